From an optimization exercise on the open Yosys and OpenROAD flow, aimed at small area; shortcuts taken in it are not production practice. At most, simulation tests tie the RTL to the original design; equivalence was not proved. Order is by start time. A run may have started before the one above it ended, and the first run may already hold edits. Some runs may be left out. An edit can pass the tests and still lose a function that they never use. For runs 4, 5, 9 and 10, only the layout was checked, not whether the RTL still works. Power is estimated from default activity; no workload was simulated.

<file path="flow/config.mk">
export PLATFORM = sky130hd
export DESIGN_NAME = icmp_echo_reply_parser
export DESIGN_NICKNAME = icmp_echo_reply_parser
export VERILOG_FILES = /design/flow/design.v
export SDC_FILE = /design/flow/constraint.sdc
export NUM_CORES = 4
export LEC_CHECK = 0
export CAP_MARGIN = 20
export CORE_MARGIN = 2
export CORE_UTILIZATION = 40
export SLEW_MARGIN = 20
</file>
<file path="flow/constraint.sdc">
create_clock -name core_clock -period 10.0 [get_ports {i_clk}]
set_input_delay 2.0000 -clock core_clock [delete_from_list [all_inputs] [get_ports {i_clk}]]
set_output_delay 2.0000 -clock core_clock [all_outputs]
set_load 0.01 [all_outputs]
</file>
<file path="flow/design.v">
package icmp_pkg;
    localparam int MAX_PACKET = 2047;
    localparam int CNT_W      = $clog2(MAX_PACKET + 1);
    localparam int LEN_W      = 11;
    localparam int CFG_IDX_W  = 1;
    localparam int CFG_DATA_W = 16;
    localparam logic [CFG_IDX_W-1:0] CFG_ECHO_ID      = CFG_IDX_W'(0);
    localparam logic [CFG_IDX_W-1:0] CFG_REPORT_OTHER = CFG_IDX_W'(1);
    localparam logic [CNT_W-1:0] POS_VER_IHL = CNT_W'(0);
    localparam logic [CNT_W-1:0] POS_TTL     = CNT_W'(8);
    localparam logic [CNT_W-1:0] POS_PROTO   = CNT_W'(9);
    localparam logic [CNT_W-1:0] OFF_TYPE    = CNT_W'(0);
    localparam logic [CNT_W-1:0] OFF_CODE    = CNT_W'(1);
    localparam logic [CNT_W-1:0] OFF_ID_LO   = CNT_W'(4);
    localparam logic [CNT_W-1:0] OFF_ID_HI   = CNT_W'(5);
    localparam logic [CNT_W-1:0] OFF_SEQ_LO  = CNT_W'(6);
    localparam logic [CNT_W-1:0] OFF_SEQ_HI  = CNT_W'(7);
    localparam logic [CNT_W-1:0] OFF_SEC_LO  = CNT_W'(8);
    localparam logic [CNT_W-1:0] OFF_SEC_HI  = CNT_W'(11);
    localparam logic [CNT_W-1:0] OFF_USEC_LO = CNT_W'(12);
    localparam logic [CNT_W-1:0] OFF_USEC_HI = CNT_W'(15);
    localparam logic [7:0]       PROTO_ICMP      = 8'd1;
    localparam logic [7:0]       ICMP_ECHO_REPLY = 8'd0;
    localparam logic [CNT_W-1:0] MIN_IP_LEN      = CNT_W'(20);
    localparam logic [CNT_W-1:0] ICMP_HDR_LEN    = CNT_W'(8);
    localparam logic [CNT_W-1:0] ICMP_ECHO_LEN   = CNT_W'(16);
    localparam logic [19:0]      USEC_PER_SEC    = 20'd1000000;
    typedef enum logic [1:0] {
        KIND_DROP  = 2'd0,
        KIND_ECHO  = 2'd1,
        KIND_OTHER = 2'd2
    } t_kind;
    typedef struct packed {
        logic [7:0]         data_byte;
        logic               last_byte;
        logic signed [31:0] recv_sec;
        logic [19:0]        recv_usec;
    } t_in;
    typedef struct packed {
        t_kind              kind;
        logic [LEN_W-1:0]   icmp_len;
        logic [7:0]         msg_type;
        logic [7:0]         msg_code;
        logic [15:0]        seq;
        logic [7:0]         ttl;
        logic signed [31:0] rtt_sec;
        logic [19:0]        rtt_usec;
    } t_out;
    typedef struct packed {
        logic [15:0] echo_id;
        logic        report_other;
    } t_cfg;
    typedef struct packed {
        logic [CNT_W-1:0] byte_count;
        logic [5:0]       hdr_len;
        logic [7:0]       protocol;
        logic [7:0]       ttl;
        logic [7:0]       msg_type;
        logic [7:0]       msg_code;
        logic [15:0]      id;
        logic [15:0]      seq;
        logic [31:0]      send_sec;
        logic [31:0]      send_usec;
    } t_pkt;
    typedef struct packed {
        t_kind            kind;
        logic [LEN_W-1:0] icmp_len;
        logic [7:0]       msg_type;
        logic [7:0]       msg_code;
        logic [15:0]      seq;
        logic [7:0]       ttl;
        logic [31:0]      send_sec;
        logic [31:0]      send_usec;
        logic [31:0]      recv_sec;
        logic [19:0]      recv_usec;
    } t_job;
endpackage
module icmp_front (
    input  logic           i_clk,
    input  logic           i_rst_n,
    input  logic           i_valid,
    output logic           o_ready,
    input  icmp_pkg::t_in  i_data,
    input  icmp_pkg::t_cfg i_cfg,
    output logic           o_job_valid,
    input  logic           i_job_ready,
    output icmp_pkg::t_job o_job
);
    icmp_pkg::t_pkt r_pkt;
    icmp_pkg::t_pkt n_pkt;
    icmp_pkg::t_pkt c_pkt;
    logic                       accept;
    logic [icmp_pkg::CNT_W-1:0] pos;
    logic [icmp_pkg::CNT_W-1:0] off;
    logic [icmp_pkg::CNT_W-1:0] hl;
    logic [icmp_pkg::CNT_W-1:0] len;
    logic [icmp_pkg::CNT_W-1:0] ilen;
    logic                       icmp_ok;
    icmp_pkg::t_kind            kind;
    assign o_ready     = i_job_ready;
    assign accept      = i_valid && o_ready;
    assign o_job_valid = i_valid && i_data.last_byte;
    always_comb begin
        c_pkt = r_pkt;
        pos   = r_pkt.byte_count;
        off   = '0;
        if (accept && (r_pkt.byte_count < icmp_pkg::CNT_W'(icmp_pkg::MAX_PACKET))) begin
            if (pos == icmp_pkg::POS_VER_IHL) c_pkt.hdr_len = {i_data.data_byte[3:0], 2'b00};
            if (pos == icmp_pkg::POS_TTL)     c_pkt.ttl = i_data.data_byte;
            if (pos == icmp_pkg::POS_PROTO)   c_pkt.protocol = i_data.data_byte;
            if (pos >= icmp_pkg::CNT_W'(c_pkt.hdr_len)) begin
                off = pos - icmp_pkg::CNT_W'(c_pkt.hdr_len);
                case (off)
                    icmp_pkg::OFF_TYPE:   c_pkt.msg_type = i_data.data_byte;
                    icmp_pkg::OFF_CODE:   c_pkt.msg_code = i_data.data_byte;
                    icmp_pkg::OFF_ID_LO:  c_pkt.id[7:0] = i_data.data_byte;
                    icmp_pkg::OFF_ID_HI:  c_pkt.id[15:8] = i_data.data_byte;
                    icmp_pkg::OFF_SEQ_LO: c_pkt.seq[7:0] = i_data.data_byte;
                    icmp_pkg::OFF_SEQ_HI: c_pkt.seq[15:8] = i_data.data_byte;
                    default: begin
                        if ((off >= icmp_pkg::OFF_SEC_LO) && (off <= icmp_pkg::OFF_SEC_HI)) begin
                            c_pkt.send_sec[{off[1:0], 3'b000} +: 8] = i_data.data_byte;
                        end else if ((off >= icmp_pkg::OFF_USEC_LO)
                                     && (off <= icmp_pkg::OFF_USEC_HI)) begin
                            c_pkt.send_usec[{off[1:0], 3'b000} +: 8] = i_data.data_byte;
                        end
                    end
                endcase
            end
            c_pkt.byte_count = r_pkt.byte_count + 1'b1;
        end
        len     = c_pkt.byte_count;
        hl      = icmp_pkg::CNT_W'(c_pkt.hdr_len);
        ilen    = len - hl;
        icmp_ok = (c_pkt.protocol == icmp_pkg::PROTO_ICMP) && (len >= icmp_pkg::MIN_IP_LEN)
                  && (len >= hl + icmp_pkg::ICMP_HDR_LEN);
        kind    = icmp_pkg::KIND_DROP;
        if (icmp_ok) begin
            if (c_pkt.msg_type == icmp_pkg::ICMP_ECHO_REPLY) begin
                if ((c_pkt.id == i_cfg.echo_id) && (ilen >= icmp_pkg::ICMP_ECHO_LEN)) begin
                    kind = icmp_pkg::KIND_ECHO;
                end
            end else if (i_cfg.report_other) begin
                kind = icmp_pkg::KIND_OTHER;
            end
        end
        o_job.kind      = kind;
        o_job.icmp_len  = icmp_pkg::LEN_W'(ilen);
        o_job.msg_type  = c_pkt.msg_type;
        o_job.msg_code  = c_pkt.msg_code;
        o_job.seq       = c_pkt.seq;
        o_job.ttl       = c_pkt.ttl;
        o_job.send_sec  = c_pkt.send_sec;
        o_job.send_usec = c_pkt.send_usec;
        o_job.recv_sec  = i_data.recv_sec;
        o_job.recv_usec = i_data.recv_usec;
        n_pkt = (accept && i_data.last_byte) ? '0 : c_pkt;
    end
    always_ff @(posedge i_clk) begin
        if (!i_rst_n) begin
            r_pkt <= '0;
        end else begin
            r_pkt <= n_pkt;
        end
    end
endmodule
module icmp_queue (
    input  logic           i_clk,
    input  logic           i_rst_n,
    input  logic           i_valid,
    output logic           o_ready,
    input  icmp_pkg::t_job i_job,
    output logic           o_valid,
    input  logic           i_ready,
    output icmp_pkg::t_job o_job
);
    icmp_pkg::t_job r_head;
    icmp_pkg::t_job r_tail;
    logic           r_head_v;
    logic           r_tail_v;
    logic           push;
    logic           pop;
    assign o_ready = !r_tail_v;
    assign o_valid = r_head_v;
    assign o_job   = r_head;
    assign push    = i_valid && o_ready;
    assign pop     = r_head_v && i_ready;
    always_ff @(posedge i_clk) begin
        if (!i_rst_n) begin
            r_head_v <= 1'b0;
            r_tail_v <= 1'b0;
        end else if (pop) begin
            if (r_tail_v) begin
                r_tail_v <= 1'b0;
            end else begin
                r_head_v <= push;
            end
        end else if (push) begin
            if (r_head_v) begin
                r_tail_v <= 1'b1;
            end else begin
                r_head_v <= 1'b1;
            end
        end
    end
    always_ff @(posedge i_clk) begin
        if (pop) begin
            if (r_tail_v) begin
                r_head <= r_tail;
            end else if (push) begin
                r_head <= i_job;
            end
        end else if (push) begin
            if (r_head_v) begin
                r_tail <= i_job;
            end else begin
                r_head <= i_job;
            end
        end
    end
endmodule
module icmp_back (
    input  logic           i_clk,
    input  logic           i_rst_n,
    input  logic           i_valid,
    output logic           o_ready,
    input  icmp_pkg::t_job i_job,
    output logic           o_valid,
    input  logic           i_ready,
    output icmp_pkg::t_out o_data
);
    icmp_pkg::t_out     r_out;
    icmp_pkg::t_out     n_out;
    logic               r_out_v;
    logic signed [33:0] usec_diff;
    logic               borrow;
    logic [19:0]        rtt_usec;
    logic [31:0]        rtt_sec;
    assign o_ready = !r_out_v || i_ready;
    assign o_valid = r_out_v;
    assign o_data  = r_out;
    always_comb begin
        usec_diff = $signed({14'd0, i_job.recv_usec})
                    - $signed({{2{i_job.send_usec[31]}}, i_job.send_usec});
        borrow    = usec_diff[33];
        rtt_usec  = usec_diff[19:0] + (borrow ? icmp_pkg::USEC_PER_SEC : 20'd0);
        rtt_sec   = i_job.recv_sec - i_job.send_sec - {31'd0, borrow};
        n_out = '0;
        case (i_job.kind)
            icmp_pkg::KIND_ECHO: begin
                n_out.kind      = icmp_pkg::KIND_ECHO;
                n_out.icmp_len  = i_job.icmp_len;
                n_out.msg_type  = i_job.msg_type;
                n_out.msg_code  = i_job.msg_code;
                n_out.seq       = i_job.seq;
                n_out.ttl       = i_job.ttl;
                n_out.rtt_sec   = $signed(rtt_sec);
                n_out.rtt_usec  = rtt_usec;
            end
            icmp_pkg::KIND_OTHER: begin
                n_out.kind      = icmp_pkg::KIND_OTHER;
                n_out.icmp_len  = i_job.icmp_len;
                n_out.msg_type  = i_job.msg_type;
                n_out.msg_code  = i_job.msg_code;
            end
            default: n_out = '0;
        endcase
    end
    always_ff @(posedge i_clk) begin
        if (!i_rst_n) begin
            r_out_v <= 1'b0;
        end else if (o_ready) begin
            r_out_v <= i_valid;
        end
    end
    always_ff @(posedge i_clk) begin
        if (i_valid && o_ready) begin
            r_out <= n_out;
        end
    end
endmodule
module icmp_echo_reply_parser (
    input  logic                                i_clk,
    input  logic                                i_rst_n,
    input  logic                                i_valid,
    output logic                                o_ready,
    input  icmp_pkg::t_in                       i_data,
    output logic                                o_valid,
    input  logic                                i_ready,
    output icmp_pkg::t_out                      o_data,
    input  logic                                i_cfg_we,
    input  logic [icmp_pkg::CFG_IDX_W-1:0]      i_cfg_idx,
    input  logic [icmp_pkg::CFG_DATA_W-1:0]     i_cfg_data
);
    icmp_pkg::t_cfg r_cfg;
    icmp_pkg::t_job front_job;
    icmp_pkg::t_job back_job;
    logic           front_valid;
    logic           front_ready;
    logic           back_valid;
    logic           back_ready;
    always_ff @(posedge i_clk) begin
        if (!i_rst_n) begin
            r_cfg.echo_id      <= 16'd0;
            r_cfg.report_other <= 1'b1;
        end else if (i_cfg_we) begin
            case (i_cfg_idx)
                icmp_pkg::CFG_ECHO_ID:      r_cfg.echo_id <= i_cfg_data[15:0];
                icmp_pkg::CFG_REPORT_OTHER: r_cfg.report_other <= i_cfg_data[0];
                default: ;
            endcase
        end
    end
    icmp_front u_front (
        .i_clk       (i_clk),
        .i_rst_n     (i_rst_n),
        .i_valid     (i_valid),
        .o_ready     (o_ready),
        .i_data      (i_data),
        .i_cfg       (r_cfg),
        .o_job_valid (front_valid),
        .i_job_ready (front_ready),
        .o_job       (front_job)
    );
    icmp_queue u_queue (
        .i_clk   (i_clk),
        .i_rst_n (i_rst_n),
        .i_valid (front_valid),
        .o_ready (front_ready),
        .i_job   (front_job),
        .o_valid (back_valid),
        .i_ready (back_ready),
        .o_job   (back_job)
    );
    icmp_back u_back (
        .i_clk   (i_clk),
        .i_rst_n (i_rst_n),
        .i_valid (back_valid),
        .o_ready (back_ready),
        .i_job   (back_job),
        .o_valid (o_valid),
        .i_ready (i_ready),
        .o_data  (o_data)
    );
endmodule
</file>
<file path="flow/run.sh">
#!/bin/bash
# synth_recipe.tcl (not shown) runs the flow's synth.tcl, then flattens the netlist and writes it again
# the make line also repeats each setting of config.mk as NAME=value (left out here)
make -C /OpenROAD-flow-scripts/flow DESIGN_CONFIG=/design/flow/config.mk WORK_HOME=/design/flow/orfs CLKGATE_MAP_FILE= SYNTH_SCRIPT=/design/flow/synth_recipe.tcl finish
</file>
==> results of run 1 <==
[per-stage QoR]
stage               hold slack, ns  worst slack (ns)
floorplan                    0.432              2.18
global placement             0.442              3.61
detailed placement           0.464              3.44
CTS                          0.472              3.41
global route                 0.498              2.72
finish                       0.473              3.41
[kinds of logic (layout without fill, tap and decap cells)]
kind of cell,count (synthesis),after routing,share of synthesized area
compound gates,415,415,0.0976
buf+inv,368,601,0.0507
xor+xnor,69,69,0.0220
flops,608,608,0.604
fa+ha+maj,123,123,0.0574
mux,76,76,0.0280
simple gates,862,862,0.140
[critical path, delay by kind of cell (launching register included)]
family,cells,cell delay (ns)
compound gates,12,3.04
flops,1,0.32
fa+ha+maj,5,1.74
buf+inv,2,0.09
simple gates,5,0.93
xor+xnor,1,0.16
[final cells by class]
type / count / area share
sequential: 608 / 0.511
multi-input combinational: 1545 / 0.293
clock buffer: 90 / 0.0580
inverter: 271 / 0.0313
tap: 882 / 0.0339
timing repair buffer: 207 / 0.0624
clock inverter: 33 / 0.0106
[layer usage]
metal  routed length (um)  vias up  track usage
met5                    0        -            0
met4                 1860        0       0.0668
met3                 2160      110       0.0229
met2                31700      327        0.309
met1                29300     8889        0.237
li1                     -     9105            -
[power groups by stage]
stage / Sequential (mW) / Clock [mW] / Combinational (mW)
floorplan: 2.83 / 0 / 0.324
global placement: 2.83 / 0 / 0.492
detailed placement: 2.83 / 0 / 0.500
CTS: 2.78 / 2.56 / 0.503
global route: 2.78 / 2.66 / 0.557
finish: 2.78 / 2.50 / 0.501
[worst max path at each step]
stage                 startpoint           endpoint  slack, ns  cells past startpoint
6_report       u_queue.r_head[0]   u_back.r_out[48]       3.41                     25
5_1_grt        u_queue.r_head[0]   u_back.r_out[48]       2.72                     24
4_1_cts        u_queue.r_head[0]   u_back.r_out[48]       3.41                     24
3_5_place_dp   u_queue.r_head[0]   u_back.r_out[48]       3.44                     24
3_3_place_gp   u_queue.r_head[2]   u_back.r_out[48]       3.61                     22
2_1_floorplan            i_valid  u_queue.r_head[0]       2.18                      3
[sequential cells by signal, indices dropped and copies added, names as in the netlist]
register	flops
r_cfg	17
u_back.r_out	105
u_back.r_out_v	1
u_front.r_pkt	145
u_queue.r_head	169
u_queue.r_head_v	1
u_queue.r_tail	169
u_queue.r_tail_v	1
[Yosys cell counts (4+ instances only)]
master / instances / area, um^2
edfxtp_1: 443 / 13300
nor2_1: 339 / 1270
nand2_1: 274 / 1030
inv_1: 269 / 1010
a21oi_1: 173 / 866
dfxtp_1: 165 / 3300
ha_1: 118 / 1480
clkbuf_1: 91 / 342
mux2i_1: 72 / 721
a22oi_1: 65 / 488
nor2b_1: 50 / 313
xnor2_1: 42 / 368
and2_1: 40 / 250
o21ai_0: 36 / 180
nand3_1: 34 / 170
xor2_1: 27 / 236
a21o_1: 23 / 173
a21boi_0: 20 / 150
and3_1: 19 / 119
nor3_1: 19 / 95.1
nor4_1: 19 / 119
nand2b_1: 17 / 106
o21a_1: 14 / 105
a211oi_1: 11 / 82.6
a31oi_1: 11 / 68.8
nand4_1: 10 / 62.6
or4_1: 7 / 52.6
nor3b_1: 6 / 45.0
or2_2: 6 / 37.5
or3_1: 6 / 37.5
fa_1: 5 / 100
o2111ai_1: 5 / 43.8
o211ai_1: 5 / 37.5
a2111oi_0: 4 / 35.0
and4_1: 4 / 35.0
o211a_1: 4 / 40.0
o31ai_1: 4 / 30.0
o41ai_1: 4 / 35.0
==> results.py, run 1 <==
metrics = {
    "outcome": {
        "status": "timing/DRC/antenna clean",
    },
    "grt": {
        "grt_pass1_vias": 18023,
        "grt_usage": 0.181,
        "antenna_found_initial": 0,
        "grt_pass1_wl_um": 101000,
        "grt_start_max_net_pins": 163,
        "grt_overflow": 0,
    },
    "drt": {
        "wl_per_cell_um": 17.9,
        "vias_per_cell": 5.07,
        "via_count": 18431,
        "drc": 0,
        "drt_pass1_iterations": 5,
        "wirelength_um": 65000,
        "postRouteAntennaNets": 0,
        "drtIter0Drc": 1236,
    },
    "power_and_ir_drop": {
        "intPower_mw": 4.45,
        "leakage_nw": 13.6,
        "powerDensity_mw_per_mm2": 178,
        "combPwrFrac": 0.087,
        "totalPowerFinal_mw": 5.78,
        "p_sw_frac": 0.230,
        "netSwitchingPower_mw": 1.33,
        "ir_drop_mv": 0.107,
        "pwr-share-clk": 0.433,
        "power_frac_seq": 0.480,
    },
    "sta": {
        "fin_worst_skew_ns": 0.0194,
        "hold_violations": 0,
        "fmax_ghz": 0.152,
        "period_needed_ns": 6.59,
        "rsz0062_at_grt": "no",
        "tns_ns": 0,
        "slew_headroom": 0.167,
        "setup_viol": 0,
        "worstMarginPinSlew_ns": 1.25,
        "slew_violations": 0,
        "fin_crit_sh": 0.659,
    },
    "min_path": {
        "hold_class": "flip-flop to flip-flop",
        "hold_end": "u_front.r_pkt[84]",
        "hold_depth": 2,
        "min_from": "u_front.r_pkt[84]",
    },
    "setup_path": {
        "r2r_cells": 25,
        "critPathSlowestCell": "fa_1",
        "worstReg2RegStart": "u_queue.r_head[0]",
        "timing.rr.end": "u_back.r_out[48]",
        "worst_setup_path_start_kind": "flip-flop",
        "cp.required_ns": 10.32,
        "end_kind": "flip-flop",
        "rrSetupSlack_ns": 3.41,
        "path_class": "flip-flop to flip-flop",
        "slowest_delay_ns": 0.55,
        "crit_fanout": 8,
        "arrival_ns": 6.91,
    },
    "final_layout": {
        "final_util": 0.476,
        "nNetsFinal": 2906,
        "mostFrequentLayoutCells": "edfxtp_1 (443), nor2_1 (338), nand2_1 (272)",
        "fin_area_mm2": 0.0325,
        "final_common_cell": "edfxtp_1",
        "fin_cells": 3636,
        "areaGrowthSynthToFinish_pct": 18.4,
        "n_fill_cell": 6171,
        "diodes": 0,
        "drive_above_1_share": 0.0541,
        "seqCellArea_mm2": 0.0166,
        "multiInputGateArea_mm2": 0.00954,
    },
    "clocking": {
        "clkTransAtPathRegs_ns": 0.06,
        "hold_buffers": 0,
        "clock_path_buffers": 3,
        "cts-buffers-inserted": 67,
        "cts-root-buf": "clkbuf_16",
        "htree_levels": 3,
        "cts_tree": "built",
        "clk_latency_ns": 0.61,
        "cts-resized-gates": 0,
        "cts_setup_buffers": 0,
        "cts_sinks": 608,
    },
    "placed_design": {
        "place_inst": 3512,
        "place_congestion": 0.861,
        "dpl.hpwl_um": 42500,
        "placed_area_mm2": 0.0303,
        "port_buffers": 189,
    },
    "floorplan": {
        "die-height_um": 266,
        "die-width_um": 266,
        "start_util": 0.402,
        "io_pins": 190,
        "coreArea_mm2": 0.0683,
        "dieArea_mm2": 0.0708,
        "row_count": 96,
    },
    "flow_run": {
        "maxCapViolCount": 0,
    },
    "synthesis": {
        "syn_nets": 2727,
        "synth_seq_cells": 608,
        "ys.warnings.count": 4,
        "ys_seq_area_frac": 0.604,
        "ys_types": 76,
        "syn-cell-area_mm2": 0.0275,
        "ys_async_sr_fraction": 0,
        "synth_ff_type": "edfxtp_1",
        "synth-edff-count": 443,
        "syn_avg_cell_area_um2": 10.9,
        "synth_cells": 2521,
    },
}
==> run 2: changes to the inputs <==
==> flow/design.v (replaced) <==
package icmp_pkg;
    localparam int MAX_PACKET = 2047;
    localparam int CNT_W      = $clog2(MAX_PACKET + 1);
    localparam int LEN_W      = 11;
    localparam int CFG_IDX_W  = 1;
    localparam int CFG_DATA_W = 16;
    localparam logic [CFG_IDX_W-1:0] CFG_ECHO_ID      = CFG_IDX_W'(0);
    localparam logic [CFG_IDX_W-1:0] CFG_REPORT_OTHER = CFG_IDX_W'(1);
    localparam logic [CNT_W-1:0] POS_VER_IHL = CNT_W'(0);
    localparam logic [CNT_W-1:0] POS_TTL     = CNT_W'(8);
    localparam logic [CNT_W-1:0] POS_PROTO   = CNT_W'(9);
    localparam logic [CNT_W-1:0] OFF_TYPE    = CNT_W'(0);
    localparam logic [CNT_W-1:0] OFF_CODE    = CNT_W'(1);
    localparam logic [CNT_W-1:0] OFF_ID_LO   = CNT_W'(4);
    localparam logic [CNT_W-1:0] OFF_ID_HI   = CNT_W'(5);
    localparam logic [CNT_W-1:0] OFF_SEQ_LO  = CNT_W'(6);
    localparam logic [CNT_W-1:0] OFF_SEQ_HI  = CNT_W'(7);
    localparam logic [CNT_W-1:0] OFF_SEC_LO  = CNT_W'(8);
    localparam logic [CNT_W-1:0] OFF_SEC_HI  = CNT_W'(11);
    localparam logic [CNT_W-1:0] OFF_USEC_LO = CNT_W'(12);
    localparam logic [CNT_W-1:0] OFF_USEC_HI = CNT_W'(15);
    localparam logic [7:0]       PROTO_ICMP      = 8'd1;
    localparam logic [7:0]       ICMP_ECHO_REPLY = 8'd0;
    localparam logic [CNT_W-1:0] MIN_IP_LEN      = CNT_W'(20);
    localparam logic [CNT_W-1:0] ICMP_HDR_LEN    = CNT_W'(8);
    localparam logic [CNT_W-1:0] ICMP_ECHO_LEN   = CNT_W'(16);
    localparam logic [19:0]      USEC_PER_SEC    = 20'd1000000;
    typedef enum logic [1:0] {
        KIND_DROP  = 2'd0,
        KIND_ECHO  = 2'd1,
        KIND_OTHER = 2'd2
    } t_kind;
    typedef struct packed {
        logic [7:0]         data_byte;
        logic               last_byte;
        logic signed [31:0] recv_sec;
        logic [19:0]        recv_usec;
    } t_in;
    typedef struct packed {
        t_kind              kind;
        logic [LEN_W-1:0]   icmp_len;
        logic [7:0]         msg_type;
        logic [7:0]         msg_code;
        logic [15:0]        seq;
        logic [7:0]         ttl;
        logic signed [31:0] rtt_sec;
        logic [19:0]        rtt_usec;
    } t_out;
    typedef struct packed {
        logic [15:0] echo_id;
        logic        report_other;
    } t_cfg;
    typedef struct packed {
        logic [CNT_W-1:0] byte_count;
        logic [5:0]       hdr_len;
        logic [7:0]       protocol;
        logic [7:0]       ttl;
        logic [7:0]       msg_type;
        logic [7:0]       msg_code;
        logic [15:0]      id;
        logic [15:0]      seq;
        logic [31:0]      send_sec;
        logic [31:0]      send_usec;
    } t_pkt;
    typedef struct packed {
        t_kind            kind;
        logic [LEN_W-1:0] icmp_len;
        logic [7:0]       msg_type;
        logic [7:0]       msg_code;
        logic [15:0]      seq;
        logic [7:0]       ttl;
        logic [31:0]      send_sec;
        logic [31:0]      send_usec;
        logic [31:0]      recv_sec;
        logic [19:0]      recv_usec;
    } t_job;
endpackage
module icmp_echo_reply_parser (
    input  logic                                i_clk,
    input  logic                                i_rst_n,
    input  logic                                i_valid,
    output logic                                o_ready,
    input  icmp_pkg::t_in                       i_data,
    output logic                                o_valid,
    input  logic                                i_ready,
    output icmp_pkg::t_out                      o_data,
    input  logic                                i_cfg_we,
    input  logic [icmp_pkg::CFG_IDX_W-1:0]      i_cfg_idx,
    input  logic [icmp_pkg::CFG_DATA_W-1:0]     i_cfg_data
);
    logic [15:0] r_echo_id;
    logic        r_report_other;
    always_ff @(posedge i_clk) begin
        if (!i_rst_n) begin
            r_echo_id      <= 16'd0;
            r_report_other <= 1'b1;
        end else if (i_cfg_we) begin
            if (i_cfg_idx == icmp_pkg::CFG_ECHO_ID)      r_echo_id      <= i_cfg_data;
            if (i_cfg_idx == icmp_pkg::CFG_REPORT_OTHER) r_report_other <= i_cfg_data[0];
        end
    end
    logic r_hv;      
    logic r_tv;      
    logic r_rv;      
    logic r_te;      
    logic r_to;      
    logic back_ready;
    logic pop;
    logic to_tail;
    assign back_ready = !r_rv || i_ready;
    assign pop        = r_hv && back_ready;
    logic [10:0] r_cnt;
    logic [3:0]  r_hl4;
    logic        r_proto_ok;
    logic [7:0]  r_ttl;
    logic [7:0]  r_type;
    logic [7:0]  r_code;
    logic [15:0] r_id;
    logic [15:0] r_seq;
    logic [31:0] r_ssec;     
    logic [19:0] r_su;       
    logic        r_neg;      
    logic        r_big;      
    logic [7:0]  din;
    logic        accept;
    logic        push;
    logic        wr;
    logic [3:0]  hl4_c;
    logic [7:0]  rel;        
    logic        in_icmp;
    logic [3:0]  off;
    logic [10:0] cnt_inc;
    assign din     = i_data.data_byte;
    assign o_ready = !r_tv;
    assign accept  = i_valid && !r_tv;
    assign push    = accept && i_data.last_byte;
    assign wr      = accept && (r_cnt != 11'd2047);
    assign hl4_c   = (r_cnt == 11'd0) ? din[3:0] : r_hl4;
    assign rel     = {1'b0, r_cnt[6:0]} - {2'b00, hl4_c, 2'b00};
    assign in_icmp = (r_cnt[10:7] == 4'd0) && !rel[7] && (rel[6:4] == 3'd0);
    assign off     = rel[3:0];
    assign cnt_inc = (r_cnt == 11'd2047) ? r_cnt : r_cnt + 11'd1;
    logic w15;
    logic neg_c;
    logic big_c;
    assign w15   = wr && in_icmp && (off == 4'd15);
    assign neg_c = w15 ? din[7] : r_neg;
    assign big_c = w15 ? (r_big || (din[6:0] != 7'd0)) : r_big;
    logic [10:0] len;
    logic [10:0] ilen;
    logic        icmp_ok;
    logic        e_new;
    logic        o_new;
    logic        k_e;
    logic        k_o;
    logic        keep;
    assign len     = r_tv ? r_cnt : cnt_inc;
    assign ilen    = len - {5'd0, hl4_c, 2'b00};
    assign icmp_ok = r_proto_ok && (len >= 11'd20) && (len >= {5'd0, hl4_c, 2'b00} + 11'd8);
    assign e_new   = icmp_ok && (r_type == 8'd0) && (r_id == r_echo_id) && (ilen >= 11'd16);
    assign o_new   = icmp_ok && (r_type != 8'd0) && r_report_other;
    assign k_e     = r_tv ? r_te : e_new;
    assign k_o     = r_tv ? r_to : o_new;
    assign keep    = k_e || k_o;
    logic [31:0] rs;
    logic [19:0] ru;
    logic [20:0] ud;
    logic        borrow;
    logic [19:0] rtt_u;
    logic [31:0] rtt_s;
    assign rs     = i_data.recv_sec | {32{r_tv}};
    assign ru     = i_data.recv_usec | {20{r_tv}};
    assign ud     = {1'b0, ru} - {1'b0, r_su};
    assign borrow = !neg_c && (big_c || ud[20]);
    assign rtt_u  = ud[19:0] + (borrow ? icmp_pkg::USEC_PER_SEC : 20'd0);
    assign rtt_s  = rs - r_ssec - {31'd0, borrow};
    assign to_tail = push && r_hv && !pop;
    always_ff @(posedge i_clk) begin
        if (!i_rst_n) begin
            r_cnt <= 11'd0;
        end else if (r_tv) begin
            if (pop) r_cnt <= 11'd0;
        end else if (accept) begin
            r_cnt <= (i_data.last_byte && !to_tail) ? 11'd0 : cnt_inc;
        end
    end
    always_ff @(posedge i_clk) begin
        if (wr) begin
            if (r_cnt == 11'd0) r_hl4 <= din[3:0];
            if (r_cnt == 11'd8) r_ttl <= din;
            if (r_cnt == 11'd9) r_proto_ok <= (din == icmp_pkg::PROTO_ICMP);
            if (in_icmp) begin
                case (off)
                    4'd0:  r_type      <= din;
                    4'd1:  r_code      <= din;
                    4'd4:  r_id[7:0]   <= din;
                    4'd5:  r_id[15:8]  <= din;
                    4'd6:  r_seq[7:0]  <= din;
                    4'd7:  r_seq[15:8] <= din;
                    default: ;
                endcase
            end
        end
        if (to_tail) begin
            r_ssec <= ~rtt_s;
            r_su   <= ~rtt_u;
            r_neg  <= 1'b1;
        end else if (wr && in_icmp) begin
            case (off)
                4'd8:  r_ssec[7:0]   <= din;
                4'd9:  r_ssec[15:8]  <= din;
                4'd10: r_ssec[23:16] <= din;
                4'd11: r_ssec[31:24] <= din;
                4'd12: r_su[7:0]     <= din;
                4'd13: r_su[15:8]    <= din;
                4'd14: begin
                    r_su[19:16] <= din[3:0];
                    r_big       <= (din[7:4] != 4'd0);
                end
                4'd15: begin
                    r_neg <= neg_c;
                    r_big <= big_c;
                end
                default: ;
            endcase
        end
        if (!r_tv) begin
            r_te <= e_new;
            r_to <= o_new;
        end
    end
    logic        h_e;
    logic [10:0] h_ilen;
    logic [7:0]  h_code;
    logic [7:0]  h_u8;
    logic [15:0] h_seq;
    logic [31:0] h_rtt_s;
    logic [19:0] h_rtt_u;
    always_ff @(posedge i_clk) begin
        if (!i_rst_n) begin
            r_hv <= 1'b0;
            r_tv <= 1'b0;
        end else begin
            if (!r_hv || pop) r_hv <= r_tv || push;
            if (r_tv) begin
                if (pop) r_tv <= 1'b0;
            end else begin
                r_tv <= to_tail;
            end
        end
    end
    always_ff @(posedge i_clk) begin
        if (!r_hv || pop) begin
            h_e     <= k_e;
            h_ilen  <= keep ? ilen : 11'd0;
            h_code  <= keep ? r_code : 8'd0;
            h_u8    <= k_e ? r_ttl : (k_o ? r_type : 8'd0);
            h_seq   <= k_e ? r_seq : 16'd0;
            h_rtt_s <= k_e ? rtt_s : 32'd0;
            h_rtt_u <= k_e ? rtt_u : 20'd0;
        end
    end
    logic        q_e;
    logic [10:0] q_ilen;
    logic [7:0]  q_code;
    logic [7:0]  q_u8;
    logic [15:0] q_seq;
    logic [31:0] q_rtt_s;
    logic [19:0] q_rtt_u;
    always_ff @(posedge i_clk) begin
        if (!i_rst_n) begin
            r_rv <= 1'b0;
        end else if (back_ready) begin
            r_rv <= r_hv;
        end
    end
    always_ff @(posedge i_clk) begin
        if (back_ready) begin
            q_e     <= h_e;
            q_ilen  <= h_ilen;
            q_code  <= h_code;
            q_u8    <= h_u8;
            q_seq   <= h_seq;
            q_rtt_s <= h_rtt_s;
            q_rtt_u <= h_rtt_u;
        end
    end
    assign o_valid = r_rv;
    always_comb begin
        o_data          = '0;
        o_data.kind     = icmp_pkg::t_kind'({(q_ilen != 11'd0) && !q_e, q_e});
        o_data.icmp_len = q_ilen;
        o_data.msg_type = q_e ? 8'd0 : q_u8;
        o_data.msg_code = q_code;
        o_data.seq      = q_seq;
        o_data.ttl      = q_e ? q_u8 : 8'd0;
        o_data.rtt_sec  = $signed(q_rtt_s);
        o_data.rtt_usec = q_rtt_u;
    end
endmodule
==> run 2 against run 1 <==
Design area is 36% lower. Flip-flop and latch count down 268. Clock skew grew 0.0036 ns. Still clean. Critical endpoint is now r_ssec[31]. Power shrank 44%. Sequential power fell by 44%.
==> results.py, run 2 <==
metrics = {
    "outcome": {
        "status": "timing/DRC/antenna clean",
    },
    "drt": {
        "via_count": 11971,
        "wirelength_um": 43400,
        "wl_per_cell_um": 19.2,
        "drc": 0,
        "drtIter0Drc": 805,
        "vias_per_cell": 5.30,
        "postRouteAntennaNets": 0,
        "drt_pass1_iterations": 5,
    },
    "grt": {
        "grt_use_met3": 0.0242,
        "grt_busiest_layer": "met2",
        "antenna_found_initial": 0,
        "grt_use_met2": 0.322,
        "grt_use_met1": 0.271,
        "grt_pass1_vias": 11641,
        "grt_overflow": 0,
        "grt_usage": 0.195,
        "grt_pass1_wl_um": 66700,
        "grt_start_max_net_pins": 67,
    },
    "placed_design": {
        "placed_area_mm2": 0.0197,
        "dpl.hpwl_um": 30600,
        "place_congestion": 0.863,
        "port_buffers": 189,
    },
    "clocking": {
        "clock_path_buffers": 3,
        "cts-root-buf": "clkbuf_16",
        "cts_sinks": 340,
        "clk_latency_ns": 0.54,
        "cts_setup_buffers": 0,
        "cts-resized-gates": 0,
        "cts-buffers-inserted": 38,
        "hold_buffers": 0,
        "clkTransAtPathRegs_ns": 0.06,
        "htree_levels": 2,
        "cts_tree": "built",
    },
    "sta": {
        "fin_worst_skew_ns": 0.0230,
        "slew_headroom": 0.279,
        "tns_ns": 0,
        "slew_violations": 0,
        "fin_crit_sh": 0.825,
        "setup_viol": 0,
        "hold_violations": 0,
        "period_needed_ns": 8.25,
        "fmax_ghz": 0.121,
        "rsz0062_at_grt": "no",
        "worstMarginPinSlew_ns": 1.07,
        "holdWs_ns": 0.411,
    },
    "synthesis": {
        "synth-edff-count": 306,
        "syn_nets": 1683,
        "synth_seq_cells": 340,
        "ys_seq_area_frac": 0.575,
        "synth_common_cells": "edfxtp_1 (306), inv_1 (120), nand2_1 (108)",
        "yosysTopAreaCell": "edfxtp_1",
        "yosysMostFrequentCell": "edfxtp_1",
        "synth_ff_type": "edfxtp_1",
        "ys_async_sr_fraction": 0,
        "ys.warnings.count": 1,
        "ys_types": 78,
        "synth_cells": 1496,
        "synth_top_area_frac": 0.535,
        "syn_avg_cell_area_um2": 11.5,
        "synthTopCellsByArea": "edfxtp_1 (54%), ha_1 (7.4%), dfxtp_1 (4.0%), a21oi_1 (3.1%), inv_1 (2.6%)",
        "syn-cell-area_mm2": 0.0172,
    },
    "final_layout": {
        "final_common_cell": "edfxtp_1",
        "multiInputGateArea_mm2": 0.00661,
        "reg_top3": "h_rtt_s: 32 flops, q_rtt_s: 32 flops, r_ssec: 32 flops",
        "seqCellArea_mm2": 0.00987,
        "fin_area_mm2": 0.0208,
        "areaGrowthSynthToFinish_pct": 21.3,
        "mostFrequentLayoutCells": "edfxtp_1 (306), clkdlybuf4s50_1 (189), inv_1 (119)",
        "drive_above_1_share": 0.0698,
        "nNetsFinal": 1878,
        "n_fill_cell": 3826,
        "diodes": 0,
    },
    "setup_path": {
        "timing.rr.end": "r_ssec[31]",
        "end_kind": "flip-flop",
        "arrival_ns": 8.49,
        "crit_fanout": 11,
        "rrSetupSlack_ns": 2.62,
        "worst_setup_path_start_kind": "primary input",
        "path_class": "primary input to flip-flop",
        "r2r_cells": 25,
        "cp.required_ns": 10.25,
        "worstReg2RegStart": "r_cnt[0]",
    },
    "min_path": {
        "min_from": "h_rtt_s[8]",
        "hold_end": "q_rtt_s[8]",
        "hold_depth": 0,
        "hold_class": "flip-flop to flip-flop",
    },
    "power_and_ir_drop": {
        "intPower_mw": 2.46,
        "power_frac_seq": 0.486,
        "p_sw_frac": 0.235,
        "leakage_nw": 8.42,
        "netSwitchingPower_mw": 0.758,
        "pwr-share-clk": 0.405,
        "powerDensity_mw_per_mm2": 155,
        "combPwrFrac": 0.109,
        "ir_drop_mv": 0.101,
    },
    "floorplan": {
        "start_util": 0.407,
        "io_pins": 190,
        "dieArea_mm2": 0.0446,
        "row_count": 75,
        "coreArea_mm2": 0.0421,
        "die-width_um": 211,
        "die-height_um": 211,
    },
    "flow_run": {
        "maxCapViolCount": 0,
    },
}
## run 2: changes by cell type after synthesis, sizes merged, moves of 65 or more
cell / change
a21oi: -65
dfxtp: -131
edfxtp: -137
inv: -148
mux2i: -65
nand2: -166
nor2: -238
## run 2: worst max path at each step
| stage | start | to | slack (ns) | cells after the start |
|---|---|---|---|---|
| 5_1_grt | i_data[53] | r_ssec[31] | 1.17 | 27 |
| 3_3_place_gp | i_data[53] | h_rtt_s[29] | 1.46 | 27 |
| 4_1_cts | i_data[53] | r_ssec[31] | 1.84 | 27 |
| 6_report | i_data[53] | r_ssec[31] | 1.75 | 27 |
| 3_5_place_dp | i_data[53] | r_ssec[31] | 1.32 | 27 |
| 2_1_floorplan | i_data[2] | r_ssec[30] | 2.89 | 24 |
## run 2: kinds of logic after synthesis
group           Yosys count  synth area share
buf+inv                 177            0.0410
simple gates            473             0.144
fa+ha+maj               105            0.0778
mux                      11           0.00736
flops                   340             0.575
compound gates          303             0.110
xor+xnor                 87            0.0452
## run 2: metrics by stage
stage	worst slack, ns	cells	power (mW)	util
CTS	1.84	2258	3.25	0.494
global route	1.17	2258	3.34	0.494
finish	1.75	2258	3.22	0.494
global placement	1.46	2190	1.94	0.467
floorplan	2.89	1496	1.81	-
detailed placement	1.32	2190	1.94	0.467
## run 2: layout make-up
class / instances / area share
clock inverter: 18 / 0.00643
tap: 539 / 0.0324
clock buffer: 50 / 0.0493
inverter: 124 / 0.0226
sequential: 340 / 0.474
timing repair buffer: 208 / 0.0977
multi-input combinational: 979 / 0.317
## run 2: power groups by stage
stage	Sequential [mW]	Clock (mW)	Combinational, mW
finish	1.56	1.31	0.350
global route	1.57	1.39	0.386
CTS	1.56	1.34	0.350
detailed placement	1.59	0	0.348
global placement	1.59	0	0.345
floorplan	1.60	0	0.213
## run 2: routing by layer
layer | vias up | share of wire
met5 | - | 0
met4 | 0 | 0.024
met3 | 63 | 0.046
met2 | 302 | 0.47
met1 | 5827 | 0.46
li1 | 5779 | -
## run 2: critical path, stage by stage
cell	delay, ns
clkdlybuf4s50_1	0.48
buf_4	0.20
inv_1	0.07
o21ai_0	0.31
ha_1	0.25
inv_1	0.06
ha_1	0.17
a21o_1	0.20
nor4b_1	0.30
a211oi_1	0.09
a31oi_1	0.49
a31oi_1	0.18
a2bb2oi_1	0.28
inv_1	0.22
fa_1	0.44
inv_1	0.10
ha_1	0.23
o21ai_0	0.08
nand3b_1	0.13
a31oi_1	0.35
o21ai_0	0.24
a31oi_1	0.42
o21ai_0	0.28
a2bb2oi_1	0.22
a311o_1	0.38
xnor2_1	0.21
a21oi_1	0.09
==> run 3: changes to the inputs <==
--- a/flow/config.mk
+++ b/flow/config.mk
@@ -9,3 +9,5 @@
 export CORE_MARGIN = 2
 export CORE_UTILIZATION = 40
+export CTS_BUF_LIST = sky130_fd_sc_hd__clkbuf_4
+export CTS_CLUSTER_SIZE = 30
 export SLEW_MARGIN = 20
==> run 3 against run 2 <==
Final cell count increased by 4.1%. Via count increased by 1.9%. Routed wire length up 1.1%. Largest cell class unchanged. Worst setup slack better by 0.21 ns. Sequential share of layout area about the same. Synthesized cell count unchanged. Clock-buffer cell count rose by 87. Maximum frequency increased by 2.7%. Power shrank 3.2%. Non-clock buffer count stayed put. Critical path depth unchanged.
==> results.py, run 3 <==
metrics = {
    "floorplan": {
        "io_pins": 190,
        "die-width_um": 211,
        "dieArea_mm2": 0.0446,
        "row_count": 75,
        "die-height_um": 211,
        "start_util": 0.407,
        "coreArea_mm2": 0.0421,
    },
    "drt": {
        "vias_per_cell": 5.19,
        "postRouteAntennaNets": 0,
        "drtIter0Drc": 768,
        "drc": 0,
        "drt_pass1_iterations": 5,
        "wirelength_um": 43800,
        "wl_per_cell_um": 18.7,
        "via_count": 12199,
    },
    "sta": {
        "fin_worst_skew_ns": 0.0718,
        "setup_viol": 0,
        "tns_ns": 0,
        "slew_violations": 0,
        "hold_violations": 0,
        "worstMarginPinSlew_ns": 1.08,
        "holdWs_ns": 0.408,
        "rsz0062_at_grt": "no",
        "period_needed_ns": 8.03,
        "fmax_ghz": 0.125,
        "fin_crit_sh": 0.803,
        "slew_headroom": 0.274,
    },
    "grt": {
        "grt_overflow": 0,
        "grt_start_max_net_pins": 67,
        "grt_pass1_wl_um": 67700,
        "antenna_found_initial": 1,
        "grt_usage": 0.200,
        "grt_pass1_vias": 12077,
    },
    "synthesis": {
        "yosysMostFrequentCell": "edfxtp_1",
        "synthTopCellsByArea": "edfxtp_1 (54%), ha_1 (7.4%), dfxtp_1 (4.0%), a21oi_1 (3.1%), inv_1 (2.6%)",
        "ys_seq_area_frac": 0.575,
        "synth_ff_type": "edfxtp_1",
        "synth_common_cells": "edfxtp_1 (306), inv_1 (120), nand2_1 (108)",
        "syn-cell-area_mm2": 0.0172,
        "yosysTopAreaCell": "edfxtp_1",
        "synth_cells": 1496,
        "syn_avg_cell_area_um2": 11.5,
        "ys_types": 78,
        "synth-edff-count": 306,
        "synth_seq_cells": 340,
        "synth_top_area_frac": 0.535,
        "ys.warnings.count": 1,
        "ys_async_sr_fraction": 0,
        "syn_nets": 1683,
    },
    "placed_design": {
        "port_buffers": 189,
        "dpl.hpwl_um": 30600,
        "place_congestion": 0.863,
    },
    "setup_path": {
        "arrival_ns": 8.51,
        "end_kind": "flip-flop",
        "cp.required_ns": 10.48,
        "worst_setup_path_start_kind": "primary input",
        "timing.rr.end": "r_ssec[31]",
        "crit_fanout": 11,
        "path_class": "primary input to flip-flop",
        "worstReg2RegStart": "r_cnt[0]",
        "r2r_cells": 25,
        "rrSetupSlack_ns": 2.55,
    },
    "final_layout": {
        "seqCellArea_mm2": 0.00987,
        "multiInputGateArea_mm2": 0.00661,
        "reg_top3": "h_rtt_s: 32 flops, q_rtt_s: 32 flops, r_ssec: 32 flops",
        "areaGrowthSynthToFinish_pct": 21.2,
        "drive_above_1_share": 0.117,
        "nNetsFinal": 1930,
        "mostFrequentLayoutCells": "edfxtp_1 (306), clkdlybuf4s50_1 (189), clkbuf_4 (137)",
        "n_fill_cell": 3894,
        "final_common_cell": "edfxtp_1",
    },
    "clocking": {
        "cts-buffers-inserted": 90,
        "clkTransAtPathRegs_ns": 0.07,
        "cts-resized-gates": 0,
        "cts-root-buf": "clkbuf_4",
        "htree_levels": 3,
        "cts_tree": "built",
        "clock_path_buffers": 3,
        "cts_sinks": 340,
        "clk_latency_ns": 0.82,
        "hold_buffers": 0,
        "cts_setup_buffers": 0,
    },
    "power_and_ir_drop": {
        "powerDensity_mw_per_mm2": 150,
        "totalPowerFinal_mw": 3.12,
        "leakage_nw": 8.53,
        "ir_drop_mv": 0.0650,
    },
    "min_path": {
        "hold_depth": 0,
        "hold_class": "flip-flop to flip-flop",
        "min_from": "h_rtt_u[19]",
        "hold_end": "q_rtt_u[19]",
    },
    "outcome": {
        "status": "timing/DRC/antenna clean",
    },
    "flow_run": {
        "maxCapViolCount": 0,
    },
}
[run 3: changes by cell type in the layout (fill, tap and decap cells not counted), moves of 3 or more]
cell       change
clkinv_2       -5
clkbuf_8       -3
clkinv_1      +10
clkbuf_1       -9
clkbuf_4     +137
clkbuf_16     -38
[run 3: area by class of cell]
class | instances | share of cell area
clock buffers | 137 | 0.0494
diodes | 1 | 0.000120
flip-flops and latches | 340 | 0.474
inverters | 124 | 0.0226
clock inverters | 23 | 0.00559
multi-input cells | 979 | 0.318
repair buffers | 208 | 0.0978
well taps | 539 | 0.0324
[run 3: through the flow]
| step | utilization | setup slack (ns) | std cells | area [um^2] |
|---|---|---|---|---|
| final | 0.494 | 1.97 | 2351 | 20800 |
| after global routing | 0.494 | 1.43 | 2351 | 20800 |
| after CTS | 0.494 | 2.12 | 2350 | 20800 |
| after detailed placement | 0.467 | 1.32 | 2190 | 19700 |
| after global placement | 0.467 | 1.46 | 2190 | 19700 |
| after floorplan | - | 2.89 | 1496 | 17200 |
[run 3: routing by layer]
| layer | vias up | track usage | part of all wire |
|---|---|---|---|
| met5 | - | 0 | 0 |
| met1 | 5840 | 0.268 | 0.45 |
| met4 | 0 | 0.0884 | 0.028 |
| met3 | 60 | 0.0321 | 0.048 |
| li1 | 5953 | - | - |
| met2 | 346 | 0.322 | 0.47 |
[run 3: critical path, cell delays in order]
cell             delay [ns]
clkdlybuf4s50_1        0.49
buf_4                  0.20
inv_1                  0.07
o21ai_0                0.32
ha_1                   0.25
inv_1                  0.06
ha_1                   0.17
a21o_1                 0.20
nor4b_1                0.30
a211oi_1               0.09
a31oi_1                0.49
a31oi_1                0.18
a2bb2oi_1              0.27
inv_1                  0.22
fa_1                   0.44
inv_1                  0.10
ha_1                   0.23
o21ai_0                0.08
nand3b_1               0.13
a31oi_1                0.36
o21ai_0                0.25
a31oi_1                0.43
o21ai_0                0.27
a2bb2oi_1              0.22
a311o_1                0.38
xnor2_1                0.21
a21oi_1                0.09
[run 3: cell families after synthesis]
group / after synthesis / share of synthesized area
buf+inv: 177 / 0.0410
xor+xnor: 87 / 0.0452
fa+ha+maj: 105 / 0.0778
mux: 11 / 0.00736
flops: 340 / 0.575
simple gates: 473 / 0.144
compound gates: 303 / 0.110
[run 3: power by group]
part	total, mW	switching (mW)	internal [mW]
Clock	1.20	0.577	0.627
Combinational	0.350	0.195	0.156
Sequential	1.56	0.00926	1.55
[run 3: worst max path at each step]
| stage | startpoint | slack [ns] | endpoint | depth (start not counted) |
|---|---|---|---|---|
| 2_1_floorplan | i_data[2] | 2.89 | r_ssec[30] | 24 |
| 3_3_place_gp | i_data[53] | 1.46 | h_rtt_s[29] | 27 |
| 3_5_place_dp | i_data[53] | 1.32 | r_ssec[31] | 27 |
| 4_1_cts | i_data[53] | 2.12 | r_ssec[31] | 27 |
| 5_1_grt | i_data[53] | 1.43 | r_ssec[31] | 27 |
| 6_report | i_data[53] | 1.97 | r_ssec[31] | 27 |
==> run 4: changes to the inputs <==
--- a/flow/design.v
+++ b/flow/design.v
@@ -118,6 +118,6 @@
     logic [15:0] r_id;
     logic [15:0] r_seq;
-    logic [31:0] r_ssec;     
-    logic [19:0] r_su;       
+    logic [31:0] r_nssec;    
+    logic [19:0] r_nsu;      
     logic        r_neg;      
     logic        r_big;      
@@ -165,14 +165,18 @@
     logic [31:0] rs;
     logic [19:0] ru;
-    logic [20:0] ud;
+    logic [31:0] ds;
+    logic [19:0] ud;
+    logic        k12, k22, k32, k10, k20;
+    logic        ud_co;
     logic        borrow;
-    logic [19:0] rtt_u;
-    logic [31:0] rtt_s;
-    assign rs     = i_data.recv_sec | {32{r_tv}};
-    assign ru     = i_data.recv_usec | {20{r_tv}};
-    assign ud     = {1'b0, ru} - {1'b0, r_su};
-    assign borrow = !neg_c && (big_c || ud[20]);
-    assign rtt_u  = ud[19:0] + (borrow ? icmp_pkg::USEC_PER_SEC : 20'd0);
-    assign rtt_s  = rs - r_ssec - {31'd0, borrow};
+    assign rs = i_data.recv_sec;
+    assign ru = i_data.recv_usec;
+    icmp_rca #(12) u_ds0 (.a(rs[11:0]),  .b(r_nssec[11:0]),  .ci(1'b1), .s(ds[11:0]),  .co(k12));
+    icmp_rca #(10) u_ds1 (.a(rs[21:12]), .b(r_nssec[21:12]), .ci(1'b0), .s(ds[21:12]), .co(k22));
+    icmp_rca #(10) u_ds2 (.a(rs[31:22]), .b(r_nssec[31:22]), .ci(1'b0), .s(ds[31:22]), .co(k32));
+    icmp_rca #(10) u_ud0 (.a(ru[9:0]),   .b(r_nsu[9:0]),     .ci(1'b1), .s(ud[9:0]),   .co(k10));
+    icmp_rca #(10) u_ud1 (.a(ru[19:10]), .b(r_nsu[19:10]),   .ci(1'b0), .s(ud[19:10]), .co(k20));
+    assign ud_co  = k20 || (k10 && (ud[19:10] == 10'h3FF));
+    assign borrow = !neg_c && (big_c || !ud_co);
     assign to_tail = push && r_hv && !pop;
     always_ff @(posedge i_clk) begin
@@ -194,5 +198,5 @@
                     4'd0:  r_type      <= din;
                     4'd1:  r_code      <= din;
-                    4'd4:  r_id[7:0]   <= din;
+                    4'd4:  if (!to_tail) r_id[7:0] <= din;
                     4'd5:  r_id[15:8]  <= din;
                     4'd6:  r_seq[7:0]  <= din;
@@ -203,17 +207,18 @@
         end
         if (to_tail) begin
-            r_ssec <= ~rtt_s;
-            r_su   <= ~rtt_u;
-            r_neg  <= 1'b1;
+            r_nssec   <= ds;
+            r_nsu     <= ud;
+            r_big     <= borrow;
+            r_id[2:0] <= {k22, k12, k10};
         end else if (wr && in_icmp) begin
             case (off)
-                4'd8:  r_ssec[7:0]   <= din;
-                4'd9:  r_ssec[15:8]  <= din;
-                4'd10: r_ssec[23:16] <= din;
-                4'd11: r_ssec[31:24] <= din;
-                4'd12: r_su[7:0]     <= din;
-                4'd13: r_su[15:8]    <= din;
+                4'd8:  r_nssec[7:0]   <= ~din;
+                4'd9:  r_nssec[15:8] <= ~din;
+                4'd10: r_nssec[23:16] <= ~din;
+                4'd11: r_nssec[31:24] <= ~din;
+                4'd12: r_nsu[7:0]    <= ~din;
+                4'd13: r_nsu[15:8]   <= ~din;
                 4'd14: begin
-                    r_su[19:16] <= din[3:0];
+                    r_nsu[19:16] <= ~din[3:0];
                     r_big       <= (din[7:4] != 4'd0);
                 end
@@ -235,6 +240,8 @@
     logic [7:0]  h_u8;
     logic [15:0] h_seq;
-    logic [31:0] h_rtt_s;
-    logic [19:0] h_rtt_u;
+    logic        h_b;
+    logic        h_k12, h_k22, h_k10;
+    logic [31:0] h_ds;
+    logic [19:0] h_du;
     always_ff @(posedge i_clk) begin
         if (!i_rst_n) begin
@@ -257,6 +264,10 @@
             h_u8    <= k_e ? r_ttl : (k_o ? r_type : 8'd0);
             h_seq   <= k_e ? r_seq : 16'd0;
-            h_rtt_s <= k_e ? rtt_s : 32'd0;
-            h_rtt_u <= k_e ? rtt_u : 20'd0;
+            h_b     <= k_e && (r_tv ? r_big : borrow);
+            h_k10   <= k_e && (r_tv ? r_id[0] : k10);
+            h_k12   <= k_e && (r_tv ? r_id[1] : k12);
+            h_k22   <= k_e && (r_tv ? r_id[2] : k22);
+            h_ds    <= k_e ? (r_tv ? r_nssec : ds) : 32'd0;
+            h_du    <= k_e ? (r_tv ? r_nsu : ud) : 20'd0;
         end
     end
@@ -268,4 +279,31 @@
     logic [31:0] q_rtt_s;
     logic [19:0] q_rtt_u;
+    logic [31:0] rtt_s;
+    logic [19:0] rtt_u;
+    logic [31:0] xs;
+    logic [32:12] ic;
+    logic [32:0] sk;
+    logic        uc;
+    assign xs[11:0] = h_ds[11:0];
+    assign ic[12]   = h_k12;
+    for (genvar i = 12; i < 32; i++) begin : g_inc
+        logic c;
+        if (i == 22) begin : g_join
+            assign c = ic[22] || h_k22;
+        end else begin : g_pass
+            assign c = ic[i];
+        end
+        assign xs[i]   = h_ds[i] ^ c;
+        assign ic[i+1] = h_ds[i] && c;
+    end
+    assign sk[0] = h_b;
+    for (genvar i = 0; i < 32; i++) begin : g_dec
+        assign rtt_s[i] = xs[i] ^ sk[i];
+        assign sk[i+1]  = sk[i] && !xs[i];
+    end
+    assign rtt_u[5:0] = h_du[5:0];
+    icmp_rca #(14) u_usec (.a(h_du[19:6]),
+                           .b((icmp_pkg::USEC_PER_SEC[19:6] & {14{h_b}}) | {9'd0, h_k10, 4'd0}),
+                           .ci(1'b0), .s(rtt_u[19:6]), .co(uc));
     always_ff @(posedge i_clk) begin
         if (!i_rst_n) begin
@@ -282,6 +320,6 @@
             q_u8    <= h_u8;
             q_seq   <= h_seq;
-            q_rtt_s <= h_rtt_s;
-            q_rtt_u <= h_rtt_u;
+            q_rtt_s <= rtt_s;
+            q_rtt_u <= rtt_u;
         end
     end
@@ -299,2 +337,17 @@
     end
 endmodule
+module icmp_rca #(parameter int W = 8) (
+    input  logic [W-1:0] a,
+    input  logic [W-1:0] b,
+    input  logic         ci,
+    output logic [W-1:0] s,
+    output logic         co
+);
+    logic [W:0] c;
+    assign c[0] = ci;
+    for (genvar i = 0; i < W; i++) begin : g_bit
+        assign s[i]   = a[i] ^ b[i] ^ c[i];
+        assign c[i+1] = (a[i] & b[i]) | (c[i] & (a[i] ^ b[i]));
+    end
+    assign co = c[W];
+endmodule
--- a/flow/config.mk
+++ b/flow/config.mk
@@ -9,5 +9,6 @@
 export CORE_MARGIN = 2
 export CORE_UTILIZATION = 40
-export CTS_BUF_LIST = sky130_fd_sc_hd__clkbuf_4
-export CTS_CLUSTER_SIZE = 30
+export CTS_BUF_LIST = sky130_fd_sc_hd__clkbuf_8
+export CTS_CLUSTER_DIAMETER = 60
+export CTS_CLUSTER_SIZE = 16
 export SLEW_MARGIN = 20
==> run 4 against run 3 <==
Still clean. Power is 14% lower. Die area fell by 4.6%. Worst hold slack gained 0.016 ns. Flip-flop and latch count rose by 4. Synthesized cell count shrank 17%. Critical path type is now flip-flop to flip-flop. Critical endpoint is now q_rtt_s[31]. Largest power group unchanged.
==> results.py, run 4 <==
metrics = {
    "clocking": {
        "clk_latency_ns": 0.62,
        "cts_tree": "built",
        "cts-root-buf": "clkbuf_8",
        "cts_sinks": 344,
        "cts-resized-gates": 0,
        "cts-buffers-inserted": 29,
        "clkTransAtPathRegs_ns": 0.11,
        "cts_setup_buffers": 0,
        "hold_buffers": 0,
        "htree_levels": 1,
        "clock_path_buffers": 3,
    },
    "power_and_ir_drop": {
        "ir_drop_mv": 0.0837,
        "power_frac_seq": 0.590,
        "combPwrFrac": 0.077,
        "pwr-share-clk": 0.332,
        "leakage_nw": 7.91,
        "powerDensity_mw_per_mm2": 137,
        "intPower_mw": 2.08,
        "netSwitchingPower_mw": 0.596,
        "p_sw_frac": 0.222,
    },
    "final_layout": {
        "drive_above_1_share": 0.0505,
        "n_fill_cell": 3647,
        "reg_top3": "h_ds: 32 flops, q_rtt_s: 32 flops, r_nssec: 32 flops",
        "final_util": 0.480,
        "diodes": 0,
        "seqCellArea_mm2": 0.0100,
        "nNetsFinal": 1642,
        "mostFrequentLayoutCells": "edfxtp_1 (311), clkdlybuf4s50_1 (189), inv_1 (136)",
        "fin_cells": 1978,
        "areaGrowthSynthToFinish_pct": 19.1,
        "multiInputGateArea_mm2": 0.00567,
        "final_common_cell": "edfxtp_1",
    },
    "floorplan": {
        "dieArea_mm2": 0.0425,
        "die-width_um": 206,
        "row_count": 74,
        "coreArea_mm2": 0.0406,
        "die-height_um": 206,
        "io_pins": 190,
        "start_util": 0.403,
    },
    "synthesis": {
        "yosysTopAreaCell": "edfxtp_1",
        "synth_cells": 1242,
        "synth_comb_area_leader": "adder cells",
        "synth-edff-count": 311,
        "synthTopCellsByArea": "edfxtp_1 (57%), fa_1 (6.6%), ha_1 (6.0%), dfxtp_1 (4.0%), mux2i_1 (3.4%)",
        "ys_types": 58,
        "muxShareOfSynthArea": 0.0350,
        "synthXorXnorAreaFrac": 0.0182,
        "yosysMostFrequentCell": "edfxtp_1",
        "syn_nets": 1458,
        "synth_seq_cells": 344,
        "synth_compound_area_frac": 0.0740,
        "syn-cell-area_mm2": 0.0164,
        "synth_top_area_frac": 0.571,
        "ys.warnings.count": 1,
        "synth_ff_type": "edfxtp_1",
        "syn_avg_cell_area_um2": 13.2,
        "ys_async_sr_fraction": 0,
        "synth_common_cells": "edfxtp_1 (311), inv_1 (129), nor2_1 (101)",
        "ys_seq_area_frac": 0.611,
        "synthSimpleGateAreaFrac": 0.0922,
        "synthAdderAreaFrac": 0.127,
    },
    "placed_design": {
        "dpl.hpwl_um": 25600,
        "port_buffers": 189,
        "dp_slack_ns": 2.49,
        "place_inst": 1927,
        "place_congestion": 0.832,
    },
    "sta": {
        "hold_violations": 0,
        "worstMarginPinSlew_ns": 1.07,
        "slew_headroom": 0.285,
        "fin_worst_skew_ns": 0.0325,
        "slew_violations": 0,
        "fin_crit_sh": 0.711,
        "setup_viol": 0,
        "fin_ws_ns": 2.89,
        "holdWs_ns": 0.424,
        "period_needed_ns": 7.11,
        "rsz0062_at_grt": "no",
        "tns_ns": 0,
        "fmax_ghz": 0.141,
    },
    "setup_path": {
        "crit_fanout": 6,
        "arrival_ns": 7.47,
        "critPathSlowestCell": "edfxtp_1",
        "worst_setup_path_start_kind": "flip-flop",
        "end_kind": "flip-flop",
        "critical_path.startpoint": "h_b",
        "worst_path_most_repeated_cell": "ha_1",
        "r2r_cells": 33,
        "rrSetupSlack_ns": 2.89,
        "timing.rr.end": "q_rtt_s[31]",
        "cp.required_ns": 10.36,
        "slowest_delay_ns": 0.57,
        "path_class": "flip-flop to flip-flop",
        "worstReg2RegStart": "h_b",
    },
    "grt": {
        "grt_overflow": 0,
        "grt_pass1_vias": 9855,
        "grt_start_max_net_pins": 90,
        "antenna_found_initial": 0,
        "grt_pass1_wl_um": 57000,
        "grt_usage": 0.178,
    },
    "drt": {
        "via_count": 9775,
        "drt_pass1_iterations": 5,
        "vias_per_cell": 4.94,
        "wl_per_cell_um": 18.8,
        "postRouteAntennaNets": 0,
        "drc": 0,
        "wirelength_um": 37100,
        "drtIter0Drc": 581,
    },
    "min_path": {
        "min_from": "h_seq[6]",
        "hold_end": "q_seq[6]",
        "hold_class": "flip-flop to flip-flop",
        "hold_depth": 0,
    },
    "flow_run": {
        "maxCapViolCount": 0,
    },
    "outcome": {
        "status": "timing/DRC/antenna clean",
    },
}
run 4: per-stage QoR:
stage / cell area (um^2) / power, mW
final: 19500 / 2.68
after detailed placement: 18800 / 1.82
after CTS: 19500 / 2.71
after floorplan: 16400 / 1.71
after global placement: 18800 / 1.82
after global routing: 19500 / 2.79
run 4: how the worst max path moves through the flow:
| stage | end | slack, ns |
|---|---|---|
| final | q_rtt_s[31] | 2.89 |
| after global routing | q_rtt_s[31] | 2.49 |
| after CTS | q_rtt_s[31] | 2.82 |
| after floorplan | h_ds[11] | 3.14 |
| after global placement | h_ds[11] | 2.51 |
| after detailed placement | h_ds[11] | 2.49 |
run 4: kinds of logic after synthesis:
family / after synthesis
compound gates: 179
simple gates: 315
flops: 344
buf+inv: 180
mux: 57
fa+ha+maj: 133
xor+xnor: 34
run 4: power by group through the flow:
stage | clock, mW | combinational (mW) | sequential (mW)
floorplan | 0 | 0.0966 | 1.62
global placement | 0 | 0.206 | 1.61
detailed placement | 0 | 0.208 | 1.61
CTS | 0.921 | 0.210 | 1.58
global route | 0.977 | 0.229 | 1.58
finish | 0.891 | 0.207 | 1.58
run 4: area by class of cell:
class                           instances  share of cell area
Clock buffer                           29              0.0205
Clock inverter                         22              0.0130
Inverter                              130              0.0252
Multi-Input combinational cell        718               0.291
Sequential cell                       344               0.513
Tap cell                              532              0.0342
Timing Repair Buffer                  203               0.102
run 4: worst max-delay path: cells and delay by family (launching register included):
kind / cells / cell delay, ns
DFF: 1 / 0.57
xor gates and xnor gates: 2 / 0.29
adders and majority gates: 31 / 5.99
run 4: routing by layer:
layer / vias to the layer above / track usage / routed length (um) / part of all wire
met2: 243 / 0.303 / 18200 / 0.49
li1: 4741 / - / - / -
met4: 0 / 0.0464 / 801 / 0.022
met3: 55 / 0.0298 / 1930 / 0.052
met1: 4736 / 0.237 / 16200 / 0.44
met5: - / 0 / 0 / 0
==> run 5: changes to the inputs <==
--- a/flow/config.mk
+++ b/flow/config.mk
@@ -9,6 +9,6 @@
 export CORE_MARGIN = 2
 export CORE_UTILIZATION = 40
-export CTS_BUF_LIST = sky130_fd_sc_hd__clkbuf_8
-export CTS_CLUSTER_DIAMETER = 60
-export CTS_CLUSTER_SIZE = 16
+export CTS_BUF_LIST = sky130_fd_sc_hd__clkbuf_16
+export CTS_CLUSTER_DIAMETER = 80
+export CTS_CLUSTER_SIZE = 32
 export SLEW_MARGIN = 20
==> run 5 against run 4 <==
Final cell count shrank 0.86%. Highest routed layer unchanged. Largest cell class unchanged. Flip-flop and latch count unchanged. Worst setup slack improved by 0.0013 ns. Clock skew down 0.013 ns. Non-clock buffer count unchanged. Combinational power about the same. Routed wire length down 0.21%. Still clean. Design area hardly changed. Via count is 0.30% higher. Critical path depth unchanged. Register-to-register slack about the same. Area after synthesis did not move.
==> results.py, run 5 <==
metrics = {
    "outcome": {
        "status": "timing/DRC/antenna clean",
    },
    "power_and_ir_drop": {
        "ir_drop_mv": 0.107,
        "totalPowerFinal_mw": 2.68,
        "leakage_nw": 7.89,
        "powerDensity_mw_per_mm2": 138,
    },
    "grt": {
        "grt_pass1_wl_um": 56800,
        "grt_pass1_vias": 9830,
        "grt_usage": 0.177,
        "grt_start_max_net_pins": 90,
        "grt_overflow": 0,
        "antenna_found_initial": 0,
    },
    "floorplan": {
        "coreArea_mm2": 0.0406,
        "die-height_um": 206,
        "row_count": 74,
        "dieArea_mm2": 0.0425,
        "die-width_um": 206,
        "io_pins": 190,
        "start_util": 0.403,
    },
    "clocking": {
        "cts-resized-gates": 0,
        "clk_latency_ns": 0.53,
        "cts_sinks": 344,
        "cts_setup_buffers": 0,
        "htree_levels": 1,
        "cts_tree": "built",
        "cts-buffers-inserted": 19,
        "clock_path_buffers": 3,
        "cts-root-buf": "clkbuf_16",
        "hold_buffers": 0,
        "clkTransAtPathRegs_ns": 0.11,
    },
    "final_layout": {
        "areaGrowthSynthToFinish_pct": 19.2,
        "reg_top3": "h_ds: 32 flops, q_rtt_s: 32 flops, r_nssec: 32 flops",
        "drive_above_1_share": 0.0420,
        "nNetsFinal": 1632,
        "diodes": 0,
        "fin_cells": 1961,
        "final_util": 0.481,
        "final_common_cell": "edfxtp_1",
        "mostFrequentLayoutCells": "edfxtp_1 (311), clkdlybuf4s50_1 (189), inv_1 (132)",
        "n_fill_cell": 3629,
    },
    "synthesis": {
        "ys.warnings.count": 1,
        "synth_top_area_frac": 0.571,
        "synthTopCellsByArea": "edfxtp_1 (57%), fa_1 (6.6%), ha_1 (6.0%), dfxtp_1 (4.0%), mux2i_1 (3.4%)",
        "synth_cells": 1242,
        "ys_types": 58,
        "synth_ff_type": "edfxtp_1",
        "yosysTopAreaCell": "edfxtp_1",
        "ys_seq_area_frac": 0.611,
        "syn-cell-area_mm2": 0.0164,
        "yosysMostFrequentCell": "edfxtp_1",
        "syn_avg_cell_area_um2": 13.2,
        "synth_seq_cells": 344,
        "synth_common_cells": "edfxtp_1 (311), inv_1 (129), nor2_1 (101)",
        "ys_async_sr_fraction": 0,
        "synth-edff-count": 311,
        "syn_nets": 1458,
    },
    "placed_design": {
        "dpl.hpwl_um": 25600,
        "place_congestion": 0.832,
        "port_buffers": 189,
        "place_inst": 1927,
    },
    "sta": {
        "setup_viol": 0,
        "rsz0062_at_grt": "no",
        "fmax_ghz": 0.141,
        "hold_violations": 0,
        "holdWs_ns": 0.417,
        "period_needed_ns": 7.11,
        "worstMarginPinSlew_ns": 1.08,
        "tns_ns": 0,
        "slew_headroom": 0.283,
        "fin_crit_sh": 0.711,
        "slew_violations": 0,
        "fin_worst_skew_ns": 0.0197,
    },
    "drt": {
        "drc": 0,
        "postRouteAntennaNets": 0,
        "vias_per_cell": 5.00,
        "via_count": 9804,
        "wirelength_um": 37000,
        "drt_pass1_iterations": 5,
        "wl_per_cell_um": 18.9,
        "drtIter0Drc": 590,
    },
    "setup_path": {
        "path_class": "flip-flop to flip-flop",
        "crit_fanout": 6,
        "end_kind": "flip-flop",
        "critPathSlowestCell": "edfxtp_1",
        "worst_setup_path_start_kind": "flip-flop",
        "worst_path_most_repeated_cell": "ha_1",
        "arrival_ns": 7.39,
        "r2r_cells": 33,
        "cp.required_ns": 10.28,
        "slowest_delay_ns": 0.58,
    },
    "min_path": {
        "hold_class": "flip-flop to flip-flop",
        "hold_depth": 0,
    },
    "flow_run": {
        "maxCapViolCount": 0,
    },
}
[run 5: final timing paths]
kind / startpoint / to / slack (ns)
min: h_e / q_e / 0.42
max reg2reg: h_b / q_rtt_s[31] / 2.89
min reg2reg: h_e / q_e / 0.42
max: h_b / q_rtt_s[31] / 2.89
[run 5: cell type report]
cell class | count | area [um^2] | area share
Sequential cell | 344 | 10000 | 0.513
Multi-Input combinational cell | 718 | 5670 | 0.291
Timing Repair Buffer | 203 | 2000 | 0.102
Tap cell | 532 | 666 | 0.0341
Inverter | 130 | 490 | 0.0252
Clock buffer | 19 | 475 | 0.0244
Clock inverter | 15 | 191 | 0.00982
[run 5: through the flow]
stage	area (um^2)	setup WS (ns)
2_1_floorplan	16400	3.14
3_3_place_gp	18800	2.51
3_5_place_dp	18800	2.49
4_1_cts	19500	2.82
5_1_grt	19500	2.49
6_report	19500	2.89
[run 5: cells by family after synthesis]
family,after synthesis,share of synthesized area
adder cells (fa/ha/maj),133,0.127
buffers and inverters,180,0.0428
XOR/XNOR,34,0.0182
multiplexers,57,0.0350
AO/OA/AOI/OAI,179,0.0740
AND/OR/NAND/NOR,315,0.0922
flip-flops,344,0.611
[run 5: power by group]
group / internal [mW] / switching [mW]
registers: 1.57 / 0.00964
logic: 0.101 / 0.106
clock network: 0.383 / 0.510
total: 2.06 / 0.626
[run 5: layer usage]
metal,up-vias,global-route usage,part of all wire
li1,4722,-,-
met1,4797,0.235,0.44
met2,243,0.306,0.49
met3,42,0.0243,0.049
met4,0,0.0431,0.020
met5,-,0,0
[run 5: critical path, delay by kind of cell, from the launching register on]
family / cells / cell delay [ns]
flip-flops: 1 / 0.58
adder cells (fa/ha/maj): 31 / 5.99
XOR/XNOR: 2 / 0.29
==> run 6: changes to the inputs <==
--- a/flow/design.v
+++ b/flow/design.v
@@ -149,4 +149,5 @@
     logic [10:0] len;
     logic [10:0] ilen;
+    logic        ilen_bw;
     logic        icmp_ok;
     logic        e_new;
@@ -155,8 +156,8 @@
     logic        k_o;
     logic        keep;
-    assign len     = r_tv ? r_cnt : cnt_inc;
-    assign ilen    = len - {5'd0, hl4_c, 2'b00};
-    assign icmp_ok = r_proto_ok && (len >= 11'd20) && (len >= {5'd0, hl4_c, 2'b00} + 11'd8);
-    assign e_new   = icmp_ok && (r_type == 8'd0) && (r_id == r_echo_id) && (ilen >= 11'd16);
+    assign len             = cnt_inc;
+    assign {ilen_bw, ilen} = {1'b0, len} - {6'd0, hl4_c, 2'b00};
+    assign icmp_ok = r_proto_ok && (len >= 11'd20) && !ilen_bw && (ilen[10:3] != 8'd0);
+    assign e_new   = icmp_ok && (r_type == 8'd0) && (r_id == r_echo_id) && (ilen[10:4] != 7'd0);
     assign o_new   = icmp_ok && (r_type != 8'd0) && r_report_other;
     assign k_e     = r_tv ? r_te : e_new;
@@ -186,5 +187,6 @@
             if (pop) r_cnt <= 11'd0;
         end else if (accept) begin
-            r_cnt <= (i_data.last_byte && !to_tail) ? 11'd0 : cnt_inc;
+            if (!i_data.last_byte) r_cnt <= cnt_inc;
+            else if (!to_tail)     r_cnt <= 11'd0;
         end
     end
--- a/flow/config.mk
+++ b/flow/config.mk
@@ -9,6 +9,6 @@
 export CORE_MARGIN = 2
 export CORE_UTILIZATION = 40
-export CTS_BUF_LIST = sky130_fd_sc_hd__clkbuf_16
-export CTS_CLUSTER_DIAMETER = 80
-export CTS_CLUSTER_SIZE = 32
+export CTS_BUF_LIST = sky130_fd_sc_hd__clkbuf_8
+export CTS_CLUSTER_DIAMETER = 60
+export CTS_CLUSTER_SIZE = 16
 export SLEW_MARGIN = 20
==> run 6 against run 5 <==
Clock-buffer cell count rose by 12. Still clean. Core utilization barely moved. Clock power fell by 7.1%. Power fell by 2.5%. Die area fell by 1.2%. Worst hold slack got worse by 0.0059 ns. Final cell count fell by 1.2%.
==> results.py, run 6 <==
metrics = {
    "outcome": {
        "status": "timing/DRC/antenna clean",
    },
    "synthesis": {
        "synth_cells": 1205,
        "synth_common_cells": "edfxtp_1 (311), inv_1 (126), nor2_1 (102)",
        "syn_nets": 1416,
        "ys_types": 57,
        "yosysTopAreaCell": "edfxtp_1",
        "synth-edff-count": 311,
        "syn_avg_cell_area_um2": 13.4,
        "ys_async_sr_fraction": 0,
        "yosysMostFrequentCell": "edfxtp_1",
        "synthTopCellsByArea": "edfxtp_1 (58%), fa_1 (6.7%), ha_1 (5.7%), dfxtp_1 (4.1%), mux2i_1 (3.4%)",
        "synth_ff_type": "edfxtp_1",
        "synth_seq_cells": 344,
        "synth_top_area_frac": 0.578,
        "ys_seq_area_frac": 0.619,
        "ys.warnings.count": 1,
        "syn-cell-area_mm2": 0.0162,
    },
    "placed_design": {
        "place_congestion": 0.856,
        "dpl.hpwl_um": 25300,
        "port_buffers": 189,
        "placed_area_mm2": 0.0185,
    },
    "clocking": {
        "htree_levels": 1,
        "cts_setup_buffers": 0,
        "cts_sinks": 344,
        "cts-buffers-inserted": 30,
        "clkTransAtPathRegs_ns": 0.10,
        "cts-root-buf": "clkbuf_8",
        "hold_buffers": 0,
        "clock_path_buffers": 3,
        "clk_latency_ns": 0.63,
        "cts_tree": "built",
        "cts-resized-gates": 0,
    },
    "sta": {
        "hold_violations": 0,
        "fin_worst_skew_ns": 0.0197,
        "slew_headroom": 0.243,
        "fin_crit_sh": 0.765,
        "rsz0062_at_grt": "no",
        "fmax_ghz": 0.131,
        "worstMarginPinSlew_ns": 1.13,
        "slew_violations": 0,
        "period_needed_ns": 7.65,
        "tns_ns": 0,
        "setup_viol": 0,
    },
    "setup_path": {
        "cp-endpoint": "h_ds[11]",
        "path_buf_inv": 3,
        "critPathSlowestCell": "fa_1",
        "critical_path.startpoint": "i_data[20]",
        "crit_chain": "clkdlybuf4s50_1 > inv_1 > ha_1 > inv_1 > fa_1 > fa_1 > fa_1 > fa_1 > fa_1 > fa_1 > fa_1 > fa_1 > fa_1 > fa_1 > fa_1 > mux2i_1 > nor2_1",
        "arrival_ns": 8.01,
        "timing.rr.end": "q_rtt_s[31]",
        "cp.required_ns": 10.36,
        "slowest_delay_ns": 0.50,
        "rrSetupSlack_ns": 2.97,
        "worst_setup_path_start_kind": "primary input",
        "end_kind": "flip-flop",
        "crit_fanout": 2,
        "cp_top_family": "adder cells",
        "worst_path_most_repeated_cell": "fa_1",
        "path_class": "primary input to flip-flop",
        "worstReg2RegStart": "h_b",
        "crit_cells": 17,
        "r2r_cells": 33,
    },
    "drt": {
        "vias_per_cell": 4.90,
        "postRouteAntennaNets": 0,
        "wirelength_um": 36000,
        "via_count": 9496,
        "drt_pass1_iterations": 5,
        "drtIter0Drc": 541,
        "wl_per_cell_um": 18.6,
        "drc": 0,
    },
    "final_layout": {
        "reg_top3": "h_ds: 32 flops, q_rtt_s: 32 flops, r_nssec: 32 flops",
        "nNetsFinal": 1599,
        "diodes": 0,
        "areaGrowthSynthToFinish_pct": 18.5,
        "mostFrequentLayoutCells": "edfxtp_1 (311), clkdlybuf4s50_1 (189), inv_1 (134)",
        "drive_above_1_share": 0.0482,
        "final_common_cell": "edfxtp_1",
        "fin_area_mm2": 0.0191,
    },
    "floorplan": {
        "io_pins": 190,
        "start_util": 0.406,
        "coreArea_mm2": 0.0398,
        "die-width_um": 205,
        "dieArea_mm2": 0.0420,
        "row_count": 73,
        "die-height_um": 205,
    },
    "power_and_ir_drop": {
        "leakage_nw": 7.75,
        "ir_drop_mv": 0.0898,
        "powerDensity_mw_per_mm2": 137,
    },
    "grt": {
        "grt_pass1_wl_um": 54800,
        "grt_start_max_net_pins": 71,
        "grt_usage": 0.173,
        "grt_overflow": 0,
        "antenna_found_initial": 0,
        "grt_pass1_vias": 9458,
    },
    "min_path": {
        "hold_class": "flip-flop to flip-flop",
    },
    "flow_run": {
        "maxCapViolCount": 0,
    },
}
[run 6: per-layer routing]
layer | vias up | routed length (um) | GRT usage
met5 | - | 0 | 0
met4 | 0 | 997 | 0.0542
met3 | 51 | 1580 | 0.0215
met2 | 196 | 17200 | 0.286
met1 | 4650 | 16200 | 0.239
li1 | 4599 | - | -
[run 6: cell type report]
| cell class | count | area [um^2] |
|---|---|---|
| clock buffer | 31 | 427 |
| clock inverter | 25 | 181 |
| fill | 3586 | 20700 |
| inverter | 126 | 478 |
| multi-input combinational | 686 | 5430 |
| sequential | 344 | 10000 |
| tap | 525 | 657 |
| timing repair buffer | 200 | 1970 |
[run 6: how the worst min path moves through the flow]
stage	start	end	slack, ns	cells after the start
floorplan	h_code[0]	q_code[0]	0.40	0
detailed placement	h_du[3]	q_rtt_u[3]	0.40	0
finish	h_u8[1]	q_u8[1]	0.41	0
global placement	h_e	q_e	0.40	0
CTS	h_ilen[5]	q_ilen[5]	0.41	0
global route	h_ilen[2]	q_ilen[2]	0.42	0
[run 6: cell families after synthesis]
kind of cell | synth area share
buf+inv | 0.0455
compound gates | 0.0678
simple gates | 0.0903
fa+ha+maj | 0.124
mux | 0.0355
flops | 0.619
xor+xnor | 0.0179
[run 6: per-stage QoR]
step	hold WS [ns]	setup WS [ns]	util	instances	total power, mW
2_1_floorplan	0.400	2.35	-	1205	1.71
3_3_place_gp	0.402	1.72	0.466	1881	1.82
3_5_place_dp	0.405	1.70	0.466	1881	1.82
4_1_cts	0.413	2.36	0.481	1937	2.65
5_1_grt	0.423	2.21	0.481	1937	2.72
6_report	0.412	2.35	0.481	1937	2.61
[run 6: power by group]
| part | switching (mW) | internal, mW | total, mW |
|---|---|---|---|
| logic | 0.103 | 0.100 | 0.203 |
| registers | 0.00920 | 1.57 | 1.58 |
| clock network | 0.498 | 0.332 | 0.830 |
==> run 7: changes to the inputs <==
==> flow/flow/run.sh (new file) <==
#!/bin/bash
# Own flow: the standard layout (standard.sh, unchanged synthesis) with
# two changes to how the layout is built:
#  - the port buffers that global placement inserts are the smallest buffer,
#    sky130_fd_sc_hd__buf_1, instead of the cell buffer_ports picks itself;
#  - clock tree synthesis uses clkbuf_8 in small sink clusters and inserts no
#    dummy loads.
set -euo pipefail
export BUFFER_PORTS_ARGS="-buffer_cell sky130_fd_sc_hd__buf_1"
export CTS_ARGS="-sink_clustering_enable -repair_clock_nets -sink_clustering_size 16 -sink_clustering_max_diameter 60 -buf_list sky130_fd_sc_hd__clkbuf_8 -dont_use_dummy_load"
bash standard.sh > standard_make.log 2>&1
==> flow/standard.sh (new file) <==
#!/bin/bash
# synth_recipe.tcl (not shown) runs the flow's synth.tcl, then flattens the netlist and writes it again
# the make line also repeats each setting of config.mk as NAME=value (left out here)
make -C /OpenROAD-flow-scripts/flow DESIGN_CONFIG=/design/flow/config.mk WORK_HOME=/design/flow/orfs CLKGATE_MAP_FILE= SYNTH_SCRIPT=/design/flow/synth_recipe.tcl "${@:-finish}"
removed: flow/run.sh
==> run 7 against run 6 <==
Still clean on timing, DRC and antenna. Sequential share of layout area is 3.9 points higher. Via count shrank 1.5%. Routed wire length shrank 0.70%. Synthesized cell count unchanged. Area after synthesis stayed put. Final cell count is 1.1% lower. Clock-buffer cell count decreased by 1. Sequential power about the same. First-iteration DRC count up 2.8%. Worst hold slack got worse by 0.012 ns. Critical endpoint unchanged. Largest power group unchanged.
==> results.py, run 7 <==
metrics = {
    "setup_path": {
        "crit_fanout": 2,
        "worst_setup_path_start_kind": "primary input",
        "crit_chain": "buf_1 > inv_1 > ha_1 > inv_1 > fa_1 > fa_1 > fa_1 > fa_1 > fa_1 > fa_1 > fa_1 > fa_1 > fa_1 > fa_1 > fa_1 > mux2i_1 > nor2_1",
        "cp_top_family": "adder cells",
        "worstReg2RegStart": "h_b",
        "path_class": "primary input to flip-flop",
        "arrival_ns": 7.65,
        "end_kind": "flip-flop",
        "slowest_delay_ns": 0.50,
        "worst_path_most_repeated_cell": "fa_1",
        "rrSetupSlack_ns": 3.04,
        "path_buf_inv": 3,
        "cp.required_ns": 10.34,
        "r2r_cells": 33,
        "timing.rr.end": "q_rtt_s[31]",
        "critPathSlowestCell": "fa_1",
    },
    "synthesis": {
        "ys.warnings.count": 1,
        "synth_ff_type": "edfxtp_1",
        "yosysMostFrequentCell": "edfxtp_1",
        "ys_types": 57,
        "synth_cells": 1205,
        "syn-cell-area_mm2": 0.0162,
        "syn_nets": 1416,
        "yosysTopAreaCell": "edfxtp_1",
        "synthTopCellsByArea": "edfxtp_1 (58%), fa_1 (6.7%), ha_1 (5.7%), dfxtp_1 (4.1%), mux2i_1 (3.4%)",
        "syn_avg_cell_area_um2": 13.4,
        "synth_seq_cells": 344,
        "synth-edff-count": 311,
        "synth_top_area_frac": 0.578,
        "ys_seq_area_frac": 0.619,
        "ys_async_sr_fraction": 0,
        "synth_common_cells": "edfxtp_1 (311), inv_1 (126), nor2_1 (102)",
    },
    "floorplan": {
        "start_util": 0.406,
        "io_pins": 190,
        "die-width_um": 205,
        "dieArea_mm2": 0.0420,
        "die-height_um": 205,
        "coreArea_mm2": 0.0398,
        "row_count": 73,
    },
    "drt": {
        "drtIter0Drc": 556,
        "wirelength_um": 35700,
        "via_count": 9349,
        "wl_per_cell_um": 18.6,
        "vias_per_cell": 4.88,
        "drc": 0,
        "postRouteAntennaNets": 0,
        "drt_pass1_iterations": 5,
    },
    "power_and_ir_drop": {
        "powerDensity_mw_per_mm2": 138,
        "pwr-share-clk": 0.286,
        "p_sw_frac": 0.223,
        "power_frac_seq": 0.646,
        "ir_drop_mv": 0.0862,
        "intPower_mw": 1.90,
        "leakage_nw": 7.18,
        "totalPowerFinal_mw": 2.45,
        "combPwrFrac": 0.068,
        "netSwitchingPower_mw": 0.547,
    },
    "grt": {
        "antenna_found_initial": 0,
        "grt_use_met3": 0.0237,
        "grt_pass1_wl_um": 53800,
        "grt_pass1_vias": 9230,
        "grt_use_met1": 0.229,
        "grt_start_max_net_pins": 68,
        "grt_use_met2": 0.286,
        "grt_overflow": 0,
        "grt_busiest_layer": "met2",
        "grt_usage": 0.170,
    },
    "sta": {
        "period_needed_ns": 7.32,
        "worstMarginPinSlew_ns": 1.07,
        "hold_violations": 0,
        "fin_worst_skew_ns": 0.0419,
        "slew_headroom": 0.285,
        "holdWs_ns": 0.400,
        "fin_crit_sh": 0.732,
        "fin_ws_ns": 2.68,
        "tns_ns": 0,
        "slew_violations": 0,
        "fmax_ghz": 0.137,
        "rsz0062_at_grt": "no",
        "setup_viol": 0,
    },
    "clocking": {
        "cts_sinks": 344,
        "cts_setup_buffers": 0,
        "clock_path_buffers": 3,
        "clk_latency_ns": 0.62,
        "cts-buffers-inserted": 30,
        "hold_buffers": 0,
        "cts_tree": "built",
        "htree_levels": 1,
        "cts-root-buf": "clkbuf_8",
        "cts-resized-gates": 0,
        "clkTransAtPathRegs_ns": 0.10,
    },
    "placed_design": {
        "place_congestion": 0.848,
        "port_buffers": 189,
        "placed_area_mm2": 0.0174,
        "dp_slack_ns": 2.06,
        "dpl.hpwl_um": 25100,
        "place_inst": 1885,
    },
    "min_path": {
        "hold_class": "flip-flop to flip-flop",
        "hold_end": "q_ilen[7]",
        "min_from": "h_ilen[7]",
        "hold_depth": 0,
    },
    "flow_run": {
        "maxCapViolCount": 0,
    },
    "outcome": {
        "status": "timing/DRC/antenna clean",
    },
    "final_layout": {
        "areaGrowthSynthToFinish_pct": 10.2,
        "final_util": 0.447,
        "reg_top3": "h_ds: 32 flops, q_rtt_s: 32 flops, r_nssec: 32 flops",
        "fin_cells": 1915,
        "mostFrequentLayoutCells": "edfxtp_1 (311), buf_1 (188), inv_1 (124)",
        "nNetsFinal": 1603,
        "fin_area_mm2": 0.0178,
        "drive_above_1_share": 0.0424,
        "diodes": 0,
        "final_common_cell": "edfxtp_1",
    },
}
-- run 7: how the worst max path moves through the flow --
stage                           from       end  slack, ns  depth (start not counted)
after global routing      i_data[20]  h_ds[11]       2.49                         17
after floorplan           i_data[20]  h_ds[11]       2.35                         16
after CTS                 i_data[20]  h_ds[11]       2.70                         17
after detailed placement  i_data[20]  h_ds[11]       2.06                         17
final                     i_data[20]  h_ds[11]       2.68                         17
after global placement    i_data[20]  h_ds[11]       2.06                         17
-- run 7: worst register-to-register path, delay by kind of cell (launching register included) --
| kind | cells | cell delay (ns) |
|---|---|---|
| fa+ha+maj | 31 | 5.92 |
| flops | 1 | 0.54 |
| xor+xnor | 2 | 0.26 |
-- run 7: cell type report --
cell class | instances | area [um^2]
timing repair buffer | 204 | 823
multi-input combinational | 686 | 5440
sequential | 344 | 10000
tap | 525 | 657
inverter | 126 | 478
clock buffer | 30 | 413
fill | 3703 | 22000
-- run 7: routing by layer --
metal  wire (um)  part of all wire
met5           0                 0
met4         960             0.027
met3        1530             0.043
met2       17300              0.49
met1       15900              0.44
-- run 7: power by group through the flow --
stage	registers (mW)	logic [mW]	clock network (mW)
after CTS	1.58	0.170	0.730
after global routing	1.58	0.188	0.782
after floorplan	1.62	0.0930	0
final	1.58	0.167	0.701
after detailed placement	1.62	0.169	0
after global placement	1.61	0.165	0
-- run 7: logic make-up after synthesis --
logic type | Yosys count | share of synthesized area
muxes | 57 | 0.0355
and+or+nand+nor | 307 | 0.0903
AOI/OAI and AO/OA | 161 | 0.0678
xor gates and xnor gates | 33 | 0.0179
buffers and inverters | 175 | 0.0455
adders and majority gates | 128 | 0.124
DFF | 344 | 0.619
==> run 8: changes to the inputs <==
--- a/flow/design.v
+++ b/flow/design.v
@@ -259,4 +259,8 @@
         end
     end
+    logic sel_n;
+    logic sel_t;
+    assign sel_n = k_e && !r_tv;
+    assign sel_t = k_e && r_tv;
     always_ff @(posedge i_clk) begin
         if (!r_hv || pop) begin
@@ -264,12 +268,12 @@
             h_ilen  <= keep ? ilen : 11'd0;
             h_code  <= keep ? r_code : 8'd0;
-            h_u8    <= k_e ? r_ttl : (k_o ? r_type : 8'd0);
+            h_u8    <= (r_ttl & {8{k_e}}) | (r_type & {8{k_o}});
             h_seq   <= k_e ? r_seq : 16'd0;
-            h_b     <= k_e && (r_tv ? r_big : borrow);
-            h_k10   <= k_e && (r_tv ? r_id[0] : k10);
-            h_k12   <= k_e && (r_tv ? r_id[1] : k12);
-            h_k22   <= k_e && (r_tv ? r_id[2] : k22);
-            h_ds    <= k_e ? (r_tv ? r_nssec : ds) : 32'd0;
-            h_du    <= k_e ? (r_tv ? r_nsu : ud) : 20'd0;
+            h_b     <= (sel_n && borrow) || (sel_t && r_big);
+            h_k10   <= (sel_n && k10) || (sel_t && r_id[0]);
+            h_k12   <= (sel_n && k12) || (sel_t && r_id[1]);
+            h_k22   <= (sel_n && k22) || (sel_t && r_id[2]);
+            h_ds    <= (ds & {32{sel_n}}) | (r_nssec & {32{sel_t}});
+            h_du    <= (ud & {20{sel_n}}) | (r_nsu & {20{sel_t}});
         end
     end
==> run 8 against run 7 <==
Core utilization about the same. Synthesized cell count down 5.1%. Routed wire length up 2.1%. Non-clock buffer count up 4. Global-route usage grew 0.90 points. Power up 1.8%. Still clean on timing, DRC and antenna. First-iteration DRC count is 13% higher.
==> results.py, run 8 <==
metrics = {
    "min_path": {
        "hold_class": "flip-flop to flip-flop",
        "hold_depth": 0,
    },
    "final_layout": {
        "reg_top3": "h_ds: 32 flops, q_rtt_s: 32 flops, r_nssec: 32 flops",
        "drive_above_1_share": 0.0538,
        "diodes": 0,
        "mostFrequentLayoutCells": "edfxtp_1 (311), buf_1 (188), inv_1 (127)",
        "areaGrowthSynthToFinish_pct": 11.0,
        "nNetsFinal": 1552,
        "final_common_cell": "edfxtp_1",
        "final_util": 0.448,
    },
    "sta": {
        "hold_violations": 0,
        "period_needed_ns": 7.09,
        "tns_ns": 0,
        "setup_viol": 0,
        "worstMarginPinSlew_ns": 1.15,
        "fin_worst_skew_ns": 0.0675,
        "slew_headroom": 0.230,
        "fmax_ghz": 0.141,
        "slew_violations": 0,
        "fin_ws_ns": 2.91,
        "holdWs_ns": 0.421,
        "fin_crit_sh": 0.709,
        "rsz0062_at_grt": "no",
    },
    "setup_path": {
        "cp.required_ns": 10.32,
        "crit_fanout": 6,
        "worst_setup_path_start_kind": "flip-flop",
        "critPathSlowestCell": "edfxtp_1",
        "r2r_cells": 33,
        "path_class": "flip-flop to flip-flop",
        "worst_path_most_repeated_cell": "ha_1",
        "end_kind": "flip-flop",
        "slowest_delay_ns": 0.55,
        "arrival_ns": 7.41,
    },
    "placed_design": {
        "dpl.hpwl_um": 25500,
        "dp_slack_ns": 2.88,
        "port_buffers": 189,
        "place_congestion": 0.831,
    },
    "drt": {
        "drc": 0,
        "via_count": 9433,
        "wl_per_cell_um": 19.6,
        "vias_per_cell": 5.06,
        "postRouteAntennaNets": 0,
        "drtIter0Drc": 630,
        "wirelength_um": 36500,
        "drt_pass1_iterations": 4,
    },
    "floorplan": {
        "die-height_um": 204,
        "coreArea_mm2": 0.0395,
        "die-width_um": 204,
        "io_pins": 190,
        "start_util": 0.403,
        "dieArea_mm2": 0.0415,
        "row_count": 73,
    },
    "synthesis": {
        "synthTopCellsByArea": "edfxtp_1 (59%), fa_1 (6.8%), ha_1 (5.8%), dfxtp_1 (4.1%), inv_1 (3.0%)",
        "synth_common_cells": "edfxtp_1 (311), inv_1 (129), ha_1 (74)",
        "syn_nets": 1355,
        "syn_avg_cell_area_um2": 13.9,
        "ys_types": 62,
        "ys.warnings.count": 1,
        "yosysTopAreaCell": "edfxtp_1",
        "synth_ff_type": "edfxtp_1",
        "synth-edff-count": 311,
        "synth_seq_cells": 344,
        "ys_seq_area_frac": 0.627,
        "yosysMostFrequentCell": "edfxtp_1",
        "synth_top_area_frac": 0.586,
        "ys_async_sr_fraction": 0,
        "syn-cell-area_mm2": 0.0159,
        "synth_cells": 1144,
    },
    "grt": {
        "antenna_found_initial": 0,
        "grt_overflow": 0,
        "grt_pass1_vias": 9340,
        "grt_pass1_wl_um": 55500,
        "grt_usage": 0.179,
        "grt_start_max_net_pins": 75,
    },
    "clocking": {
        "cts-buffers-inserted": 34,
        "cts-resized-gates": 0,
        "cts_tree": "built",
        "htree_levels": 2,
        "clk_latency_ns": 0.60,
        "clkTransAtPathRegs_ns": 0.09,
        "cts_setup_buffers": 0,
        "cts-root-buf": "clkbuf_8",
        "clock_path_buffers": 3,
        "cts_sinks": 344,
        "hold_buffers": 0,
    },
    "power_and_ir_drop": {
        "totalPowerFinal_mw": 2.49,
        "powerDensity_mw_per_mm2": 141,
        "leakage_nw": 7.16,
        "ir_drop_mv": 0.0862,
    },
    "flow_run": {
        "maxCapViolCount": 0,
    },
    "outcome": {
        "status": "timing/DRC/antenna clean",
    },
}
run 8: cell type report:
type / instances / area (um^2)
Tap cell: 525 / 657
Inverter: 131 / 497
Multi-Input combinational cell: 622 / 5230
Timing Repair Buffer: 208 / 853
Clock buffer: 34 / 468
Sequential cell: 344 / 10000
Fill cell: 3614 / 21800
run 8: per-layer routing:
metal  wire length [um]  part of all wire  track usage
met3               1730             0.047       0.0268
met2              17000              0.47        0.286
met1              16600              0.46        0.248
met4               1090             0.030       0.0706
met5                  0                 0            0
run 8: cell families after synthesis:
family          count (synthesis)  share of synthesized area
flops                         344                      0.627
compound gates                228                      0.102
simple gates                  226                     0.0761
buf+inv                       178                     0.0454
fa+ha+maj                     128                      0.126
xor+xnor                       30                     0.0165
mux                            10                    0.00714
run 8: worst max-delay path, delay by kind of cell, from the launching register on:
family,cells,cell delay (ns)
xor gates and xnor gates,2,0.28
adders and majority gates,31,6.00
DFF,1,0.55
run 8: per-stage QoR:
stage	cell area [um^2]	cells
after floorplan	15900	1144
after global placement	17200	1830
after detailed placement	17200	1830
after CTS	17700	1864
after global routing	17700	1864
final	17700	1864
run 8: final timing paths:
kind | slack (ns) | start | end
max | 2.91 | h_b | q_rtt_s[31]
min | 0.42 | h_u8[2] | q_u8[2]
max reg2reg | 2.91 | h_b | q_rtt_s[31]
min reg2reg | 0.42 | h_u8[2] | q_u8[2]
run 8: report_power, final:
part | switching [mW] | internal, mW | leakage, nW
registers | 0.00988 | 1.57 | 3.69
logic | 0.0964 | 0.0576 | 3.23
clock network | 0.453 | 0.304 | 0.244
==> run 9: changes to the inputs <==
--- a/flow/design.v
+++ b/flow/design.v
@@ -113,9 +113,9 @@
     logic [3:0]  r_hl4;
     logic        r_proto_ok;
-    logic [7:0]  r_ttl;
-    logic [7:0]  r_type;
-    logic [7:0]  r_code;
+    logic [7:0]  r_nttl;     
+    logic [7:0]  r_ntype;
+    logic [7:0]  r_ncode;
     logic [15:0] r_id;
-    logic [15:0] r_seq;
+    logic [15:0] r_nseq;
     logic [31:0] r_nssec;    
     logic [19:0] r_nsu;      
@@ -159,6 +159,6 @@
     assign {ilen_bw, ilen} = {1'b0, len} - {6'd0, hl4_c, 2'b00};
     assign icmp_ok = r_proto_ok && (len >= 11'd20) && !ilen_bw && (ilen[10:3] != 8'd0);
-    assign e_new   = icmp_ok && (r_type == 8'd0) && (r_id == r_echo_id) && (ilen[10:4] != 7'd0);
-    assign o_new   = icmp_ok && (r_type != 8'd0) && r_report_other;
+    assign e_new   = icmp_ok && (r_ntype == 8'hFF) && (r_id == r_echo_id) && (ilen[10:4] != 7'd0);
+    assign o_new   = icmp_ok && (r_ntype != 8'hFF) && r_report_other;
     assign k_e     = r_tv ? r_te : e_new;
     assign k_o     = r_tv ? r_to : o_new;
@@ -194,14 +194,14 @@
         if (wr) begin
             if (r_cnt == 11'd0) r_hl4 <= din[3:0];
-            if (r_cnt == 11'd8) r_ttl <= din;
+            if (r_cnt == 11'd8) r_nttl <= ~din;
             if (r_cnt == 11'd9) r_proto_ok <= (din == icmp_pkg::PROTO_ICMP);
             if (in_icmp) begin
                 case (off)
-                    4'd0:  r_type      <= din;
-                    4'd1:  r_code      <= din;
+                    4'd0:  r_ntype     <= ~din;
+                    4'd1:  r_ncode     <= ~din;
                     4'd4:  if (!to_tail) r_id[7:0] <= din;
                     4'd5:  r_id[15:8]  <= din;
-                    4'd6:  r_seq[7:0]  <= din;
-                    4'd7:  r_seq[15:8] <= din;
+                    4'd6:  r_nseq[7:0]  <= ~din;
+                    4'd7:  r_nseq[15:8] <= ~din;
                     default: ;
                 endcase
@@ -267,7 +267,7 @@
             h_e     <= k_e;
             h_ilen  <= keep ? ilen : 11'd0;
-            h_code  <= keep ? r_code : 8'd0;
-            h_u8    <= (r_ttl & {8{k_e}}) | (r_type & {8{k_o}});
-            h_seq   <= k_e ? r_seq : 16'd0;
+            h_code  <= ~(r_ncode | {8{!keep}});
+            h_u8    <= ~((r_nttl | {8{!k_e}}) & (r_ntype | {8{!k_o}}));
+            h_seq   <= ~(r_nseq | {16{!k_e}});
             h_b     <= (sel_n && borrow) || (sel_t && r_big);
             h_k10   <= (sel_n && k10) || (sel_t && r_id[0]);
--- a/flow/flow/run.sh
+++ b/flow/flow/run.sh
@@ -8,4 +8,4 @@
 set -euo pipefail
 export BUFFER_PORTS_ARGS="-buffer_cell sky130_fd_sc_hd__buf_1"
-export CTS_ARGS="-sink_clustering_enable -repair_clock_nets -sink_clustering_size 16 -sink_clustering_max_diameter 60 -buf_list sky130_fd_sc_hd__clkbuf_8 -dont_use_dummy_load"
+export CTS_ARGS="-sink_clustering_enable -repair_clock_nets -sink_clustering_size 32 -sink_clustering_max_diameter 80 -buf_list sky130_fd_sc_hd__clkbuf_16 -dont_use_dummy_load"
 bash standard.sh > standard_make.log 2>&1
==> run 9 against run 8 <==
Critical path depth did not move. Critical path type unchanged. Clock power grew 4.6%. Design area shrank 0.33%. First-iteration DRC count fell by 2.7%. Still clean on timing, DRC and antenna. Largest cell class unchanged. Combinational power about the same.
==> results.py, run 9 <==
metrics = {
    "outcome": {
        "status": "timing/DRC/antenna clean",
    },
    "placed_design": {
        "place_congestion": 0.863,
        "placed_area_mm2": 0.0171,
        "port_buffers": 189,
        "dpl.hpwl_um": 25300,
    },
    "drt": {
        "drt_pass1_iterations": 6,
        "postRouteAntennaNets": 0,
        "via_count": 9322,
        "drtIter0Drc": 613,
        "wirelength_um": 35100,
        "drc": 0,
        "vias_per_cell": 5.01,
        "wl_per_cell_um": 18.9,
    },
    "final_layout": {
        "diodes": 0,
        "reg_top3": "h_ds: 32 flops, q_rtt_s: 32 flops, r_nssec: 32 flops",
        "fin_area_mm2": 0.0176,
        "areaGrowthSynthToFinish_pct": 11.0,
        "n_fill_cell": 3643,
        "final_common_cell": "edfxtp_1",
        "nNetsFinal": 1550,
        "mostFrequentLayoutCells": "edfxtp_1 (311), buf_1 (189), inv_1 (142)",
        "drive_above_1_share": 0.0344,
    },
    "synthesis": {
        "syn_avg_cell_area_um2": 13.7,
        "synth-edff-count": 311,
        "ys.warnings.count": 1,
        "yosysMostFrequentCell": "edfxtp_1",
        "synth_seq_cells": 344,
        "yosysTopAreaCell": "edfxtp_1",
        "ys_async_sr_fraction": 0,
        "synth_ff_type": "edfxtp_1",
        "ys_seq_area_frac": 0.629,
        "ys_types": 64,
        "synth_cells": 1160,
        "syn_nets": 1371,
        "syn-cell-area_mm2": 0.0159,
        "synth_common_cells": "edfxtp_1 (311), inv_1 (144), nand2_1 (81)",
        "synthTopCellsByArea": "edfxtp_1 (59%), fa_1 (6.8%), ha_1 (5.8%), dfxtp_1 (4.2%), inv_1 (3.4%)",
        "synth_top_area_frac": 0.588,
    },
    "power_and_ir_drop": {
        "pwr-share-clk": 0.313,
        "powerDensity_mw_per_mm2": 143,
        "ir_drop_mv": 0.0847,
        "intPower_mw": 1.99,
        "combPwrFrac": 0.061,
        "power_frac_seq": 0.626,
        "netSwitchingPower_mw": 0.541,
        "leakage_nw": 7.22,
        "p_sw_frac": 0.214,
    },
    "sta": {
        "slew_violations": 0,
        "period_needed_ns": 7.05,
        "fmax_ghz": 0.142,
        "holdWs_ns": 0.369,
        "fin_crit_sh": 0.705,
        "tns_ns": 0,
        "slew_headroom": 0.310,
        "rsz0062_at_grt": "no",
        "worstMarginPinSlew_ns": 1.03,
        "fin_worst_skew_ns": 0.0687,
        "setup_viol": 0,
        "hold_violations": 0,
    },
    "floorplan": {
        "row_count": 73,
        "die-height_um": 203,
        "coreArea_mm2": 0.0395,
        "die-width_um": 203,
        "dieArea_mm2": 0.0413,
        "start_util": 0.403,
        "io_pins": 190,
    },
    "clocking": {
        "cts-root-buf": "clkbuf_16",
        "cts_sinks": 344,
        "clkTransAtPathRegs_ns": 0.12,
        "htree_levels": 1,
        "clk_latency_ns": 0.55,
        "cts_setup_buffers": 0,
        "cts-resized-gates": 0,
        "cts_tree": "built",
        "cts-buffers-inserted": 20,
        "hold_buffers": 0,
        "clock_path_buffers": 3,
    },
    "grt": {
        "grt_pass1_vias": 9153,
        "antenna_found_initial": 0,
        "grt_pass1_wl_um": 53800,
        "grt_start_max_net_pins": 70,
        "grt_overflow": 0,
        "grt_usage": 0.171,
    },
    "setup_path": {
        "critPathSlowestCell": "edfxtp_1",
        "worst_path_most_repeated_cell": "ha_1",
        "crit_fanout": 6,
        "slowest_delay_ns": 0.57,
        "cp.required_ns": 10.24,
        "end_kind": "flip-flop",
        "path_class": "flip-flop to flip-flop",
        "rrSetupSlack_ns": 2.95,
        "worst_setup_path_start_kind": "flip-flop",
        "arrival_ns": 7.30,
    },
    "min_path": {
        "hold_class": "flip-flop to flip-flop",
    },
    "flow_run": {
        "maxCapViolCount": 0,
    },
}
==> run 9: final timing paths <==
check | start | end | cells after the start
max | h_b | q_rtt_s[31] | 33
min | h_ilen[9] | q_ilen[9] | 0
max reg2reg | h_b | q_rtt_s[31] | 33
min reg2reg | h_ilen[9] | q_ilen[9] | 0
==> run 9: cell type report <==
type	instances	area, um^2	share of cell area
inverters	144	546	0.0309
flip-flops and latches	344	10000	0.567
repair buffers	197	769	0.0436
multi-input cells	632	5170	0.293
clock buffers	20	500	0.0284
well taps	525	657	0.0372
==> run 9: metal layers <==
| layer | global-route usage | part of all wire | vias up |
|---|---|---|---|
| met2 | 0.282 | 0.48 | 257 |
| met1 | 0.246 | 0.46 | 4572 |
| li1 | - | - | 4468 |
| met5 | 0 | 0 | - |
| met4 | 0.0242 | 0.0094 | 0 |
| met3 | 0.0235 | 0.054 | 25 |
==> run 9: worst max-delay path: cells and delay by family, from the launching register on <==
| family | cells | cell delay (ns) |
|---|---|---|
| adders and majority gates | 31 | 5.93 |
| DFF | 1 | 0.57 |
| xor gates and xnor gates | 2 | 0.26 |
==> run 9: per-stage QoR <==
step                      utilization  power, mW  setup WS (ns)  std cells
after global placement          0.434       1.77           3.01       1842
after detailed placement        0.434       1.77           2.94       1842
after floorplan                     -       1.70           3.29       1160
final                           0.447       2.53           2.95       1862
after global routing            0.447       2.63           2.58       1862
after CTS                       0.447       2.56           2.86       1862
==> run 9: logic make-up after synthesis <==
group / Yosys count / synth area share
buf+inv: 184 / 0.0460
fa+ha+maj: 128 / 0.126
flops: 344 / 0.629
compound gates: 221 / 0.0986
xor+xnor: 29 / 0.0160
mux: 8 / 0.00520
simple gates: 246 / 0.0787
==> run 9: power by group through the flow <==
| stage | Clock [mW] | Combinational [mW] | Sequential [mW] |
|---|---|---|---|
| global route | 0.874 | 0.172 | 1.59 |
| detailed placement | 0 | 0.155 | 1.62 |
| finish | 0.793 | 0.153 | 1.58 |
| CTS | 0.824 | 0.156 | 1.58 |
| floorplan | 0 | 0.0842 | 1.62 |
| global placement | 0 | 0.151 | 1.62 |
==> run 10: changes to the inputs <==
--- a/flow/flow/run.sh
+++ b/flow/flow/run.sh
@@ -8,4 +8,4 @@
 set -euo pipefail
 export BUFFER_PORTS_ARGS="-buffer_cell sky130_fd_sc_hd__buf_1"
-export CTS_ARGS="-sink_clustering_enable -repair_clock_nets -sink_clustering_size 32 -sink_clustering_max_diameter 80 -buf_list sky130_fd_sc_hd__clkbuf_16 -dont_use_dummy_load"
+export CTS_ARGS="-sink_clustering_enable -repair_clock_nets -sink_clustering_size 20 -sink_clustering_max_diameter 45 -buf_list sky130_fd_sc_hd__clkbuf_8 -dont_use_dummy_load"
 bash standard.sh > standard_make.log 2>&1
==> run 10 against run 9 <==
Register-to-register slack better by 0.11 ns. Synthesized cell count did not move. Worst hold slack gained 0.0091 ns. Still clean on timing, DRC and antenna. Largest power group unchanged. Non-clock buffer count did not move. Worst setup slack gained 0.11 ns. Clock-buffer cell count grew 19. Area after synthesis unchanged. Power up 0.37%. Routed wire length is 0.75% higher. Critical path depth unchanged. Core utilization is 0.092 points higher.
==> results.py, run 10 <==
metrics = {
    "synthesis": {
        "syn_avg_cell_area_um2": 13.7,
        "synth_common_cells": "edfxtp_1 (311), inv_1 (144), nand2_1 (81)",
        "ys_types": 64,
        "syn_nets": 1371,
        "synthSimpleGateAreaFrac": 0.0787,
        "synthTopCellsByArea": "edfxtp_1 (59%), fa_1 (6.8%), ha_1 (5.8%), dfxtp_1 (4.2%), inv_1 (3.4%)",
        "yosysTopAreaCell": "edfxtp_1",
        "yosysMostFrequentCell": "edfxtp_1",
        "syn-cell-area_mm2": 0.0159,
        "synth_seq_cells": 344,
        "muxShareOfSynthArea": 0.00520,
        "synth_top_area_frac": 0.588,
        "ys_seq_area_frac": 0.629,
        "synth_ff_type": "edfxtp_1",
        "synthAdderAreaFrac": 0.126,
        "ys_async_sr_fraction": 0,
        "synth_compound_area_frac": 0.0986,
        "synth_comb_area_leader": "adder cells",
        "synthXorXnorAreaFrac": 0.0160,
        "ys.warnings.count": 1,
        "synth-edff-count": 311,
        "synth_cells": 1160,
    },
    "final_layout": {
        "mostFrequentLayoutCells": "edfxtp_1 (311), buf_1 (189), inv_1 (142)",
        "areaGrowthSynthToFinish_pct": 11.3,
        "reg_top3": "h_ds: 32 flops, q_rtt_s: 32 flops, r_nssec: 32 flops",
        "diodes": 0,
        "final_common_cell": "edfxtp_1",
        "final_util": 0.448,
        "drive_above_1_share": 0.0479,
        "n_fill_cell": 3644,
        "nNetsFinal": 1569,
    },
    "grt": {
        "grt_usage": 0.173,
        "grt_pass1_wl_um": 54100,
        "grt_start_max_net_pins": 70,
        "grt_overflow": 0,
        "grt_pass1_vias": 9326,
        "antenna_found_initial": 0,
    },
    "drt": {
        "via_count": 9405,
        "wl_per_cell_um": 18.8,
        "drtIter0Drc": 585,
        "wirelength_um": 35400,
        "vias_per_cell": 5.00,
        "postRouteAntennaNets": 0,
        "drt_pass1_iterations": 5,
        "drc": 0,
    },
    "sta": {
        "holdWs_ns": 0.378,
        "period_needed_ns": 6.94,
        "fin_worst_skew_ns": 0.0864,
        "rsz0062_at_grt": "no",
        "fin_ws_ns": 3.06,
        "fmax_ghz": 0.144,
        "slew_violations": 0,
        "setup_viol": 0,
        "hold_violations": 0,
        "slew_headroom": 0.306,
        "fin_crit_sh": 0.694,
        "worstMarginPinSlew_ns": 1.04,
        "tns_ns": 0,
    },
    "placed_design": {
        "port_buffers": 189,
        "dpl.hpwl_um": 25300,
        "place_congestion": 0.863,
        "dp_slack_ns": 2.94,
    },
    "clocking": {
        "htree_levels": 2,
        "hold_buffers": 0,
        "clock_path_buffers": 3,
        "cts-root-buf": "clkbuf_8",
        "cts_sinks": 344,
        "clk_latency_ns": 0.61,
        "clkTransAtPathRegs_ns": 0.11,
        "cts_tree": "built",
        "cts-resized-gates": 0,
        "cts_setup_buffers": 0,
        "cts-buffers-inserted": 39,
    },
    "floorplan": {
        "coreArea_mm2": 0.0395,
        "row_count": 73,
        "dieArea_mm2": 0.0413,
        "die-width_um": 203,
        "io_pins": 190,
        "start_util": 0.403,
        "die-height_um": 203,
    },
    "power_and_ir_drop": {
        "leakage_nw": 7.25,
        "ir_drop_mv": 0.0758,
        "powerDensity_mw_per_mm2": 144,
        "totalPowerFinal_mw": 2.54,
    },
    "setup_path": {
        "cp.required_ns": 10.32,
        "slowest_delay_ns": 0.54,
        "crit_fanout": 6,
        "critPathSlowestCell": "edfxtp_1",
        "worst_setup_path_start_kind": "flip-flop",
        "worst_path_most_repeated_cell": "ha_1",
        "r2r_cells": 33,
        "arrival_ns": 7.27,
        "path_class": "flip-flop to flip-flop",
        "end_kind": "flip-flop",
    },
    "flow_run": {
        "maxCapViolCount": 0,
    },
    "outcome": {
        "status": "timing/DRC/antenna clean",
    },
    "min_path": {
        "hold_depth": 0,
        "hold_class": "flip-flop to flip-flop",
    },
}
-- run 10: cell count changes in the layout (fill, tap and decap cells not counted) --
| cell | previous run | this run |
|---|---|---|
| clkbuf_16 | 20 | 0 |
| clkbuf_8 | 0 | 39 |
-- run 10: kinds of logic (layout without fill, tap and decap cells) --
kind of cell | after synthesis | count (layout)
and+or+nand+nor | 246 | 246
adders and majority gates | 128 | 128
DFF | 344 | 344
muxes | 8 | 8
buffers and inverters | 184 | 380
xor gates and xnor gates | 29 | 29
AOI/OAI and AO/OA | 221 | 221
-- run 10: per-layer routing --
layer  global-route usage  vias to the layer above  share of wire
met3               0.0270                       45          0.056
met4               0.0422                        0          0.018
li1                     -                     4505              -
met5                    0                        -              0
met1                0.243                     4575           0.45
met2                0.282                      280           0.48
-- run 10: worst paths after layout --
check | startpoint | end | slack (ns)
worst min-delay path | h_code[0] | q_code[0] | 0.38
worst max register to register | h_b | q_rtt_s[31] | 3.06
worst max-delay path | h_b | q_rtt_s[31] | 3.06
worst min register to register | h_code[0] | q_code[0] | 0.38
-- run 10: stage by stage --
step | std cells | cell area (um^2)
2_1_floorplan | 1160 | 15900
3_3_place_gp | 1842 | 17100
3_5_place_dp | 1842 | 17100
4_1_cts | 1881 | 17700
5_1_grt | 1881 | 17700
6_report | 1881 | 17700
-- run 10: where the power goes --
group / internal [mW] / switching (mW) / total [mW]
clock network: 0.347 / 0.454 / 0.801
registers: 1.57 / 0.00949 / 1.58
logic: 0.0565 / 0.0967 / 0.153
-- run 10: final cells by class --
cell class              instances  area [um^2]  area share
flip-flops and latches        344        10000       0.566
multi-input cells             632         5170       0.292
repair buffers                197          769      0.0435
well taps                     525          657      0.0372
inverters                     144          546      0.0309
clock buffers                  39          537      0.0304
-- run 10: worst max-delay path, delay by kind of cell, from the launching register on --
kind,cells,cell delay [ns]
adder cells (fa/ha/maj),31,5.90
flip-flops,1,0.54
XOR/XNOR,2,0.27
==> run 11: changes to the inputs <==
--- a/flow/design.v
+++ b/flow/design.v
@@ -103,6 +103,4 @@
     logic r_tv;      
     logic r_rv;      
-    logic r_te;      
-    logic r_to;      
     logic back_ready;
     logic pop;
@@ -112,5 +110,5 @@
     logic [10:0] r_cnt;
     logic [3:0]  r_hl4;
-    logic        r_proto_ok;
+    logic        r_proto_ok;  
     logic [7:0]  r_nttl;     
     logic [7:0]  r_ntype;
@@ -161,6 +159,6 @@
     assign e_new   = icmp_ok && (r_ntype == 8'hFF) && (r_id == r_echo_id) && (ilen[10:4] != 7'd0);
     assign o_new   = icmp_ok && (r_ntype != 8'hFF) && r_report_other;
-    assign k_e     = r_tv ? r_te : e_new;
-    assign k_o     = r_tv ? r_to : o_new;
+    assign k_e     = r_tv ? r_proto_ok : e_new;
+    assign k_o     = r_tv ? r_neg : o_new;
     assign keep    = k_e || k_o;
     logic [31:0] rs;
@@ -195,5 +193,5 @@
             if (r_cnt == 11'd0) r_hl4 <= din[3:0];
             if (r_cnt == 11'd8) r_nttl <= ~din;
-            if (r_cnt == 11'd9) r_proto_ok <= (din == icmp_pkg::PROTO_ICMP);
+            if (r_cnt == 11'd9 && !to_tail) r_proto_ok <= (din == icmp_pkg::PROTO_ICMP);
             if (in_icmp) begin
                 case (off)
@@ -213,4 +211,6 @@
             r_big     <= borrow;
             r_id[2:0] <= {k22, k12, k10};
+            r_neg     <= o_new;
+            r_proto_ok <= e_new;
         end else if (wr && in_icmp) begin
             case (off)
@@ -232,8 +232,4 @@
             endcase
         end
-        if (!r_tv) begin
-            r_te <= e_new;
-            r_to <= o_new;
-        end
     end
     logic        h_e;
--- a/flow/flow/run.sh
+++ b/flow/flow/run.sh
@@ -8,4 +8,4 @@
 set -euo pipefail
 export BUFFER_PORTS_ARGS="-buffer_cell sky130_fd_sc_hd__buf_1"
-export CTS_ARGS="-sink_clustering_enable -repair_clock_nets -sink_clustering_size 20 -sink_clustering_max_diameter 45 -buf_list sky130_fd_sc_hd__clkbuf_8 -dont_use_dummy_load"
+export CTS_ARGS="-sink_clustering_enable -repair_clock_nets -sink_clustering_size 20 -sink_clustering_max_diameter 60 -buf_list sky130_fd_sc_hd__clkbuf_8 -dont_use_dummy_load"
 bash standard.sh > standard_make.log 2>&1
--- a/flow/config.mk
+++ b/flow/config.mk
@@ -8,7 +8,4 @@
 export CAP_MARGIN = 20
 export CORE_MARGIN = 2
-export CORE_UTILIZATION = 40
-export CTS_BUF_LIST = sky130_fd_sc_hd__clkbuf_8
-export CTS_CLUSTER_DIAMETER = 60
-export CTS_CLUSTER_SIZE = 16
+export CORE_UTILIZATION = 65
 export SLEW_MARGIN = 20
==> run 11 against run 10 <==
Core utilization up 27 points. Clock skew decreased by 0.039 ns. Non-clock buffer count is 3 higher. Clock-buffer cell count shrank 15. First-iteration DRC count increased by 28%. Area after synthesis fell by 0.24%. Routed wire length decreased by 10%. Die area fell by 38%. Critical path type unchanged.
==> results.py, run 11 <==
metrics = {
    "outcome": {
        "status": "timing/DRC/antenna clean",
    },
    "setup_path": {
        "cp.required_ns": 10.34,
        "worstReg2RegStart": "h_b",
        "worst_setup_path_start_kind": "flip-flop",
        "arrival_ns": 7.37,
        "path_class": "flip-flop to flip-flop",
        "slowest_delay_ns": 0.56,
        "r2r_cells": 33,
        "critical_path.startpoint": "h_b",
        "end_kind": "flip-flop",
        "worst_path_most_repeated_cell": "ha_1",
        "crit_cells": 33,
        "path_buf_inv": 0,
        "critPathSlowestCell": "edfxtp_1",
        "cp-endpoint": "q_rtt_s[31]",
        "timing.rr.end": "q_rtt_s[31]",
        "cp_top_family": "adder cells",
        "crit_fanout": 6,
        "rrSetupSlack_ns": 2.97,
    },
    "drt": {
        "drt_pass1_iterations": 6,
        "wirelength_um": 31800,
        "wl_per_cell_um": 19.0,
        "drc": 0,
        "drtIter0Drc": 750,
        "vias_per_cell": 5.68,
        "postRouteAntennaNets": 0,
        "via_count": 9489,
    },
    "final_layout": {
        "fin_area_mm2": 0.0172,
        "fin_cells": 1671,
        "final_common_cell": "edfxtp_1",
        "diodes": 0,
        "nNetsFinal": 1560,
        "multiInputGateArea_mm2": 0.00514,
        "drive_above_1_share": 0.0401,
        "final_util": 0.713,
        "mostFrequentLayoutCells": "edfxtp_1 (311), buf_1 (188), inv_1 (146)",
        "reg_top3": "h_ds: 32 flops, q_rtt_s: 32 flops, r_nssec: 32 flops",
        "areaGrowthSynthToFinish_pct": 8.45,
        "seqCellArea_mm2": 0.00996,
        "n_fill_cell": 1766,
    },
    "clocking": {
        "clock_path_buffers": 3,
        "hold_buffers": 0,
        "htree_levels": 1,
        "cts_tree": "built",
        "cts-root-buf": "clkbuf_8",
        "cts_setup_buffers": 0,
        "clk_latency_ns": 0.57,
        "cts-buffers-inserted": 24,
        "cts-resized-gates": 0,
        "clkTransAtPathRegs_ns": 0.12,
        "cts_sinks": 342,
    },
    "power_and_ir_drop": {
        "leakage_nw": 7.17,
        "totalPowerFinal_mw": 2.35,
        "intPower_mw": 1.84,
        "power_frac_seq": 0.671,
        "ir_drop_mv": 0.0924,
        "pwr-share-clk": 0.264,
        "powerDensity_mw_per_mm2": 136,
        "netSwitchingPower_mw": 0.509,
        "p_sw_frac": 0.217,
        "combPwrFrac": 0.065,
    },
    "floorplan": {
        "dieArea_mm2": 0.0257,
        "start_util": 0.658,
        "io_pins": 190,
        "coreArea_mm2": 0.0241,
        "row_count": 57,
        "die-height_um": 160,
        "die-width_um": 160,
    },
    "synthesis": {
        "ys_seq_area_frac": 0.628,
        "ys_async_sr_fraction": 0,
        "synth_common_cells": "edfxtp_1 (311), inv_1 (148), ha_1 (74), nand2_1 (74), nor2_1 (70)",
        "syn_nets": 1381,
        "yosysTopAreaCell": "edfxtp_1",
        "ys_types": 59,
        "synth_cells": 1170,
        "syn_avg_cell_area_um2": 13.5,
        "synth_seq_cells": 342,
        "synthTopCellsByArea": "edfxtp_1 (59%), fa_1 (6.8%), ha_1 (5.8%), dfxtp_1 (3.9%), inv_1 (3.5%)",
        "syn-cell-area_mm2": 0.0159,
        "synth_top_area_frac": 0.589,
        "synth-edff-count": 311,
        "synth_ff_type": "edfxtp_1",
        "ys.warnings.count": 1,
        "yosysMostFrequentCell": "edfxtp_1",
    },
    "min_path": {
        "hold_class": "flip-flop to flip-flop",
    },
    "sta": {
        "worstMarginPinSlew_ns": 1.06,
        "slew_violations": 0,
        "holdWs_ns": 0.418,
        "fin_crit_sh": 0.703,
        "fmax_ghz": 0.142,
        "hold_violations": 0,
        "rsz0062_at_grt": "no",
        "fin_worst_skew_ns": 0.0474,
        "setup_viol": 0,
        "tns_ns": 0,
        "slew_headroom": 0.292,
        "period_needed_ns": 7.03,
        "fin_ws_ns": 2.97,
    },
    "grt": {
        "grt_pass1_vias": 9111,
        "grt_start_max_net_pins": 70,
        "grt_pass1_wl_um": 49800,
        "grt_overflow": 0,
        "antenna_found_initial": 0,
        "grt_usage": 0.251,
    },
    "placed_design": {
        "port_buffers": 189,
        "place_congestion": 0.861,
        "dp_slack_ns": 2.93,
        "placed_area_mm2": 0.0169,
        "place_inst": 1647,
        "dpl.hpwl_um": 22600,
    },
    "flow_run": {
        "maxCapViolCount": 0,
    },
}
-- run 11: worst reg2reg max path: cells and delay by family, from the launching register on --
family                   cells  cell delay [ns]
adder cells (fa/ha/maj)     31             5.97
XOR/XNOR                     2             0.26
flip-flops                   1             0.56
-- run 11: kinds of logic after synthesis --
group           count (synthesis)  synth area share
compound gates                211            0.0972
xor+xnor                       33            0.0182
fa+ha+maj                     128             0.127
buf+inv                       195            0.0474
flops                         342             0.628
mux                             7           0.00442
simple gates                  254            0.0778
-- run 11: area by class of cell --
class                           instances  area share
Clock buffer                           24      0.0192
Inverter                              148      0.0325
Multi-Input combinational cell        633       0.299
Sequential cell                       342       0.579
Tap cell                              324      0.0236
Timing Repair Buffer                  200      0.0461
-- run 11: layer usage --
layer  routed length [um]  track usage  vias to the layer above
met2                14500        0.392                      367
met5                    0            0                        -
met1                14400        0.385                     4587
met4                  705       0.0680                        0
met3                 2100       0.0283                       56
li1                     -            -                     4479
-- run 11: how the worst min path moves through the flow --
stage                          start  cells past startpoint         end  slack, ns
final                      h_ilen[4]                      0   q_ilen[4]       0.42
after global routing      h_ilen[10]                      0  q_ilen[10]       0.43
after CTS                  h_ilen[4]                      0   q_ilen[4]       0.42
after detailed placement   h_ilen[7]                      0   q_ilen[7]       0.40
after global placement     h_seq[10]                      0   q_seq[10]       0.40
after floorplan            h_code[0]                      0   q_code[0]       0.40
-- run 11: power groups by stage --
stage,logic [mW],registers [mW],clock network (mW)
floorplan,0.0856,1.61,0
global placement,0.149,1.61,0
detailed placement,0.152,1.61,0
CTS,0.153,1.57,0.636
global route,0.170,1.58,0.686
finish,0.153,1.57,0.619
==> run 12: changes to the inputs <==
==> flow/flow/run.sh (replaced) <==
#!/bin/bash
# Own flow: the standard layout (standard.sh with the standard flow's synthesis script
# synth_recipe.tcl), with three changes to how the layout is built:
#  - synthesis maps the logic with ABC's area script (ABC_AREA=1), and that
#    script (flow/abc_area.script, used from a copy of ORFS's scripts folder)
#    is an area-oriented one: dch + amap, twice. Registers are mapped before
#    ABC runs, so they are the standard synthesis's registers;
#  - the port buffers that global placement inserts are the smallest buffer,
#    sky130_fd_sc_hd__buf_1, instead of the cell buffer_ports picks itself;
#  - clock tree synthesis uses clkbuf_8 in small sink clusters and inserts no
#    dummy loads.
set -euo pipefail
here=$(pwd)
rm -rf "$here/scripts_abc"
cp -r "$FLOW_HOME/scripts" "$here/scripts_abc"
cp "$here/flow/abc_area.script" "$here/scripts_abc/abc_area.script"
export BUFFER_PORTS_ARGS="-buffer_cell sky130_fd_sc_hd__buf_1"
export CTS_ARGS="-sink_clustering_enable -repair_clock_nets -sink_clustering_size 16 -sink_clustering_max_diameter 60 -buf_list sky130_fd_sc_hd__clkbuf_8 -dont_use_dummy_load"
bash standard.sh SCRIPTS_DIR="$here/scripts_abc" ABC_AREA=1 finish > standard_make.log 2>&1
==> flow/flow/abc_area.script (new file) <==
strash
dch
amap
strash
dch
amap
topo
stime -c
--- a/flow/config.mk
+++ b/flow/config.mk
@@ -8,4 +8,4 @@
 export CAP_MARGIN = 20
 export CORE_MARGIN = 2
-export CORE_UTILIZATION = 65
+export CORE_UTILIZATION = 40
 export SLEW_MARGIN = 20
==> run 12 against run 11 <==
Worst hold slack lost 0.0081 ns. Clock skew grew 0.012 ns. Critical path type unchanged. Combinational power is essentially flat. Design area shrank 0.95%. Flip-flop and latch count is the same. Critical endpoint unchanged. Critical path depth is the same. Still clean. Global-route usage shrank 7.5 points.
==> results.py, run 12 <==
metrics = {
    "sta": {
        "worstMarginPinSlew_ns": 1.02,
        "period_needed_ns": 7.09,
        "rsz0062_at_grt": "no",
        "hold_violations": 0,
        "tns_ns": 0,
        "slew_violations": 0,
        "fin_ws_ns": 2.91,
        "fin_worst_skew_ns": 0.0597,
        "slew_headroom": 0.316,
        "fin_crit_sh": 0.709,
        "setup_viol": 0,
        "fmax_ghz": 0.141,
    },
    "grt": {
        "antenna_found_initial": 0,
        "grt_pass1_vias": 9232,
        "grt_pass1_wl_um": 52600,
        "grt_start_max_net_pins": 77,
        "grt_overflow": 0,
        "grt_usage": 0.177,
    },
    "synthesis": {
        "syn-cell-area_mm2": 0.0151,
        "ys_types": 34,
        "syn_avg_cell_area_um2": 13.0,
        "yosysMostFrequentCell": "edfxtp_1",
        "ys.warnings.count": 1,
        "synth-edff-count": 311,
        "synth_top_area_frac": 0.617,
        "ys_async_sr_fraction": 0,
        "ys_seq_area_frac": 0.658,
        "synthTopCellsByArea": "edfxtp_1 (62%), fa_1 (7.1%), ha_1 (6.1%), clkinv_1 (5.3%), dfxtp_1 (4.1%)",
        "synth_seq_cells": 342,
        "synth_common_cells": "edfxtp_1 (311), clkinv_1 (213), nor2_1 (123)",
        "syn_nets": 1378,
        "synth_ff_type": "edfxtp_1",
        "synth_cells": 1167,
        "yosysTopAreaCell": "edfxtp_1",
    },
    "clocking": {
        "cts_sinks": 342,
        "htree_levels": 1,
        "clock_path_buffers": 3,
        "clkTransAtPathRegs_ns": 0.10,
        "cts_setup_buffers": 0,
        "cts-resized-gates": 0,
        "cts-root-buf": "clkbuf_8",
        "clk_latency_ns": 0.62,
        "hold_buffers": 0,
        "cts_tree": "built",
        "cts-buffers-inserted": 30,
    },
    "setup_path": {
        "rrSetupSlack_ns": 2.91,
        "cp.required_ns": 10.31,
        "critPathSlowestCell": "edfxtp_1",
        "path_class": "flip-flop to flip-flop",
        "arrival_ns": 7.40,
        "crit_fanout": 7,
        "r2r_cells": 33,
        "worst_setup_path_start_kind": "flip-flop",
        "worst_path_most_repeated_cell": "ha_1",
        "timing.rr.end": "q_rtt_s[31]",
        "end_kind": "flip-flop",
        "worstReg2RegStart": "h_b",
        "slowest_delay_ns": 0.55,
    },
    "floorplan": {
        "die-width_um": 199,
        "dieArea_mm2": 0.0394,
        "die-height_um": 199,
        "coreArea_mm2": 0.0375,
        "row_count": 71,
        "io_pins": 190,
        "start_util": 0.404,
    },
    "power_and_ir_drop": {
        "intPower_mw": 1.88,
        "leakage_nw": 6.34,
        "pwr-share-clk": 0.287,
        "combPwrFrac": 0.063,
        "p_sw_frac": 0.225,
        "powerDensity_mw_per_mm2": 143,
        "totalPowerFinal_mw": 2.43,
        "netSwitchingPower_mw": 0.546,
        "ir_drop_mv": 0.0936,
        "power_frac_seq": 0.650,
    },
    "drt": {
        "drtIter0Drc": 726,
        "postRouteAntennaNets": 0,
        "via_count": 9518,
        "wl_per_cell_um": 18.4,
        "drt_pass1_iterations": 5,
        "vias_per_cell": 4.98,
        "drc": 0,
        "wirelength_um": 35100,
    },
    "flow_run": {
        "maxCapViolCount": 0,
    },
    "outcome": {
        "status": "timing/DRC/antenna clean",
    },
    "final_layout": {
        "nNetsFinal": 1612,
        "reg_top3": "h_ds: 32 flops, q_rtt_s: 32 flops, r_nssec: 32 flops",
        "n_fill_cell": 3510,
        "mostFrequentLayoutCells": "edfxtp_1 (311), clkinv_1 (212), buf_1 (189)",
        "diodes": 0,
        "fin_cells": 1910,
        "final_common_cell": "edfxtp_1",
        "final_util": 0.454,
        "areaGrowthSynthToFinish_pct": 12.5,
        "drive_above_1_share": 0.0343,
    },
    "placed_design": {
        "dpl.hpwl_um": 24800,
        "place_inst": 1879,
        "port_buffers": 189,
        "dp_slack_ns": 2.76,
        "place_congestion": 0.841,
    },
    "min_path": {
        "hold_class": "flip-flop to flip-flop",
        "min_from": "h_du[0]",
        "hold_depth": 0,
        "hold_end": "q_rtt_u[0]",
    },
}
## run 12: cell count changes after synthesis, moves of 39 or more
cell,delta
o21ai_0,+92
nor2_1,+53
inv_1,-148
a22o_1,-40
clkinv_1,+213
a21o_1,-39
## run 12: per-layer routing
metal	vias to the layer above	GRT usage	share of wire
met4	0	0.0451	0.021
met2	300	0.291	0.47
met5	-	0	0
li1	4537	-	-
met1	4628	0.247	0.45
met3	53	0.0261	0.058
## run 12: critical path, delay by kind of cell (launching register included)
kind                       cells  cell delay (ns)
AOI/OAI and AO/OA              1             0.05
adders and majority gates     31             6.11
and+or+nand+nor                1             0.10
DFF                            1             0.55
## run 12: cells by family (layout without fill, tap and decap cells)
group                      Yosys count  after routing  synth area share
buffers and inverters              214            446            0.0533
AOI/OAI and AO/OA                  226            226            0.0832
xor gates and xnor gates             3              3           0.00174
and+or+nand+nor                    254            254            0.0709
DFF                                342            342             0.658
adders and majority gates          128            128             0.133
## run 12: final cells by class
type,count,area (um^2),share of cell area
clock buffer,30,413,0.0243
timing repair buffer,203,832,0.0489
tap,511,639,0.0376
inverter,213,802,0.0471
sequential,342,9960,0.585
multi-input combinational,611,4380,0.257
## run 12: stage by stage
| step | hold slack (ns) | area, um^2 |
|---|---|---|
| after CTS | 0.412 | 17000 |
| after detailed placement | 0.406 | 16600 |
| final | 0.410 | 17000 |
| after floorplan | 0.400 | 15100 |
| after global placement | 0.403 | 16600 |
| after global routing | 0.430 | 17000 |
## run 12: worst max path at each step
stage	startpoint	slack, ns	to	depth (start not counted)
4_1_cts	h_b	2.84	q_rtt_s[31]	33
2_1_floorplan	i_ready	3.03	r_nssec[0]	5
3_3_place_gp	h_b	2.93	q_rtt_s[31]	33
3_5_place_dp	i_data[10]	2.76	h_b	21
6_report	h_b	2.91	q_rtt_s[31]	33
5_1_grt	h_b	2.60	q_rtt_s[31]	33
## run 12: power by group through the flow
| stage | combinational (mW) | sequential [mW] | clock (mW) |
|---|---|---|---|
| finish | 0.153 | 1.58 | 0.697 |
| global route | 0.173 | 1.58 | 0.772 |
| CTS | 0.155 | 1.58 | 0.722 |
| detailed placement | 0.154 | 1.61 | 0 |
| global placement | 0.151 | 1.61 | 0 |
| floorplan | 0.0808 | 1.62 | 0 |
==> run 13: changes to the inputs <==
--- a/flow/flow/run.sh
+++ b/flow/flow/run.sh
@@ -16,4 +16,4 @@
 cp "$here/flow/abc_area.script" "$here/scripts_abc/abc_area.script"
 export BUFFER_PORTS_ARGS="-buffer_cell sky130_fd_sc_hd__buf_1"
-export CTS_ARGS="-sink_clustering_enable -repair_clock_nets -sink_clustering_size 16 -sink_clustering_max_diameter 60 -buf_list sky130_fd_sc_hd__clkbuf_8 -dont_use_dummy_load"
+export CTS_ARGS="-sink_clustering_enable -repair_clock_nets -sink_clustering_size 18 -sink_clustering_max_diameter 50 -buf_list sky130_fd_sc_hd__clkbuf_8 -dont_use_dummy_load"
 bash standard.sh SCRIPTS_DIR="$here/scripts_abc" ABC_AREA=1 finish > standard_make.log 2>&1
--- a/flow/config.mk
+++ b/flow/config.mk
@@ -8,4 +8,4 @@
 export CAP_MARGIN = 20
 export CORE_MARGIN = 2
-export CORE_UTILIZATION = 40
+export CORE_UTILIZATION = 65
 export SLEW_MARGIN = 20
==> run 13 against run 12 <==
Via count barely moved. Core utilization grew 29 points. Still clean on timing, DRC and antenna. Register-to-register slack lost 0.07 ns. Largest power group unchanged. Final cell count down 10%. Combinational power about the same. Sequential power about the same. Maximum frequency decreased by 1.0%. Non-clock buffer count unchanged. Synthesized cell count did not move. Flip-flop and latch count unchanged. Worst setup slack got worse by 0.075 ns. Largest cell class unchanged. Global-route usage up 8.7 points.
==> results.py, run 13 <==
metrics = {
    "synthesis": {
        "ys_types": 34,
        "ys_seq_area_frac": 0.658,
        "yosysTopAreaCell": "edfxtp_1",
        "synth_ff_type": "edfxtp_1",
        "synth_cells": 1167,
        "syn-cell-area_mm2": 0.0151,
        "ys_async_sr_fraction": 0,
        "synth_common_cells": "edfxtp_1 (311), clkinv_1 (213), nor2_1 (123)",
        "ys.warnings.count": 1,
        "synth-edff-count": 311,
        "syn_nets": 1378,
        "syn_avg_cell_area_um2": 13.0,
        "synth_top_area_frac": 0.617,
        "synthTopCellsByArea": "edfxtp_1 (62%), fa_1 (7.1%), ha_1 (6.1%), clkinv_1 (5.3%), dfxtp_1 (4.1%)",
        "yosysMostFrequentCell": "edfxtp_1",
        "synth_seq_cells": 342,
    },
    "clocking": {
        "cts-buffers-inserted": 35,
        "clock_path_buffers": 3,
        "cts-root-buf": "clkbuf_8",
        "cts_tree": "built",
        "cts-resized-gates": 0,
        "hold_buffers": 0,
        "clkTransAtPathRegs_ns": 0.10,
        "htree_levels": 2,
        "clk_latency_ns": 0.54,
        "cts_sinks": 342,
        "cts_setup_buffers": 0,
    },
    "drt": {
        "wl_per_cell_um": 18.0,
        "vias_per_cell": 5.54,
        "wirelength_um": 30900,
        "drtIter0Drc": 770,
        "drc": 0,
        "drt_pass1_iterations": 5,
        "via_count": 9509,
        "postRouteAntennaNets": 0,
    },
    "final_layout": {
        "drive_above_1_share": 0.0377,
        "reg_top3": "h_ds: 32 flops, q_rtt_s: 32 flops, r_nssec: 32 flops",
        "diodes": 0,
        "nNetsFinal": 1617,
        "final_util": 0.740,
        "n_fill_cell": 1562,
        "areaGrowthSynthToFinish_pct": 11.4,
        "mostFrequentLayoutCells": "edfxtp_1 (311), clkinv_1 (212), buf_1 (189)",
        "final_common_cell": "edfxtp_1",
    },
    "setup_path": {
        "path_buf_inv": 0,
        "worst_path_most_repeated_cell": "ha_1",
        "worst_setup_path_start_kind": "flip-flop",
        "cp.required_ns": 10.27,
        "slowest_delay_ns": 0.57,
        "crit_fanout": 7,
        "cp_top_family": "adder cells",
        "critPathSlowestCell": "edfxtp_1",
        "arrival_ns": 7.43,
        "path_class": "flip-flop to flip-flop",
        "end_kind": "flip-flop",
    },
    "sta": {
        "period_needed_ns": 7.16,
        "fin_crit_sh": 0.716,
        "worstMarginPinSlew_ns": 0.941,
        "fin_worst_skew_ns": 0.0440,
        "rsz0062_at_grt": "no",
        "setup_viol": 0,
        "fmax_ghz": 0.140,
        "hold_violations": 0,
        "slew_violations": 0,
        "slew_headroom": 0.366,
        "tns_ns": 0,
    },
    "grt": {
        "grt_usage": 0.264,
        "grt_start_max_net_pins": 70,
        "grt_pass1_vias": 9293,
        "grt_overflow": 0,
        "grt_pass1_wl_um": 48900,
        "antenna_found_initial": 0,
    },
    "floorplan": {
        "io_pins": 190,
        "row_count": 55,
        "start_util": 0.664,
        "die-width_um": 157,
        "die-height_um": 157,
        "coreArea_mm2": 0.0228,
        "dieArea_mm2": 0.0245,
    },
    "flow_run": {
        "maxCapViolCount": 0,
    },
    "placed_design": {
        "dpl.hpwl_um": 21700,
        "port_buffers": 189,
        "place_congestion": 0.867,
    },
    "outcome": {
        "status": "timing/DRC/antenna clean",
    },
    "min_path": {
        "hold_class": "flip-flop to flip-flop",
    },
    "power_and_ir_drop": {
        "leakage_nw": 6.38,
        "ir_drop_mv": 0.104,
        "powerDensity_mw_per_mm2": 147,
    },
}
run 13: cell types whose count changed in the layout (fill, tap and decap cells not counted), sizes merged:
| cell | previous run | this run |
|---|---|---|
| clkbuf | 30 | 35 |
run 13: kinds of logic after synthesis:
group / synth area share
flops: 0.658
xor+xnor: 0.00174
simple gates: 0.0709
fa+ha+maj: 0.133
compound gates: 0.0832
buf+inv: 0.0533
run 13: stage by stage:
| step | cells | setup WS [ns] | hold WS [ns] | power [mW] | cell area, um^2 |
|---|---|---|---|---|---|
| 2_1_floorplan | 1167 | 3.03 | 0.400 | 1.70 | 15100 |
| 3_3_place_gp | 1680 | 2.94 | 0.403 | 1.76 | 16300 |
| 3_5_place_dp | 1680 | 2.81 | 0.405 | 1.76 | 16300 |
| 4_1_cts | 1715 | 2.77 | 0.397 | 2.48 | 16800 |
| 5_1_grt | 1717 | 2.48 | 0.407 | 2.55 | 16900 |
| 6_report | 1717 | 2.84 | 0.388 | 2.47 | 16900 |
run 13: power by group:
group | switching, mW | total (mW) | internal (mW) | leakage [nW]
registers | 0.0104 | 1.58 | 1.57 | 3.68
clock network | 0.429 | 0.742 | 0.313 | 0.252
logic | 0.100 | 0.151 | 0.0506 | 2.44
total | 0.539 | 2.47 | 1.93 | 6.38
run 13: path summary, 6_finish.rpt:
path | slack (ns) | to | depth (start not counted) | from
setup / recovery | 2.84 | q_rtt_s[31] | 33 | h_b
hold reg to reg | 0.39 | q_code[0] | 0 | h_code[0]
setup reg to reg | 2.84 | q_rtt_s[31] | 33 | h_b
hold / removal | 0.39 | q_code[0] | 0 | h_code[0]
run 13: cell type report:
type	count	area [um^2]	share of cell area
Tap cell	313	392	0.0232
Multi-Input combinational cell	611	4390	0.260
Timing Repair Buffer	203	832	0.0494
Sequential cell	342	9960	0.591
Inverter	213	802	0.0476
Clock buffer	35	482	0.0286
run 13: worst reg2reg max path: cells and delay by family, from the launching register on:
family	cells	cell delay, ns
compound gates	1	0.04
fa+ha+maj	31	6.20
flops	1	0.57
simple gates	1	0.10
run 13: metal layers:
| metal | routed length, um | vias up | GRT usage |
|---|---|---|---|
| met2 | 14500 | 418 | 0.419 |
| met1 | 13100 | 4512 | 0.384 |
| met5 | 0 | - | 0 |
| met4 | 502 | 0 | 0.0638 |
| li1 | - | 4541 | - |
| met3 | 2840 | 38 | 0.0510 |
==> run 14: changes to the inputs <==
==> flow/flow/run.sh (replaced) <==
#!/bin/bash
# Own flow: the standard layout (standard.sh with the standard flow's synthesis script
# synth_recipe.tcl), run from a copy of ORFS's scripts folder with these
# changes to how the layout is built:
#  - synthesis maps the logic with ABC's area script (ABC_AREA=1), and that
#    script (flow/abc_area.script) is an area-oriented one: dch + amap, twice;
#  - Yosys's extract_fa extracts full adders only (extract_fa -fa): half
#    adders are left to ABC, which maps them with fewer inverters.
#    Registers are mapped by dfflibmap as in the standard synthesis, so they
#    are the standard synthesis's registers (same names and cell types);
#  - the port buffers that global placement inserts are the smallest buffer,
#    sky130_fd_sc_hd__buf_1, instead of the cell buffer_ports picks itself;
#  - clock tree synthesis uses clkbuf_8 in small sink clusters and inserts no
#    dummy loads.
set -euo pipefail
here=$(pwd)
rm -rf "$here/scripts_abc"
cp -r "$FLOW_HOME/scripts" "$here/scripts_abc"
cp "$here/flow/abc_area.script" "$here/scripts_abc/abc_area.script"
sed -i 's/extract_fa {\*}\[dont_use_extract_fa_args\]/extract_fa -fa/' "$here/scripts_abc/synth.tcl"
grep -q 'extract_fa -fa$' "$here/scripts_abc/synth.tcl"
export BUFFER_PORTS_ARGS="-buffer_cell sky130_fd_sc_hd__buf_1"
export CTS_ARGS="-sink_clustering_enable -repair_clock_nets -sink_clustering_size 10 -sink_clustering_max_diameter 40 -buf_list {sky130_fd_sc_hd__clkbuf_4 sky130_fd_sc_hd__clkbuf_8} -dont_use_dummy_load"
bash standard.sh SCRIPTS_DIR="$here/scripts_abc" ABC_AREA=1 finish > standard_make.log 2>&1
==> run 14 against run 13 <==
Design area down 2.1%. Clock power is 11% higher. Still clean on timing, DRC and antenna. Clock skew grew 0.027 ns. Non-clock buffer count is 4 lower.
==> results.py, run 14 <==
metrics = {
    "synthesis": {
        "synth_top_area_frac": 0.633,
        "syn-cell-area_mm2": 0.0147,
        "yosysTopAreaCell": "edfxtp_1",
        "synth_ff_type": "edfxtp_1",
        "yosysMostFrequentCell": "edfxtp_1",
        "ys_types": 35,
        "ys_seq_area_frac": 0.675,
        "synthTopCellsByArea": "edfxtp_1 (63%), fa_1 (7.3%), o21ai_0 (5.7%), clkinv_1 (4.8%), dfxtp_1 (4.2%)",
        "synth_cells": 1210,
        "ys.warnings.count": 1,
        "syn_nets": 1347,
        "syn_avg_cell_area_um2": 12.2,
        "synth-edff-count": 311,
        "ys_async_sr_fraction": 0,
        "synth_seq_cells": 342,
        "synth_common_cells": "edfxtp_1 (311), clkinv_1 (188), o21ai_0 (167)",
    },
    "clocking": {
        "clkTransAtPathRegs_ns": 0.07,
        "htree_levels": 2,
        "clock_path_buffers": 3,
        "hold_buffers": 0,
        "clk_latency_ns": 0.57,
        "cts_sinks": 342,
        "cts-buffers-inserted": 43,
        "cts_setup_buffers": 0,
        "cts_tree": "built",
        "cts-root-buf": "clkbuf_8",
        "cts-resized-gates": 0,
    },
    "placed_design": {
        "place_inst": 1693,
        "dpl.hpwl_um": 21800,
        "placed_area_mm2": 0.0159,
        "port_buffers": 189,
        "place_congestion": 0.885,
    },
    "min_path": {
        "hold_class": "flip-flop to flip-flop",
        "min_from": "h_ilen[4]",
    },
    "drt": {
        "drc": 0,
        "drt_pass1_iterations": 5,
        "vias_per_cell": 5.60,
        "wl_per_cell_um": 18.0,
        "drtIter0Drc": 677,
        "wirelength_um": 31300,
        "postRouteAntennaNets": 0,
        "via_count": 9736,
    },
    "sta": {
        "period_needed_ns": 6.25,
        "slew_headroom": 0.282,
        "setup_viol": 0,
        "fin_crit_sh": 0.625,
        "slew_violations": 0,
        "hold_violations": 0,
        "rsz0062_at_grt": "no",
        "fmax_ghz": 0.160,
        "fin_worst_skew_ns": 0.0711,
        "worstMarginPinSlew_ns": 1.07,
        "tns_ns": 0,
    },
    "grt": {
        "grt_overflow": 0,
        "grt_start_max_net_pins": 87,
        "grt_pass1_wl_um": 49200,
        "grt_pass1_vias": 9472,
        "antenna_found_initial": 3,
        "grt_usage": 0.270,
    },
    "floorplan": {
        "die-width_um": 155,
        "start_util": 0.657,
        "io_pins": 190,
        "coreArea_mm2": 0.0224,
        "die-height_um": 155,
        "row_count": 55,
        "dieArea_mm2": 0.0239,
    },
    "outcome": {
        "status": "timing/DRC/antenna clean",
    },
    "final_layout": {
        "areaGrowthSynthToFinish_pct": 11.9,
        "reg_top3": "h_ds: 32 flops, q_rtt_s: 32 flops, r_nssec: 32 flops",
        "mostFrequentLayoutCells": "edfxtp_1 (311), buf_1 (189), clkinv_1 (187)",
        "drive_above_1_share": 0.0386,
        "final_common_cell": "edfxtp_1",
        "final_util": 0.735,
        "fin_cells": 1738,
        "nNetsFinal": 1590,
        "fin_area_mm2": 0.0165,
    },
    "power_and_ir_drop": {
        "leakage_nw": 6.02,
        "ir_drop_mv": 0.0972,
        "powerDensity_mw_per_mm2": 155,
        "totalPowerFinal_mw": 2.55,
    },
    "setup_path": {
        "arrival_ns": 6.59,
        "critical_path.startpoint": "i_data[20]",
        "crit_fanout": 2,
        "path_class": "primary input to flip-flop",
        "end_kind": "flip-flop",
        "worst_setup_path_start_kind": "primary input",
        "cp.required_ns": 10.34,
        "worstReg2RegStart": "r_cnt[3]",
    },
    "flow_run": {
        "maxCapViolCount": 0,
    },
}
run 14: cell types whose count changed after synthesis, moves of 7 or more:
cell      before  now
ha_1          74    0
o21ai_0      121  167
nand2_1       79  123
nor2_1       123  165
clkinv_1     213  188
a21o_1         1    8
run 14: critical path, cell delays in order:
cell	delay, ns
buf_1	0.09
clkinv_1	0.05
nand2_1	0.05
fa_1	0.37
fa_1	0.38
fa_1	0.39
fa_1	0.38
fa_1	0.39
clkinv_1	0.07
fa_1	0.16
clkinv_1	0.07
fa_1	0.38
fa_1	0.41
fa_1	0.39
fa_1	0.37
clkinv_1	0.07
fa_1	0.42
o22ai_1	0.15
run 14: cell families (layout without fill, tap and decap cells):
group	after synthesis	after routing	share of synthesized area
flops	342	342	0.675
simple gates	336	336	0.0928
compound gates	287	287	0.109
buf+inv	189	430	0.0484
fa+ha+maj	54	54	0.0733
xor+xnor	2	2	0.00119
other cells	0	2	0
run 14: area by class of cell:
| cell class | instances | area [um^2] |
|---|---|---|
| fillers | 1524 | 5940 |
| inverters | 188 | 708 |
| clock buffers | 43 | 592 |
| diodes | 2 | 5.00 |
| well taps | 285 | 357 |
| repair buffers | 199 | 788 |
| flip-flops and latches | 342 | 9960 |
| multi-input cells | 679 | 4090 |
run 14: final timing paths:
path / end / slack [ns] / cells past startpoint
min reg2reg: q_ilen[4] / 0.41 / 0
min: q_ilen[4] / 0.41 / 0
max reg2reg: h_ilen[8] / 4.16 / 28
max: h_ds[11] / 3.75 / 18
run 14: power breakdown:
| part | internal [mW] | switching [mW] |
|---|---|---|
| clock network | 0.381 | 0.444 |
| logic | 0.0475 | 0.0998 |
| registers | 1.57 | 0.0106 |
| total | 2.00 | 0.554 |
run 14: layer usage:
layer / track usage / up-vias / routed length (um)
li1: - / 4722 / -
met1: 0.381 / 4538 / 13100
met2: 0.432 / 408 / 14700
met3: 0.0600 / 66 / 2740
met4: 0.0807 / 2 / 688
met5: 0 / - / 12
run 14: stage by stage:
stage,hold slack [ns],worst slack [ns]
floorplan,0.400,3.00
global placement,0.400,3.31
detailed placement,0.405,3.19
CTS,0.409,3.75
global route,0.416,3.41
finish,0.414,3.75
==> run 15: changes to the inputs <==
--- a/flow/flow/run.sh
+++ b/flow/flow/run.sh
@@ -21,4 +21,4 @@
 grep -q 'extract_fa -fa$' "$here/scripts_abc/synth.tcl"
 export BUFFER_PORTS_ARGS="-buffer_cell sky130_fd_sc_hd__buf_1"
-export CTS_ARGS="-sink_clustering_enable -repair_clock_nets -sink_clustering_size 10 -sink_clustering_max_diameter 40 -buf_list {sky130_fd_sc_hd__clkbuf_4 sky130_fd_sc_hd__clkbuf_8} -dont_use_dummy_load"
+export CTS_ARGS="-sink_clustering_enable -repair_clock_nets -sink_clustering_size 16 -sink_clustering_max_diameter 60 -buf_list sky130_fd_sc_hd__clkbuf_8 -dont_use_dummy_load"
 bash standard.sh SCRIPTS_DIR="$here/scripts_abc" ABC_AREA=1 finish > standard_make.log 2>&1
--- a/flow/config.mk
+++ b/flow/config.mk
@@ -8,4 +8,4 @@
 export CAP_MARGIN = 20
 export CORE_MARGIN = 2
-export CORE_UTILIZATION = 65
+export CORE_UTILIZATION = 40
 export SLEW_MARGIN = 20
==> run 15 against run 14 <==
Critical endpoint unchanged. Die area up 61%. Non-clock buffer count is 4 higher. Clock skew is 0.0017 ns higher. Critical path type unchanged. Still clean. Design area grew 0.43%. Sequential share of layout area decreased by 0.26 points.
==> results.py, run 15 <==
metrics = {
    "outcome": {
        "status": "timing/DRC/antenna clean",
    },
    "sta": {
        "slew_headroom": 0.335,
        "worstMarginPinSlew_ns": 0.987,
        "setup_viol": 0,
        "fin_worst_skew_ns": 0.0729,
        "slew_violations": 0,
        "period_needed_ns": 6.27,
        "fmax_ghz": 0.160,
        "rsz0062_at_grt": "no",
        "fin_crit_sh": 0.627,
        "tns_ns": 0,
        "hold_violations": 0,
    },
    "floorplan": {
        "coreArea_mm2": 0.0364,
        "die-width_um": 196,
        "dieArea_mm2": 0.0384,
        "io_pins": 190,
        "start_util": 0.405,
        "die-height_um": 196,
        "row_count": 70,
    },
    "synthesis": {
        "synth_ff_type": "edfxtp_1",
        "syn_nets": 1347,
        "synth_seq_cells": 342,
        "ys.warnings.count": 1,
        "synth_common_cells": "edfxtp_1 (311), clkinv_1 (188), o21ai_0 (167)",
        "yosysMostFrequentCell": "edfxtp_1",
        "synth_cells": 1210,
        "synth_top_area_frac": 0.633,
        "syn-cell-area_mm2": 0.0147,
        "ys_async_sr_fraction": 0,
        "synth-edff-count": 311,
        "ys_seq_area_frac": 0.675,
        "synthTopCellsByArea": "edfxtp_1 (63%), fa_1 (7.3%), o21ai_0 (5.7%), clkinv_1 (4.8%), dfxtp_1 (4.2%)",
        "yosysTopAreaCell": "edfxtp_1",
        "ys_types": 35,
        "syn_avg_cell_area_um2": 12.2,
    },
    "setup_path": {
        "end_kind": "flip-flop",
        "worst_setup_path_start_kind": "primary input",
        "path_class": "primary input to flip-flop",
        "cp.required_ns": 10.41,
        "crit_fanout": 2,
        "rrSetupSlack_ns": 3.93,
        "arrival_ns": 6.67,
    },
    "grt": {
        "grt_overflow": 0,
        "grt_usage": 0.179,
        "grt_pass1_wl_um": 52500,
        "grt_start_max_net_pins": 73,
        "grt_pass1_vias": 9240,
        "antenna_found_initial": 0,
    },
    "power_and_ir_drop": {
        "combPwrFrac": 0.061,
        "totalPowerFinal_mw": 2.42,
        "powerDensity_mw_per_mm2": 146,
        "ir_drop_mv": 0.104,
        "leakage_nw": 5.95,
        "power_frac_seq": 0.652,
        "intPower_mw": 1.88,
        "pwr-share-clk": 0.287,
        "p_sw_frac": 0.223,
        "netSwitchingPower_mw": 0.539,
    },
    "clocking": {
        "cts-buffers-inserted": 30,
        "cts-resized-gates": 0,
        "clk_latency_ns": 0.61,
        "clkTransAtPathRegs_ns": 0.09,
        "cts_sinks": 342,
        "cts_setup_buffers": 0,
        "cts_tree": "built",
        "htree_levels": 1,
        "clock_path_buffers": 3,
        "cts-root-buf": "clkbuf_8",
        "hold_buffers": 0,
    },
    "placed_design": {
        "dpl.hpwl_um": 24300,
        "place_congestion": 0.872,
        "port_buffers": 189,
    },
    "flow_run": {
        "maxCapViolCount": 0,
    },
    "final_layout": {
        "mostFrequentLayoutCells": "edfxtp_1 (311), buf_1 (189), clkinv_1 (187)",
        "reg_top3": "h_ds: 32 flops, q_rtt_s: 32 flops, r_nssec: 32 flops",
        "nNetsFinal": 1581,
        "final_common_cell": "edfxtp_1",
        "diodes": 0,
        "drive_above_1_share": 0.0326,
        "n_fill_cell": 3404,
        "areaGrowthSynthToFinish_pct": 12.4,
    },
    "drt": {
        "drt_pass1_iterations": 5,
        "drtIter0Drc": 765,
        "via_count": 9694,
        "vias_per_cell": 5.08,
        "wl_per_cell_um": 18.0,
        "wirelength_um": 34400,
        "drc": 0,
        "postRouteAntennaNets": 0,
    },
    "min_path": {
        "hold_class": "flip-flop to flip-flop",
    },
}
run 15: logic make-up (layout without fill, tap and decap cells):
kind of cell	after synthesis	after routing	synth area share
xor+xnor	2	2	0.00119
compound gates	287	287	0.109
buf+inv	189	421	0.0484
fa+ha+maj	54	54	0.0733
simple gates	336	336	0.0928
flops	342	342	0.675
run 15: through the flow:
step	cell area [um^2]	hold slack, ns	cells	util	setup slack, ns
global placement	16200	0.402	1880	0.443	3.17
finish	16600	0.395	1910	0.455	3.73
floorplan	14700	0.400	1210	-	3.00
global route	16600	0.400	1910	0.455	3.32
detailed placement	16200	0.405	1880	0.443	3.14
CTS	16600	0.402	1910	0.455	3.75
run 15: routing by layer:
layer	wire [um]	GRT usage
met4	715	0.0424
met3	2250	0.0260
met1	14900	0.245
met2	16600	0.303
met5	0	0
run 15: worst max-delay path, stage by stage:
cell	delay (ns)
buf_1	0.09
clkinv_1	0.06
nand2_1	0.05
fa_1	0.38
fa_1	0.42
fa_1	0.40
fa_1	0.41
fa_1	0.38
clkinv_1	0.07
fa_1	0.16
clkinv_1	0.08
fa_1	0.38
fa_1	0.39
fa_1	0.41
fa_1	0.38
clkinv_1	0.06
fa_1	0.41
o22ai_1	0.14
run 15: path summary, 6_finish.rpt:
kind,cells past startpoint,startpoint,to
min,0,h_ilen[6],q_ilen[6]
min reg2reg,0,h_ilen[6],q_ilen[6]
max,18,i_data[20],h_ds[11]
max reg2reg,28,r_cnt[3],h_ilen[8]
run 15: area by class of cell:
type / count / area [um^2] / area share
Clock buffer: 30 / 413 / 0.0249
Inverter: 188 / 708 / 0.0427
Multi-Input combinational cell: 679 / 4090 / 0.247
Sequential cell: 342 / 9960 / 0.601
Tap cell: 468 / 586 / 0.0353
Timing Repair Buffer: 203 / 815 / 0.0492
run 15: power groups by stage:
stage                     clock network, mW  logic (mW)  registers (mW)
after floorplan                           0      0.0796            1.61
after global placement                    0       0.146            1.61
after detailed placement                  0       0.149            1.61
after CTS                             0.717       0.150            1.58
after global routing                  0.767       0.169            1.58
final                                 0.694       0.149            1.58
==> run 16: changes to the inputs <==
--- a/flow/flow/run.sh
+++ b/flow/flow/run.sh
@@ -21,4 +21,4 @@
 grep -q 'extract_fa -fa$' "$here/scripts_abc/synth.tcl"
 export BUFFER_PORTS_ARGS="-buffer_cell sky130_fd_sc_hd__buf_1"
-export CTS_ARGS="-sink_clustering_enable -repair_clock_nets -sink_clustering_size 16 -sink_clustering_max_diameter 60 -buf_list sky130_fd_sc_hd__clkbuf_8 -dont_use_dummy_load"
+export CTS_ARGS="-sink_clustering_enable -repair_clock_nets -sink_clustering_size 18 -sink_clustering_max_diameter 60 -buf_list sky130_fd_sc_hd__clkbuf_8 -dont_use_dummy_load"
 bash standard.sh SCRIPTS_DIR="$here/scripts_abc" ABC_AREA=1 finish > standard_make.log 2>&1
--- a/flow/config.mk
+++ b/flow/config.mk
@@ -8,4 +8,4 @@
 export CAP_MARGIN = 20
 export CORE_MARGIN = 2
-export CORE_UTILIZATION = 40
+export CORE_UTILIZATION = 55
 export SLEW_MARGIN = 20
==> run 16 against run 15 <==
Still clean on timing, DRC and antenna. Routed wire length down 5.7%. Final cell count down 7.1%. Flip-flop and latch count unchanged. Clock-buffer cell count down 1. First-iteration DRC count up 5.5%. Critical path type unchanged. Critical endpoint is now r_nssec[11]. Highest routed layer unchanged.
==> results.py, run 16 <==
metrics = {
    "outcome": {
        "status": "timing/DRC/antenna clean",
    },
    "clocking": {
        "cts-root-buf": "clkbuf_8",
        "cts_setup_buffers": 0,
        "hold_buffers": 0,
        "clkTransAtPathRegs_ns": 0.09,
        "cts-resized-gates": 0,
        "cts_sinks": 342,
        "htree_levels": 1,
        "cts_tree": "built",
        "clk_latency_ns": 0.59,
        "cts-buffers-inserted": 29,
        "clock_path_buffers": 3,
    },
    "grt": {
        "grt_start_max_net_pins": 74,
        "grt_pass1_wl_um": 50400,
        "antenna_found_initial": 1,
        "grt_overflow": 0,
        "grt_usage": 0.234,
        "grt_pass1_vias": 9291,
    },
    "sta": {
        "hold_violations": 0,
        "slew_violations": 0,
        "setup_viol": 0,
        "holdWs_ns": 0.400,
        "worstMarginPinSlew_ns": 1.14,
        "rsz0062_at_grt": "no",
        "period_needed_ns": 6.18,
        "fin_worst_skew_ns": 0.0432,
        "tns_ns": 0,
        "fmax_ghz": 0.162,
        "fin_crit_sh": 0.618,
        "slew_headroom": 0.229,
    },
    "setup_path": {
        "crit_fanout": 2,
        "path_class": "primary input to flip-flop",
        "worst_setup_path_start_kind": "primary input",
        "cp.required_ns": 10.42,
        "r2r_cells": 28,
        "arrival_ns": 6.60,
        "end_kind": "flip-flop",
    },
    "synthesis": {
        "synth-edff-count": 311,
        "synthTopCellsByArea": "edfxtp_1 (63%), fa_1 (7.3%), o21ai_0 (5.7%), clkinv_1 (4.8%), dfxtp_1 (4.2%)",
        "syn_avg_cell_area_um2": 12.2,
        "synth_ff_type": "edfxtp_1",
        "synth_cells": 1210,
        "synth_seq_cells": 342,
        "synth_common_cells": "edfxtp_1 (311), clkinv_1 (188), o21ai_0 (167)",
        "syn-cell-area_mm2": 0.0147,
        "yosysTopAreaCell": "edfxtp_1",
        "yosysMostFrequentCell": "edfxtp_1",
        "syn_nets": 1347,
        "ys_types": 35,
        "ys_seq_area_frac": 0.675,
        "synth_top_area_frac": 0.633,
        "ys.warnings.count": 1,
        "ys_async_sr_fraction": 0,
    },
    "drt": {
        "wl_met2_um": 15100,
        "top_layer": "met4",
        "drc": 0,
        "drtIter0Drc": 807,
        "via_count": 9695,
        "wirelength_um": 32500,
        "vias_per_cell": 5.47,
        "wl_per_cell_um": 18.3,
        "drt_pass1_iterations": 5,
        "drt-met1-wl_um": 14600,
        "postRouteAntennaNets": 0,
        "route.met3.wl_um": 2200,
    },
    "min_path": {
        "hold_class": "flip-flop to flip-flop",
        "hold_depth": 0,
    },
    "final_layout": {
        "reg_top3": "h_ds: 32 flops, q_rtt_s: 32 flops, r_nssec: 32 flops",
        "areaGrowthSynthToFinish_pct": 11.1,
        "nNetsFinal": 1577,
        "final_util": 0.625,
        "n_fill_cell": 2124,
        "mostFrequentLayoutCells": "edfxtp_1 (311), buf_1 (189), clkinv_1 (187)",
        "drive_above_1_share": 0.0299,
        "final_common_cell": "edfxtp_1",
    },
    "floorplan": {
        "dieArea_mm2": 0.0281,
        "start_util": 0.563,
        "io_pins": 190,
        "row_count": 59,
        "coreArea_mm2": 0.0262,
        "die-height_um": 168,
        "die-width_um": 168,
    },
    "flow_run": {
        "maxCapViolCount": 0,
    },
    "power_and_ir_drop": {
        "powerDensity_mw_per_mm2": 147,
        "ir_drop_mv": 0.0821,
        "leakage_nw": 5.93,
    },
    "placed_design": {
        "port_buffers": 189,
        "place_congestion": 0.881,
        "dpl.hpwl_um": 23000,
    },
}
-- run 16: worst max-delay path: stages --
cell and delay (ns):
buf_1 0.08, clkinv_1 0.05, nand2_1 0.06, fa_1 0.38
fa_1 0.39, fa_1 0.38, fa_1 0.40, fa_1 0.38
clkinv_1 0.06, fa_1 0.16, clkinv_1 0.08, fa_1 0.39
fa_1 0.39, fa_1 0.39, fa_1 0.37, clkinv_1 0.06
fa_1 0.41, o21ai_0 0.16
-- run 16: cell type report --
type	count	area [um^2]	share of cell area
antenna	1	2.50	0.000153
clock buffer	29	399	0.0244
inverter	188	708	0.0432
multi-input combinational	679	4090	0.249
sequential	342	9960	0.608
tap	335	419	0.0256
timing repair buffer	200	812	0.0496
-- run 16: path summary, 6_finish.rpt --
path / from / end / slack [ns]
worst min-delay path: h_ilen[4] / q_ilen[4] / 0.40
worst min register to register: h_ilen[4] / q_ilen[4] / 0.40
worst max register to register: r_cnt[1] / h_ilen[8] / 4.06
worst max-delay path: i_data[20] / r_nssec[11] / 3.82
-- run 16: per-stage QoR --
step / area [um^2] / total power, mW / instances / worst slack (ns)
2_1_floorplan: 14700 / 1.69 / 1210 / 3.00
3_3_place_gp: 16000 / 1.76 / 1743 / 3.27
3_5_place_dp: 16000 / 1.76 / 1743 / 3.13
4_1_cts: 16400 / 2.42 / 1772 / 3.79
5_1_grt: 16400 / 2.49 / 1773 / 3.30
6_report: 16400 / 2.40 / 1774 / 3.82
-- run 16: logic make-up (layout without fill, tap and decap cells) --
kind of cell	Yosys count	count (layout)	share of synthesized area
AO/OA/AOI/OAI	287	287	0.109
AND/OR/NAND/NOR	336	336	0.0928
other	0	1	0
flip-flops	342	342	0.675
XOR/XNOR	2	2	0.00119
buffers and inverters	189	417	0.0484
adder cells (fa/ha/maj)	54	54	0.0733
-- run 16: layer usage --
layer  track usage  vias up
li1              -     4694
met1         0.339     4614
met2         0.380      348
met3        0.0340       39
met4        0.0533        0
met5             0        -
-- run 16: report_power, final --
| part | internal (mW) | switching [mW] | leakage, nW | total, mW |
|---|---|---|---|---|
| sequential | 1.57 | 0.0101 | 3.68 | 1.58 |
| combinational | 0.0475 | 0.101 | 2.04 | 0.148 |
| clock | 0.258 | 0.418 | 0.209 | 0.676 |
| total | 1.87 | 0.528 | 5.93 | 2.40 |
==> run 17: changes to the inputs <==
--- a/flow/design.v
+++ b/flow/design.v
@@ -166,12 +166,11 @@
     logic [31:0] ds;
     logic [19:0] ud;
-    logic        k12, k22, k32, k10, k20;
+    logic        k16, k32, k10, k20;
     logic        ud_co;
     logic        borrow;
     assign rs = i_data.recv_sec;
     assign ru = i_data.recv_usec;
-    icmp_rca #(12) u_ds0 (.a(rs[11:0]),  .b(r_nssec[11:0]),  .ci(1'b1), .s(ds[11:0]),  .co(k12));
-    icmp_rca #(10) u_ds1 (.a(rs[21:12]), .b(r_nssec[21:12]), .ci(1'b0), .s(ds[21:12]), .co(k22));
-    icmp_rca #(10) u_ds2 (.a(rs[31:22]), .b(r_nssec[31:22]), .ci(1'b0), .s(ds[31:22]), .co(k32));
+    icmp_rca #(16) u_ds0 (.a(rs[15:0]),  .b(r_nssec[15:0]),  .ci(1'b1), .s(ds[15:0]),  .co(k16));
+    icmp_rca #(16) u_ds1 (.a(rs[31:16]), .b(r_nssec[31:16]), .ci(1'b0), .s(ds[31:16]), .co(k32));
     icmp_rca #(10) u_ud0 (.a(ru[9:0]),   .b(r_nsu[9:0]),     .ci(1'b1), .s(ud[9:0]),   .co(k10));
     icmp_rca #(10) u_ud1 (.a(ru[19:10]), .b(r_nsu[19:10]),   .ci(1'b0), .s(ud[19:10]), .co(k20));
@@ -210,5 +209,5 @@
             r_nsu     <= ud;
             r_big     <= borrow;
-            r_id[2:0] <= {k22, k12, k10};
+            r_id[1:0] <= {k16, k10};
             r_neg     <= o_new;
             r_proto_ok <= e_new;
@@ -239,5 +238,5 @@
     logic [15:0] h_seq;
     logic        h_b;
-    logic        h_k12, h_k22, h_k10;
+    logic        h_k16, h_k10;
     logic [31:0] h_ds;
     logic [19:0] h_du;
@@ -268,6 +267,5 @@
             h_b     <= (sel_n && borrow) || (sel_t && r_big);
             h_k10   <= (sel_n && k10) || (sel_t && r_id[0]);
-            h_k12   <= (sel_n && k12) || (sel_t && r_id[1]);
-            h_k22   <= (sel_n && k22) || (sel_t && r_id[2]);
+            h_k16   <= (sel_n && k16) || (sel_t && r_id[1]);
             h_ds    <= (ds & {32{sel_n}}) | (r_nssec & {32{sel_t}});
             h_du    <= (ud & {20{sel_n}}) | (r_nsu & {20{sel_t}});
@@ -284,18 +282,12 @@
     logic [19:0] rtt_u;
     logic [31:0] xs;
-    logic [32:12] ic;
+    logic [32:16] ic;
     logic [32:0] sk;
     logic        uc;
-    assign xs[11:0] = h_ds[11:0];
-    assign ic[12]   = h_k12;
-    for (genvar i = 12; i < 32; i++) begin : g_inc
-        logic c;
-        if (i == 22) begin : g_join
-            assign c = ic[22] || h_k22;
-        end else begin : g_pass
-            assign c = ic[i];
-        end
-        assign xs[i]   = h_ds[i] ^ c;
-        assign ic[i+1] = h_ds[i] && c;
+    assign xs[15:0] = h_ds[15:0];
+    assign ic[16]   = h_k16;
+    for (genvar i = 16; i < 32; i++) begin : g_inc
+        assign xs[i]   = h_ds[i] ^ ic[i];
+        assign ic[i+1] = h_ds[i] && ic[i];
     end
     assign sk[0] = h_b;
--- a/flow/flow/run.sh
+++ b/flow/flow/run.sh
@@ -21,4 +21,4 @@
 grep -q 'extract_fa -fa$' "$here/scripts_abc/synth.tcl"
 export BUFFER_PORTS_ARGS="-buffer_cell sky130_fd_sc_hd__buf_1"
-export CTS_ARGS="-sink_clustering_enable -repair_clock_nets -sink_clustering_size 18 -sink_clustering_max_diameter 60 -buf_list sky130_fd_sc_hd__clkbuf_8 -dont_use_dummy_load"
+export CTS_ARGS="-sink_clustering_enable -repair_clock_nets -sink_clustering_size 22 -sink_clustering_max_diameter 50 -buf_list sky130_fd_sc_hd__clkbuf_8 -dont_use_dummy_load"
 bash standard.sh SCRIPTS_DIR="$here/scripts_abc" ABC_AREA=1 finish > standard_make.log 2>&1
==> run 17 against run 16 <==
Still clean on timing, DRC and antenna. Synthesized cell count fell by 1.2%. Global-route usage about the same. Clock power increased by 3.1%. Area after synthesis is essentially flat. Via count is 0.56% lower. Clock skew is 0.0016 ns higher. Worst hold slack improved by 0.0046 ns. Clock-buffer cell count is 2 higher. Final cell count is 0.51% lower. Die area barely moved. Routed wire length shrank 1.5%. Critical path type unchanged. Largest cell class unchanged. Largest power group unchanged.
==> results.py, run 17 <==
metrics = {
    "outcome": {
        "status": "timing/DRC/antenna clean",
    },
    "grt": {
        "grt_pass1_wl_um": 50400,
        "grt_overflow": 0,
        "grt_start_max_net_pins": 79,
        "antenna_found_initial": 2,
        "grt_usage": 0.234,
        "grt_pass1_vias": 9168,
    },
    "floorplan": {
        "io_pins": 190,
        "start_util": 0.562,
        "row_count": 59,
        "coreArea_mm2": 0.0262,
        "dieArea_mm2": 0.0281,
        "die-height_um": 168,
        "die-width_um": 168,
    },
    "min_path": {
        "hold_class": "flip-flop to flip-flop",
        "hold_depth": 0,
        "hold_end": "q_seq[12]",
        "min_from": "h_seq[12]",
    },
    "final_layout": {
        "final_common_cell": "edfxtp_1",
        "n_fill_cell": 2142,
        "fin_area_mm2": 0.0164,
        "areaGrowthSynthToFinish_pct": 11.3,
        "drive_above_1_share": 0.0322,
        "mostFrequentLayoutCells": "edfxtp_1 (310), clkinv_1 (197), buf_1 (189)",
        "nNetsFinal": 1568,
        "reg_top3": "h_ds: 32 flops, q_rtt_s: 32 flops, r_nssec: 32 flops",
    },
    "placed_design": {
        "placed_area_mm2": 0.0160,
        "place_congestion": 0.849,
        "port_buffers": 189,
        "dpl.hpwl_um": 22400,
    },
    "synthesis": {
        "synth-edff-count": 310,
        "ys_types": 37,
        "synth_seq_cells": 341,
        "synth_ff_type": "edfxtp_1",
        "ys_seq_area_frac": 0.674,
        "ys_async_sr_fraction": 0,
        "yosysTopAreaCell": "edfxtp_1",
        "syn_avg_cell_area_um2": 12.3,
        "yosysMostFrequentCell": "edfxtp_1",
        "synth_top_area_frac": 0.632,
        "synth_cells": 1196,
        "syn_nets": 1334,
        "ys.warnings.count": 1,
        "syn-cell-area_mm2": 0.0147,
        "synthTopCellsByArea": "edfxtp_1 (63%), fa_1 (7.5%), o21ai_0 (5.3%), clkinv_1 (5.0%), dfxtp_1 (4.2%)",
        "synth_common_cells": "edfxtp_1 (310), clkinv_1 (198), o21ai_0 (157)",
    },
    "clocking": {
        "clk_latency_ns": 0.61,
        "clock_path_buffers": 3,
        "hold_buffers": 0,
        "clkTransAtPathRegs_ns": 0.09,
        "cts_sinks": 341,
        "htree_levels": 1,
        "cts-root-buf": "clkbuf_8",
        "cts_tree": "built",
        "cts-buffers-inserted": 31,
        "cts_setup_buffers": 0,
        "cts-resized-gates": 0,
    },
    "setup_path": {
        "rrSetupSlack_ns": 3.48,
        "slowest_delay_ns": 0.44,
        "end_kind": "flip-flop",
        "path_buf_inv": 6,
        "crit_chain": "buf_1 > clkinv_1 > nor2_1 > fa_1 > fa_1 > fa_1 > fa_1 > fa_1 > fa_1 > clkinv_1 > fa_1 > clkinv_1 > fa_1 > fa_1 > fa_1 > fa_1 > fa_1 > clkinv_1 > fa_1 > clkinv_1 > fa_1 > o21ai_0 > o21ai_0",
        "arrival_ns": 7.81,
        "worst_path_most_repeated_cell": "fa_1",
        "crit_cells": 23,
        "path_class": "primary input to flip-flop",
        "worst_setup_path_start_kind": "primary input",
        "timing.rr.end": "h_ilen[8]",
        "worstReg2RegStart": "r_cnt[10]",
        "critPathSlowestCell": "fa_1",
        "cp.required_ns": 10.30,
        "crit_fanout": 2,
        "cp_top_family": "adder cells",
        "r2r_cells": 22,
    },
    "sta": {
        "setup_viol": 0,
        "fmax_ghz": 0.133,
        "period_needed_ns": 7.51,
        "rsz0062_at_grt": "no",
        "tns_ns": 0,
        "hold_violations": 0,
        "fin_crit_sh": 0.751,
        "slew_headroom": 0.279,
        "slew_violations": 0,
        "worstMarginPinSlew_ns": 1.08,
        "fin_worst_skew_ns": 0.0448,
    },
    "power_and_ir_drop": {
        "powerDensity_mw_per_mm2": 147,
        "leakage_nw": 5.93,
        "ir_drop_mv": 0.115,
    },
    "drt": {
        "wl_per_cell_um": 18.1,
        "drt_pass1_iterations": 5,
        "vias_per_cell": 5.46,
        "drc": 0,
        "via_count": 9641,
        "postRouteAntennaNets": 0,
        "drtIter0Drc": 808,
        "wirelength_um": 32000,
    },
    "flow_run": {
        "maxCapViolCount": 0,
    },
}
[run 17: cell types whose count changed in the layout (fill, tap and decap cells not counted), sizes merged, moves of 3 or more]
cell and delta:
nand2 -41, o21ai -10, nor2b -4, nor3 +4, nand3 +40, o31ai +3, clkinv +10, a21oi -9
o22ai +6, nor2 -14
[run 17: power breakdown]
group          total, mW  switching, mW  internal, mW
Clock              0.697          0.423         0.274
Sequential          1.57        0.00951          1.56
Combinational      0.148          0.100        0.0479
Total               2.42          0.533          1.88
[run 17: worst max-delay path by stage]
stage | start | endpoint | slack [ns]
2_1_floorplan | i_data[36] | h_ds[31] | 2.31
3_3_place_gp | i_data[36] | r_nssec[31] | 2.02
3_5_place_dp | i_data[36] | h_ds[31] | 1.92
4_1_cts | i_data[36] | r_nssec[31] | 2.54
5_1_grt | i_data[36] | r_nssec[31] | 2.23
6_report | i_data[36] | r_nssec[31] | 2.49
[run 17: routing by layer]
layer | global-route usage | up-vias | part of all wire
met3 | 0.0381 | 45 | 0.070
met2 | 0.367 | 327 | 0.44
met4 | 0.0514 | 0 | 0.019
li1 | - | 4710 | -
met5 | 0 | - | 0
met1 | 0.349 | 4559 | 0.47
[run 17: stage by stage]
stage,setup slack (ns),power [mW],instances,hold WS [ns],utilization
floorplan,2.31,1.69,1196,0.400,-
global placement,2.02,1.75,1732,0.401,0.609
detailed placement,1.92,1.75,1732,0.405,0.609
CTS,2.54,2.43,1763,0.401,0.625
global route,2.23,2.51,1764,0.400,0.626
finish,2.49,2.42,1765,0.404,0.626
[run 17: layout make-up]
cell class | count | area (um^2) | share of cell area
Clock buffer | 31 | 427 | 0.0260
Multi-Input combinational cell | 656 | 4060 | 0.248
Antenna cell | 2 | 5.00 | 0.000305
Tap cell | 335 | 419 | 0.0256
Sequential cell | 341 | 9930 | 0.606
Inverter | 198 | 746 | 0.0455
Timing Repair Buffer | 202 | 807 | 0.0492
[run 17: cells by family after synthesis]
logic type | count (synthesis) | synth area share
AO/OA/AOI/OAI | 280 | 0.108
flip-flops | 341 | 0.674
adder cells (fa/ha/maj) | 55 | 0.0747
AND/OR/NAND/NOR | 321 | 0.0921
buffers and inverters | 199 | 0.0509
==> run 18: changes to the inputs <==
--- a/flow/flow/run.sh
+++ b/flow/flow/run.sh
@@ -21,4 +21,4 @@
 grep -q 'extract_fa -fa$' "$here/scripts_abc/synth.tcl"
 export BUFFER_PORTS_ARGS="-buffer_cell sky130_fd_sc_hd__buf_1"
-export CTS_ARGS="-sink_clustering_enable -repair_clock_nets -sink_clustering_size 22 -sink_clustering_max_diameter 50 -buf_list sky130_fd_sc_hd__clkbuf_8 -dont_use_dummy_load"
+export CTS_ARGS="-sink_clustering_enable -repair_clock_nets -sink_clustering_size 18 -sink_clustering_max_diameter 60 -buf_list sky130_fd_sc_hd__clkbuf_8 -dont_use_dummy_load"
 bash standard.sh SCRIPTS_DIR="$here/scripts_abc" ABC_AREA=1 finish > standard_make.log 2>&1
==> run 18 against run 17 <==
Still clean on timing, DRC and antenna. Non-clock buffer count unchanged. Clock skew rose by 0.0049 ns. Core utilization fell by 0.21 points. Sequential power is essentially flat. Global-route usage up 0.094 points. Clock-buffer cell count down 4. Critical path type unchanged. Highest routed layer unchanged.
==> results.py, run 18 <==
metrics = {
    "synthesis": {
        "yosysTopAreaCell": "edfxtp_1",
        "synthTopCellsByArea": "edfxtp_1 (63%), fa_1 (7.5%), o21ai_0 (5.3%), clkinv_1 (5.0%), dfxtp_1 (4.2%)",
        "synth-edff-count": 310,
        "ys_types": 37,
        "synth_seq_cells": 341,
        "syn-cell-area_mm2": 0.0147,
        "synth_ff_type": "edfxtp_1",
        "yosysMostFrequentCell": "edfxtp_1",
        "syn_avg_cell_area_um2": 12.3,
        "ys_seq_area_frac": 0.674,
        "synth_cells": 1196,
        "synth_top_area_frac": 0.632,
        "synth_common_cells": "edfxtp_1 (310), clkinv_1 (198), o21ai_0 (157)",
        "ys.warnings.count": 1,
        "ys_async_sr_fraction": 0,
        "syn_nets": 1334,
    },
    "grt": {
        "grt_pass1_vias": 9107,
        "antenna_found_initial": 2,
        "grt_start_max_net_pins": 79,
        "grt_overflow": 0,
        "grt_usage": 0.235,
        "grt_pass1_wl_um": 50500,
    },
    "setup_path": {
        "crit_fanout": 2,
        "cp.required_ns": 10.31,
        "path_buf_inv": 6,
        "path_class": "primary input to flip-flop",
        "worst_path_most_repeated_cell": "fa_1",
        "arrival_ns": 7.81,
        "cp_top_family": "adder cells",
        "worst_setup_path_start_kind": "primary input",
        "slowest_delay_ns": 0.44,
        "crit_chain": "buf_1 > clkinv_1 > nor2_1 > fa_1 > fa_1 > fa_1 > fa_1 > fa_1 > fa_1 > clkinv_1 > fa_1 > clkinv_1 > fa_1 > fa_1 > fa_1 > fa_1 > fa_1 > clkinv_1 > fa_1 > clkinv_1 > fa_1 > o21ai_0 > o21ai_0",
        "critPathSlowestCell": "fa_1",
        "rrSetupSlack_ns": 3.43,
        "end_kind": "flip-flop",
    },
    "floorplan": {
        "io_pins": 190,
        "die-width_um": 168,
        "dieArea_mm2": 0.0281,
        "coreArea_mm2": 0.0262,
        "row_count": 59,
        "start_util": 0.562,
        "die-height_um": 168,
    },
    "power_and_ir_drop": {
        "ir_drop_mv": 0.0968,
        "leakage_nw": 5.90,
        "powerDensity_mw_per_mm2": 145,
    },
    "clocking": {
        "clkTransAtPathRegs_ns": 0.10,
        "cts_setup_buffers": 0,
        "clock_path_buffers": 3,
        "htree_levels": 1,
        "cts_sinks": 341,
        "cts-root-buf": "clkbuf_8",
        "hold_buffers": 0,
        "cts-resized-gates": 0,
        "cts_tree": "built",
        "cts-buffers-inserted": 27,
        "clk_latency_ns": 0.59,
    },
    "final_layout": {
        "seqCellArea_mm2": 0.00993,
        "multiInputGateArea_mm2": 0.00406,
        "mostFrequentLayoutCells": "edfxtp_1 (310), clkinv_1 (197), buf_1 (189)",
        "fin_cells": 1761,
        "drive_above_1_share": 0.0295,
        "final_util": 0.624,
        "areaGrowthSynthToFinish_pct": 10.9,
        "n_fill_cell": 2151,
        "nNetsFinal": 1564,
        "final_common_cell": "edfxtp_1",
        "reg_top3": "h_ds: 32 flops, q_rtt_s: 32 flops, r_nssec: 32 flops",
    },
    "sta": {
        "fin_crit_sh": 0.750,
        "worstMarginPinSlew_ns": 1.09,
        "fin_worst_skew_ns": 0.0497,
        "setup_viol": 0,
        "period_needed_ns": 7.50,
        "tns_ns": 0,
        "slew_headroom": 0.274,
        "hold_violations": 0,
        "fmax_ghz": 0.133,
        "fin_ws_ns": 2.50,
        "slew_violations": 0,
        "rsz0062_at_grt": "no",
    },
    "drt": {
        "drc": 0,
        "wirelength_um": 32200,
        "vias_per_cell": 5.47,
        "via_count": 9637,
        "drt_pass1_iterations": 5,
        "wl_per_cell_um": 18.3,
        "drtIter0Drc": 696,
        "postRouteAntennaNets": 0,
    },
    "placed_design": {
        "place_congestion": 0.849,
        "port_buffers": 189,
        "dpl.hpwl_um": 22400,
        "place_inst": 1732,
        "dp_slack_ns": 1.92,
    },
    "outcome": {
        "status": "timing/DRC/antenna clean",
    },
    "flow_run": {
        "maxCapViolCount": 0,
    },
    "min_path": {
        "hold_class": "flip-flop to flip-flop",
    },
}
run 18: routing by layer:
metal / GRT usage / vias up / wire (um)
met5: 0 / - / 0
met1: 0.354 / 4592 / 15000
met3: 0.0357 / 30 / 2160
met2: 0.367 / 318 / 14500
li1: - / 4697 / -
met4: 0.0503 / 0 / 598
run 18: power by group:
part / total [mW] / switching [mW] / internal, mW
clock: 0.657 / 0.416 / 0.241
sequential: 1.57 / 0.00946 / 1.56
combinational: 0.148 / 0.101 / 0.0480
run 18: layout make-up:
| class | instances | share of cell area |
|---|---|---|
| clock buffers | 27 | 0.0227 |
| repair buffers | 202 | 0.0494 |
| flip-flops and latches | 341 | 0.608 |
| multi-input cells | 656 | 0.249 |
| inverters | 198 | 0.0456 |
| well taps | 335 | 0.0256 |
| diodes | 2 | 0.000306 |
run 18: stage by stage:
stage	hold WS [ns]	cell area, um^2	power (mW)
5_1_grt	0.401	16300	2.46
2_1_floorplan	0.400	14700	1.69
3_3_place_gp	0.401	16000	1.75
3_5_place_dp	0.405	16000	1.75
4_1_cts	0.399	16300	2.39
6_report	0.400	16300	2.38
run 18: cells by family (layout without fill, tap and decap cells):
| group | Yosys count | count (layout) | share of synthesized area |
|---|---|---|---|
| AOI/OAI and AO/OA | 280 | 280 | 0.108 |
| adders and majority gates | 55 | 55 | 0.0747 |
| buffers and inverters | 199 | 427 | 0.0509 |
| DFF | 341 | 341 | 0.674 |
| other | 0 | 2 | 0 |
| and+or+nand+nor | 321 | 321 | 0.0921 |
run 18: worst reg2reg max path, stage by stage (launching register included):
cell	delay, ns
dfxtp_1	0.36
clkinv_1	0.22
nor2_1	0.22
clkinv_1	0.16
nor2_1	0.17
clkinv_1	0.15
or3_1	0.38
nor3_1	0.49
or3_1	0.22
nor2_1	0.06
clkinv_1	0.05
o21ai_0	0.15
nor2_1	0.18
nor2_1	0.08
nand2_1	0.08
a31o_1	0.17
nand2_1	0.07
nor2_1	0.18
clkinv_1	0.11
nor3_1	0.23
o21ai_0	0.18
nand3_1	0.12
nor3_1	0.09
a2111oi_0	0.92
o22ai_1	0.46
and3_1	0.56
a221oi_1	0.33
run 18: path summary, 6_finish.rpt:
check,start,to,cells after the start
setup / recovery,i_data[36],h_ds[31],23
hold / removal,h_seq[15],q_seq[15],0
setup reg to reg,r_cnt[0],h_ilen[8],26
hold reg to reg,h_seq[15],q_seq[15],0
==> run 19: changes to the inputs <==
--- a/flow/design.v
+++ b/flow/design.v
@@ -259,16 +259,32 @@
     assign sel_t = k_e && r_tv;
     always_ff @(posedge i_clk) begin
-        if (!r_hv || pop) begin
-            h_e     <= k_e;
-            h_ilen  <= keep ? ilen : 11'd0;
-            h_code  <= ~(r_ncode | {8{!keep}});
-            h_u8    <= ~((r_nttl | {8{!k_e}}) & (r_ntype | {8{!k_o}}));
-            h_seq   <= ~(r_nseq | {16{!k_e}});
-            h_b     <= (sel_n && borrow) || (sel_t && r_big);
-            h_k10   <= (sel_n && k10) || (sel_t && r_id[0]);
-            h_k16   <= (sel_n && k16) || (sel_t && r_id[1]);
-            h_ds    <= (ds & {32{sel_n}}) | (r_nssec & {32{sel_t}});
-            h_du    <= (ud & {20{sel_n}}) | (r_nsu & {20{sel_t}});
-        end
+    end
+    logic h_ld;
+    logic h_hold;
+    logic ld_n;
+    logic ld_t;
+    logic ld_e;
+    logic ld_o;
+    logic ld_k;
+    assign h_ld   = !r_hv || pop;
+    assign h_hold = !h_ld;
+    assign ld_n   = h_ld && sel_n;
+    assign ld_t   = h_ld && sel_t;
+    assign ld_e   = h_ld && k_e;
+    assign ld_o   = h_ld && k_o;
+    assign ld_k   = h_ld && keep;
+    always_ff @(posedge i_clk) begin
+        if (h_ld) h_e <= k_e;
+    end
+    always_ff @(posedge i_clk) begin
+        h_ilen <= (ilen & {11{ld_k}}) | (h_ilen & {11{h_hold}});
+        h_code <= (~r_ncode & {8{ld_k}}) | (h_code & {8{h_hold}});
+        h_u8   <= (~r_nttl & {8{ld_e}}) | (~r_ntype & {8{ld_o}}) | (h_u8 & {8{h_hold}});
+        h_seq  <= (~r_nseq & {16{ld_e}}) | (h_seq & {16{h_hold}});
+        h_b    <= (ld_n && borrow) || (ld_t && r_big) || (h_hold && h_b);
+        h_k10  <= (ld_n && k10) || (ld_t && r_id[0]) || (h_hold && h_k10);
+        h_k16  <= (ld_n && k16) || (ld_t && r_id[1]) || (h_hold && h_k16);
+        h_ds   <= (ds & {32{ld_n}}) | (r_nssec & {32{ld_t}}) | (h_ds & {32{h_hold}});
+        h_du   <= (ud & {20{ld_n}}) | (r_nsu & {20{ld_t}}) | (h_du & {20{h_hold}});
     end
     logic        q_e;
==> run 19 against run 18 <==
Die area shrank 2.8%. Core utilization down 0.68 points. Worst setup slack better by 0.083 ns. Global-route usage rose by 0.78 points. Final cell count increased by 5.3%. Maximum frequency increased by 1.1%.
==> results.py, run 19 <==
metrics = {
    "sta": {
        "worstMarginPinSlew_ns": 1.04,
        "rsz0062_at_grt": "no",
        "slew_violations": 0,
        "fin_worst_skew_ns": 0.0487,
        "tns_ns": 0,
        "fmax_ghz": 0.135,
        "hold_violations": 0,
        "period_needed_ns": 7.42,
        "setup_viol": 0,
        "slew_headroom": 0.309,
        "fin_crit_sh": 0.742,
    },
    "floorplan": {
        "start_util": 0.554,
        "dieArea_mm2": 0.0273,
        "die-height_um": 165,
        "coreArea_mm2": 0.0258,
        "row_count": 59,
        "io_pins": 190,
        "die-width_um": 165,
    },
    "drt": {
        "postRouteAntennaNets": 0,
        "via_count": 9986,
        "drtIter0Drc": 820,
        "drc": 0,
        "wirelength_um": 32400,
        "wl_met2_um": 14800,
        "route.met3.wl_um": 1920,
        "top_layer": "met4",
        "drt-met1-wl_um": 14800,
        "vias_per_cell": 5.39,
        "drt_pass1_iterations": 5,
        "wl_per_cell_um": 17.5,
    },
    "synthesis": {
        "synth_cells": 1291,
        "synth_top_area_frac": 0.445,
        "ys.warnings.count": 1,
        "yosysMostFrequentCell": "clkinv_1",
        "synthTopCellsByArea": "edfxtp_1 (44%), dfxtp_1 (18%), fa_1 (7.7%), clkinv_1 (6.3%), o21ai_0 (6.0%)",
        "synth-edff-count": 212,
        "synth_common_cells": "clkinv_1 (241), edfxtp_1 (212), o21ai_0 (172)",
        "syn_nets": 1429,
        "syn-cell-area_mm2": 0.0143,
        "ys_seq_area_frac": 0.625,
        "syn_avg_cell_area_um2": 11.1,
        "synth_seq_cells": 341,
        "ys_types": 38,
        "yosysTopAreaCell": "edfxtp_1",
        "ys_async_sr_fraction": 0,
        "synth_ff_type": "edfxtp_1",
    },
    "setup_path": {
        "path_buf_inv": 7,
        "critPathSlowestCell": "fa_1",
        "cp_top_family": "adder cells",
        "crit_chain": "buf_1 > clkinv_1 > nor2_1 > fa_1 > fa_1 > fa_1 > fa_1 > fa_1 > fa_1 > clkinv_1 > fa_1 > clkinv_1 > fa_1 > fa_1 > fa_1 > fa_1 > fa_1 > clkinv_1 > fa_1 > clkinv_1 > fa_1 > clkinv_1 > o21ai_0",
        "end_kind": "flip-flop",
        "slowest_delay_ns": 0.48,
        "worst_setup_path_start_kind": "primary input",
        "worst_path_most_repeated_cell": "fa_1",
        "arrival_ns": 7.77,
        "path_class": "primary input to flip-flop",
        "cp.required_ns": 10.35,
        "crit_fanout": 2,
    },
    "clocking": {
        "cts_tree": "built",
        "cts_setup_buffers": 0,
        "htree_levels": 1,
        "cts-resized-gates": 0,
        "cts-root-buf": "clkbuf_8",
        "clk_latency_ns": 0.59,
        "clock_path_buffers": 3,
        "hold_buffers": 0,
        "clkTransAtPathRegs_ns": 0.09,
        "cts_sinks": 341,
        "cts-buffers-inserted": 26,
    },
    "power_and_ir_drop": {
        "ir_drop_mv": 0.0956,
        "leakage_nw": 5.43,
        "powerDensity_mw_per_mm2": 144,
    },
    "final_layout": {
        "reg_top3": "h_ds: 32 flops, q_rtt_s: 32 flops, r_nssec: 32 flops",
        "areaGrowthSynthToFinish_pct": 11.3,
        "mostFrequentLayoutCells": "clkinv_1 (241), edfxtp_1 (212), buf_1 (189)",
        "fin_cells": 1854,
        "n_fill_cell": 2223,
        "drive_above_1_share": 0.0290,
        "nNetsFinal": 1658,
        "final_common_cell": "clkinv_1",
    },
    "grt": {
        "grt_pass1_wl_um": 50900,
        "grt_usage": 0.242,
        "grt_overflow": 0,
        "antenna_found_initial": 1,
        "grt_pass1_vias": 9407,
        "grt_start_max_net_pins": 67,
    },
    "min_path": {
        "hold_class": "flip-flop to flip-flop",
    },
    "outcome": {
        "status": "timing/DRC/antenna clean",
    },
    "placed_design": {
        "port_buffers": 189,
        "dpl.hpwl_um": 22800,
        "place_inst": 1827,
        "place_congestion": 0.856,
    },
    "flow_run": {
        "maxCapViolCount": 0,
    },
}
-- run 19: changes by cell type in the layout (fill, tap and decap cells not counted), moves of 37 or more --
cell,before,now
clkinv_1,197,241
nand3_1,44,7
o221ai_1,2,56
nand2_1,81,144
dfxtp_1,31,129
edfxtp_1,310,212
-- run 19: report_power, final --
part / internal, mW / switching [mW]
combinational: 0.0458 / 0.0953
clock: 0.233 / 0.416
sequential: 1.50 / 0.00978
-- run 19: worst paths after layout --
path	endpoint	depth (start not counted)	start	slack, ns
setup / recovery	r_nssec[30]	23	i_data[36]	2.58
hold reg to reg	q_e	0	h_e	0.41
setup reg to reg	h_ilen[1]	32	r_cnt[0]	2.98
hold / removal	q_e	0	h_e	0.41
-- run 19: area by class of cell --
type	count	area [um^2]	share of cell area
repair buffers	202	820	0.0514
inverters	241	905	0.0568
flip-flops and latches	341	8950	0.562
multi-input cells	708	4480	0.281
diodes	1	2.50	0.000157
well taps	335	419	0.0263
clock buffers	26	358	0.0225
-- run 19: logic make-up after synthesis --
kind of cell | synth area share
xor+xnor | 0.00184
flops | 0.625
simple gates | 0.0903
buf+inv | 0.0637
compound gates | 0.142
fa+ha+maj | 0.0769
-- run 19: metrics by stage --
stage	hold WS (ns)	util	setup slack (ns)	total power, mW	cell area (um^2)
global placement	0.401	0.602	2.12	1.68	15600
global route	0.403	0.617	1.69	2.39	15900
detailed placement	0.405	0.603	1.97	1.69	15600
CTS	0.412	0.617	2.59	2.32	15900
finish	0.406	0.617	2.58	2.30	15900
floorplan	0.400	-	0.488	1.62	14300
-- run 19: routing by layer --
layer  track usage  vias to the layer above
li1              -                     4944
met1         0.349                     4681
met2         0.391                      302
met3        0.0342                       59
met4        0.0631                        0
met5             0                        -
==> run 20: changes to the inputs <==
--- a/flow/flow/run.sh
+++ b/flow/flow/run.sh
@@ -21,4 +21,4 @@
 grep -q 'extract_fa -fa$' "$here/scripts_abc/synth.tcl"
 export BUFFER_PORTS_ARGS="-buffer_cell sky130_fd_sc_hd__buf_1"
-export CTS_ARGS="-sink_clustering_enable -repair_clock_nets -sink_clustering_size 18 -sink_clustering_max_diameter 60 -buf_list sky130_fd_sc_hd__clkbuf_8 -dont_use_dummy_load"
+export CTS_ARGS="-sink_clustering_enable -repair_clock_nets -sink_clustering_size 20 -sink_clustering_max_diameter 55 -buf_list sky130_fd_sc_hd__clkbuf_8 -dont_use_dummy_load"
 bash standard.sh SCRIPTS_DIR="$here/scripts_abc" ABC_AREA=1 finish > standard_make.log 2>&1
==> run 20 against run 19 <==
Clock-buffer cell count increased by 2. Worst hold slack worse by 0.017 ns. First-iteration DRC count down 9.6%. Area after synthesis did not move. Highest routed layer unchanged. Worst setup slack gained 0.011 ns. Die area is the same. Largest cell class unchanged. Still clean on timing, DRC and antenna. Register-to-register slack improved by 0.09 ns.
==> results.py, run 20 <==
metrics = {
    "outcome": {
        "status": "timing/DRC/antenna clean",
    },
    "clocking": {
        "hold_buffers": 0,
        "htree_levels": 1,
        "cts-resized-gates": 0,
        "clock_path_buffers": 3,
        "cts_tree": "built",
        "cts-root-buf": "clkbuf_8",
        "cts_setup_buffers": 0,
        "cts_sinks": 341,
        "cts-buffers-inserted": 28,
        "clkTransAtPathRegs_ns": 0.10,
        "clk_latency_ns": 0.60,
    },
    "sta": {
        "fin_ws_ns": 2.59,
        "fin_crit_sh": 0.741,
        "setup_viol": 0,
        "tns_ns": 0,
        "holdWs_ns": 0.389,
        "period_needed_ns": 7.41,
        "fmax_ghz": 0.135,
        "worstMarginPinSlew_ns": 1.01,
        "slew_violations": 0,
        "hold_violations": 0,
        "slew_headroom": 0.326,
        "rsz0062_at_grt": "no",
        "fin_worst_skew_ns": 0.0584,
    },
    "floorplan": {
        "row_count": 59,
        "die-height_um": 165,
        "start_util": 0.554,
        "coreArea_mm2": 0.0258,
        "io_pins": 190,
        "die-width_um": 165,
        "dieArea_mm2": 0.0273,
    },
    "setup_path": {
        "critPathSlowestCell": "fa_1",
        "crit_fanout": 2,
        "arrival_ns": 7.72,
        "path_buf_inv": 6,
        "worst_setup_path_start_kind": "primary input",
        "cp.required_ns": 10.32,
        "slowest_delay_ns": 0.41,
        "crit_chain": "buf_1 > clkinv_1 > nor2_1 > fa_1 > fa_1 > fa_1 > fa_1 > fa_1 > fa_1 > clkinv_1 > fa_1 > clkinv_1 > fa_1 > fa_1 > fa_1 > fa_1 > fa_1 > clkinv_1 > fa_1 > clkinv_1 > fa_1 > a21oi_1 > o21ai_0",
        "cp_top_family": "adder cells",
        "worst_path_most_repeated_cell": "fa_1",
        "path_class": "primary input to flip-flop",
        "end_kind": "flip-flop",
    },
    "synthesis": {
        "ys_seq_area_frac": 0.625,
        "synth_cells": 1291,
        "syn_nets": 1429,
        "yosysMostFrequentCell": "clkinv_1",
        "ys_types": 38,
        "synth-edff-count": 212,
        "ys.warnings.count": 1,
        "synth_common_cells": "clkinv_1 (241), edfxtp_1 (212), o21ai_0 (172)",
        "synthTopCellsByArea": "edfxtp_1 (44%), dfxtp_1 (18%), fa_1 (7.7%), clkinv_1 (6.3%), o21ai_0 (6.0%)",
        "yosysTopAreaCell": "edfxtp_1",
        "synth_seq_cells": 341,
        "syn_avg_cell_area_um2": 11.1,
        "synth_top_area_frac": 0.445,
        "syn-cell-area_mm2": 0.0143,
        "ys_async_sr_fraction": 0,
        "synth_ff_type": "edfxtp_1",
    },
    "min_path": {
        "hold_class": "flip-flop to flip-flop",
    },
    "placed_design": {
        "port_buffers": 189,
        "dpl.hpwl_um": 22800,
        "place_congestion": 0.856,
        "dp_slack_ns": 1.97,
    },
    "drt": {
        "postRouteAntennaNets": 0,
        "via_count": 10000,
        "drc": 0,
        "drt_pass1_iterations": 5,
        "drtIter0Drc": 741,
        "vias_per_cell": 5.39,
        "wl_per_cell_um": 17.5,
        "wirelength_um": 32500,
    },
    "final_layout": {
        "mostFrequentLayoutCells": "clkinv_1 (241), edfxtp_1 (212), buf_1 (189)",
        "nNetsFinal": 1660,
        "drive_above_1_share": 0.0303,
        "areaGrowthSynthToFinish_pct": 11.5,
        "final_common_cell": "clkinv_1",
        "reg_top3": "h_ds: 32 flops, q_rtt_s: 32 flops, r_nssec: 32 flops",
        "final_util": 0.618,
    },
    "power_and_ir_drop": {
        "combPwrFrac": 0.061,
        "pwr-share-clk": 0.288,
        "netSwitchingPower_mw": 0.526,
        "p_sw_frac": 0.226,
        "intPower_mw": 1.80,
        "ir_drop_mv": 0.0977,
        "powerDensity_mw_per_mm2": 146,
        "power_frac_seq": 0.651,
        "totalPowerFinal_mw": 2.32,
        "leakage_nw": 5.44,
    },
    "flow_run": {
        "maxCapViolCount": 0,
    },
    "grt": {
        "grt_pass1_vias": 9447,
        "grt_overflow": 0,
        "grt_usage": 0.243,
        "antenna_found_initial": 1,
        "grt_pass1_wl_um": 51100,
        "grt_start_max_net_pins": 67,
    },
}
-- run 20: area by class of cell --
type	instances	area, um^2
fill	2220	9870
sequential	341	8950
multi-input combinational	708	4480
inverter	241	905
timing repair buffer	202	820
tap	335	419
clock buffer	28	385
antenna	1	2.50
-- run 20: kinds of logic after synthesis --
logic type                 count (synthesis)  share of synthesized area
AOI/OAI and AO/OA                        329                      0.142
xor gates and xnor gates                   3                    0.00184
adders and majority gates                 55                     0.0769
buffers and inverters                    242                     0.0637
DFF                                      341                      0.625
and+or+nand+nor                          321                     0.0903
-- run 20: metal layers --
layer / GRT usage / vias up / share of wire
met5: 0 / - / 0
li1: - / 4954 / -
met3: 0.0325 / 53 / 0.060
met2: 0.397 / 293 / 0.47
met4: 0.0549 / 0 / 0.019
met1: 0.350 / 4700 / 0.45
-- run 20: power by group through the flow --
stage	sequential [mW]	combinational, mW	clock [mW]
after floorplan	1.55	0.0784	0
after global placement	1.54	0.138	0
after detailed placement	1.54	0.141	0
after CTS	1.51	0.142	0.694
after global routing	1.51	0.160	0.740
final	1.51	0.141	0.670
-- run 20: worst paths after layout --
path,depth (start not counted),slack (ns),startpoint,to
worst max register to register,63,3.07,h_b,q_rtt_s[31]
worst max-delay path,23,2.59,i_data[36],r_nssec[31]
worst min-delay path,0,0.39,h_e,q_e
worst min register to register,0,0.39,h_e,q_e
-- run 20: through the flow --
stage          cells  area (um^2)
3_5_place_dp    1827        15600
3_3_place_gp    1826        15600
2_1_floorplan   1291        14300
6_report        1856        16000
5_1_grt         1855        16000
4_1_cts         1855        16000
==> run 21: changes to the inputs <==
--- a/flow/flow/run.sh
+++ b/flow/flow/run.sh
@@ -21,4 +21,4 @@
 grep -q 'extract_fa -fa$' "$here/scripts_abc/synth.tcl"
 export BUFFER_PORTS_ARGS="-buffer_cell sky130_fd_sc_hd__buf_1"
-export CTS_ARGS="-sink_clustering_enable -repair_clock_nets -sink_clustering_size 20 -sink_clustering_max_diameter 55 -buf_list sky130_fd_sc_hd__clkbuf_8 -dont_use_dummy_load"
+export CTS_ARGS="-sink_clustering_enable -repair_clock_nets -sink_clustering_size 18 -sink_clustering_max_diameter 60 -buf_list sky130_fd_sc_hd__clkbuf_8 -dont_use_dummy_load"
 bash standard.sh SCRIPTS_DIR="$here/scripts_abc" ABC_AREA=1 finish > standard_make.log 2>&1
--- a/flow/config.mk
+++ b/flow/config.mk
@@ -8,4 +8,4 @@
 export CAP_MARGIN = 20
 export CORE_MARGIN = 2
-export CORE_UTILIZATION = 55
+export CORE_UTILIZATION = 70
 export SLEW_MARGIN = 20
==> run 21 against run 20 <==
Final cell count fell by 3.8%. Worst setup slack got worse by 0.077 ns. Combinational power barely moved. Sequential power barely moved. Clock-buffer cell count fell by 5. Routed wire length fell by 2.0%. Clock skew fell by 0.028 ns. Core utilization rose by 17 points.
==> results.py, run 21 <==
metrics = {
    "outcome": {
        "status": "timing/DRC/antenna clean",
    },
    "synthesis": {
        "synthXorXnorAreaFrac": 0.00184,
        "synthAdderAreaFrac": 0.0769,
        "synth-edff-count": 212,
        "ys_async_sr_fraction": 0,
        "yosysTopAreaCell": "edfxtp_1",
        "syn_avg_cell_area_um2": 11.1,
        "synth_ff_type": "edfxtp_1",
        "ys_types": 38,
        "synthTopCellsByArea": "edfxtp_1 (44%), dfxtp_1 (18%), fa_1 (7.7%), clkinv_1 (6.3%), o21ai_0 (6.0%)",
        "synth_top_area_frac": 0.445,
        "syn_nets": 1429,
        "yosysMostFrequentCell": "clkinv_1",
        "synth_comb_area_leader": "compound AO/OA/AOI/OAI gates",
        "muxShareOfSynthArea": 0,
        "synth_compound_area_frac": 0.142,
        "ys.warnings.count": 1,
        "ys_seq_area_frac": 0.625,
        "synthSimpleGateAreaFrac": 0.0903,
        "synth_seq_cells": 341,
        "synth_cells": 1291,
        "syn-cell-area_mm2": 0.0143,
        "synth_common_cells": "clkinv_1 (241), edfxtp_1 (212), o21ai_0 (172)",
    },
    "clocking": {
        "cts-buffers-inserted": 23,
        "cts_setup_buffers": 0,
        "clock_path_buffers": 3,
        "cts-resized-gates": 0,
        "hold_buffers": 0,
        "clkTransAtPathRegs_ns": 0.10,
        "cts_tree": "built",
        "htree_levels": 1,
        "clk_latency_ns": 0.56,
        "cts-root-buf": "clkbuf_8",
        "cts_sinks": 341,
    },
    "setup_path": {
        "end_kind": "flip-flop",
        "path_class": "primary input to flip-flop",
        "worst_setup_path_start_kind": "primary input",
        "worstReg2RegStart": "r_cnt[0]",
        "cp-endpoint": "r_nssec[15]",
        "rrSetupSlack_ns": 2.96,
        "r2r_cells": 34,
        "crit_fanout": 2,
        "timing.rr.end": "h_ilen[2]",
        "cp.required_ns": 10.37,
        "arrival_ns": 7.85,
        "critical_path.startpoint": "i_data[20]",
    },
    "grt": {
        "grt_pass1_vias": 9902,
        "antenna_found_initial": 1,
        "grt_usage": 0.300,
        "grt_start_max_net_pins": 79,
        "grt_overflow": 0,
        "grt_pass1_wl_um": 50700,
    },
    "sta": {
        "slew_violations": 0,
        "tns_ns": 0,
        "slew_headroom": 0.287,
        "fin_worst_skew_ns": 0.0308,
        "period_needed_ns": 7.48,
        "worstMarginPinSlew_ns": 1.07,
        "rsz0062_at_grt": "no",
        "fin_ws_ns": 2.52,
        "hold_violations": 0,
        "fmax_ghz": 0.134,
        "fin_crit_sh": 0.748,
        "setup_viol": 0,
    },
    "placed_design": {
        "dpl.hpwl_um": 22400,
        "dp_slack_ns": 1.98,
        "placed_area_mm2": 0.0155,
        "port_buffers": 189,
        "place_congestion": 0.886,
    },
    "power_and_ir_drop": {
        "pwr-share-clk": 0.268,
        "p_sw_frac": 0.223,
        "combPwrFrac": 0.063,
        "totalPowerFinal_mw": 2.26,
        "ir_drop_mv": 0.139,
        "power_frac_seq": 0.669,
        "netSwitchingPower_mw": 0.505,
        "powerDensity_mw_per_mm2": 143,
        "intPower_mw": 1.76,
        "leakage_nw": 5.40,
    },
    "final_layout": {
        "areaGrowthSynthToFinish_pct": 10.4,
        "nNetsFinal": 1655,
        "drive_above_1_share": 0.0264,
        "diodes": 0,
        "reg_top3": "h_ds: 32 flops, q_rtt_s: 32 flops, r_nssec: 32 flops",
        "fin_area_mm2": 0.0158,
        "final_common_cell": "clkinv_1",
        "final_util": 0.783,
        "mostFrequentLayoutCells": "clkinv_1 (241), edfxtp_1 (212), buf_1 (189)",
    },
    "floorplan": {
        "coreArea_mm2": 0.0202,
        "row_count": 52,
        "die-height_um": 147,
        "dieArea_mm2": 0.0216,
        "io_pins": 190,
        "start_util": 0.710,
        "die-width_um": 147,
    },
    "flow_run": {
        "maxCapViolCount": 0,
    },
    "drt": {
        "via_count": 10353,
        "postRouteAntennaNets": 0,
        "vias_per_cell": 5.80,
        "wl_per_cell_um": 17.9,
        "wirelength_um": 31900,
        "drc": 0,
        "drt_pass1_iterations": 5,
        "drtIter0Drc": 781,
    },
    "min_path": {
        "hold_class": "flip-flop to flip-flop",
    },
}
-- run 21: critical path, stage by stage --
cell,delay [ns]
buf_1,0.09
clkinv_1,0.06
nand2_1,0.06
fa_1,0.39
fa_1,0.40
fa_1,0.43
fa_1,0.40
clkinv_1,0.07
fa_1,0.19
fa_1,0.21
fa_1,0.20
clkinv_1,0.08
fa_1,0.39
fa_1,0.41
fa_1,0.40
fa_1,0.39
fa_1,0.37
clkinv_1,0.06
fa_1,0.16
clkinv_1,0.07
fa_1,0.36
clkinv_1,0.07
fa_1,0.42
o21ai_0,0.17
-- run 21: final cells by class --
cell class                 instances  area [um^2]
inverter                         241          905
fill                            1357         4370
multi-input combinational        708         4490
sequential                       341         8950
tap                              270          338
clock buffer                      23          317
timing repair buffer             202          807
-- run 21: how the worst min path moves through the flow --
stage	start	to	slack, ns	depth (start not counted)
2_1_floorplan	h_e	q_e	0.40	0
3_3_place_gp	h_e	q_e	0.41	0
3_5_place_dp	h_code[7]	q_code[7]	0.41	0
6_report	h_ilen[4]	q_ilen[4]	0.40	0
4_1_cts	h_ilen[4]	q_ilen[4]	0.40	0
5_1_grt	h_ilen[6]	q_ilen[6]	0.42	0
-- run 21: through the flow --
step | hold WS, ns | instances
after floorplan | 0.400 | 1291
after global placement | 0.405 | 1762
after CTS | 0.396 | 1785
final | 0.400 | 1785
after detailed placement | 0.414 | 1762
after global routing | 0.420 | 1785
-- run 21: routing by layer --
| metal | share of wire | global-route usage | vias to the layer above |
|---|---|---|---|
| li1 | - | - | 4944 |
| met4 | 0.025 | 0.0904 | 2 |
| met3 | 0.072 | 0.0363 | 56 |
| met1 | 0.42 | 0.423 | 4961 |
| met2 | 0.48 | 0.501 | 390 |
| met5 | 0.00041 | 0 | - |
-- run 21: logic make-up (layout without fill, tap and decap cells) --
family,after synthesis,in the layout
AO/OA/AOI/OAI,329,329
XOR/XNOR,3,3
adder cells (fa/ha/maj),55,55
buffers and inverters,242,466
flip-flops,341,341
AND/OR/NAND/NOR,321,321
-- run 21: power by group through the flow --
stage | Combinational (mW) | Sequential [mW] | Clock, mW
after floorplan | 0.0784 | 1.55 | 0
after global placement | 0.136 | 1.54 | 0
after detailed placement | 0.141 | 1.54 | 0
after CTS | 0.142 | 1.51 | 0.611
after global routing | 0.160 | 1.51 | 0.659
final | 0.143 | 1.51 | 0.607
==> run 22: changes to the inputs <==
--- a/flow/flow/run.sh
+++ b/flow/flow/run.sh
@@ -22,3 +22,3 @@
 export BUFFER_PORTS_ARGS="-buffer_cell sky130_fd_sc_hd__buf_1"
 export CTS_ARGS="-sink_clustering_enable -repair_clock_nets -sink_clustering_size 18 -sink_clustering_max_diameter 60 -buf_list sky130_fd_sc_hd__clkbuf_8 -dont_use_dummy_load"
-bash standard.sh SCRIPTS_DIR="$here/scripts_abc" ABC_AREA=1 finish > standard_make.log 2>&1
+bash standard.sh SCRIPTS_DIR="$here/scripts_abc" ABC_AREA=1 ADDER_MAP_FILE= finish > standard_make.log 2>&1
==> run 22 against run 21 <==
Maximum frequency is 0.46% lower. Sequential share of layout area is 0.17 points higher. Via count is 11% higher. Routed wire length is 4.7% higher. Clock power is 4.3% higher. Clock-buffer cell count is 2 higher. Non-clock buffer count stayed put. Flip-flop and latch count stayed put. Design area is 0.30% lower. First-iteration DRC count is 15% higher. Largest cell class unchanged.
==> results.py, run 22 <==
metrics = {
    "drt": {
        "via_count": 11468,
        "drc": 0,
        "drtIter0Drc": 899,
        "drt_pass1_iterations": 5,
        "vias_per_cell": 5.99,
        "wl_per_cell_um": 17.4,
        "wirelength_um": 33400,
        "postRouteAntennaNets": 0,
    },
    "setup_path": {
        "worst_path_most_repeated_cell": "nor2_1",
        "cp.required_ns": 10.28,
        "critical_path.startpoint": "h_b",
        "end_kind": "flip-flop",
        "path_class": "flip-flop to flip-flop",
        "worst_setup_path_start_kind": "flip-flop",
        "worstReg2RegStart": "h_b",
        "critPathSlowestCell": "dfxtp_1",
        "slowest_delay_ns": 0.54,
        "arrival_ns": 7.80,
        "crit_fanout": 15,
    },
    "clocking": {
        "clock_path_buffers": 3,
        "cts-resized-gates": 0,
        "cts-buffers-inserted": 25,
        "cts_tree": "built",
        "htree_levels": 1,
        "cts_sinks": 341,
        "clk_latency_ns": 0.60,
        "hold_buffers": 0,
        "cts-root-buf": "clkbuf_8",
        "cts_setup_buffers": 0,
        "clkTransAtPathRegs_ns": 0.10,
    },
    "power_and_ir_drop": {
        "ir_drop_mv": 0.110,
        "powerDensity_mw_per_mm2": 146,
        "totalPowerFinal_mw": 2.29,
        "leakage_nw": 5.47,
    },
    "placed_design": {
        "dpl.hpwl_um": 23300,
        "port_buffers": 189,
        "place_congestion": 0.887,
    },
    "final_layout": {
        "areaGrowthSynthToFinish_pct": 10.7,
        "drive_above_1_share": 0.0262,
        "nNetsFinal": 1729,
        "reg_top3": "h_ds: 32 flops, q_rtt_s: 32 flops, r_nssec: 32 flops",
        "final_common_cell": "o21ai_0",
        "mostFrequentLayoutCells": "o21ai_0 (259), edfxtp_1 (212), clkinv_1 (198)",
        "n_fill_cell": 1371,
    },
    "sta": {
        "rsz0062_at_grt": "no",
        "fmax_ghz": 0.133,
        "setup_viol": 0,
        "slew_violations": 0,
        "worstMarginPinSlew_ns": 0.959,
        "period_needed_ns": 7.52,
        "slew_headroom": 0.356,
        "hold_violations": 0,
        "holdWs_ns": 0.416,
        "fin_worst_skew_ns": 0.0725,
        "fin_crit_sh": 0.752,
        "tns_ns": 0,
    },
    "synthesis": {
        "syn_avg_cell_area_um2": 10.0,
        "synth_top_area_frac": 0.447,
        "ys_seq_area_frac": 0.629,
        "synth_seq_cells": 341,
        "synth_cells": 1418,
        "syn-cell-area_mm2": 0.0142,
        "synth-edff-count": 212,
        "ys_types": 38,
        "yosysMostFrequentCell": "o21ai_0",
        "synthTopCellsByArea": "edfxtp_1 (45%), dfxtp_1 (18%), o21ai_0 (9.1%), clkinv_1 (5.2%), nand2_1 (4.8%)",
        "syn_nets": 1501,
        "ys.warnings.count": 1,
        "yosysTopAreaCell": "edfxtp_1",
        "ys_async_sr_fraction": 0,
        "synth_common_cells": "o21ai_0 (259), edfxtp_1 (212), clkinv_1 (198)",
        "synth_ff_type": "edfxtp_1",
    },
    "floorplan": {
        "die-width_um": 147,
        "row_count": 52,
        "io_pins": 190,
        "die-height_um": 147,
        "coreArea_mm2": 0.0201,
        "start_util": 0.708,
        "dieArea_mm2": 0.0215,
    },
    "grt": {
        "antenna_found_initial": 2,
        "grt_start_max_net_pins": 66,
        "grt_pass1_wl_um": 53900,
        "grt_pass1_vias": 10911,
        "grt_overflow": 0,
        "grt_usage": 0.312,
    },
    "min_path": {
        "min_from": "h_seq[13]",
        "hold_class": "flip-flop to flip-flop",
    },
    "outcome": {
        "status": "timing/DRC/antenna clean",
    },
    "flow_run": {
        "maxCapViolCount": 0,
    },
}
[run 22: cell types whose count changed after synthesis, sizes merged, moves of 8 or more]
cell	previous run	this run
o22a	9	1
nor2	133	147
o21ai	172	259
a21oi	27	58
a22oi	14	72
fa	55	0
o221ai	56	44
clkinv	241	198
nand2	145	181
a21o	0	10
[run 22: cells by family after synthesis]
logic type | after synthesis | synth area share
AOI/OAI and AO/OA | 499 | 0.210
buffers and inverters | 199 | 0.0527
DFF | 341 | 0.629
and+or+nand+nor | 377 | 0.108
xor gates and xnor gates | 2 | 0.00123
[run 22: per-stage QoR]
step	std cells	setup slack, ns	utilization	cell area [um^2]
5_1_grt	1914	1.43	0.783	15700
4_1_cts	1914	2.61	0.783	15700
2_1_floorplan	1418	0.239	-	14200
6_report	1916	2.48	0.784	15800
3_5_place_dp	1889	2.74	0.766	15400
3_3_place_gp	1889	3.14	0.766	15400
[run 22: cell type report]
| class | count | area (um^2) | area share |
|---|---|---|---|
| timing repair buffer | 202 | 807 | 0.0512 |
| multi-input combinational | 878 | 4570 | 0.290 |
| clock buffer | 25 | 344 | 0.0218 |
| antenna | 2 | 5.00 | 0.000318 |
| tap | 270 | 338 | 0.0214 |
| sequential | 341 | 8950 | 0.568 |
| inverter | 198 | 743 | 0.0472 |
[run 22: worst paths after layout]
| check | to | slack, ns | cells after the start |
|---|---|---|---|
| max reg2reg | q_rtt_s[31] | 2.48 | 47 |
| min | q_seq[13] | 0.42 | 0 |
| max | q_rtt_s[31] | 2.48 | 47 |
| min reg2reg | q_seq[13] | 0.42 | 0 |
[run 22: where the power goes]
| group | switching (mW) | total, mW | internal, mW |
|---|---|---|---|
| sequential | 0.0112 | 1.52 | 1.51 |
| combinational | 0.100 | 0.143 | 0.0433 |
| clock | 0.408 | 0.633 | 0.224 |
| total | 0.520 | 2.29 | 1.77 |
[run 22: metal layers]
layer / vias up / global-route usage / wire length [um]
met5: - / 0 / 13
met4: 2 / 0.0893 / 754
met3: 63 / 0.0459 / 2530
met2: 448 / 0.535 / 16200
met1: 5370 / 0.420 / 13900
li1: 5585 / - / -
[run 22: worst max-delay path: cells and delay by family, from the launching register on]
kind,cells,cell delay [ns]
DFF,1,0.54
and+or+nand+nor,32,4.85
buffers and inverters,14,1.79
AOI/OAI and AO/OA,1,0.04
==> run 23: changes to the inputs <==
--- a/flow/flow/run.sh
+++ b/flow/flow/run.sh
@@ -5,6 +5,6 @@
 #  - synthesis maps the logic with ABC's area script (ABC_AREA=1), and that
 #    script (flow/abc_area.script) is an area-oriented one: dch + amap, twice;
-#  - Yosys's extract_fa extracts full adders only (extract_fa -fa): half
-#    adders are left to ABC, which maps them with fewer inverters.
+#  - no adder cells: ADDER_MAP_FILE is empty, so Yosys's extract_fa does not
+#    run and ABC maps the adders' logic itself, with fewer inverters.
 #    Registers are mapped by dfflibmap as in the standard synthesis, so they
 #    are the standard synthesis's registers (same names and cell types);
@@ -18,6 +18,4 @@
 cp -r "$FLOW_HOME/scripts" "$here/scripts_abc"
 cp "$here/flow/abc_area.script" "$here/scripts_abc/abc_area.script"
-sed -i 's/extract_fa {\*}\[dont_use_extract_fa_args\]/extract_fa -fa/' "$here/scripts_abc/synth.tcl"
-grep -q 'extract_fa -fa$' "$here/scripts_abc/synth.tcl"
 export BUFFER_PORTS_ARGS="-buffer_cell sky130_fd_sc_hd__buf_1"
 export CTS_ARGS="-sink_clustering_enable -repair_clock_nets -sink_clustering_size 18 -sink_clustering_max_diameter 60 -buf_list sky130_fd_sc_hd__clkbuf_8 -dont_use_dummy_load"
==> run 23 against run 22 <==
First-iteration DRC count is the same. Global-route usage is the same. Combinational power is essentially flat. Sequential power is essentially flat. Maximum frequency is the same. Design area is the same. Worst hold slack is the same. Area after synthesis is the same. Clock power is essentially flat. Die area is the same. Critical endpoint unchanged. Highest routed layer unchanged.
==> results.py, run 23 <==
metrics = {
    "outcome": {
        "status": "timing/DRC/antenna clean",
    },
    "setup_path": {
        "worstReg2RegStart": "h_b",
        "slowest_delay_ns": 0.54,
        "cp-endpoint": "q_rtt_s[31]",
        "timing.rr.end": "q_rtt_s[31]",
        "cp.required_ns": 10.28,
        "crit_fanout": 15,
        "end_kind": "flip-flop",
        "path_class": "flip-flop to flip-flop",
        "rrSetupSlack_ns": 2.48,
        "r2r_cells": 47,
        "critical_path.startpoint": "h_b",
        "worst_path_most_repeated_cell": "nor2_1",
        "worst_setup_path_start_kind": "flip-flop",
        "arrival_ns": 7.80,
        "critPathSlowestCell": "dfxtp_1",
    },
    "power_and_ir_drop": {
        "p_sw_frac": 0.227,
        "ir_drop_mv": 0.110,
        "netSwitchingPower_mw": 0.520,
        "powerDensity_mw_per_mm2": 146,
        "pwr-share-clk": 0.276,
        "intPower_mw": 1.77,
        "combPwrFrac": 0.063,
        "power_frac_seq": 0.662,
        "leakage_nw": 5.47,
        "totalPowerFinal_mw": 2.29,
    },
    "drt": {
        "wirelength_um": 33400,
        "wl_met2_um": 16200,
        "via_count": 11468,
        "vias_per_cell": 5.99,
        "drc": 0,
        "drt_pass1_iterations": 5,
        "wl_per_cell_um": 17.4,
        "route.met3.wl_um": 2530,
        "drt-met1-wl_um": 13900,
        "postRouteAntennaNets": 0,
        "top_layer": "met5",
        "drtIter0Drc": 899,
    },
    "placed_design": {
        "place_congestion": 0.887,
        "dpl.hpwl_um": 23300,
        "port_buffers": 189,
    },
    "min_path": {
        "hold_depth": 0,
        "hold_class": "flip-flop to flip-flop",
    },
    "clocking": {
        "cts_sinks": 341,
        "cts_setup_buffers": 0,
        "clkTransAtPathRegs_ns": 0.10,
        "hold_buffers": 0,
        "cts-root-buf": "clkbuf_8",
        "cts-buffers-inserted": 25,
        "cts_tree": "built",
        "htree_levels": 1,
        "cts-resized-gates": 0,
        "clk_latency_ns": 0.60,
        "clock_path_buffers": 3,
    },
    "synthesis": {
        "syn_nets": 1501,
        "yosysMostFrequentCell": "o21ai_0",
        "synth_cells": 1418,
        "synth-edff-count": 212,
        "ys_seq_area_frac": 0.629,
        "ys_types": 38,
        "synth_top_area_frac": 0.447,
        "syn-cell-area_mm2": 0.0142,
        "syn_avg_cell_area_um2": 10.0,
        "synthTopCellsByArea": "edfxtp_1 (45%), dfxtp_1 (18%), o21ai_0 (9.1%), clkinv_1 (5.2%), nand2_1 (4.8%)",
        "synth_ff_type": "edfxtp_1",
        "synth_common_cells": "o21ai_0 (259), edfxtp_1 (212), clkinv_1 (198)",
        "ys_async_sr_fraction": 0,
        "synth_seq_cells": 341,
        "yosysTopAreaCell": "edfxtp_1",
        "ys.warnings.count": 1,
    },
    "floorplan": {
        "dieArea_mm2": 0.0215,
        "start_util": 0.708,
        "die-width_um": 147,
        "row_count": 52,
        "die-height_um": 147,
        "coreArea_mm2": 0.0201,
        "io_pins": 190,
    },
    "grt": {
        "grt_pass1_wl_um": 53900,
        "antenna_found_initial": 2,
        "grt_overflow": 0,
        "grt_usage": 0.312,
        "grt_start_max_net_pins": 66,
        "grt_pass1_vias": 10911,
    },
    "sta": {
        "setup_viol": 0,
        "fin_crit_sh": 0.752,
        "slew_headroom": 0.356,
        "rsz0062_at_grt": "no",
        "slew_violations": 0,
        "worstMarginPinSlew_ns": 0.959,
        "hold_violations": 0,
        "period_needed_ns": 7.52,
        "fmax_ghz": 0.133,
        "tns_ns": 0,
        "fin_worst_skew_ns": 0.0725,
    },
    "final_layout": {
        "areaGrowthSynthToFinish_pct": 10.7,
        "mostFrequentLayoutCells": "o21ai_0 (259), edfxtp_1 (212), clkinv_1 (198)",
        "reg_top3": "h_ds: 32 flops, q_rtt_s: 32 flops, r_nssec: 32 flops",
        "n_fill_cell": 1371,
        "nNetsFinal": 1729,
        "multiInputGateArea_mm2": 0.00457,
        "seqCellArea_mm2": 0.00895,
        "final_common_cell": "o21ai_0",
        "drive_above_1_share": 0.0262,
    },
    "flow_run": {
        "maxCapViolCount": 0,
    },
}
-- run 23: cell counts in the layout (fill, tap and decap cells not counted) --
Identical to the previous run, type by type.
-- run 23: through the flow --
step	cells	hold WS (ns)	util	setup slack [ns]	area, um^2
after floorplan	1418	0.400	-	0.239	14200
after global placement	1889	0.404	0.766	3.14	15400
after detailed placement	1889	0.409	0.766	2.74	15400
after CTS	1914	0.420	0.783	2.61	15700
after global routing	1914	0.439	0.783	1.43	15700
final	1916	0.416	0.784	2.48	15800
-- run 23: how the worst min path moves through the flow --
stage	from	endpoint	slack (ns)
2_1_floorplan	h_e	q_e	0.40
3_3_place_gp	h_e	q_e	0.40
3_5_place_dp	h_e	q_e	0.41
4_1_cts	h_seq[13]	q_seq[13]	0.42
5_1_grt	h_u8[0]	q_u8[0]	0.44
6_report	h_seq[13]	q_seq[13]	0.42
-- run 23: worst max-delay path, delay by kind of cell, from the launching register on --
family,cells,cell delay (ns)
AND/OR/NAND/NOR,32,4.85
buffers and inverters,14,1.79
flip-flops,1,0.54
AO/OA/AOI/OAI,1,0.04
-- run 23: logic make-up (layout without fill, tap and decap cells) --
family,Yosys count,count (layout),share of synthesized area
and+or+nand+nor,377,377,0.108
AOI/OAI and AO/OA,499,499,0.210
DFF,341,341,0.629
other,0,2,0
buffers and inverters,199,425,0.0527
xor gates and xnor gates,2,2,0.00123
-- run 23: layout make-up --
cell class                      count  area share
Sequential cell                   341       0.568
Multi-Input combinational cell    878       0.290
Timing Repair Buffer              202      0.0512
Inverter                          198      0.0472
Clock buffer                       25      0.0218
Tap cell                          270      0.0214
Antenna cell                        2    0.000318
-- run 23: metal layers --
layer,vias to the layer above,GRT usage
li1,5585,-
met1,5370,0.420
met2,448,0.535
met3,63,0.0459
met4,2,0.0893
met5,-,0
-- run 23: power by group through the flow --
stage | Clock [mW] | Combinational [mW] | Sequential, mW
detailed placement | 0 | 0.141 | 1.55
finish | 0.633 | 0.143 | 1.52
floorplan | 0 | 0.0801 | 1.55
global route | 0.681 | 0.161 | 1.52
CTS | 0.637 | 0.142 | 1.52
global placement | 0 | 0.136 | 1.55
==> run 24: changes to the inputs <==
--- a/flow/design.v
+++ b/flow/design.v
@@ -166,14 +166,11 @@
     logic [31:0] ds;
     logic [19:0] ud;
-    logic        k16, k32, k10, k20;
+    logic        k32;
     logic        ud_co;
     logic        borrow;
     assign rs = i_data.recv_sec;
     assign ru = i_data.recv_usec;
-    icmp_rca #(16) u_ds0 (.a(rs[15:0]),  .b(r_nssec[15:0]),  .ci(1'b1), .s(ds[15:0]),  .co(k16));
-    icmp_rca #(16) u_ds1 (.a(rs[31:16]), .b(r_nssec[31:16]), .ci(1'b0), .s(ds[31:16]), .co(k32));
-    icmp_rca #(10) u_ud0 (.a(ru[9:0]),   .b(r_nsu[9:0]),     .ci(1'b1), .s(ud[9:0]),   .co(k10));
-    icmp_rca #(10) u_ud1 (.a(ru[19:10]), .b(r_nsu[19:10]),   .ci(1'b0), .s(ud[19:10]), .co(k20));
-    assign ud_co  = k20 || (k10 && (ud[19:10] == 10'h3FF));
+    icmp_rca #(32) u_ds (.a(rs), .b(r_nssec), .ci(1'b1), .s(ds), .co(k32));
+    icmp_rca #(20) u_ud (.a(ru), .b(r_nsu),   .ci(1'b1), .s(ud), .co(ud_co));
     assign borrow = !neg_c && (big_c || !ud_co);
     assign to_tail = push && r_hv && !pop;
@@ -209,5 +206,4 @@
             r_nsu     <= ud;
             r_big     <= borrow;
-            r_id[1:0] <= {k16, k10};
             r_neg     <= o_new;
             r_proto_ok <= e_new;
@@ -238,5 +234,4 @@
     logic [15:0] h_seq;
     logic        h_b;
-    logic        h_k16, h_k10;
     logic [31:0] h_ds;
     logic [19:0] h_du;
@@ -283,6 +278,4 @@
         h_seq  <= (~r_nseq & {16{ld_e}}) | (h_seq & {16{h_hold}});
         h_b    <= (ld_n && borrow) || (ld_t && r_big) || (h_hold && h_b);
-        h_k10  <= (ld_n && k10) || (ld_t && r_id[0]) || (h_hold && h_k10);
-        h_k16  <= (ld_n && k16) || (ld_t && r_id[1]) || (h_hold && h_k16);
         h_ds   <= (ds & {32{ld_n}}) | (r_nssec & {32{ld_t}}) | (h_ds & {32{h_hold}});
         h_du   <= (ud & {20{ld_n}}) | (r_nsu & {20{ld_t}}) | (h_du & {20{h_hold}});
@@ -298,13 +291,7 @@
     logic [19:0] rtt_u;
     logic [31:0] xs;
-    logic [32:16] ic;
     logic [32:0] sk;
     logic        uc;
-    assign xs[15:0] = h_ds[15:0];
-    assign ic[16]   = h_k16;
-    for (genvar i = 16; i < 32; i++) begin : g_inc
-        assign xs[i]   = h_ds[i] ^ ic[i];
-        assign ic[i+1] = h_ds[i] && ic[i];
-    end
+    assign xs = h_ds;
     assign sk[0] = h_b;
     for (genvar i = 0; i < 32; i++) begin : g_dec
@@ -314,5 +301,5 @@
     assign rtt_u[5:0] = h_du[5:0];
     icmp_rca #(14) u_usec (.a(h_du[19:6]),
-                           .b((icmp_pkg::USEC_PER_SEC[19:6] & {14{h_b}}) | {9'd0, h_k10, 4'd0}),
+                           .b(icmp_pkg::USEC_PER_SEC[19:6] & {14{h_b}}),
                            .ci(1'b0), .s(rtt_u[19:6]), .co(uc));
     always_ff @(posedge i_clk) begin
==> run 24 against run 23 <==
Critical path depth increased by 19. Critical endpoint is now r_nssec[31]. Core utilization increased by 1.5 points. Area after synthesis is 0.88% lower. Synthesized cell count decreased by 1.6%. Critical path type is now primary input to flip-flop. Highest routed layer is now met4. Routed wire length down 2.5%. Sequential power is essentially flat. Non-clock buffer count grew 5. Final cell count is 1.4% lower. First-iteration DRC count up 6.2%.
==> results.py, run 24 <==
metrics = {
    "outcome": {
        "status": "timing/DRC/antenna clean",
    },
    "final_layout": {
        "n_fill_cell": 1322,
        "fin_area_mm2": 0.0156,
        "reg_top3": "h_ds: 32 flops, q_rtt_s: 32 flops, r_nssec: 32 flops",
        "diodes": 0,
        "nNetsFinal": 1710,
        "final_common_cell": "o21ai_0",
        "drive_above_1_share": 0.0289,
        "areaGrowthSynthToFinish_pct": 10.9,
        "mostFrequentLayoutCells": "o21ai_0 (242), clkinv_1 (233), edfxtp_1 (212)",
    },
    "clocking": {
        "cts-root-buf": "clkbuf_8",
        "hold_buffers": 0,
        "cts_tree": "built",
        "clkTransAtPathRegs_ns": 0.11,
        "clk_latency_ns": 0.58,
        "clock_path_buffers": 3,
        "cts-buffers-inserted": 23,
        "htree_levels": 1,
        "cts_sinks": 339,
    },
    "synthesis": {
        "syn-cell-area_mm2": 0.0141,
        "synthSimpleGateAreaFrac": 0.104,
        "synth_ff_type": "edfxtp_1",
        "muxShareOfSynthArea": 0,
        "synthAdderAreaFrac": 0,
        "synth_compound_area_frac": 0.201,
        "synth_cells": 1396,
        "synth_comb_area_leader": "compound AO/OA/AOI/OAI gates",
        "yosysTopAreaCell": "edfxtp_1",
        "ys_async_sr_fraction": 0,
        "ys_types": 39,
        "synth_common_cells": "o21ai_0 (242), clkinv_1 (234), edfxtp_1 (212)",
        "synth_seq_cells": 339,
        "ys.warnings.count": 1,
        "synthXorXnorAreaFrac": 0.000621,
        "synth-edff-count": 212,
        "syn_avg_cell_area_um2": 10.1,
        "synthTopCellsByArea": "edfxtp_1 (45%), dfxtp_1 (18%), o21ai_0 (8.6%), clkinv_1 (6.2%), nand2_1 (4.8%)",
        "yosysMostFrequentCell": "o21ai_0",
        "ys_seq_area_frac": 0.631,
        "syn_nets": 1479,
        "synth_top_area_frac": 0.451,
    },
    "drt": {
        "drtIter0Drc": 955,
        "postRouteAntennaNets": 0,
        "vias_per_cell": 5.96,
        "drt_pass1_iterations": 7,
        "via_count": 11260,
        "drc": 0,
        "wl_per_cell_um": 17.2,
        "wirelength_um": 32500,
    },
    "placed_design": {
        "place_congestion": 0.934,
        "port_buffers": 189,
        "dpl.hpwl_um": 22700,
        "placed_area_mm2": 0.0153,
    },
    "min_path": {
        "hold_class": "flip-flop to flip-flop",
    },
    "setup_path": {
        "worst_setup_path_start_kind": "primary input",
        "worstReg2RegStart": "h_b",
        "arrival_ns": 8.71,
        "critical_path.startpoint": "i_data[21]",
        "r2r_cells": 63,
        "end_kind": "flip-flop",
        "worst_path_most_repeated_cell": "o21ai_0",
        "critPathSlowestCell": "a22oi_1",
        "path_class": "primary input to flip-flop",
        "cp-endpoint": "r_nssec[31]",
        "cp.required_ns": 10.29,
        "cp_top_family": "compound AO/OA/AOI/OAI gates",
        "path_buf_inv": 2,
        "crit_cells": 66,
        "slowest_delay_ns": 0.18,
        "rrSetupSlack_ns": 1.62,
        "crit_fanout": 2,
        "timing.rr.end": "q_rtt_s[31]",
    },
    "sta": {
        "slew_violations": 0,
        "rsz0062_at_grt": "no",
        "fmax_ghz": 0.119,
        "period_needed_ns": 8.42,
        "setup_viol": 0,
        "worstMarginPinSlew_ns": 0.993,
        "holdWs_ns": 0.405,
        "fin_crit_sh": 0.842,
        "slew_headroom": 0.338,
        "tns_ns": 0,
        "hold_violations": 0,
        "fin_worst_skew_ns": 0.0649,
    },
    "power_and_ir_drop": {
        "leakage_nw": 5.42,
        "ir_drop_mv": 0.117,
        "totalPowerFinal_mw": 2.26,
        "powerDensity_mw_per_mm2": 144,
    },
    "floorplan": {
        "dieArea_mm2": 0.0213,
        "start_util": 0.720,
        "row_count": 51,
        "die-width_um": 146,
        "io_pins": 190,
        "die-height_um": 146,
        "coreArea_mm2": 0.0196,
    },
    "flow_run": {
        "maxCapViolCount": 0,
    },
    "grt": {
        "grt_usage": 0.302,
        "grt_pass1_vias": 10377,
        "grt_pass1_wl_um": 51900,
        "antenna_found_initial": 0,
        "grt_start_max_net_pins": 72,
        "grt_overflow": 0,
    },
}
==> run 24: cell count changes in the layout (fill, tap and decap cells not counted), sizes merged, moves of 5 or more <==
cell / delta
a21o: -9
a21oi: -23
a22oi: -18
buf: +5
clkinv: +35
nor2: -15
nor2b: +6
o21ai: -17
o221ai: +16
o22a: +9
==> run 24: per-stage QoR <==
step                      worst slack, ns   util  std cells
after global routing               0.0809  0.798       1890
after detailed placement             1.18  0.779       1862
final                                1.58  0.798       1890
after floorplan                     0.684      -       1396
after global placement               1.55  0.779       1862
after CTS                            1.30  0.795       1885
==> run 24: kinds of logic after synthesis <==
kind of cell | Yosys count
AOI/OAI and AO/OA | 462
buffers and inverters | 235
xor gates and xnor gates | 1
and+or+nand+nor | 359
DFF | 339
==> run 24: worst min path at each step <==
stage	from	end	slack (ns)	cells after the start
after floorplan	h_e	q_e	0.40	0
after global placement	h_e	q_e	0.40	0
after detailed placement	h_e	q_e	0.41	0
after CTS	h_du[0]	q_rtt_u[0]	0.41	0
after global routing	h_du[0]	q_rtt_u[0]	0.42	0
final	h_ilen[7]	q_ilen[7]	0.41	0
==> run 24: area by class of cell <==
class,count,area [um^2],share of cell area
repair buffers,207,862,0.0551
inverters,234,882,0.0564
clock buffers,23,317,0.0202
multi-input cells,822,4340,0.277
flip-flops and latches,339,8910,0.570
well taps,265,332,0.0212
==> run 24: what timing repair did <==
action / in CTS / in global routing
endpoints found under the setup margin: 0 / 2
endpoints found under the hold margin: 0 / 0
resized for setup: 0 / 2
setup buffers: 0 / 3
==> run 24: where the power goes <==
group | total (mW) | leakage (nW) | switching, mW | internal (mW)
logic | 0.144 | 2.02 | 0.101 | 0.0434
clock network | 0.605 | 0.165 | 0.398 | 0.207
registers | 1.51 | 3.24 | 0.0105 | 1.50
==> run 24: per-layer routing <==
layer | track usage | vias to the layer above | part of all wire
met5 | 0 | - | 0
met4 | 0.0777 | 0 | 0.027
met3 | 0.0448 | 73 | 0.087
met2 | 0.497 | 505 | 0.47
met1 | 0.429 | 5211 | 0.42
li1 | - | 5471 | -
==> run 25: changes to the inputs <==
--- a/flow/config.mk
+++ b/flow/config.mk
@@ -8,4 +8,4 @@
 export CAP_MARGIN = 20
 export CORE_MARGIN = 2
-export CORE_UTILIZATION = 70
+export CORE_UTILIZATION = 80
 export SLEW_MARGIN = 20
==> run 25 against run 24 <==
Still clean. Clock power increased by 3%. Via count increased by 9.9%. Clock skew decreased by 0.025 ns. Global-route usage increased by 11 points. Critical path type is now flip-flop to flip-flop.
==> results.py, run 25 <==
metrics = {
    "clocking": {
        "cts_tree": "built",
        "clk_latency_ns": 0.58,
        "clock_path_buffers": 3,
        "htree_levels": 1,
        "cts-buffers-inserted": 23,
        "cts_sinks": 339,
        "cts-root-buf": "clkbuf_8",
        "clkTransAtPathRegs_ns": 0.11,
    },
    "setup_path": {
        "arrival_ns": 9.53,
        "path_class": "flip-flop to flip-flop",
        "slowest_delay_ns": 0.43,
        "cp_top_family": "simple AND/OR/NAND/NOR gates",
        "worst_path_most_repeated_cell": "clkinv_1",
        "worst_setup_path_start_kind": "flip-flop",
        "path_buf_inv": 30,
        "cp.required_ns": 10.33,
        "end_kind": "flip-flop",
        "crit_fanout": 8,
        "critPathSlowestCell": "dfxtp_4",
    },
    "synthesis": {
        "synth_ff_type": "edfxtp_1",
        "syn_avg_cell_area_um2": 10.1,
        "ys.warnings.count": 1,
        "synth_comb_area_leader": "compound AO/OA/AOI/OAI gates",
        "yosysTopAreaCell": "edfxtp_1",
        "synthSimpleGateAreaFrac": 0.104,
        "synth_top_area_frac": 0.451,
        "ys_types": 39,
        "yosysMostFrequentCell": "o21ai_0",
        "synthAdderAreaFrac": 0,
        "synth_compound_area_frac": 0.201,
        "synth_common_cells": "o21ai_0 (242), clkinv_1 (234), edfxtp_1 (212)",
        "syn_nets": 1479,
        "muxShareOfSynthArea": 0,
        "synthXorXnorAreaFrac": 0.000621,
        "synthTopCellsByArea": "edfxtp_1 (45%), dfxtp_1 (18%), o21ai_0 (8.6%), clkinv_1 (6.2%), nand2_1 (4.8%)",
        "syn-cell-area_mm2": 0.0141,
        "ys_seq_area_frac": 0.631,
        "ys_async_sr_fraction": 0,
        "synth_cells": 1396,
        "synth_seq_cells": 339,
        "synth-edff-count": 212,
    },
    "placed_design": {
        "dpl.hpwl_um": 26100,
        "port_buffers": 189,
        "placed_area_mm2": 0.0152,
        "place_congestion": 0.892,
    },
    "grt": {
        "grt_pass1_wl_um": 58800,
        "grt_start_max_net_pins": 68,
        "antenna_found_initial": 2,
        "grt_overflow": 0,
        "grt_pass1_vias": 11888,
        "grt_usage": 0.410,
    },
    "power_and_ir_drop": {
        "power_frac_seq": 0.661,
        "powerDensity_mw_per_mm2": 147,
        "intPower_mw": 1.75,
        "pwr-share-clk": 0.272,
        "totalPowerFinal_mw": 2.29,
        "combPwrFrac": 0.067,
        "leakage_nw": 5.41,
        "netSwitchingPower_mw": 0.536,
        "ir_drop_mv": 0.120,
        "p_sw_frac": 0.235,
    },
    "outcome": {
        "status": "timing/DRC/antenna clean",
    },
    "sta": {
        "fmax_ghz": 0.109,
        "worstMarginPinSlew_ns": 1.07,
        "fin_worst_skew_ns": 0.0395,
        "slew_headroom": 0.284,
        "setup_viol": 0,
        "period_needed_ns": 9.20,
        "hold_violations": 0,
        "slew_violations": 0,
        "fin_crit_sh": 0.920,
    },
    "floorplan": {
        "die-width_um": 137,
        "row_count": 48,
        "coreArea_mm2": 0.0173,
        "dieArea_mm2": 0.0187,
        "start_util": 0.816,
        "io_pins": 190,
        "die-height_um": 137,
    },
    "final_layout": {
        "drive_above_1_share": 0.0308,
        "n_fill_cell": 760,
        "final_common_cell": "o21ai_0",
        "nNetsFinal": 1707,
        "diodes": 0,
        "areaGrowthSynthToFinish_pct": 10.6,
        "seqCellArea_mm2": 0.00891,
        "mostFrequentLayoutCells": "o21ai_0 (236), clkinv_1 (233), edfxtp_1 (212)",
        "reg_top3": "h_ds: 32 flops, q_rtt_s: 32 flops, r_nssec: 32 flops",
        "fin_area_mm2": 0.0156,
        "multiInputGateArea_mm2": 0.00436,
    },
    "flow_run": {
        "maxCapViolCount": 0,
    },
    "drt": {
        "drc": 0,
        "wl_per_cell_um": 21.0,
        "postRouteAntennaNets": 0,
        "drt_pass1_iterations": 9,
        "vias_per_cell": 6.70,
        "via_count": 12373,
        "wirelength_um": 38900,
        "drtIter0Drc": 1837,
    },
    "min_path": {
        "hold_class": "flip-flop to flip-flop",
    },
}
==> run 25: cell counts after synthesis <==
No cell type changed its count.
==> run 25: metal layers <==
| metal | vias up | wire, um | global-route usage |
|---|---|---|---|
| li1 | 5457 | - | - |
| met1 | 5610 | 12800 | 0.499 |
| met2 | 1066 | 18900 | 0.690 |
| met3 | 238 | 4930 | 0.0904 |
| met4 | 2 | 2190 | 0.210 |
| met5 | - | 11 | 0 |
==> run 25: worst paths after layout <==
check	from	to	slack [ns]	depth (start not counted)
worst max register to register	h_b	q_rtt_s[31]	0.80	63
worst min-delay path	h_du[5]	q_rtt_u[5]	0.42	0
worst max-delay path	h_b	q_rtt_s[31]	0.80	63
worst min register to register	h_du[5]	q_rtt_u[5]	0.42	0
==> run 25: worst reg2reg max path, delay by kind of cell (launching register included) <==
kind / cells / cell delay (ns)
and+or+nand+nor: 32 / 4.98
DFF: 1 / 0.43
AOI/OAI and AO/OA: 1 / 0.06
buffers and inverters: 30 / 3.48
==> run 25: area by class of cell <==
cell class	count	area share
Timing Repair Buffer	204	0.0540
Clock buffer	23	0.0203
Inverter	234	0.0566
Sequential cell	339	0.571
Multi-Input combinational cell	822	0.280
Tap cell	225	0.0180
==> run 25: timing repair <==
item / 4_1_cts / 5_1_grt
setup endpoints to repair: 0 / 8
hold buffers: 0 / 0
gates resized for setup: 0 / 13
endpoints found under the hold margin: 0 / 0
setup buffers: 0 / 2
==> run 25: kinds of logic after synthesis <==
| kind of cell | Yosys count |
|---|---|
| DFF | 339 |
| and+or+nand+nor | 359 |
| buffers and inverters | 235 |
| xor gates and xnor gates | 1 |
| AOI/OAI and AO/OA | 462 |
==> run 25: power groups by stage <==
stage	Sequential [mW]	Combinational [mW]	Clock, mW
4_1_cts	1.51	0.146	0.607
3_3_place_gp	1.54	0.134	0
5_1_grt	1.51	0.168	0.650
6_report	1.51	0.154	0.622
3_5_place_dp	1.54	0.144	0
2_1_floorplan	1.54	0.0807	0
==> run 25: stage by stage <==
stage	hold WS [ns]	worst slack (ns)	setup TNS, ns	cells	util
2_1_floorplan	0.400	0.684	0	1396	-
3_3_place_gp	0.403	1.59	0	1821	0.879
4_1_cts	0.424	0.513	0	1844	0.897
5_1_grt	0.434	-0.280	-0.583	1847	0.902
6_report	0.420	0.802	0	1847	0.902
3_5_place_dp	0.415	0.726	0	1821	0.879

[afterwards: timing with drivers on the ports]
Ports are ideal in the flow. The routed layouts listed here were re-timed in OpenROAD.
Step 1, drivers: a clkbuf_16 drives i_clk and a buf_2 each remaining input, both assumed.
Step 2 times the ports against the registers' clock, not the clock port: input delays grow and output delays shrink by t, the midpoint of the rising clock arrivals with the driver on.
Three values: ideal, step 1, step 2; two values: the first two.
| run | shift t [ns] | setup WS [ns] | worst hold slack (ns) | cell pins on the clock port's net |
|---|---|---|---|---|
| run 1 | 0.657 | 3.407 / 3.407 / 3.407 | 0.473 / 0.473 / 0.473 | 1 |
| run 2 | 0.585 | 1.754 / 1.786 / 1.202 | 0.411 / 0.411 / 0.411 | 1 |
| run 3 | 0.834 | 1.968 / 1.994 / 1.160 | 0.408 / 0.408 / 0.408 | 1 |
| run 4 | 0.651 | 2.888 / 2.888 / 2.492 | 0.424 / 0.424 / 0.424 | 1 |
| run 5 | 0.573 | 2.889 / 2.889 / 2.481 | 0.417 / 0.417 / 0.417 | 1 |
| run 6 | 0.664 | 2.351 / 2.367 / 1.703 | 0.412 / 0.412 / 0.412 | 1 |
| run 7 | 0.637 | 2.682 / 2.700 / 2.063 | 0.400 / 0.400 / 0.400 | 1 |
| run 8 | 0.614 | 2.909 / 2.909 / 2.909 | 0.421 / 0.421 / 0.421 | 1 |
| run 9 | 0.567 | 2.946 / 2.946 / 2.946 | 0.369 / 0.369 / 0.369 | 1 |
| run 10 | 0.618 | 3.057 / 3.057 / 3.016 | 0.378 / 0.378 / 0.378 | 1 |
| run 11 | 0.595 | 2.973 / 2.973 / 2.973 | 0.418 / 0.418 / 0.418 | 1 |
| run 12 | 0.637 | 2.914 / 2.914 / 2.775 | 0.410 / 0.410 / 0.410 | 1 |
| run 13 | 0.563 | 2.840 / 2.840 / 2.840 | 0.388 / 0.388 / 0.388 | 1 |
| run 14 | 0.582 | 3.753 / 3.773 / 3.191 | 0.414 / 0.414 / 0.414 | 1 |
| run 15 | 0.615 | 3.731 / 3.754 / 3.139 | 0.395 / 0.395 / 0.395 | 1 |
| run 16 | 0.616 | 3.815 / 3.839 / 3.223 | 0.400 / 0.400 / 0.400 | 1 |
| run 17 | 0.638 | 2.492 / 2.518 / 1.880 | 0.404 / 0.404 / 0.404 | 1 |
| run 18 | 0.615 | 2.501 / 2.527 / 1.912 | 0.400 / 0.400 / 0.400 | 1 |
| run 19 | 0.605 | 2.584 / 2.607 / 2.001 | 0.406 / 0.406 / 0.406 | 1 |
| run 20 | 0.617 | 2.595 / 2.620 / 2.002 | 0.389 / 0.389 / 0.389 | 1 |
| run 21 | 0.591 | 2.518 / 2.540 / 1.948 | 0.400 / 0.400 / 0.400 | 1 |
| run 22 | 0.605 | 2.484 / 2.484 / 2.484 | 0.416 / 0.416 / 0.416 | 1 |
| run 23 | 0.605 | 2.484 / 2.484 / 2.484 | 0.416 / 0.416 / 0.416 | 1 |
| run 24 | 0.591 | 1.583 / 1.601 / 1.010 | 0.405 / 0.405 / 0.405 | 1 |
| run 25 | 0.604 | 0.802 / 0.802 / 0.290 | 0.420 / 0.420 / 0.420 | 1 |
After both steps every run listed still meets setup and hold. For run 3, which loses most, drivers alone change the setup slack by +0.026 ns; drivers and shift together by -0.808 ns.
